This design comes from an exercise in tuning for small area, a short achievable clock period and few clock cycles per item on the open sky130 flow, not from production work. At most, simulation tests tie the RTL to the original design; equivalence was not proved. The runs stand in the order in which they began. Some may have run side by side, so a run need not build on the results above it, and the first need not be the original design. Not every run is shown, and edits may drop behaviour that the tests do not exercise. The RTL of runs 3 to 7, 10 to 12 and 15 was laid out without a check of its function. Power and IR drop assume default switching activity.

[flow/design.v]
`default_nettype none
module mbps_pattern_store #(
  parameter int unsigned PatternMax = 32,
  parameter int unsigned IdxW       = 5,
  parameter int unsigned LenW       = 6,
  parameter int unsigned ByteW      = 8
) (
  input  wire                         clk_i,
  input  wire                         load_write_i,
  input  wire [IdxW-1:0]              load_idx_i,
  input  wire [ByteW-1:0]             load_data_i,
  input  wire                         load_wild_i,
  input  wire [LenW-1:0]              len_i,
  output logic [PatternMax*ByteW-1:0] exp_o,
  output logic [PatternMax-1:0]       care_o
);
  logic [ByteW-1:0] pat_q  [PatternMax];
  logic             wild_q [PatternMax];
  always_ff @(posedge clk_i) begin
    if (load_write_i) begin
      pat_q[load_idx_i]  <= load_data_i;
      wild_q[load_idx_i] <= load_wild_i;
    end
  end
  always_comb begin
    for (int unsigned k = 0; k < PatternMax; k++) begin
      exp_o[k*ByteW +: ByteW] = pat_q[IdxW'(len_i - LenW'(1) - LenW'(k))];
      care_o[k] = (LenW'(k) < len_i) && !wild_q[IdxW'(len_i - LenW'(1) - LenW'(k))];
    end
  end
endmodule
`default_nettype wire
`default_nettype none
module mbps_window_match #(
  parameter int unsigned PatternMax = 32,
  parameter int unsigned ByteW      = 8
) (
  input  wire                         clk_i,
  input  wire                         rst_ni,
  input  wire                         shift_i,
  input  wire                         clear_i,
  input  wire [ByteW-1:0]             data_i,
  input  wire [PatternMax*ByteW-1:0]  exp_i,
  input  wire [PatternMax-1:0]        care_i,
  output logic                        match_o
);
  logic [PatternMax*ByteW-1:0] win_q;
  logic [PatternMax*ByteW-1:0] shifted;
  logic [PatternMax-1:0]       tap_ok;
  always_comb begin
    shifted = {win_q[(PatternMax-1)*ByteW-1:0], data_i};
    for (int unsigned k = 0; k < PatternMax; k++) begin
      tap_ok[k] = !care_i[k] || (exp_i[k*ByteW +: ByteW] == shifted[k*ByteW +: ByteW]);
    end
    match_o = &tap_ok;
  end
  always_ff @(posedge clk_i or negedge rst_ni) begin
    if (!rst_ni) begin
      win_q <= '0;
    end else if (shift_i) begin
      win_q <= clear_i ? '0 : shifted;
    end
  end
endmodule
`default_nettype wire
`default_nettype none
module masked_byte_pattern_search (
  input  wire          clk_i,
  input  wire          rst_ni,
  input  wire          cfg_we_i,
  input  wire [5:0]    cfg_pattern_length_i,
  input  wire          in_valid_i,
  output logic         in_ready_o,
  input  wire          mode_i,
  input  wire [4:0]    element_index_i,
  input  wire [7:0]    byte_value_i,
  input  wire          wildcard_req_i,
  input  wire          last_byte_i,
  output logic         out_valid_o,
  input  wire          out_ready_i,
  output logic         found_o,
  output logic [15:0]  match_offset_o
);
  localparam int unsigned PatternMax = 32;
  localparam int unsigned IdxW       = 5;
  localparam int unsigned LenW       = 6;
  localparam int unsigned ByteW      = 8;
  localparam int unsigned ElemW      = 5;
  localparam int unsigned CfgW       = 6;
  localparam int unsigned CountW     = 16;
  localparam logic        ModeLoad   = 1'b0;
  localparam logic        ModeScan   = 1'b1;
  logic                 len_valid_unused;
  logic [LenW-1:0]      len_q;
  logic                 in_valid_q;
  logic                 beat_mode_q;
  logic [ElemW-1:0]     beat_idx_q;
  logic [ByteW-1:0]     beat_data_q;
  logic                 beat_wild_q;
  logic                 beat_last_q;
  logic [CountW-1:0]    seen_q, seen_d;
  logic                 reported_q, reported_d;
  logic                 out_valid_q, out_valid_d;
  logic                 found_q, found_d;
  logic [CountW-1:0]    offset_q, offset_d;
  logic                 exec, scan, sat, enough, match, hit, miss_end;
  logic [LenW-1:0]      sub;
  logic [CountW:0]      diff;
  logic                 load_write;
  logic [LenW-1:0]      len_clamped;
  logic [PatternMax*ByteW-1:0] exp_row;
  logic [PatternMax-1:0]       care_row;
  assign len_valid_unused = 1'b0;
  assign exec       = in_valid_q && (!out_valid_q || out_ready_i);
  assign scan       = exec && (beat_mode_q == ModeScan) && !len_valid_unused;
  assign in_ready_o = !in_valid_q || exec;
  always_comb begin
    if (cfg_pattern_length_i == '0) begin
      len_clamped = LenW'(1);
    end else if ({1'b0, cfg_pattern_length_i} > (CfgW + 1)'(PatternMax)) begin
      len_clamped = LenW'(PatternMax);
    end else begin
      len_clamped = LenW'(cfg_pattern_length_i);
    end
  end
  always_ff @(posedge clk_i or negedge rst_ni) begin
    if (!rst_ni) begin
      len_q <= LenW'(1);
    end else if (cfg_we_i) begin
      len_q <= len_clamped;
    end
  end
  always_ff @(posedge clk_i or negedge rst_ni) begin
    if (!rst_ni) begin
      in_valid_q <= 1'b0;
    end else if (in_ready_o) begin
      in_valid_q <= in_valid_i;
    end
  end
  always_ff @(posedge clk_i) begin
    if (in_valid_i && in_ready_o) begin
      beat_mode_q <= mode_i;
      beat_idx_q  <= element_index_i;
      beat_data_q <= byte_value_i;
      beat_wild_q <= wildcard_req_i;
      beat_last_q <= last_byte_i;
    end
  end
  assign load_write = exec && (beat_mode_q == ModeLoad) &&
                      ((ElemW + 1)'(beat_idx_q) < (ElemW + 1)'(PatternMax));
  mbps_pattern_store #(
    .PatternMax (PatternMax),
    .IdxW       (IdxW),
    .LenW       (LenW),
    .ByteW      (ByteW)
  ) u_store (
    .clk_i        (clk_i),
    .load_write_i (load_write),
    .load_idx_i   (IdxW'(beat_idx_q)),
    .load_data_i  (beat_data_q),
    .load_wild_i  (beat_wild_q),
    .len_i        (len_q),
    .exp_o        (exp_row),
    .care_o       (care_row)
  );
  mbps_window_match #(
    .PatternMax (PatternMax),
    .ByteW      (ByteW)
  ) u_window (
    .clk_i   (clk_i),
    .rst_ni  (rst_ni),
    .shift_i (scan),
    .clear_i (beat_last_q),
    .data_i  (beat_data_q),
    .exp_i   (exp_row),
    .care_i  (care_row),
    .match_o (match)
  );
  always_comb begin
    sat      = &seen_q;
    sub      = sat ? len_q : (len_q - LenW'(1));
    diff     = {1'b0, seen_q} - (CountW + 1)'(sub);
    enough   = !diff[CountW];
    hit      = scan && !reported_q && enough && match;
    miss_end = scan && beat_last_q && !reported_q && !hit;
  end
  always_comb begin
    seen_d     = seen_q;
    reported_d = reported_q;
    if (scan) begin
      if (beat_last_q) begin
        seen_d     = '0;
        reported_d = 1'b0;
      end else begin
        seen_d     = sat ? seen_q : (seen_q + CountW'(1));
        reported_d = reported_q || hit;
      end
    end
  end
  always_comb begin
    out_valid_d = out_valid_q && !out_ready_i;
    found_d     = found_q;
    offset_d    = offset_q;
    if (hit || miss_end) begin
      out_valid_d = 1'b1;
      found_d     = hit;
      offset_d    = hit ? diff[CountW-1:0] : '0;
    end
  end
  always_ff @(posedge clk_i or negedge rst_ni) begin
    if (!rst_ni) begin
      seen_q      <= '0;
      reported_q  <= 1'b0;
      out_valid_q <= 1'b0;
    end else begin
      seen_q      <= seen_d;
      reported_q  <= reported_d;
      out_valid_q <= out_valid_d;
    end
  end
  always_ff @(posedge clk_i) begin
    found_q  <= found_d;
    offset_q <= offset_d;
  end
  assign out_valid_o    = out_valid_q;
  assign found_o        = found_q;
  assign match_offset_o = offset_q;
endmodule
`default_nettype wire
[flow/run.sh]
#!/bin/bash
# synth_recipe.tcl (not shown) runs the flow's synth.tcl, then flattens the netlist and writes it again
# the make line also repeats each setting of config.mk as NAME=value (left out here)
make -C /OpenROAD-flow-scripts/flow DESIGN_CONFIG=/design/flow/config.mk WORK_HOME=/design/flow/orfs CLKGATE_MAP_FILE= SYNTH_SCRIPT=/design/flow/synth_recipe.tcl finish
[flow/config.mk]
export PLATFORM = sky130hd
export DESIGN_NAME = masked_byte_pattern_search
export DESIGN_NICKNAME = masked_byte_pattern_search
export VERILOG_FILES = /design/flow/design.v
export SDC_FILE = /design/flow/constraint.sdc
export NUM_CORES = 4
export LEC_CHECK = 0
export CAP_MARGIN = 20
export CORE_MARGIN = 2
export CORE_UTILIZATION = 40
export SLEW_MARGIN = 20
[flow/constraint.sdc]
create_clock -name core_clock -period 7.0 [get_ports {clk_i}]
set_input_delay 1.4000 -clock core_clock [delete_from_list [all_inputs] [get_ports {clk_i}]]
set_output_delay 1.4000 -clock core_clock [all_outputs]
set_load 0.01 [all_outputs]
==> out/qor.yml, run 1 <==
hold_class: "reg2reg"
setup_violations: 0
grt-ovfl-total: 0
clk_latency_ns: 0.70
pwr-share-seq_pct: 25.9
cts.path.max_buffers: 3
post_cts_buffers: 0
drc: 0
fp-row-count: 123
p_clk_share_pct: 25.7
drt-total-wl_um: 212000
dpl.hpwl_um: 168000
postCtsHoldBufs: 0
syn_area_per_cell_um2: 10.4
mappedNetlistArea_mm2: 0.0451
wl_met1_um: 86500
hold_slack_ns: 0.526
max-vdd-ir-drop_v: 0.000231
ys_types: 105
ant_nets: 0
die_x_um: 340
fmaxAchievable_ghz: 0.157
cts_root_buffer: "clkbuf_16"
final_common_cell: "nand2_1"
cts_buffers: 71
cp-end-kind: "register"
worstPathMaxFanout: 39
pwr-share-comb_pct: 48.4
cts.clk_slew.worst_paths_ns: 0.08
ys_seq_elements: 594
slew_headroom_pct: 10.8
power_switching_share_pct: 42.6
synthCells: 4336
ys.flop_type: "edfxtp_1"
via_per_inst: 6.48
vias: 37900
cts.repair.resized: 0
status: "finished clean"
final_cells: 5848
core_area_mm2: 0.112
finClkSkew_ns: 0.0480
cts-htree-levels: 3
fin_nets: 4332
crit_chain: "inv_6 > ha_4 > xnor2_4 > clkinv_2 > buf_4 > a31oi_4 > xnor2_4 > buf_12 > mux4_2 > xnor2_1 > nor4_1 > a211oi_1 > nor4_1 > and4_1 > nand3_4 > o21ai_1 > buf_12"
wl_met2_um: 87900
globalRouteTotalUtil_pct: 35.9
grt_max_degree: 188
leakage_uw: 0.0203
synthArstFlopShare_pct: 46.0
cap_violations: 0
finalHoldViolations: 0
crit_required_ns: 7.37
ys_seq_area_share_pct: 36.5
die_h_um: 340
post-route-period-util_pct: 91.2
start_util_pct: 40.2
pin_count: 46
cp_slowest_stage_delay_ns: 0.72
post_drt_wl_per_cell_um: 36.3
syn_to_final_growth_pct: 9.75
cts_tree: "done"
grt_pass1_wl_um: 287000
arrival_ns: 6.75
worstMarginPinSlew_ns: 1.30
rsz0062_at_grt: "no"
drtIter0Drc: 5580
antenna_found_initial: 6
top_layer_used: "met5"
wl_met3_um: 22300
layout.cells.most_common_list: "nand2_1, mux2i_1, edfxtp_1"
design.die.area_mm2: 0.116
ys_warn_count: 3
final_core_util_pct: 44.1
intPower_uw: 8510
routabilityCongestion: 1.09
min_period_ns: 6.38
critPathLaunchType: "register"
drt_pass1_iterations: 5
power_density_mw_per_mm2: 299
power_switching_uw: 6320
dp.cells: 5715
slowest_stage: "buf_4"
drive_above_1_share_pct: 13.5
fin_setup_tns_ns: 0
grt_pass1_vias: 34400
portBuffers: 45
synth_edf_count: 321
critPathKind: "reg2reg"
slew_violations: 0
cts_num_sinks: 594
through the flow:
stage / area (µm²) / worst slack (ns) / total power (µW)
after global routing: 49500 / 0.513 / 15200
after detailed placement: 47100 / 0.837 / 10800
after global placement: 47100 / 0.802 / 10800
after floorplan: 45100 / 0.0150 / 8450
after CTS: 49500 / 0.743 / 14600
final: 49500 / 0.615 / 14800
state kept, by name (all words and copies together), names as in the netlist, 5 cells and up:
register and count:
u_store.pat_q 256, u_window.win_q 248, u_store.wild_q 32, offset_q 16, seen_q 16, beat_data_q 8, len_q 6, beat_idx_q 5
area by class of cell:
cell class                 instances  area (µm²)
timing repair buffer             189        1720
antenna                            1        2.50
inverter                          32         126
sequential                       594       16500
tap                             1500        1880
fill                           10600       62700
clock buffer                      88        1930
clock inverter                    41         427
multi-input combinational       3403       27000
power by group through the flow:
stage | clock network [µW] | registers, µW | logic, µW
detailed placement | 0 | 3910 | 6890
global placement | 0 | 3910 | 6890
CTS | 3870 | 3840 | 6910
floorplan | 0 | 3870 | 4580
global route | 3990 | 3840 | 7380
finish | 3810 | 3840 | 7180
per-layer routing:
metal  global-route usage (%)  up-vias
li1                         -    16000
met2                     51.1     2240
met3                     9.08      456
met4                     22.1        4
met1                     49.0    19200
met5                        0        -
cell families (layout without fill, tap and decap cells):
| kind of cell | after synthesis | count (layout) | share of synthesized area (%) |
|---|---|---|---|
| compound gates | 527 | 527 | 7.89 |
| xor+xnor | 398 | 398 | 8.01 |
| fa+ha+maj | 14 | 14 | 0.405 |
| buf+inv | 339 | 350 | 4.04 |
| flops | 594 | 594 | 36.5 |
| mux | 868 | 868 | 24.7 |
| other cells | 0 | 1 | 0 |
| simple gates | 1596 | 1596 | 18.4 |
cell usage after synthesis, drive strengths merged (8+ instances only):
library cell  instances  area [µm²]
edfxtp              321        9640
nor3b                 8        71.3
o21ai                90         454
and3                 78         488
xnor2               249        2300
a31oi                15         109
a21o                 12        90.1
o31ai                14         119
nand3b              253        1900
mux2i               611        6120
nor3                 42         215
ha                   13         163
nor4                 59         412
mux2                 67         754
inv                  31         116
xor2                148        1300
or3                  18         118
o31a                 11        96.3
a21oi               125         626
and2                 88         551
nand4                60         375
buf                 169        1170
a22oi                19         143
dfrtp               272        6810
o211ai               79         598
o2111ai              10        93.8
nand2b                8        50.1
a211oi               23         190
nor2                159         687
nand2               652        2450
nand3               110         563
clkbuf              137         515
o22ai                66         413
or4                  11        90.1
nor2b                37         231
mux4                190        4300
path summary, 6_finish.rpt:
check	start	slack [ns]	endpoint	cells past startpoint
worst max register to register	len_q[0]	0.62	offset_q[0]	17
worst max-delay path	len_q[0]	0.62	offset_q[0]	17
min in group asynchronous	rst_ni	0.80	seen_q[7]	1
worst min-delay path	u_window.win_q[153]	0.53	u_window.win_q[153]	2
worst min register to register	u_window.win_q[153]	0.53	u_window.win_q[153]	2
max in group asynchronous	rst_ni	4.87	u_window.win_q[8]	2
critical path: cells and delay by family (launching register included):
family	cells	cell delay, ns
buffers and inverters	5	1.58
DFF	1	0.68
adders and majority gates	1	0.17
xor gates and xnor gates	3	0.88
and+or+nand+nor	4	1.55
AOI/OAI and AO/OA	3	0.61
muxes	1	0.55
Testbench counts, summed over its fixed seeds: cycles 35,837, items 35,633.
==> run 2: changes to the inputs <==
==> flow/design.v (replaced) <==
`default_nettype none
module mbps_pattern_store #(
  parameter int unsigned PatternMax = 32,
  parameter int unsigned IdxW       = 5,
  parameter int unsigned ByteW      = 8
) (
  input  wire                         clk_i,
  input  wire                         load_write_i,
  input  wire [IdxW-1:0]              load_idx_i,
  input  wire [ByteW-1:0]             load_data_i,
  input  wire                         load_wild_i,
  output logic [PatternMax*ByteW-1:0] pat_o,
  output logic [PatternMax-1:0]       wild_o
);
  always_ff @(posedge clk_i) begin
    for (int unsigned k = 0; k < PatternMax; k++) begin
      if (load_write_i && load_idx_i == IdxW'(k)) begin
        pat_o[k*ByteW +: ByteW] <= load_data_i;
        wild_o[k]               <= load_wild_i;
      end
    end
  end
endmodule
`default_nettype wire
`default_nettype none
module mbps_window_match #(
  parameter int unsigned PatternMax = 32,
  parameter int unsigned IdxW       = 5,
  parameter int unsigned ByteW      = 8
) (
  input  wire                         clk_i,
  input  wire                         shift_i,
  input  wire [IdxW-1:0]              lm1_i,
  input  wire [ByteW-1:0]             data_i,
  input  wire [PatternMax*ByteW-1:0]  pat_i,
  input  wire [PatternMax-1:0]        wild_i,
  output logic                        match_o
);
  logic [PatternMax*ByteW-1:0] win_q;
  logic [PatternMax-1:0]       tap_ok;
  always_ff @(posedge clk_i) begin
    if (shift_i) begin
      for (int unsigned j = 0; j < PatternMax; j++) begin
        if (j == PatternMax - 1 || IdxW'(j) >= lm1_i) begin
          win_q[j*ByteW +: ByteW] <= data_i;
        end else begin
          win_q[j*ByteW +: ByteW] <= win_q[(j+1)*ByteW +: ByteW];
        end
      end
    end
  end
  always_comb begin
    for (int unsigned j = 0; j < PatternMax; j++) begin
      tap_ok[j] = (IdxW'(j) > lm1_i) || wild_i[j] ||
                  (pat_i[j*ByteW +: ByteW] == win_q[j*ByteW +: ByteW]);
    end
    match_o = &tap_ok;
  end
endmodule
`default_nettype wire
`default_nettype none
module masked_byte_pattern_search (
  input  wire          clk_i,
  input  wire          rst_ni,
  input  wire          cfg_we_i,
  input  wire [5:0]    cfg_pattern_length_i,
  input  wire          in_valid_i,
  output logic         in_ready_o,
  input  wire          mode_i,
  input  wire [4:0]    element_index_i,
  input  wire [7:0]    byte_value_i,
  input  wire          wildcard_req_i,
  input  wire          last_byte_i,
  output logic         out_valid_o,
  input  wire          out_ready_i,
  output logic         found_o,
  output logic [15:0]  match_offset_o
);
  localparam int unsigned PatternMax = 32;
  localparam int unsigned IdxW       = 5;
  localparam int unsigned ByteW      = 8;
  localparam int unsigned CountW     = 16;
  localparam logic        ModeScan   = 1'b1;
  logic [IdxW-1:0]   lm1_q;
  logic              in_valid_q, b_scan_q, b_last_q;
  logic              closed_q;    
  logic              rep_q;       
  logic              en_q;        
  logic [CountW-1:0] off_q;       
  logic              out_valid_q, found_q;
  logic              accept, exec, scan, match, hit;
  logic              rep_cur, en_cur, sat;
  logic [CountW-1:0] off_cur;
  logic [CountW:0]   off_inc;
  logic [CountW-1:0] sat_val;
  logic [5:0]        len_v;
  logic [PatternMax*ByteW-1:0] pat_row;
  logic [PatternMax-1:0]       wild_row;
  always_ff @(posedge clk_i or negedge rst_ni) begin
    if (!rst_ni) begin
      lm1_q <= '0;
    end else if (cfg_we_i) begin
      if (cfg_pattern_length_i[5]) begin
        lm1_q <= IdxW'(PatternMax - 1);
      end else if (cfg_pattern_length_i[4:0] == '0) begin
        lm1_q <= '0;
      end else begin
        lm1_q <= cfg_pattern_length_i[4:0] - IdxW'(1);
      end
    end
  end
  assign exec       = in_valid_q && (!out_valid_q || out_ready_i);
  assign in_ready_o = !in_valid_q || !out_valid_q || out_ready_i;
  assign accept     = in_valid_i && in_ready_o;
  assign scan       = exec && (b_scan_q == ModeScan);
  always_ff @(posedge clk_i or negedge rst_ni) begin
    if (!rst_ni) begin
      in_valid_q <= 1'b0;
    end else if (in_ready_o) begin
      in_valid_q <= in_valid_i;
    end
  end
  always_ff @(posedge clk_i) begin
    if (accept) begin
      b_scan_q <= mode_i;
      b_last_q <= last_byte_i;
    end
  end
  mbps_pattern_store #(
    .PatternMax (PatternMax),
    .IdxW       (IdxW),
    .ByteW      (ByteW)
  ) u_store (
    .clk_i        (clk_i),
    .load_write_i (accept && (mode_i != ModeScan)),
    .load_idx_i   (element_index_i),
    .load_data_i  (byte_value_i),
    .load_wild_i  (wildcard_req_i),
    .pat_o        (pat_row),
    .wild_o       (wild_row)
  );
  mbps_window_match #(
    .PatternMax (PatternMax),
    .IdxW       (IdxW),
    .ByteW      (ByteW)
  ) u_window (
    .clk_i   (clk_i),
    .shift_i (accept && (mode_i == ModeScan)),
    .lm1_i   (lm1_q),
    .data_i  (byte_value_i),
    .pat_i   (pat_row),
    .wild_i  (wild_row),
    .match_o (match)
  );
  always_comb begin
    len_v   = {1'b0, lm1_q} + 6'd1;
    sat_val = ~{10'd0, len_v};
    off_inc = {1'b0, off_q} + (CountW + 1)'(1);
    sat     = en_q && (off_q == sat_val);
    if (closed_q) begin
      rep_cur = 1'b0;
      en_cur  = (lm1_q == '0);
      off_cur = '0 - CountW'(lm1_q);
    end else begin
      rep_cur = rep_q;
      en_cur  = en_q || off_inc[CountW];
      off_cur = (rep_q || sat) ? off_q : off_inc[CountW-1:0];
    end
    hit = !rep_cur && en_cur && match;
  end
  always_ff @(posedge clk_i or negedge rst_ni) begin
    if (!rst_ni) begin
      closed_q    <= 1'b1;
      out_valid_q <= 1'b0;
    end else begin
      if (scan) begin
        closed_q <= b_last_q;
      end
      if (exec) begin
        out_valid_q <= scan && (hit || (b_last_q && !rep_cur));
      end else if (out_ready_i) begin
        out_valid_q <= 1'b0;
      end
    end
  end
  always_ff @(posedge clk_i) begin
    if (scan) begin
      rep_q   <= rep_cur || hit;
      en_q    <= en_cur;
      off_q   <= (b_last_q && !rep_cur && !hit) ? '0 : off_cur;
      found_q <= hit;
    end
  end
  assign out_valid_o    = out_valid_q;
  assign found_o        = found_q;
  assign match_offset_o = off_q;
endmodule
`default_nettype wire
==> run 2 against run 1 <==
  * Highest routed layer is now met4
  * Combinational power fell by 91%
  * Die area shrank 45%
  * Via count is 66% lower
  * Critical path depth down 9
  * Fmax up 49%
  * Clock-buffer cell count fell by 12
  * Global-route usage is 17 points lower
  * Sequential cell count shrank 21
  * Design area down 43%
  * Synthesized area is 45% lower
==> out/qor.yml, run 2 <==
status: "finished clean"
synth_compound_area_share_pct: 2.97  # -4.9 points
mappedNetlistArea_mm2: 0.0248  # -45%
cts-htree-levels: 2  # -1
fin_nets: 1626  # -62%
drive_above_1_share_pct: 23.4  # +9.9 points
finalHoldViolations: 0  # unchanged
min_period_ns: 4.29  # -2.10 ns
core_area_mm2: 0.0615  # -45%
synth_area_leaders: "edfxtp_1, mux2_2, xor2_1"
fin_ws_ns: 2.71  # +2.10 ns
dpl_cell_area_mm2: 0.0261  # -45%
syn_to_final_growth_pct: 13.0
critPathKind: "reg2reg"
dp_slack_ns: 2.68  # +1.84 ns
grt-ovfl-total: 0  # unchanged
dpl.hpwl_um: 36600  # -78%
grt_pass1_wl_um: 87500  # -70%
ys_warn_count: 4  # +1
finClkSkew_ns: 0.0150  # -0.0330 ns
cts_root_buffer: "clkbuf_16"
cp-end-kind: "register"
layout.cells.most_common_list: "edfxtp_1, mux2_2, xor2_1"
fill_cells: 5316  # -50%
cts_buffers: 58  # -18%
yosysMostFrequentCell: "edfxtp_1"
postCtsHoldBufs: 0  # unchanged
hold_class: "reg2reg"
clk_latency_ns: 0.63  # -0.07 ns
design.die.area_mm2: 0.0640  # -45%
leakage_uw: 0.00900  # -56%
drc: 0  # unchanged
yosys.area_share.simple_pct: 5.00  # -13 points
cts.path.max_buffers: 3  # unchanged
ys.flop_type: "edfxtp_1"
synthCells: 1524  # -65%
die_x_um: 253  # -26%
antenna_found_initial: 1  # -5
ys_seq_elements: 573  # -3.5%
post_drt_wl_per_cell_um: 24.2  # -33%
crit_required_ns: 7.39  # +0.02 ns
synthArstFlopShare_pct: 1.40  # -45 points
cts.clk_slew.worst_paths_ns: 0.06  # -0.02 ns
post-route-period-util_pct: 61.3  # -30 points
syn_area_per_cell_um2: 16.3  # +56%
slew_violations: 0  # unchanged
whs_path_depth: 2  # unchanged
vias: 13100  # -66%
final_common_cell: "edfxtp_1"
power_density_mw_per_mm2: 277  # -7.6%
cts_num_sinks: 573  # -3.5%
max-vdd-ir-drop_v: 0.000196  # -15%
via_per_inst: 5.38  # -17%
grt_max_degree: 129  # -31%
arrival_ns: 4.68  # -2.07 ns
fin_area_mm2: 0.0280  # -43%
cts.repair.resized: 0  # unchanged
final_core_util_pct: 45.6  # +1.4 points
worstMarginPinSlew_ns: 1.05  # -0.252 ns
cts_tree: "done"
start_util_pct: 40.4  # +0.13 points
post_cts_buffers: 0  # unchanged
worstPathMaxFanout: 18  # -54%
fmaxAchievable_ghz: 0.233  # +49%
drt_pass1_iterations: 7  # +2
critPathLaunchType: "register"
ant_nets: 0  # unchanged
fin_setup_tns_ns: 0  # unchanged
synth_xor_area_share_pct: 9.92  # +1.9 points
synth_fa_ha_area_share_pct: 0.403  # -0.0014 points
yosys.area.top_type_share_pct: 68.4  # +47 points
synth_commonest_cells: "edfxtp_1, mux2_2, xor2_1"
drt-total-wl_um: 58700  # -72%
fp-row-count: 91  # -26%
drtIter0Drc: 945  # -83%
globalRouteTotalUtil_pct: 18.5  # -17 points
ys_seq_area_share_pct: 69.2  # +33 points
cap_violations: 0  # unchanged
die_h_um: 253  # -26%
portBuffers: 45  # unchanged
rsz0062_at_grt: "no"
diodes: 0  # -1
routabilityCongestion: 0.808  # -26%
grt_pass1_vias: 13400  # -61%
muxShareOfSynthArea_pct: 11.3  # -13 points
setup_violations: 0  # unchanged
synth_edf_count: 565  # +76%
seq_area_mm2: 0.0172  # +4.2%
multi_input_area_mm2: 0.00736  # -73%
slew_headroom_pct: 30.1  # +19 points
pin_count: 46  # unchanged
synth_comb_area_leader: "multiplexers"
largest_registers: "u_store.pat_o x256, u_window.win_q x256, u_store.wild_o x32"
r2r_cells: 8  # -9
ys_types: 61  # -42%
synth_top_cell_by_area: "edfxtp_1"
-- run 2: cell families after synthesis --
logic type,count (synthesis)
compound gates,107
fa+ha+maj,8
simple gates,233
buf+inv,73
xor+xnor,281
mux,249
flops,573
-- run 2: final timing paths --
kind / start / endpoint / slack [ns]
max reg2reg: lm1_q[0] / off_q[9] / 2.71
max in group asynchronous: rst_ni / in_valid_q / 5.48
min reg2reg: in_valid_q / in_valid_q / 0.56
min in group asynchronous: rst_ni / lm1_q[0] / 1.15
min: in_valid_q / in_valid_q / 0.56
max: lm1_q[0] / off_q[9] / 2.71
-- run 2: where the power goes --
| part | switching, µW | internal [µW] | leakage [µW] |
|---|---|---|---|
| logic | 372 | 270 | 0.00280 |
| registers | 94.0 | 3920 | 0.00527 |
| clock network | 1300 | 1800 | 0.000927 |
-- run 2: worst max-delay path, stage by stage, from the launching register on --
cell and delay [ns]:
dfrtp_1 0.86, inv_1 0.16, ha_1 0.36, a21oi_1 0.75, a221oi_1 0.32, or4_1 0.53
nor4_4 0.29, a21oi_2 0.31, a2111oi_0 0.46
-- run 2: layer usage --
layer	routed length (µm)	track usage [%]	part of all wire, %
met1	26500	25.8	45
met2	27600	29.9	47
met3	3500	3.18	6.0
met4	1200	4.85	2.0
met5	0	0	0
-- run 2: metrics by stage --
stage,hold slack [ns],power [µW],instances
after floorplan,0.478,4480,1524
after global placement,0.547,4720,2321
after detailed placement,0.548,4730,2321
after CTS,0.566,7820,2427
after global routing,0.592,8000,2427
final,0.556,7760,2427
-- run 2: cell type report --
class,instances,area share (%)
Timing Repair Buffer,64,2.02
Sequential cell,573,61.2
Multi-Input combinational cell,878,26.2
Tap cell,790,3.53
Clock buffer,76,5.60
Clock inverter,30,1.15
Inverter,16,0.214
Testbench counts for the RTL of run 2, summed over its fixed seeds: cycles 35,837, items 35,633.
==> run 3: changes to the inputs <==
--- a/flow/design.v
+++ b/flow/design.v
@@ -38,16 +38,26 @@
 );
   logic [PatternMax*ByteW-1:0] win_q;
   logic [PatternMax-1:0]       tap_ok;
-  always_ff @(posedge clk_i) begin
-    if (shift_i) begin
-      for (int unsigned j = 0; j < PatternMax; j++) begin
-        if (j == PatternMax - 1 || IdxW'(j) >= lm1_i) begin
-          win_q[j*ByteW +: ByteW] <= data_i;
-        end else begin
-          win_q[j*ByteW +: ByteW] <= win_q[(j+1)*ByteW +: ByteW];
-        end
-      end
-    end
+  logic [PatternMax*ByteW-1:0] win_d;
+  logic [PatternMax-1:0]       take_new, take_up;
+  logic                        keep;
+  always_comb begin
+    keep = !shift_i;
+    for (int unsigned j = 0; j < PatternMax; j++) begin
+      take_new[j] = shift_i && (j == PatternMax - 1 || IdxW'(j) >= lm1_i);
+      take_up[j]  = shift_i && !(j == PatternMax - 1 || IdxW'(j) >= lm1_i);
+    end
+    for (int unsigned j = 0; j < PatternMax; j++) begin
+      win_d[j*ByteW +: ByteW] = ({ByteW{keep}}        & win_q[j*ByteW +: ByteW]) |
+                                ({ByteW{take_new[j]}} & data_i);
+      if (j < PatternMax - 1) begin
+        win_d[j*ByteW +: ByteW] = win_d[j*ByteW +: ByteW] |
+                                  ({ByteW{take_up[j]}} & win_q[(j+1)*ByteW +: ByteW]);
+      end
+    end
+  end
+  always_ff @(posedge clk_i) begin
+    win_q <= win_d;
   end
   always_comb begin
     for (int unsigned j = 0; j < PatternMax; j++) begin
==> run 3 against run 2 <==
  * Still clean on timing, DRC and antenna
  * Fmax is 3.6% higher
  * Critical path depth decreased by 4
  * Register-to-register slack improved by 0.24 ns
  * Global-route usage grew 1.3 points
  * Core utilization shrank 0.053 points
  * Critical path type is now in2out
==> out/qor.yml, run 3 <==
status: "finished clean"
diodes: 0  # unchanged
hold_slack_ns: 0.478  # -0.0776 ns
worst-path-buf-inv: 2  # +1
syn_to_final_growth_pct: 12.8
cts_root_buffer: "clkbuf_16"
drc: 0  # unchanged
fill_cells: 5401  # +1.6%
crit_chain: "clkdlybuf4s50_1 > nor2b_1 > nand2_1 > clkdlybuf4s50_1"
slew_headroom_pct: 19.0  # -11 points
slowest_stage: "clkdlybuf4s50_1"
cp_common_cell: "clkdlybuf4s50_1"
ys.flop_type: "edfxtp_1"
grt_pass1_vias: 15400  # +15%
grt_max_degree: 113  # -12%
ys_seq_elements: 573  # unchanged
synth_edf_count: 317  # -44%
drt-total-wl_um: 62100  # +5.8%
post_cts_buffers: 0  # unchanged
cts.clk_slew.worst_paths_ns: 0.06  # about the same
final_common_cell: "edfxtp_1"
cts.repair.resized: 0  # unchanged
leakage_uw: 0.0102  # +14%
antenna_found_initial: 4  # +3
setup_violations: 0  # unchanged
yosys.area.top_type_share_pct: 39.1  # -29 points
pwr-share-comb_pct: 13.9  # +5.6 points
cp-startpoint: "out_ready_i"
r2r_start: "lm1_q[4]"
synth_area_leaders: "edfxtp_1, dfxtp_1, mux2i_1"
cp_slowest_stage_delay_ns: 0.52  # -0.34 ns
finClkSkew_ns: 0.0142  # -0.000812 ns
clk_latency_ns: 0.61  # -0.02 ns
design.die.area_mm2: 0.0628  # -2.0%
fin_nets: 2124  # +31%
cts-htree-levels: 2  # unchanged
fmaxAchievable_ghz: 0.242  # +3.6%
power_switching_share_pct: 27.3  # +4.5 points
dpl.hpwl_um: 39700  # +8.6%
mappedNetlistArea_mm2: 0.0243  # -2.0%
fp-row-count: 90  # -1.1%
synth_commonest_cells: "edfxtp_1, nand2_1, dfxtp_1"
rsz0062_at_grt: "no"
multi_input_area_mm2: 0.00914  # +24%
hold_start: "u_window.win_q[4]"
layout.cells.most_common_list: "edfxtp_1, nand2_1, dfxtp_1"
largest_reg_flops: 256
intPower_uw: 6340  # +5.8%
max-vdd-ir-drop_v: 0.000188  # -4.3%
crit_required_ns: 5.60  # -1.79 ns
ys_seq_area_share_pct: 60.4  # -8.8 points
cts_buffers: 57  # -1.7%
dp.cells: 2812  # +21%
p_clk_share_pct: 35.8  # -4.1 points
synth_top_cell_by_area: "edfxtp_1"
worstMarginPinSlew_ns: 1.20  # +0.155 ns
ys_warn_count: 3  # -1
start_util_pct: 40.4  # about the same
die_h_um: 251  # -0.99%
cts.path.max_buffers: 3  # unchanged
cp-end-kind: "primary output"
portBuffers: 45  # unchanged
globalRouteTotalUtil_pct: 19.7  # +1.3 points
power_switching_uw: 2380  # +35%
ys_types: 57  # -6.6%
via_per_inst: 5.34  # -0.80%
syn_area_per_cell_um2: 11.7  # -28%
postCtsHoldBufs: 0  # unchanged
pwr-share-seq_pct: 50.3  # -1.5 points
pin_count: 46  # unchanged
critPathKind: "in2out"
synthArstFlopShare_pct: 1.40  # unchanged
slew_violations: 0  # unchanged
final_cells: 2920  # +20%
die_x_um: 251  # -0.99%
hold_class: "reg2reg"
cap_violations: 0  # unchanged
routabilityCongestion: 0.858  # +6.2%
crit_family: "buffers and inverters"
largest_registers: "u_store.pat_o x256, u_window.win_q x248, u_store.wild_o x32"
worstPathMaxFanout: 4  # -14
ant_nets: 0  # unchanged
post_drt_wl_per_cell_um: 21.3  # -12%
cts_tree: "done"
drtIter0Drc: 1229  # +30%
fin_setup_tns_ns: 0  # unchanged
drt_pass1_iterations: 5  # -2
largest-register: "u_store.pat_o"
seq_area_mm2: 0.0147  # -14%
finalHoldViolations: 0  # unchanged
vias: 15600  # +19%
power_density_mw_per_mm2: 318  # +15%
synthCells: 2071  # +36%
arrival_ns: 2.74  # -1.94 ns
drive_above_1_share_pct: 6.88  # -17 points
core_area_mm2: 0.0602  # -2.0%
min_period_ns: 4.14  # -0.149 ns
yosysMostFrequentCell: "edfxtp_1"
cts_num_sinks: 573  # unchanged
grt_pass1_wl_um: 94600  # +8.2%
post-route-period-util_pct: 59.1  # -2.1 points
grt-ovfl-total: 0  # unchanged
critPathLaunchType: "input pin"
run 3: cell count changes after synthesis, moves of 66 or more:
cell / previous run / this run
dfxtp_1: 0 / 248
xnor2_1: 133 / 67
mux2_2: 248 / 0
o21ai_0: 18 / 242
edfxtp_1: 565 / 317
mux2i_1: 1 / 233
nand2_1: 32 / 274
run 3: final cells by class:
cell class              instances  share of cell area (%)
flip-flops and latches        573                    53.5
clock buffers                  84                    6.16
multi-input cells            1364                    33.3
inverters                      21                   0.287
well taps                     782                    3.57
clock inverters                24                   0.889
repair buffers                 72                    2.24
run 3: metal layers:
metal / up-vias / GRT usage [%] / part of all wire [%]
li1: 7436 / - / -
met1: 7581 / 27.3 / 46
met2: 433 / 30.4 / 44
met3: 124 / 3.77 / 5.8
met4: 8 / 8.26 / 3.7
met5: - / 0 / 0.087
run 3: path summary, 6_finish.rpt:
path	to	slack (ns)	cells after the start
hold / removal	u_window.win_q[4]	0.48	2
hold reg to reg	u_window.win_q[4]	0.48	2
setup reg to reg	off_q[7]	2.95	9
setup / recovery	in_ready_o	2.86	4
min in group asynchronous	lm1_q[1]	1.10	1
max in group asynchronous	closed_q	5.56	1
run 3: per-stage QoR:
stage / instance area (µm²) / utilization (%) / setup WS, ns / power (µW)
detailed placement: 25500 / 42.3 / 2.42 / 5650
CTS: 27400 / 45.5 / 2.85 / 8770
global placement: 25500 / 42.3 / 2.20 / 5610
finish: 27400 / 45.5 / 2.86 / 8710
floorplan: 24300 / - / 3.43 / 5180
global route: 27400 / 45.5 / 2.77 / 9120
run 3: power by group through the flow:
stage | Sequential [µW] | Clock, µW | Combinational, µW
6_report | 4380 | 3120 | 1210
5_1_grt | 4430 | 3320 | 1360
4_1_cts | 4380 | 3170 | 1210
3_5_place_dp | 4440 | 0 | 1210
2_1_floorplan | 4290 | 0 | 891
3_3_place_gp | 4440 | 0 | 1180
run 3: worst reg2reg max path, stage by stage, from the launching register on:
cell and delay, ns:
dfrtp_1 0.33, buf_4 0.42, or2_1 0.77, nor2_2 0.36
a221oi_1 0.50, nor4_1 0.12, and4_1 0.28, and2_1 0.21
a21oi_1 0.46, buf_4 0.31
run 3: cell families after synthesis:
kind of cell             after synthesis  share of synthesized area (%)
adder cells (fa/ha/maj)                8                          0.412
AO/OA/AOI/OAI                        353                           8.27
buffers and inverters                134                           2.15
XOR/XNOR                             280                           10.1
flip-flops                           573                           60.4
AND/OR/NAND/NOR                      490                           9.09
multiplexers                         233                           9.59
==> run 4: changes to the inputs <==
--- a/flow/design.v
+++ b/flow/design.v
@@ -30,7 +30,7 @@
 ) (
   input  wire                         clk_i,
   input  wire                         shift_i,
-  input  wire [IdxW-1:0]              lm1_i,
+  input  wire [IdxW:0]                len_i,
   input  wire [ByteW-1:0]             data_i,
   input  wire [PatternMax*ByteW-1:0]  pat_i,
   input  wire [PatternMax-1:0]        wild_i,
@@ -44,8 +44,8 @@
   always_comb begin
     keep = !shift_i;
     for (int unsigned j = 0; j < PatternMax; j++) begin
-      take_new[j] = shift_i && (j == PatternMax - 1 || IdxW'(j) >= lm1_i);
-      take_up[j]  = shift_i && !(j == PatternMax - 1 || IdxW'(j) >= lm1_i);
+      take_new[j] = shift_i && (j == PatternMax - 1 || (IdxW + 1)'(j + 1) >= len_i);
+      take_up[j]  = shift_i && !(j == PatternMax - 1 || (IdxW + 1)'(j + 1) >= len_i);
     end
     for (int unsigned j = 0; j < PatternMax; j++) begin
       win_d[j*ByteW +: ByteW] = ({ByteW{keep}}        & win_q[j*ByteW +: ByteW]) |
@@ -61,7 +61,7 @@
   end
   always_comb begin
     for (int unsigned j = 0; j < PatternMax; j++) begin
-      tap_ok[j] = (IdxW'(j) > lm1_i) || wild_i[j] ||
+      tap_ok[j] = ((IdxW + 1)'(j) >= len_i) || wild_i[j] ||
                   (pat_i[j*ByteW +: ByteW] == win_q[j*ByteW +: ByteW]);
     end
     match_o = &tap_ok;
@@ -91,7 +91,8 @@
   localparam int unsigned ByteW      = 8;
   localparam int unsigned CountW     = 16;
   localparam logic        ModeScan   = 1'b1;
-  logic [IdxW-1:0]   lm1_q;
+  logic [5:0]        len_q;
+  logic              busy_q;
   logic              in_valid_q, b_scan_q, b_last_q;
   logic              closed_q;    
   logic              rep_q;       
@@ -103,31 +104,30 @@
   logic [CountW-1:0] off_cur;
   logic [CountW:0]   off_inc;
   logic [CountW-1:0] sat_val;
-  logic [5:0]        len_v;
   logic [PatternMax*ByteW-1:0] pat_row;
   logic [PatternMax-1:0]       wild_row;
   always_ff @(posedge clk_i or negedge rst_ni) begin
     if (!rst_ni) begin
-      lm1_q <= '0;
+      len_q <= 6'd1;
     end else if (cfg_we_i) begin
       if (cfg_pattern_length_i[5]) begin
-        lm1_q <= IdxW'(PatternMax - 1);
+        len_q <= 6'(PatternMax);
       end else if (cfg_pattern_length_i[4:0] == '0) begin
-        lm1_q <= '0;
+        len_q <= 6'd1;
       end else begin
-        lm1_q <= cfg_pattern_length_i[4:0] - IdxW'(1);
+        len_q <= cfg_pattern_length_i;
       end
     end
   end
   assign exec       = in_valid_q && (!out_valid_q || out_ready_i);
-  assign in_ready_o = !in_valid_q || !out_valid_q || out_ready_i;
+  assign in_ready_o = !busy_q || out_ready_i;
   assign accept     = in_valid_i && in_ready_o;
   assign scan       = exec && (b_scan_q == ModeScan);
   always_ff @(posedge clk_i or negedge rst_ni) begin
     if (!rst_ni) begin
       in_valid_q <= 1'b0;
-    end else if (in_ready_o) begin
-      in_valid_q <= in_valid_i;
+    end else begin
+      in_valid_q <= in_valid_d;
     end
   end
   always_ff @(posedge clk_i) begin
@@ -156,21 +156,20 @@
   ) u_window (
     .clk_i   (clk_i),
     .shift_i (accept && (mode_i == ModeScan)),
-    .lm1_i   (lm1_q),
+    .len_i   (len_q),
     .data_i  (byte_value_i),
     .pat_i   (pat_row),
     .wild_i  (wild_row),
     .match_o (match)
   );
   always_comb begin
-    len_v   = {1'b0, lm1_q} + 6'd1;
-    sat_val = ~{10'd0, len_v};
+    sat_val = ~{10'd0, len_q};
     off_inc = {1'b0, off_q} + (CountW + 1)'(1);
     sat     = en_q && (off_q == sat_val);
     if (closed_q) begin
       rep_cur = 1'b0;
-      en_cur  = (lm1_q == '0);
-      off_cur = '0 - CountW'(lm1_q);
+      en_cur  = (len_q == 6'd1);
+      off_cur = CountW'(1) - CountW'(len_q);
     end else begin
       rep_cur = rep_q;
       en_cur  = en_q || off_inc[CountW];
@@ -178,6 +177,17 @@
     end
     hit = !rep_cur && en_cur && match;
   end
+  logic in_valid_d, out_valid_d;
+  assign in_valid_d  = in_ready_o ? in_valid_i : in_valid_q;
+  assign out_valid_d = exec ? (scan && (hit || (b_last_q && !rep_cur)))
+                            : (out_valid_q && !out_ready_i);
+  always_ff @(posedge clk_i or negedge rst_ni) begin
+    if (!rst_ni) begin
+      busy_q <= 1'b0;
+    end else begin
+      busy_q <= in_valid_d && out_valid_d;
+    end
+  end
   always_ff @(posedge clk_i or negedge rst_ni) begin
     if (!rst_ni) begin
       closed_q    <= 1'b1;
@@ -186,11 +196,7 @@
       if (scan) begin
         closed_q <= b_last_q;
       end
-      if (exec) begin
-        out_valid_q <= scan && (hit || (b_last_q && !rep_cur));
-      end else if (out_ready_i) begin
-        out_valid_q <= 1'b0;
-      end
+      out_valid_q <= out_valid_d;
     end
   end
   always_ff @(posedge clk_i) begin
--- a/flow/config.mk
+++ b/flow/config.mk
@@ -8,4 +8,5 @@
 export CAP_MARGIN = 20
 export CORE_MARGIN = 2
 export CORE_UTILIZATION = 40
+export SETUP_SLACK_MARGIN = 3.5
 export SLEW_MARGIN = 20
==> run 4 against run 3 <==
  * Global-route usage shrank 1.0 points
  * Hold slack gained 0.016 ns
  * Design area grew 1.0%
  * Sequential share of layout area shrank 0.33 points
  * Clock-buffer cell count shrank 2
==> out/qor.yml, run 4 <==
status: "finished clean"
finalHoldViolations: 0  # unchanged
synthCells: 2076  # +0.24%
yosysMostFrequentCell: "edfxtp_1"
busiest_layer: "met2"
whs_path_depth: 2  # unchanged
grt_pass1_vias: 15100  # -1.8%
drtIter0Drc: 1031  # -16%
pin_count: 46  # unchanged
synthArstFlopShare_pct: 1.74  # +0.34 points
via_per_inst: 5.31  # -0.47%
drt_pass1_iterations: 6  # +1
synth_commonest_cells: "edfxtp_1, nor2_1, dfxtp_1"
leakage_uw: 0.0104  # +1.2%
dpl_cell_area_mm2: 0.0255  # about the same
r2r_cells: 9  # unchanged
use_met3_pct: 2.80  # -0.98 points
core_area_mm2: 0.0604  # +0.19%
layout.cells.most_common_list: "edfxtp_1, nor2_1, dfxtp_1"
largest_registers: "u_store.pat_o x256, u_window.win_q x248, u_store.wild_o x32"
power_density_mw_per_mm2: 317  # -0.22%
drc: 0  # unchanged
ys.flop_type: "edfxtp_1"
vias: 15500  # -0.37%
setup_violations: 0  # unchanged
synth_edf_count: 317  # unchanged
cts_root_buffer: "clkbuf_16"
cts_buffers: 59  # +3.5%
post-route-period-util_pct: 48.1  # -11 points
critPathLaunchType: "input pin"
cts-htree-levels: 2  # unchanged
postCtsHoldBufs: 0  # unchanged
min_period_ns: 3.36  # -0.775 ns
fin_nets: 2121  # -0.14%
post_drt_wl_per_cell_um: 20.4  # -4.2%
cts_num_sinks: 575  # +0.35%
met1_usage_pct: 26.4  # -0.91 points
final_common_cell: "edfxtp_1"
die_x_um: 251  # +0.29%
hold_class: "reg2reg"
grt_pass1_wl_um: 91500  # -3.3%
start_util_pct: 40.5  # +0.16 points
cts_tree: "done"
worstPathMaxFanout: 161  # +157
max-vdd-ir-drop_v: 0.000215  # +15%
drive_above_1_share_pct: 8.73  # +1.9 points
crit_required_ns: 7.49  # +1.89 ns
yosys.area.top_type_share_pct: 38.9  # -0.23 points
portBuffers: 45  # unchanged
clk_latency_ns: 0.64  # +0.03 ns
globalRouteTotalUtil_pct: 18.7  # -1.0 points
syn_to_final_growth_pct: 13.3
design.die.area_mm2: 0.0631  # +0.57%
rsz0062_at_grt: "no"
critPathKind: "in2reg"
dpl.hpwl_um: 36600  # -7.7%
grt-ovfl-total: 0  # unchanged
drt-total-wl_um: 59600  # -4.1%
fp-row-count: 90  # unchanged
antenna_found_initial: 0  # -4
fin_area_mm2: 0.0277  # +1.0%
cts.path.max_buffers: 3  # unchanged
ys_types: 65  # +14%
slew_headroom_pct: 31.5  # +12 points
ys_seq_area_share_pct: 60.3  # -0.14 points
fin_setup_tns_ns: 0  # unchanged
finClkSkew_ns: 0.0261  # +0.0119 ns
cts.clk_slew.worst_paths_ns: 0.06  # about the same
ys_seq_elements: 575  # +0.35%
slew_violations: 0  # unchanged
synth_area_leaders: "edfxtp_1, dfxtp_1, mux2i_1"
mappedNetlistArea_mm2: 0.0245  # +0.58%
gr-usage-met2_pct: 30.6  # +0.18 points
cp-end-kind: "register"
grt_max_degree: 162  # +43%
ant_nets: 0  # unchanged
diodes: 0  # unchanged
largest-register: "u_store.pat_o"
syn_area_per_cell_um2: 11.8  # +0.34%
fmaxAchievable_ghz: 0.297  # +23%
worstMarginPinSlew_ns: 1.03  # -0.176 ns
cap_violations: 0  # unchanged
die_h_um: 251  # +0.29%
largest_reg_flops: 256  # unchanged
arrival_ns: 3.85  # +1.11 ns
ys_warn_count: 3  # unchanged
synth_top_cell_by_area: "edfxtp_1"
routabilityCongestion: 0.769  # -10%
-- run 4: kinds of logic after synthesis --
logic type | share of synthesized area [%]
AOI/OAI and AO/OA | 8.00
and+or+nand+nor | 9.47
muxes | 9.59
adders and majority gates | 0.205
xor gates and xnor gates | 9.96
buffers and inverters | 2.52
DFF | 60.3
-- run 4: where the power goes --
| part | switching [µW] | internal, µW |
|---|---|---|
| registers | 384 | 3920 |
| logic | 663 | 554 |
| clock network | 1350 | 1910 |
| total | 2400 | 6380 |
-- run 4: layout make-up --
cell class	instances	area, µm²
Clock buffer	82	1690
Tap cell	782	978
Timing Repair Buffer	77	673
Clock inverter	30	339
Multi-Input combinational cell	1366	9240
Fill cell	5506	32600
Sequential cell	575	14700
Inverter	11	57.6
-- run 4: final timing paths --
path,to,slack (ns),from
max reg2reg,off_q[11],3.64,len_q[2]
max,u_window.win_q[11],3.64,in_valid_i
max in group asynchronous,len_q[2],5.18,rst_ni
min reg2reg,u_window.win_q[156],0.49,u_window.win_q[156]
min in group asynchronous,in_valid_q,1.23,rst_ni
min,u_window.win_q[156],0.49,u_window.win_q[156]
-- run 4: layer usage --
layer,share of wire (%),up-vias
li1,-,7433
met1,47,7650
met2,47,364
met3,4.8,77
met4,1.7,0
met5,0,-
-- run 4: timing repair --
item | 4_1_cts | 5_1_grt
endpoints found under the hold margin | 0 | 0
resized for setup | 27 | 12
gates cloned | 0 | 0
pin swaps | 1 | 0
setup buffers | 1 | 4
endpoints found under the setup margin | 175 | 171
-- run 4: per-stage QoR --
stage	utilization [%]	setup slack (ns)	hold WS (ns)	cells	power, µW
2_1_floorplan	-	3.65	0.465	2076	5160
3_3_place_gp	42.3	1.93	0.479	2806	5540
3_5_place_dp	42.3	1.86	0.491	2806	5570
4_1_cts	45.8	3.53	0.502	2919	8840
5_1_grt	45.9	3.50	0.518	2923	9170
6_report	45.9	3.64	0.494	2923	8780
-- run 4: critical path, cell delays in order --
cell             delay, ns
clkdlybuf4s50_1       0.41
nand2_1               0.16
inv_1                 0.11
nand2_2               0.09
buf_6                 0.44
inv_16                0.27
buf_16                0.38
nor2_1                0.21
a21oi_1               0.06
==> run 5: changes to the inputs <==
--- a/flow/config.mk
+++ b/flow/config.mk
@@ -8,5 +8,5 @@
 export CAP_MARGIN = 20
 export CORE_MARGIN = 2
 export CORE_UTILIZATION = 40
-export SETUP_SLACK_MARGIN = 3.5
+export SETUP_SLACK_MARGIN = 3.9
 export SLEW_MARGIN = 20
==> run 5 against run 4 <==
  * Still clean
  * Critical path depth fell by 4
  * Routed wire length is 0.56% higher
  * Synthesized area unchanged
  * Global-route usage barely moved
  * Fmax rose by 5.9%
  * Synthesized cell count unchanged
  * Sequential power about the same
  * Combinational power is 6% higher
  * Non-clock buffer count is 31 higher
  * Critical endpoint is now u_store.pat_o[78]
==> out/qor.yml, run 5 <==
status: "finished clean"
pwr-share-comb_pct: 14.6  # +0.7 points
fmaxAchievable_ghz: 0.315  # +5.9%
drtIter0Drc: 1101  # +6.8%
synth_top_cell_by_area: "edfxtp_1"
cap_violations: 0  # unchanged
diodes: 0  # unchanged
synth_edf_count: 317  # unchanged
fill_cells: 5407  # -1.8%
finClkSkew_ns: 0.0283  # +0.00220 ns
largest-register: "u_store.pat_o"
syn_area_per_cell_um2: 11.8  # unchanged
final_common_cell: "edfxtp_1"
ys.flop_type: "edfxtp_1"
die_x_um: 251  # unchanged
drt_pass1_iterations: 7  # +1
critPathLaunchType: "input pin"
start_util_pct: 40.5  # unchanged
synth_area_leaders: "edfxtp_1, dfxtp_1, mux2i_1"
muxShareOfSynthArea_pct: 9.59  # unchanged
cts.clk_slew.worst_paths_ns: 0.06  # about the same
fp-row-count: 90  # unchanged
cp-end-kind: "register"
design.die.area_mm2: 0.0631  # unchanged
min_period_ns: 3.18  # -0.187 ns
yosysMostFrequentCell: "edfxtp_1"
antenna_found_initial: 0  # unchanged
critPathKind: "in2reg"
portBuffers: 45  # unchanged
globalRouteTotalUtil_pct: 18.8  # +0.046 points
cts.path.max_buffers: 3  # unchanged
cts-htree-levels: 2  # unchanged
synthCells: 2076  # unchanged
fin_setup_tns_ns: 0  # unchanged
max-vdd-ir-drop_v: 0.000231  # +7.3%
setup_violations: 0  # unchanged
cts_root_buffer: "clkbuf_16"
via_per_inst: 5.31  # about the same
die_h_um: 251  # unchanged
dp.cells: 2812  # +0.21%
rrSetupSlack_ns: 3.96  # +0.32 ns
drive_above_1_share_pct: 11.6  # +2.8 points
hold_start: "u_window.win_q[157]"
pin_count: 46  # unchanged
r2r_cells: 8  # -1
arrival_ns: 3.42  # -0.43 ns
clk_latency_ns: 0.63  # about the same
routabilityCongestion: 0.844  # +9.7%
r2r_end: "off_q[2]"
power_switching_uw: 2380  # -0.92%
synthArstFlopShare_pct: 1.74  # unchanged
ant_nets: 0  # unchanged
post_drt_wl_per_cell_um: 20.2  # -0.63%
grt_max_degree: 91  # -44%
worstMarginPinSlew_ns: 1.01  # -0.0127 ns
slew_headroom_pct: 32.4  # +0.85 points
synth_compound_area_share_pct: 8.00  # unchanged
final_cells: 2958  # +1.2%
finalHoldViolations: 0  # unchanged
layout.cells.most_common_list: "edfxtp_1, dfxtp_1, nor2_1"
ys_types: 65  # unchanged
r2r_start: "len_q[0]"
synth_xor_area_share_pct: 9.96  # unchanged
intPower_uw: 6450  # +0.97%
synth_comb_area_leader: "XOR/XNOR gates"
grt_pass1_vias: 15400  # +2.1%
crit_required_ns: 7.24  # -0.25 ns
syn_to_final_growth_pct: 15.4
yosys.area.top_type_share_pct: 38.9  # unchanged
post-route-period-util_pct: 45.4  # -2.7 points
worstPathMaxFanout: 9  # -94%
rsz0062_at_grt: "yes"
fin_ws_ns: 3.82  # +0.187 ns
postCtsHoldBufs: 0  # unchanged
drc: 0  # unchanged
ys_seq_elements: 575  # unchanged
power_density_mw_per_mm2: 313  # -1.4%
core_area_mm2: 0.0604  # unchanged
yosys.area_share.simple_pct: 9.47  # unchanged
cts_tree: "done"
grt_pass1_wl_um: 91800  # +0.41%
largest_registers: "u_store.pat_o x256, u_window.win_q x248, u_store.wild_o x32"
ys_warn_count: 3  # unchanged
cts_num_sinks: 575  # unchanged
power_uw: 8820  # +0.45%
cts_buffers: 60  # +1.7%
dpl.hpwl_um: 36700  # +0.21%
whs_path_depth: 2  # unchanged
ys_seq_area_share_pct: 60.3  # unchanged
leakage_uw: 0.0106  # +2.0%
vias: 15700  # +1.2%
fin_nets: 2155  # +1.6%
seq_area_mm2: 0.0147  # about the same
slew_violations: 0  # unchanged
dp_slack_ns: 2.55  # +0.698 ns
hold_class: "reg2reg"
mappedNetlistArea_mm2: 0.0245  # unchanged
synth_commonest_cells: "edfxtp_1, nor2_1, dfxtp_1"
synth_fa_ha_area_share_pct: 0.205  # unchanged
largest_reg_flops: 256  # unchanged
power_switching_share_pct: 26.9  # -0.37 points
drt-total-wl_um: 59900  # +0.56%
multi_input_area_mm2: 0.00944  # +2.2%
hold_slack_ns: 0.493  # -0.000986 ns
pwr-share-seq_pct: 48.6  # -0.4 points
hold-path-endpoint: "u_window.win_q[157]"
p_clk_share_pct: 36.9  # -0.2 points
grt-ovfl-total: 0  # unchanged
-- run 5: cell count changes in the layout (fill, tap and decap cells not counted), moves of 4 or more --
cell,previous run,this run
nor2_1,267,244
nor2_2,4,23
buf_6,3,8
nor2_4,1,5
buf_4,29,53
-- run 5: worst max path at each step --
stage / depth (start not counted) / to / slack, ns / startpoint
after floorplan: 12 / off_q[0] / 3.91 / len_q[1]
after global placement: 10 / u_window.win_q[115] / 2.53 / out_ready_i
after detailed placement: 10 / u_window.win_q[116] / 2.55 / out_ready_i
after CTS: 5 / u_store.pat_o[78] / 3.83 / in_valid_i
after global routing: 5 / u_store.pat_o[130] / 3.70 / in_valid_i
final: 5 / u_store.pat_o[78] / 3.82 / in_valid_i
-- run 5: metal layers --
| metal | share of wire, % | track usage [%] |
|---|---|---|
| met5 | 0 | 0 |
| met4 | 2.0 | 4.18 |
| met3 | 5.3 | 3.70 |
| met2 | 46 | 30.0 |
| met1 | 47 | 26.3 |
-- run 5: repair_timing --
| action | 4_1_cts | 5_1_grt |
|---|---|---|
| pin swaps | 5 | 10 |
| setup buffers | 7 | 23 |
| setup endpoints to repair | 543 | 392 |
| resized for setup | 53 | 52 |
| cloned | 2 | 0 |
-- run 5: per-stage QoR --
stage / util [%] / instance area, µm²
5_1_grt: 46.8 / 28200
3_3_place_gp: 42.3 / 25500
3_5_place_dp: 42.3 / 25500
6_report: 46.8 / 28200
2_1_floorplan: - / 24500
4_1_cts: 46.1 / 27800
-- run 5: logic make-up (layout without fill, tap and decap cells) --
family | after synthesis | in the layout
flops | 575 | 575
simple gates | 509 | 509
compound gates | 341 | 342
xor+xnor | 278 | 278
mux | 234 | 234
buf+inv | 135 | 234
fa+ha+maj | 4 | 4
-- run 5: critical path: stages --
cell,delay (ns)
clkdlybuf4s50_1,0.53
nand2_1,0.12
nor3_1,0.33
nand2_1,0.32
nor2_1,0.72
-- run 5: cell type report --
| type | count | share of cell area [%] |
|---|---|---|
| clock buffer | 89 | 6.32 |
| timing repair inverter | 1 | 0.0310 |
| timing repair buffer | 108 | 3.34 |
| sequential | 575 | 52.2 |
| clock inverter | 25 | 0.913 |
| multi-input combinational | 1367 | 33.5 |
| tap | 782 | 3.47 |
| inverter | 11 | 0.253 |
-- run 5: power by group through the flow --
stage               clock, µW  combinational, µW  sequential, µW
floorplan                   0                932            4230
global placement            0               1190            4350
detailed placement          0               1210            4360
CTS                      3310               1250            4290
global route             3440               1430            4330
finish                   3250               1290            4290
==> run 6: changes to the inputs <==
--- a/flow/design.v
+++ b/flow/design.v
@@ -99,7 +99,8 @@
   logic              en_q;        
   logic [CountW-1:0] off_q;       
   logic              out_valid_q, found_q;
-  logic              accept, exec, scan, match, hit;
+  logic              accept, apply, exec, scan, match, hit;
+  logic              taken_q, fresh_q, match_q, match_use;
   logic              rep_cur, en_cur, sat;
   logic [CountW-1:0] off_cur;
   logic [CountW:0]   off_inc;
@@ -122,6 +123,7 @@
   assign exec       = in_valid_q && (!out_valid_q || out_ready_i);
   assign in_ready_o = !busy_q || out_ready_i;
   assign accept     = in_valid_i && in_ready_o;
+  assign apply      = in_valid_i && !taken_q;
   assign scan       = exec && (b_scan_q == ModeScan);
   always_ff @(posedge clk_i or negedge rst_ni) begin
     if (!rst_ni) begin
@@ -142,7 +144,7 @@
     .ByteW      (ByteW)
   ) u_store (
     .clk_i        (clk_i),
-    .load_write_i (accept && (mode_i != ModeScan)),
+    .load_write_i (apply && (mode_i != ModeScan)),
     .load_idx_i   (element_index_i),
     .load_data_i  (byte_value_i),
     .load_wild_i  (wildcard_req_i),
@@ -155,13 +157,28 @@
     .ByteW      (ByteW)
   ) u_window (
     .clk_i   (clk_i),
-    .shift_i (accept && (mode_i == ModeScan)),
+    .shift_i (apply && (mode_i == ModeScan)),
     .len_i   (len_q),
     .data_i  (byte_value_i),
     .pat_i   (pat_row),
     .wild_i  (wild_row),
     .match_o (match)
   );
+  always_ff @(posedge clk_i or negedge rst_ni) begin
+    if (!rst_ni) begin
+      taken_q <= 1'b0;
+      fresh_q <= 1'b0;
+    end else begin
+      taken_q <= in_valid_i && !in_ready_o;
+      fresh_q <= accept;
+    end
+  end
+  always_ff @(posedge clk_i) begin
+    if (fresh_q) begin
+      match_q <= match;
+    end
+  end
+  assign match_use = fresh_q ? match : match_q;
   always_comb begin
     sat_val = ~{10'd0, len_q};
     off_inc = {1'b0, off_q} + (CountW + 1)'(1);
@@ -175,7 +192,7 @@
       en_cur  = en_q || off_inc[CountW];
       off_cur = (rep_q || sat) ? off_q : off_inc[CountW-1:0];
     end
-    hit = !rep_cur && en_cur && match;
+    hit = !rep_cur && en_cur && match_use;
   end
   logic in_valid_d, out_valid_d;
   assign in_valid_d  = in_ready_o ? in_valid_i : in_valid_q;
==> run 6 against run 5 <==
  * Sequential cell count increased by 3
  * Non-clock buffer count increased by 32
  * Hold slack got worse by 0.016 ns
  * Via count increased by 0.24%
  * Critical endpoint is now u_store.pat_o[211]
  * Clock-buffer cell count decreased by 14
  * Routed wire length increased by 4.5%
  * Setup slack got worse by 0.072 ns
  * Design area increased by 2.0%
==> out/qor.yml, run 6 <==
status: "finished clean"
cp-startpoint: "element_index_i[0]"
fill_cells: 5252  # -2.9%
min_period_ns: 3.25  # +0.0724 ns
dp.cells: 2788  # -0.85%
routabilityCongestion: 0.800  # -5.2%
post-route-period-util_pct: 46.4  # +1.0 points
cts_tree: "done"
post_drt_wl_per_cell_um: 21.1  # +4.3%
final_cells: 2965  # +0.24%
cap_violations: 0  # unchanged
dp_slack_ns: 2.77  # +0.220 ns
crit_required_ns: 7.26  # +0.02 ns
fin_setup_tns_ns: 0  # unchanged
pin_count: 46  # unchanged
fin_ws_ns: 3.75  # -0.0724 ns
cts.path.max_buffers: 3  # unchanged
grt_max_degree: 239  # +160%
cts-htree-levels: 2  # unchanged
largest-register: "u_store.pat_o"
ys_seq_elements: 578  # +0.52%
power_density_mw_per_mm2: 315  # +0.61%
worstMarginPinSlew_ns: 1.25  # +0.237 ns
mappedNetlistArea_mm2: 0.0243  # -0.49%
drc: 0  # unchanged
drtIter0Drc: 1092  # -0.82%
dpl_cell_area_mm2: 0.0255  # -0.19%
cts_num_sinks: 578  # +0.52%
drive_above_1_share_pct: 14.2  # +2.7 points
ys_types: 63  # -3.1%
synthArstFlopShare_pct: 2.08  # +0.34 points
clk_latency_ns: 0.63  # about the same
cts_buffers: 59  # -1.7%
via_per_inst: 5.31  # about the same
ys_warn_count: 3  # unchanged
cts_root_buffer: "clkbuf_16"
grt_pass1_vias: 15500  # +0.61%
hold_start: "u_window.win_q[6]"
final_common_cell: "edfxtp_1"
rsz0062_at_grt: "yes"
synth_edf_count: 317  # unchanged
power_switching_share_pct: 26.5  # -0.46 points
globalRouteTotalUtil_pct: 19.4  # +0.68 points
worstPathMaxFanout: 9  # unchanged
grt_pass1_wl_um: 93800  # +2.1%
syn_to_final_growth_pct: 18.3
design.die.area_mm2: 0.0628  # -0.48%
yosysMostFrequentCell: "edfxtp_1"
portBuffers: 45  # unchanged
p_clk_share_pct: 38.3  # +1.4 points
finalHoldViolations: 0  # unchanged
vias: 15800  # +0.24%
max-vdd-ir-drop_v: 0.000173  # -25%
ys.flop_type: "edfxtp_1"
pwr-share-seq_pct: 47.7  # -0.9 points
synth_top_cell_by_area: "edfxtp_1"
die_h_um: 251  # -0.24%
fin_nets: 2164  # +0.42%
core_area_mm2: 0.0602  # -0.19%
critPathLaunchType: "input pin"
power_switching_uw: 2400  # +0.90%
synth_commonest_cells: "edfxtp_1, nand2_1, dfxtp_1"
fp-row-count: 90  # unchanged
slew_headroom_pct: 16.6  # -16 points
multi_input_area_mm2: 0.00951  # +0.73%
layout.cells.most_common_list: "edfxtp_1, nand2_1, dfxtp_1"
synth_area_leaders: "edfxtp_1, dfxtp_1, xor2_1"
grt-ovfl-total: 0  # unchanged
yosys.area.top_type_share_pct: 39.1  # +0.19 points
seq_area_mm2: 0.0148  # +0.55%
drt_pass1_iterations: 8  # +1
setup_violations: 0  # unchanged
drt-total-wl_um: 62600  # +4.5%
diodes: 0  # unchanged
intPower_uw: 6660  # +3.3%
slew_violations: 0  # unchanged
largest_registers: "u_store.pat_o x256, u_window.win_q x248, u_store.wild_o x32"
start_util_pct: 40.4  # -0.12 points
pwr-share-comb_pct: 14.0  # -0.6 points
die_x_um: 251  # -0.24%
finClkSkew_ns: 0.0205  # -0.00781 ns
synthCells: 2055  # -1.0%
critPathKind: "in2reg"
fmaxAchievable_ghz: 0.308  # -2.2%
fin_area_mm2: 0.0288  # +2.0%
syn_area_per_cell_um2: 11.8  # +0.53%
ys_seq_area_share_pct: 60.8  # +0.59 points
dpl.hpwl_um: 38000  # +3.4%
leakage_uw: 0.0110  # +4.1%
ant_nets: 0  # unchanged
antenna_found_initial: 2  # +2
r2r_start: "len_q[0]"
hold_class: "reg2reg"
arrival_ns: 3.51  # +0.09 ns
largest_reg_flops: 256  # unchanged
cts.clk_slew.worst_paths_ns: 0.06  # about the same
cp-end-kind: "register"
run 6: cell families after synthesis:
kind of cell | count (synthesis) | synth area share [%]
flip-flops | 578 | 60.8
AND/OR/NAND/NOR | 508 | 9.58
AO/OA/AOI/OAI | 349 | 8.69
XOR/XNOR | 278 | 10.0
multiplexers | 205 | 8.45
buffers and inverters | 133 | 2.23
adder cells (fa/ha/maj) | 4 | 0.206
run 6: layer usage:
layer  track usage, %  wire length [µm]
met5                0                 8
met4             5.58              1430
met3             2.86              2930
met2             32.5             29900
met1             26.3             28300
run 6: critical path: stages:
cell and delay (ns):
clkdlybuf4s50_1 0.47, nand2b_1 0.78, nor2_1 0.85
run 6: per-stage QoR:
step | util, % | total power, µW | hold slack, ns
after global routing | 47.8 | 9420 | 0.512
after global placement | 42.3 | 5490 | 0.456
final | 47.8 | 9060 | 0.477
after CTS | 47.0 | 9050 | 0.482
after floorplan | - | 5090 | 0.445
after detailed placement | 42.3 | 5520 | 0.468
run 6: layout make-up:
cell class	count	share of cell area, %
inverters	10	0.139
well taps	782	3.40
clock buffers	75	5.70
multi-input cells	1344	33.0
clock inverters	36	1.79
repair buffers	140	4.48
flip-flops and latches	578	51.5
run 6: what timing repair did:
item / CTS / global route
resized for setup: 97 / 49
setup buffers: 41 / 22
hold buffers: 0 / 0
endpoints found under the setup margin: 369 / 343
gates cloned: 0 / 3
pin swaps: 14 / 8
run 6: power groups by stage:
stage | Combinational, µW | Clock [µW] | Sequential, µW
6_report | 1260 | 3470 | 4320
5_1_grt | 1400 | 3660 | 4360
4_1_cts | 1210 | 3520 | 4320
3_5_place_dp | 1130 | 0 | 4390
3_3_place_gp | 1100 | 0 | 4390
2_1_floorplan | 845 | 0 | 4250
run 6: path summary, 6_finish.rpt:
kind                                            to  slack (ns)  depth (start not counted)
worst max-delay path            u_store.pat_o[211]        3.75                          3
worst min-delay path             u_window.win_q[6]        0.48                          2
worst max register to register            off_q[4]        3.93                         10
worst min register to register   u_window.win_q[6]        0.48                          2
max in group asynchronous                 len_q[3]        5.41                          1
min in group asynchronous                  taken_q        1.14                          1
==> run 7: changes to the inputs <==
--- a/flow/config.mk
+++ b/flow/config.mk
@@ -7,6 +7,7 @@
 export LEC_CHECK = 0
 export CAP_MARGIN = 20
 export CORE_MARGIN = 2
-export CORE_UTILIZATION = 40
+export CORE_UTILIZATION = 55
+export CTS_BUF_LIST = sky130_fd_sc_hd__clkbuf_4 sky130_fd_sc_hd__clkbuf_8
 export SETUP_SLACK_MARGIN = 3.9
 export SLEW_MARGIN = 20
==> run 7 against run 6 <==
  * Final cell count is 4.2% lower
  * Routed wire length decreased by 3.3%
  * Combinational power about the same
  * Sequential power barely moved
  * Hold slack gained 0.0028 ns
  * Largest power group unchanged
  * Sequential share of layout area up 0.93 points
  * Fmax is 1.4% higher
  * Still clean on timing, DRC and antenna
==> out/qor.yml, run 7 <==
diodes: 0  # unchanged
finalHoldViolations: 0  # unchanged
yosys.area.top_type_share_pct: 39.1  # unchanged
cts.path.max_buffers: 3  # unchanged
worst-path-buf-inv: 3  # +2
layout.cells.most_common_list: "edfxtp_1, nand2_1, dfxtp_1"
r2r_start: "len_q[2]"
cts_root_buffer: "clkbuf_8"
cp-startpoint: "out_ready_i"
ys_seq_area_share_pct: 60.8  # unchanged
drc: 0  # unchanged
ant_nets: 0  # unchanged
drive_above_1_share_pct: 15.6  # +1.4 points
vias: 15800  # +0.49%
via_per_inst: 5.57  # +4.9%
power_switching_uw: 2370  # -1.2%
mappedNetlistArea_mm2: 0.0243  # unchanged
ys.flop_type: "edfxtp_1"
largest_reg_flops: 256  # unchanged
critPathKind: "in2out"
design.die.area_mm2: 0.0459  # -27%
gr-usage-met2_pct: 44.1  # +12 points
fill_cells: 3518  # -33%
grt_pass1_wl_um: 93700  # -0.14%
max-vdd-ir-drop_v: 0.000213  # +23%
hold_start: "u_window.win_q[3]"
final_core_util_pct: 64.4  # +17 points
fin_setup_tns_ns: 0  # unchanged
slowest_stage: "nor2b_4"
cp-end-kind: "primary output"
synth_commonest_cells: "edfxtp_1, nand2_1, dfxtp_1"
cts-htree-levels: 3  # +1
use_met3_pct: 4.20  # +1.3 points
finClkSkew_ns: 0.0234  # +0.00287 ns
power_switching_share_pct: 27.4  # +0.92 points
pin_count: 46  # unchanged
grt-ovfl-total: 0  # unchanged
ys_warn_count: 3  # unchanged
met1_usage_pct: 35.9  # +9.7 points
cts_tree: "done"
start_util_pct: 55.4  # +15 points
p_clk_share_pct: 35.7  # -2.6 points
synthCells: 2055  # unchanged
grt_max_degree: 121  # -49%
cp_slowest_stage_delay_ns: 0.13  # -0.72 ns
cts_buffers: 94  # +59%
synthArstFlopShare_pct: 2.08  # unchanged
rsz0062_at_grt: "yes"
power_density_mw_per_mm2: 306  # -2.8%
dpl.hpwl_um: 36000  # -5.2%
grt_pass1_vias: 15900  # +2.8%
post_drt_wl_per_cell_um: 21.3  # +1.0%
die_x_um: 214  # -14%
core_area_mm2: 0.0439  # -27%
slew_headroom_pct: 26.5  # +9.9 points
drt-total-wl_um: 60600  # -3.3%
ys_types: 63  # unchanged
crit_required_ns: 5.60  # -1.66 ns
busiest_layer: "met2"
largest-register: "u_store.pat_o"
status: "finished clean"
min_period_ns: 3.21  # -0.0447 ns
syn_area_per_cell_um2: 11.8  # unchanged
post-route-period-util_pct: 45.8  # -0.64 points
fp-row-count: 77  # -14%
slew_violations: 0  # unchanged
final_common_cell: "edfxtp_1"
drt_pass1_iterations: 5  # -3
synth_area_leaders: "edfxtp_1, dfxtp_1, xor2_1"
seq_area_mm2: 0.0148  # unchanged
antenna_found_initial: 0  # -2
pwr-share-seq_pct: 49.9  # +2.2 points
synth_top_cell_by_area: "edfxtp_1"
worstMarginPinSlew_ns: 1.10  # -0.148 ns
cap_violations: 0  # unchanged
multi_input_area_mm2: 0.00935  # -1.7%
leakage_uw: 0.0110  # +0.39%
pwr-share-comb_pct: 14.4  # +0.4 points
synth_edf_count: 317  # unchanged
hold_class: "reg2reg"
fin_nets: 2197  # +1.5%
fmaxAchievable_ghz: 0.312  # +1.4%
globalRouteTotalUtil_pct: 26.5  # +7.0 points
ys_seq_elements: 578  # unchanged
syn_to_final_growth_pct: 16.2
crit_chain: "buf_8 > nor2b_4 > inv_1 > buf_2"
worstPathMaxFanout: 4  # -5
portBuffers: 45  # unchanged
intPower_uw: 6280  # -5.7%
cts_num_sinks: 578  # unchanged
routabilityCongestion: 0.808  # +1.0%
clk_latency_ns: 0.68  # +0.05 ns
yosysMostFrequentCell: "edfxtp_1"
die_h_um: 214  # -14%
largest_registers: "u_store.pat_o x256, u_window.win_q x248, u_store.wild_o x32"
setup_violations: 0  # unchanged
arrival_ns: 1.81  # -1.70 ns
critPathLaunchType: "input pin"
drtIter0Drc: 1062  # -2.7%
crit_family: "buffers and inverters"
cts.clk_slew.worst_paths_ns: 0.06  # about the same
hold_slack_ns: 0.479  # +0.00277 ns
## run 7: cell type report
type / count / share of cell area, %
clock buffer: 149 / 6.41
clock inverter: 29 / 0.752
inverter: 10 / 0.133
multi-input combinational: 1344 / 33.1
sequential: 578 / 52.4
tap: 592 / 2.62
timing repair buffer: 138 / 4.63
## run 7: routing by layer
metal,wire [µm],part of all wire (%)
met1,27600,46
met2,29000,48
met3,2570,4.2
met4,1400,2.3
met5,0,0
## run 7: timing repair
item                       CTS  global route
resized for setup           73            43
setup buffers               43            16
setup endpoints to repair  185           256
cloned                       1             2
hold buffers                 0             0
pin swaps                   17            13
## run 7: per-stage QoR
step / power, µW / area, µm² / setup slack (ns) / std cells
floorplan: 5090 / 24400 / 3.90 / 2055
global placement: 5480 / 25200 / 2.11 / 2597
detailed placement: 5510 / 25300 / 2.69 / 2600
CTS: 8660 / 27900 / 3.79 / 2822
global route: 9040 / 28300 / 3.77 / 2840
finish: 8650 / 28300 / 3.79 / 2840
## run 7: final timing paths
check                                    end  slack (ns)  cells past startpoint
setup / recovery                  in_ready_o        3.79                      4
hold / removal             u_window.win_q[3]        0.48                      2
setup reg to reg                   off_q[15]        3.95                     12
hold reg to reg            u_window.win_q[3]        0.48                      2
max in group asynchronous           len_q[2]        5.48                      1
min in group asynchronous         in_valid_q        1.09                      1
## run 7: tightest hold or removal path, stage by stage (launching register included)
cell,delay [ns]
dfxtp_1,0.32
nand2_1,0.05
o21ai_0,0.06
## run 7: cells by family (layout without fill, tap and decap cells)
kind of cell,Yosys count,after routing,share of synthesized area (%)
and+or+nand+nor,508,508,9.58
muxes,205,205,8.45
DFF,578,578,60.8
AOI/OAI and AO/OA,349,349,8.69
buffers and inverters,133,326,2.23
xor gates and xnor gates,278,278,10.0
adders and majority gates,4,4,0.206
## run 7: power groups by stage
stage / Sequential (µW) / Combinational [µW] / Clock, µW
finish: 4320 / 1250 / 3080
floorplan: 4250 / 845 / 0
detailed placement: 4400 / 1120 / 0
global route: 4360 / 1390 / 3290
global placement: 4390 / 1090 / 0
CTS: 4320 / 1210 / 3140
==> run 8: changes to the inputs <==
--- a/flow/design.v
+++ b/flow/design.v
@@ -101,6 +101,9 @@
   logic              out_valid_q, found_q;
   logic              accept, apply, exec, scan, match, hit;
   logic              taken_q, fresh_q, match_q, match_use;
+  logic              ld_go_q, ld_wild_q;
+  logic [IdxW-1:0]   ld_idx_q;
+  logic [ByteW-1:0]  ld_data_q;
   logic              rep_cur, en_cur, sat;
   logic [CountW-1:0] off_cur;
   logic [CountW:0]   off_inc;
@@ -144,10 +147,10 @@
     .ByteW      (ByteW)
   ) u_store (
     .clk_i        (clk_i),
-    .load_write_i (apply && (mode_i != ModeScan)),
-    .load_idx_i   (element_index_i),
-    .load_data_i  (byte_value_i),
-    .load_wild_i  (wildcard_req_i),
+    .load_write_i (ld_go_q),
+    .load_idx_i   (ld_idx_q),
+    .load_data_i  (ld_data_q),
+    .load_wild_i  (ld_wild_q),
     .pat_o        (pat_row),
     .wild_o       (wild_row)
   );
@@ -166,6 +169,18 @@
   );
   always_ff @(posedge clk_i or negedge rst_ni) begin
     if (!rst_ni) begin
+      ld_go_q <= 1'b0;
+    end else begin
+      ld_go_q <= apply && (mode_i != ModeScan);
+    end
+  end
+  always_ff @(posedge clk_i) begin
+    ld_idx_q  <= element_index_i;
+    ld_data_q <= byte_value_i;
+    ld_wild_q <= wildcard_req_i;
+  end
+  always_ff @(posedge clk_i or negedge rst_ni) begin
+    if (!rst_ni) begin
       taken_q <= 1'b0;
       fresh_q <= 1'b0;
     end else begin
--- a/flow/config.mk
+++ b/flow/config.mk
@@ -7,7 +7,9 @@
 export LEC_CHECK = 0
 export CAP_MARGIN = 20
 export CORE_MARGIN = 2
-export CORE_UTILIZATION = 55
-export CTS_BUF_LIST = sky130_fd_sc_hd__clkbuf_4 sky130_fd_sc_hd__clkbuf_8
-export SETUP_SLACK_MARGIN = 3.9
+export CORE_UTILIZATION = 40
+export CTS_CLUSTER_DIAMETER = 100
+export CTS_CLUSTER_SIZE = 30
+export SETUP_SLACK_MARGIN = 3.84
 export SLEW_MARGIN = 20
+export TNS_END_PERCENT = 0
==> run 8 against run 7 <==
  * Still clean on timing, DRC and antenna
  * Die area grew 38%
  * Combinational power decreased by 8%
  * Synthesized cell count is 0.63% higher
  * Synthesized area up 0.77%
  * Via count is 0.59% higher
==> out/qor.yml, run 8 <==
crit_required_ns: 7.45  # +1.85 ns
synth_compound_area_share_pct: 9.46  # +0.78 points
seq_area_mm2: 0.0151  # +2.1%
synth_xor_area_share_pct: 9.89  # -0.11 points
post-route-period-util_pct: 46.0  # +0.19 points
drt-total-wl_um: 68100  # +12%
yosysMostFrequentCell: "edfxtp_1"
fmaxAchievable_ghz: 0.311  # -0.42%
ant_nets: 0  # unchanged
synthCells: 2068  # +0.63%
min_period_ns: 3.22  # +0.0135 ns
cap_violations: 0  # unchanged
worstPathMaxFanout: 9  # +5
die_h_um: 252  # +17%
cp_slowest_stage_delay_ns: 0.52  # +0.39 ns
muxShareOfSynthArea_pct: 7.32  # -1.1 points
postCtsHoldBufs: 0  # unchanged
drc: 0  # unchanged
setup_violations: 0  # unchanged
rrSetupSlack_ns: 3.78  # -0.17 ns
vias: 15900  # +0.59%
syn_to_final_growth_pct: 10.8
largest-register: "u_store.pat_o"
largest_reg_flops: 256  # unchanged
slew_violations: 0  # unchanged
drt_pass1_iterations: 5  # unchanged
crit_family: "simple AND/OR/NAND/NOR gates"
hold-path-endpoint: "ld_go_q"
arrival_ns: 3.66  # +1.85 ns
design.die.area_mm2: 0.0633  # +38%
slowest_stage: "or4_4"
fill_cells: 5497  # +56%
r2r_end: "off_q[4]"
synth_commonest_cells: "edfxtp_1, dfxtp_1, nand2_1"
cts-htree-levels: 1  # -2
syn_area_per_cell_um2: 11.9  # +0.14%
routabilityCongestion: 0.880  # +8.9%
mappedNetlistArea_mm2: 0.0245  # +0.77%
layout.cells.most_common_list: "edfxtp_1, dfxtp_1, nand2_1"
fin_setup_tns_ns: 0  # unchanged
leakage_uw: 0.0102  # -7.7%
rsz0062_at_grt: "yes"
synth_comb_area_leader: "XOR/XNOR gates"
r2r_start: "len_q[2]"
cp-end-kind: "register"
synthArstFlopShare_pct: 2.19  # +0.12 points
grt_max_degree: 187  # +55%
crit_chain: "buf_12 > ha_2 > nand2_2 > a41oi_2 > buf_6 > a211oi_1 > buf_4 > or4_4 > nor4_4 > a31oi_4 > buf_6 > buf_12 > a221oi_4"
fp-row-count: 90  # +17%
ys_warn_count: 3  # unchanged
ys_seq_elements: 593  # +2.6%
drive_above_1_share_pct: 8.69  # -6.9 points
pin_count: 46  # unchanged
cts_buffers: 24  # -74%
hold_slack_ns: 0.435  # -0.0439 ns
grt-ovfl-total: 0  # unchanged
largest_registers: "u_store.pat_o x256, u_window.win_q x248, u_store.wild_o x32"
antenna_found_initial: 2  # +2
yosys.area.top_type_share_pct: 38.8  # -0.30 points
ys_seq_area_share_pct: 61.6  # +0.78 points
portBuffers: 45  # unchanged
cts_tree: "done"
drtIter0Drc: 1673  # +58%
ys.flop_type: "edfxtp_1"
core_area_mm2: 0.0605  # +38%
grt_pass1_vias: 15500  # -2.9%
synth_area_leaders: "edfxtp_1, dfxtp_1, xor2_1"
dpl.hpwl_um: 43100  # +20%
start_util_pct: 40.6  # -15 points
cts_num_sinks: 593  # +2.6%
multi_input_area_mm2: 0.00915  # -2.2%
max-vdd-ir-drop_v: 0.000186  # -12%
hold_class: "reg2reg"
cts.clk_slew.worst_paths_ns: 0.12  # +0.06 ns
yosys.area_share.simple_pct: 9.15  # -0.43 points
hold_start: "taken_q"
synth_top_cell_by_area: "edfxtp_1"
cts.path.max_buffers: 3  # unchanged
critPathLaunchType: "register"
finalHoldViolations: 0  # unchanged
ys_types: 63  # unchanged
grt_pass1_wl_um: 101000  # +8.1%
final_common_cell: "edfxtp_1"
r2r_cells: 13  # +1
clk_latency_ns: 0.61  # -0.07 ns
cp-startpoint: "len_q[2]"
worstMarginPinSlew_ns: 1.15  # +0.0507 ns
critPathKind: "reg2reg"
status: "finished clean"
globalRouteTotalUtil_pct: 21.2  # -5.3 points
worst-path-buf-inv: 5  # +2
post_drt_wl_per_cell_um: 23.6  # +11%
whs_path_depth: 1  # -1
via_per_inst: 5.51  # -1.1%
power_density_mw_per_mm2: 274  # -10%
slew_headroom_pct: 23.1  # -3.4 points
fin_nets: 2119  # -3.6%
finClkSkew_ns: 0.0330  # +0.00965 ns
synth_fa_ha_area_share_pct: 0.204  # -0.0016 points
diodes: 0  # unchanged
die_x_um: 252  # +17%
cts_root_buffer: "clkbuf_16"
synth_edf_count: 317  # unchanged
## run 8: cell types whose count changed after synthesis, moves of 11 or more
| cell | change |
|---|---|
| a21oi_1 | +20 |
| a22oi_1 | +30 |
| a31oi_1 | -15 |
| and3_1 | -11 |
| dfxtp_1 | +14 |
| mux2i_1 | -24 |
| nand2_1 | -27 |
| nand3_1 | +25 |
| nor2_1 | -12 |
| xor2_1 | -11 |
## run 8: how the worst max path moves through the flow
stage / to / slack (ns) / cells after the start
after detailed placement: off_q[13] / 2.56 / 11
after global placement: u_window.win_q[24] / 2.42 / 7
after floorplan: off_q[0] / 3.90 / 14
final: off_q[4] / 3.78 / 13
after global routing: off_q[4] / 3.70 / 13
after CTS: off_q[13] / 3.61 / 11
## run 8: worst reg2reg max path, cell delays in order (launching register included)
cell	delay, ns
dfrtp_4	0.49
buf_12	0.13
ha_2	0.17
nand2_2	0.08
a41oi_2	0.21
buf_6	0.16
a211oi_1	0.05
buf_4	0.19
or4_4	0.53
nor4_4	0.32
a31oi_4	0.18
buf_6	0.18
buf_12	0.13
a221oi_4	0.25
## run 8: per-layer routing
layer	GRT usage [%]	up-vias	wire [µm]	part of all wire (%)
li1	-	7444	-	-
met1	30.3	7880	30800	45
met2	34.6	508	32000	47
met3	2.64	89	3950	5.8
met4	4.37	2	1360	2.0
met5	0	-	15	0.022
## run 8: kinds of logic after synthesis
family / count (synthesis)
flip-flops: 593
AND/OR/NAND/NOR: 486
AO/OA/AOI/OAI: 389
XOR/XNOR: 277
multiplexers: 179
buffers and inverters: 140
adder cells (fa/ha/maj): 4
## run 8: metrics by stage
step	total power [µW]	setup slack (ns)	utilization, %	cells	instance area [µm²]
floorplan	5140	3.90	-	2068	24500
global placement	5570	2.42	42.6	2809	25700
detailed placement	5600	2.56	42.6	2809	25700
CTS	7430	3.61	44.2	2866	26800
global route	7750	3.70	44.9	2888	27200
finish	7440	3.78	44.9	2888	27200
## run 8: area by class of cell
cell class	instances	area share (%)
Sequential cell	593	55.7
Multi-Input combinational cell	1335	33.7
Timing Repair Buffer	120	3.97
Tap cell	782	3.60
Clock buffer	41	2.60
Clock inverter	3	0.226
Inverter	14	0.203
## run 8: timing repair
item	in CTS	in global routing
pin swaps	5	10
setup buffers	13	21
resized for setup	39	46
setup endpoints to repair	95	104
gates cloned	0	1
## run 8: power breakdown
group | leakage, µW | internal (µW) | switching, µW
clock network | 0.000368 | 750 | 1090
logic | 0.00460 | 525 | 623
registers | 0.00523 | 4010 | 439
Testbench counts for the RTL of run 8, summed over its fixed seeds: cycles 35,837, items 35,633.
==> run 9: changes to the inputs <==
--- a/flow/config.mk
+++ b/flow/config.mk
@@ -10,6 +10,5 @@
 export CORE_UTILIZATION = 40
 export CTS_CLUSTER_DIAMETER = 100
 export CTS_CLUSTER_SIZE = 30
-export SETUP_SLACK_MARGIN = 3.84
+export SETUP_SLACK_MARGIN = 3.9
 export SLEW_MARGIN = 20
-export TNS_END_PERCENT = 0
==> run 9 against run 8 <==
  * First-iteration DRC count is 3.0% higher
  * Clock-buffer cell count unchanged
  * Synthesized area stayed put
  * Critical path type is now in2out
  * Highest routed layer is now met4
==> out/qor.yml, run 9 <==
fp-row-count: 90  # unchanged
via_per_inst: 5.54  # +0.41%
grt_max_degree: 187  # unchanged
largest-register: "u_store.pat_o"
crit_family: "buffers and inverters"
final_common_cell: "edfxtp_1"
pin_count: 46  # unchanged
cts_root_buffer: "clkbuf_16"
slowest_stage: "buf_6"
setup_violations: 0  # unchanged
largest_reg_flops: 256  # unchanged
mappedNetlistArea_mm2: 0.0245  # unchanged
critPathLaunchType: "input pin"
power_density_mw_per_mm2: 272  # -0.61%
slew_violations: 0  # unchanged
fin_setup_tns_ns: 0  # unchanged
drt-total-wl_um: 68800  # +1.0%
worstPathMaxFanout: 2  # -7
fmaxAchievable_ghz: 0.317  # +2.0%
synthArstFlopShare_pct: 2.19  # unchanged
use_met3_pct: 3.67  # +1.0 points
worst-path-buf-inv: 3  # -2
ys.flop_type: "edfxtp_1"
post_drt_wl_per_cell_um: 23.6  # +0.13%
ys_seq_area_share_pct: 61.6  # unchanged
yosys.area.top_type_share_pct: 38.8  # unchanged
cap_violations: 0  # unchanged
globalRouteTotalUtil_pct: 21.4  # +0.21 points
syn_to_final_growth_pct: 12.1
cts-htree-levels: 1  # unchanged
grt-ovfl-total: 0  # unchanged
layout.cells.most_common_list: "edfxtp_1, dfxtp_1, nand2_1"
cts.path.max_buffers: 3  # unchanged
synth_commonest_cells: "edfxtp_1, dfxtp_1, nand2_1"
die_h_um: 252  # unchanged
routabilityCongestion: 0.880  # unchanged
busiest_layer: "met2"
start_util_pct: 40.6  # unchanged
crit_required_ns: 5.60  # -1.85 ns
die_x_um: 252  # unchanged
dpl_cell_area_mm2: 0.0257  # unchanged
drt_pass1_iterations: 5  # unchanged
drtIter0Drc: 1724  # +3.0%
yosysMostFrequentCell: "edfxtp_1"
syn_area_per_cell_um2: 11.9  # unchanged
synthCells: 2068  # unchanged
min_period_ns: 3.16  # -0.0619 ns
ys_seq_elements: 593  # unchanged
rsz0062_at_grt: "yes"
design.die.area_mm2: 0.0633  # unchanged
cts_num_sinks: 593  # unchanged
portBuffers: 45  # unchanged
slew_headroom_pct: 23.5  # +0.46 points
max-vdd-ir-drop_v: 0.000186  # -0.21%
cp_slowest_stage_delay_ns: 0.11  # -0.41 ns
vias: 16100  # +1.3%
drc: 0  # unchanged
crit_chain: "buf_8 > nor2b_4 > inv_2 > buf_6"
fin_nets: 2145  # +1.2%
postCtsHoldBufs: 0  # unchanged
grt_pass1_vias: 15700  # +1.3%
drive_above_1_share_pct: 10.5  # +1.8 points
ys_types: 63  # unchanged
synth_top_cell_by_area: "edfxtp_1"
finClkSkew_ns: 0.0368  # +0.00377 ns
arrival_ns: 1.76  # -1.90 ns
dpl.hpwl_um: 43100  # unchanged
fin_area_mm2: 0.0275  # +1.2%
core_area_mm2: 0.0605  # unchanged
cts_buffers: 24  # unchanged
leakage_uw: 0.0104  # +1.6%
finalHoldViolations: 0  # unchanged
cts_tree: "done"
clk_latency_ns: 0.61  # about the same
worstMarginPinSlew_ns: 1.15  # -0.00685 ns
status: "finished clean"
ys_warn_count: 3  # unchanged
met1_usage_pct: 29.8  # -0.45 points
post-route-period-util_pct: 45.1  # -0.88 points
synth_area_leaders: "edfxtp_1, dfxtp_1, xor2_1"
critPathKind: "in2out"
gr-usage-met2_pct: 34.6  # about the same
synth_edf_count: 317  # unchanged
largest_registers: "u_store.pat_o x256, u_window.win_q x248, u_store.wild_o x32"
diodes: 0  # unchanged
cts.clk_slew.worst_paths_ns: 0.11  # about the same
hold_class: "reg2reg"
cp-end-kind: "primary output"
ant_nets: 0  # unchanged
antenna_found_initial: 2  # unchanged
grt_pass1_wl_um: 102000  # +0.55%
## run 9: cell counts after synthesis
No cell type changed its count.
## run 9: per-layer routing
metal / vias up / routed length (µm) / share of wire [%]
li1: 7505 / - / -
met1: 7973 / 30700 / 45
met2: 547 / 31800 / 46
met3: 108 / 4540 / 6.6
met4: 0 / 1770 / 2.6
met5: - / 0 / 0
## run 9: layout make-up
| class | instances | area [µm²] |
|---|---|---|
| fill | 5482 | 33000 |
| sequential | 593 | 15100 |
| multi-input combinational | 1335 | 9220 |
| timing repair buffer | 146 | 1340 |
| tap | 782 | 978 |
| clock buffer | 41 | 707 |
| clock inverter | 3 | 61.3 |
| inverter | 14 | 55.1 |
## run 9: final timing paths
check,startpoint,end,slack [ns],cells past startpoint
setup reg to reg,len_q[5],off_q[4],3.91,11
setup / recovery,out_ready_i,in_ready_o,3.84,4
hold / removal,taken_q,ld_go_q,0.44,1
min in group asynchronous,rst_ni,busy_q,1.16,1
hold reg to reg,taken_q,ld_go_q,0.44,1
max in group asynchronous,rst_ni,len_q[1],5.38,1
## run 9: report_power, final
| group | internal (µW) | switching [µW] |
|---|---|---|
| combinational | 555 | 643 |
| clock | 750 | 1090 |
| sequential | 4010 | 434 |
| total | 5320 | 2170 |
## run 9: per-stage QoR
step | util (%) | hold slack [ns] | instances | power, µW | setup slack (ns)
2_1_floorplan | - | 0.397 | 2068 | 5140 | 3.90
3_3_place_gp | 42.6 | 0.419 | 2809 | 5570 | 2.42
3_5_place_dp | 42.6 | 0.425 | 2809 | 5600 | 2.56
4_1_cts | 44.9 | 0.440 | 2891 | 7470 | 3.83
5_1_grt | 45.5 | 0.448 | 2914 | 7800 | 3.83
6_report | 45.5 | 0.439 | 2914 | 7490 | 3.84
## run 9: logic make-up after synthesis
group	after synthesis	synth area share, %
buffers and inverters	140	2.35
DFF	593	61.6
adders and majority gates	4	0.204
and+or+nand+nor	486	9.15
muxes	179	7.32
xor gates and xnor gates	277	9.89
AOI/OAI and AO/OA	389	9.46
## run 9: what timing repair did
item,CTS,global route
pin swaps,13,12
endpoints found under the setup margin,104,115
cloned,1,2
setup buffers,37,21
gates resized for setup,81,30
## run 9: worst reg2reg max path: cells and delay by family (launching register included)
kind | cells | cell delay [ns]
compound gates | 3 | 0.64
simple gates | 4 | 1.19
flops | 1 | 0.45
buf+inv | 4 | 0.64
==> run 10: changes to the inputs <==
--- a/flow/design.v
+++ b/flow/design.v
@@ -38,7 +38,6 @@
 );
   logic [PatternMax*ByteW-1:0] win_q;
   logic [PatternMax-1:0]       tap_ok;
-  logic [PatternMax*ByteW-1:0] win_d;
   logic [PatternMax-1:0]       take_new, take_up;
   logic                        keep;
   always_comb begin
@@ -47,17 +46,21 @@
       take_new[j] = shift_i && (j == PatternMax - 1 || (IdxW + 1)'(j + 1) >= len_i);
       take_up[j]  = shift_i && !(j == PatternMax - 1 || (IdxW + 1)'(j + 1) >= len_i);
     end
-    for (int unsigned j = 0; j < PatternMax; j++) begin
-      win_d[j*ByteW +: ByteW] = ({ByteW{keep}}        & win_q[j*ByteW +: ByteW]) |
-                                ({ByteW{take_new[j]}} & data_i);
-      if (j < PatternMax - 1) begin
-        win_d[j*ByteW +: ByteW] = win_d[j*ByteW +: ByteW] |
-                                  ({ByteW{take_up[j]}} & win_q[(j+1)*ByteW +: ByteW]);
-      end
-    end
-  end
-  always_ff @(posedge clk_i) begin
-    win_q <= win_d;
+  end
+  logic [(PatternMax+1)*ByteW-1:0] up_row;
+  assign up_row = {{ByteW{1'b0}}, win_q};
+  for (genvar j = 0; j < PatternMax; j++) begin : g_pos
+    mbps_window_byte #(
+      .ByteW (ByteW)
+    ) u_byte (
+      .clk_i      (clk_i),
+      .keep_i     (keep),
+      .take_new_i (take_new[j]),
+      .take_up_i  (take_up[j]),
+      .new_i      (data_i),
+      .up_i       (up_row[(j+1)*ByteW +: ByteW]),
+      .q_o        (win_q[j*ByteW +: ByteW])
+    );
   end
   always_comb begin
     for (int unsigned j = 0; j < PatternMax; j++) begin
@@ -65,6 +68,25 @@
                   (pat_i[j*ByteW +: ByteW] == win_q[j*ByteW +: ByteW]);
     end
     match_o = &tap_ok;
+  end
+endmodule
+`default_nettype wire
+`default_nettype none
+module mbps_window_byte #(
+  parameter int unsigned ByteW = 8
+) (
+  input  wire              clk_i,
+  input  wire              keep_i,
+  input  wire              take_new_i,
+  input  wire              take_up_i,
+  input  wire [ByteW-1:0]  new_i,
+  input  wire [ByteW-1:0]  up_i,
+  output logic [ByteW-1:0] q_o
+);
+  always_ff @(posedge clk_i) begin
+    q_o <= ({ByteW{keep_i}}     & q_o) |
+           ({ByteW{take_new_i}} & new_i) |
+           ({ByteW{take_up_i}}  & up_i);
   end
 endmodule
 `default_nettype wire
--- a/flow/config.mk
+++ b/flow/config.mk
@@ -12,3 +12,4 @@
 export CTS_CLUSTER_SIZE = 30
 export SETUP_SLACK_MARGIN = 3.9
 export SLEW_MARGIN = 20
+export SYNTH_HIERARCHICAL = 1
==> run 10 against run 9 <==
  * Synthesized cell count decreased by 8.4%
  * Fmax decreased by 9.1%
  * Largest power group unchanged
  * Non-clock buffer count decreased by 40
  * Combinational power about the same
==> out/qor.yml, run 10 <==
rsz0062_at_grt: "yes"
post_drt_wl_per_cell_um: 24.6  # +4.2%
via_per_inst: 5.99  # +8.2%
globalRouteTotalUtil_pct: 20.7  # -0.72 points
drc: 0  # unchanged
max-vdd-ir-drop_v: 0.000218  # +17%
synthCells: 1894  # -8.4%
leakage_uw: 0.0106  # +2.3%
power_density_mw_per_mm2: 283  # +4.1%
cts.path.max_buffers: 3  # unchanged
finClkSkew_ns: 0.0516  # +0.0147 ns
dpl.hpwl_um: 41300  # -4.3%
cts_num_sinks: 593  # unchanged
cts_root_buffer: "clkbuf_16"
slew_headroom_pct: 25.1  # +1.6 points
synth_area_leaders: "edfxtp_1, dfxtp_1, a222oi_1"
drt_pass1_iterations: 11  # +6
hold_start: "taken_q"
vias: 16200  # +0.25%
crit_chain: "buf_12 > or4_4 > a21oi_4 > a211oi_4 > or4_4 > nor4_4 > mux2i_2 > a22o_4 > o21a_4 > a211oi_2"
drt-total-wl_um: 66500  # -3.4%
min_period_ns: 3.47  # +0.318 ns
core_area_mm2: 0.0592  # -2.0%
cts-htree-levels: 1  # unchanged
worstPathMaxFanout: 6  # +4
synth_commonest_cells: "edfxtp_1, dfxtp_1, inv_1"
mappedNetlistArea_mm2: 0.0241  # -1.8%
critPathKind: "reg2reg"
ys_types: 59  # -6.3%
ys_seq_elements: 593  # unchanged
fp-row-count: 89  # -1.1%
yosys.area.top_type_share_pct: 38.5  # -0.31 points
rrSetupSlack_ns: 3.53  # -0.38 ns
ant_nets: 0  # unchanged
design.die.area_mm2: 0.0622  # -1.7%
diodes: 0  # unchanged
hold_class: "reg2reg"
layout.cells.most_common_list: "edfxtp_1, dfxtp_1, inv_1"
final_common_cell: "edfxtp_1"
clk_latency_ns: 0.62  # about the same
grt_max_degree: 117  # -37%
routabilityCongestion: 0.885  # +0.65%
finalHoldViolations: 0  # unchanged
cts_tree: "done"
synth_top_cell_by_area: "edfxtp_1"
ys_seq_area_share_pct: 62.4  # +0.77 points
fill_cells: 5355  # -2.3%
grt-ovfl-total: 0  # unchanged
drtIter0Drc: 2939  # +70%
die_x_um: 249  # -0.86%
ys_warn_count: 10  # +7
cts_buffers: 24  # unchanged
cts.clk_slew.worst_paths_ns: 0.12  # about the same
die_h_um: 249  # -0.86%
worstMarginPinSlew_ns: 1.12  # -0.0240 ns
status: "finished clean"
cp_common_cell: "or4_4"
slowest_stage: "or4_4"
hold-path-endpoint: "ld_go_q"
setup_violations: 0  # unchanged
arrival_ns: 3.89  # +2.13 ns
cp_slowest_stage_delay_ns: 0.57  # +0.46 ns
syn_area_per_cell_um2: 12.7  # +7.3%
whs_path_depth: 1  # unchanged
synth_edf_count: 309  # -2.5%
fmaxAchievable_ghz: 0.288  # -9.1%
crit_required_ns: 7.42  # +1.82 ns
fin_nets: 1940  # -9.6%
antenna_found_initial: 2  # unchanged
syn_to_final_growth_pct: 10.9
dp_slack_ns: 2.42  # -0.141 ns
grt_pass1_wl_um: 99100  # -2.7%
r2r_end: "off_q[15]"
synthArstFlopShare_pct: 2.19  # unchanged
yosysMostFrequentCell: "edfxtp_1"
critPathLaunchType: "register"
fin_setup_tns_ns: 0  # unchanged
post-route-period-util_pct: 49.6  # +4.5 points
largest_registers: "u_store.pat_o x256, u_window.g_pos.u_byte.q_o x256, u_store.wild_o x32"
portBuffers: 45  # unchanged
drive_above_1_share_pct: 11.0  # +0.54 points
pin_count: 46  # unchanged
slew_violations: 0  # unchanged
r2r_cells: 10  # -1
fin_ws_ns: 3.53  # -0.318 ns
cp-end-kind: "register"
grt_pass1_vias: 15400  # -1.5%
hold_slack_ns: 0.512  # +0.0726 ns
r2r_start: "len_q[5]"
cap_violations: 0  # unchanged
start_util_pct: 40.7  # +0.12 points
ys.flop_type: "edfxtp_1"
==> run 10: cell types whose count changed after synthesis, moves of 18 or more <==
cell      delta
o21ai_0    -215
nand3_1     -30
nand2_1    -231
a21oi_1     -19
inv_1      +254
a22oi_1     -30
mux2i_1    -175
clkbuf_2    +64
buf_6       +31
clkbuf_1    -70
a222oi_1   +256
and2_1      +18
==> run 10: how the worst max path moves through the flow <==
stage / endpoint / from / cells past startpoint / slack [ns]
finish: off_q[15] / len_q[5] / 10 / 3.53
global route: off_q[15] / len_q[5] / 11 / 3.47
CTS: off_q[15] / len_q[3] / 10 / 3.58
detailed placement: u_window.g_pos[0].u_byte.q_o[4] / in_valid_i / 9 / 2.42
global placement: u_window.g_pos[0].u_byte.q_o[0] / in_valid_i / 9 / 2.42
floorplan: off_q[0] / len_q[1] / 9 / 3.96
==> run 10: critical path: cells and delay by family (launching register included) <==
family                 cells  cell delay, ns
AND/OR/NAND/NOR            3            1.53
AO/OA/AOI/OAI              5            1.02
flip-flops                 1            0.44
multiplexers               1            0.15
buffers and inverters      1            0.14
==> run 10: report_power, final <==
group	internal (µW)	switching [µW]	total, µW
Sequential	4050	471	4520
Clock	743	1080	1820
Combinational	609	623	1230
==> run 10: cell type report <==
class / count / area [µm²] / area share (%)
clock inverter: 4 / 61.3 / 0.229
timing repair inverter: 1 / 11.3 / 0.0421
inverter: 267 / 1030 / 3.85
clock buffer: 39 / 698 / 2.61
sequential: 593 / 15000 / 56.3
multi-input combinational: 918 / 7850 / 29.4
tap: 773 / 967 / 3.62
timing repair buffer: 106 / 1060 / 3.98
==> run 10: logic make-up after synthesis <==
logic type,after synthesis,share of synthesized area (%)
buf+inv,393,7.51
flops,593,62.4
other cells,1,0.0156
fa+ha+maj,2,0.104
simple gates,274,6.32
mux,6,0.270
compound gates,348,13.3
xor+xnor,277,10.1
==> run 10: timing repair <==
action	4_1_cts	5_1_grt
hold buffers	0	0
resized for setup	118	34
pin swaps	17	13
setup buffers	25	12
cloned	3	2
endpoints found under the setup margin	299	211
==> run 10: metal layers <==
layer / vias up / GRT usage [%] / wire length (µm)
li1: 7149 / - / -
met1: 8084 / 28.6 / 27600
met2: 826 / 33.0 / 30800
met3: 113 / 3.90 / 6240
met4: 2 / 6.23 / 1860
met5: - / 0 / 15
==> run 10: metrics by stage <==
stage | util, % | power, µW | instance area [µm²] | std cells
global route | 45.1 | 7890 | 26700 | 2701
CTS | 44.6 | 7550 | 26400 | 2687
global placement | 42.0 | 5660 | 24900 | 2616
finish | 45.1 | 7570 | 26700 | 2701
floorplan | - | 5290 | 24100 | 1902
detailed placement | 42.0 | 5700 | 24900 | 2616
==> run 11: changes to the inputs <==
==> flow/flow/run.sh (new file) <==
#!/bin/bash
# Layout: the standard flow (standard.sh, unchanged synthesis) with two changes:
# the port buffers start as plain buffers (buf_4) rather than the resizer's default pick,
# and the out_ready_i / in_ready_o pins, joined by the only port-to-port path, are placed
# next to each other. The whole make output goes to flow_make.log in this folder.
set -euo pipefail
bash standard.sh \
  "BUFFER_PORTS_ARGS=-buffer_cell sky130_fd_sc_hd__buf_4" \
  "PLACE_PINS_ARGS=-group_pins {out_ready_i in_ready_o}" \
  finish > flow_make.log 2>&1
==> flow/standard.sh (new file) <==
#!/bin/bash
# synth_recipe.tcl (not shown) runs the flow's synth.tcl, then flattens the netlist and writes it again
# the make line also repeats each setting of config.mk as NAME=value (left out here)
make -C /OpenROAD-flow-scripts/flow DESIGN_CONFIG=/design/flow/config.mk WORK_HOME=/design/flow/orfs CLKGATE_MAP_FILE= SYNTH_SCRIPT=/design/flow/synth_recipe.tcl "${@:-finish}"
removed: flow/run.sh
==> run 11 against run 10 <==
  * Still clean
  * Clock-buffer cell count unchanged
  * Sequential cell count unchanged
  * Synthesized area unchanged
  * Combinational power about the same
  * Hold slack got worse by 0.041 ns
  * Critical endpoint is now off_q[1]
  * Largest power group unchanged
  * Highest routed layer is now met4
==> out/qor.yml, run 11 <==
cts_root_buffer: "clkbuf_16"
cts_tree: "done"
wl_met2_um: 32400  # +5.2%
fin_area_mm2: 0.0264  # -1.1%
ys_seq_area_share_pct: 62.4  # unchanged
grt_max_degree: 158  # +35%
via_per_inst: 6.06  # +1.1%
synth_fa_ha_area_share_pct: 0.104  # unchanged
syn_area_per_cell_um2: 12.7  # unchanged
dpl_cell_area_mm2: 0.0248  # -0.20%
drc: 0  # unchanged
hold_class: "reg2reg"
dpl.hpwl_um: 43000  # +4.3%
ys_types: 59  # unchanged
antenna_found_initial: 0  # -2
cts-htree-levels: 1  # unchanged
crit_required_ns: 7.36  # -0.06 ns
drtIter0Drc: 2845  # -3.2%
synth_xor_area_share_pct: 10.1  # unchanged
syn_to_final_growth_pct: 9.66
min_period_ns: 3.31  # -0.168 ns
fin_ws_ns: 3.69  # +0.168 ns
fp-row-count: 89  # unchanged
drt-total-wl_um: 68700  # +3.4%
routabilityCongestion: 0.850  # -4.0%
layout.cells.most_common_list: "edfxtp_1, dfxtp_1, inv_1"
final_cells: 2698  # -0.11%
fin_nets: 1938  # -0.10%
ys_seq_elements: 593  # unchanged
yosysMostFrequentCell: "edfxtp_1"
muxShareOfSynthArea_pct: 0.270  # unchanged
drt_pass1_iterations: 11  # unchanged
ys.flop_type: "edfxtp_1"
leakage_uw: 0.0105  # -0.51%
vias: 16300  # +1.0%
mappedNetlistArea_mm2: 0.0241  # unchanged
die_x_um: 249  # unchanged
synth_comb_area_leader: "compound AO/OA/AOI/OAI gates"
synth_top_cell_by_area: "edfxtp_1"
drive_above_1_share_pct: 12.7  # +1.7 points
worstMarginPinSlew_ns: 1.03  # -0.0930 ns
power_density_mw_per_mm2: 283  # -0.16%
cts.path.max_buffers: 3  # unchanged
grt_pass1_vias: 15500  # +0.58%
post_drt_wl_per_cell_um: 25.5  # +3.5%
slew_headroom_pct: 31.2  # +6.1 points
dp.cells: 2617  # +0.038%
wl_met3_um: 6380  # +2.3%
fill_cells: 5343  # -0.22%
clk_latency_ns: 0.61  # about the same
final_common_cell: "edfxtp_1"
fmaxAchievable_ghz: 0.302  # +5.1%
critPathLaunchType: "register"
status: "finished clean"
synthCells: 1894  # unchanged
dp_slack_ns: 2.86  # +0.445 ns
die_h_um: 249  # unchanged
globalRouteTotalUtil_pct: 21.4  # +0.74 points
yosys.area_share.simple_pct: 6.32  # unchanged
critPathKind: "reg2reg"
rsz0062_at_grt: "yes"
largest_registers: "u_store.pat_o x256, u_window.g_pos.u_byte.q_o x256, u_store.wild_o x32"
postCtsHoldBufs: 0  # unchanged
slew_violations: 0  # unchanged
post-route-period-util_pct: 47.2  # -2.4 points
hold_slack_ns: 0.471  # -0.0412 ns
cap_violations: 0  # unchanged
diodes: 0  # unchanged
start_util_pct: 40.7  # unchanged
cp-end-kind: "register"
design.die.area_mm2: 0.0622  # unchanged
core_area_mm2: 0.0592  # unchanged
synth_commonest_cells: "edfxtp_1, dfxtp_1, inv_1"
worstPathMaxFanout: 8  # +2
synth_compound_area_share_pct: 13.3  # unchanged
pin_count: 46  # unchanged
fin_setup_tns_ns: 0  # unchanged
synth_area_leaders: "edfxtp_1, dfxtp_1, a222oi_1"
arrival_ns: 3.66  # -0.23 ns
cts_buffers: 23  # -4.2%
max-vdd-ir-drop_v: 0.000164  # -25%
wl_met1_um: 28800  # +4.5%
top_layer_used: "met4"
grt_pass1_wl_um: 102000  # +2.8%
portBuffers: 45  # unchanged
cts_num_sinks: 593  # unchanged
ys_warn_count: 10  # unchanged
grt-ovfl-total: 0  # unchanged
finClkSkew_ns: 0.0333  # -0.0182 ns
setup_violations: 0  # unchanged
synth_edf_count: 309  # unchanged
cts.clk_slew.worst_paths_ns: 0.12  # about the same
yosys.area.top_type_share_pct: 38.5  # unchanged
ant_nets: 0  # unchanged
synthArstFlopShare_pct: 2.19  # unchanged
finalHoldViolations: 0  # unchanged
==> run 11: cell counts after synthesis <==
Identical to the previous run, type by type.
==> run 11: final timing paths <==
path / slack, ns / from / endpoint / cells past startpoint
setup reg to reg: 3.69 / len_q[3] / off_q[1] / 11
min in group asynchronous: 0.63 / rst_ni / len_q[3] / 1
hold reg to reg: 0.47 / taken_q / ld_go_q / 1
setup / recovery: 3.69 / len_q[3] / off_q[1] / 11
hold / removal: 0.47 / taken_q / ld_go_q / 1
max in group asynchronous: 6.11 / rst_ni / len_q[0] / 1
==> run 11: routing by layer <==
metal  vias up  GRT usage, %
met1      8323          30.7
met5         -             0
met3        68          2.65
li1       7125             -
met2       821          34.9
met4         0          4.41
==> run 11: worst max-delay path, cell delays in order (launching register included) <==
cell	delay [ns]
dfrtp_2	0.44
buf_6	0.12
buf_4	0.16
or2_2	0.37
a21oi_2	0.20
a211oi_1	0.10
nor4_1	0.35
nand4_1	0.22
nor4_4	0.32
mux2i_2	0.15
a22o_4	0.33
o211a_4	0.28
==> run 11: kinds of logic (layout without fill, tap and decap cells) <==
family	Yosys count	after routing
DFF	593	593
buffers and inverters	393	414
AOI/OAI and AO/OA	348	349
xor gates and xnor gates	277	277
and+or+nand+nor	274	275
muxes	6	6
adders and majority gates	2	2
other	1	9
==> run 11: cell type report <==
type                            instances  area, µm²  share of cell area, %
Sequential cell                       593      15000                   56.9
Multi-Input combinational cell        918       7820                   29.6
Inverter                              267       1020                   3.85
Tap cell                              773        967                   3.66
Timing Repair Buffer                  106        913                   3.46
Clock buffer                           39        656                   2.48
Clock inverter                          2       13.8                 0.0521
==> run 11: timing repair <==
item | in CTS | in global routing
setup buffers | 30 | 7
gates cloned | 3 | 0
endpoints found under the setup margin | 173 | 146
pin swaps | 22 | 16
resized for setup | 86 | 38
==> run 11: per-stage QoR <==
stage | util [%] | power, µW
floorplan | - | 5290
global placement | 41.9 | 5680
detailed placement | 41.9 | 5720
CTS | 44.2 | 7450
global route | 44.6 | 7780
finish | 44.6 | 7480
==> run 11: where the power goes <==
part | leakage, µW | switching, µW | internal [µW]
registers | 0.00522 | 474 | 4050
logic | 0.00500 | 649 | 607
clock network | 0.000323 | 1040 | 654
==> run 12: changes to the inputs <==
--- a/flow/design.v
+++ b/flow/design.v
@@ -19,55 +19,6 @@
         wild_o[k]               <= load_wild_i;
       end
     end
-  end
-endmodule
-`default_nettype wire
-`default_nettype none
-module mbps_window_match #(
-  parameter int unsigned PatternMax = 32,
-  parameter int unsigned IdxW       = 5,
-  parameter int unsigned ByteW      = 8
-) (
-  input  wire                         clk_i,
-  input  wire                         shift_i,
-  input  wire [IdxW:0]                len_i,
-  input  wire [ByteW-1:0]             data_i,
-  input  wire [PatternMax*ByteW-1:0]  pat_i,
-  input  wire [PatternMax-1:0]        wild_i,
-  output logic                        match_o
-);
-  logic [PatternMax*ByteW-1:0] win_q;
-  logic [PatternMax-1:0]       tap_ok;
-  logic [PatternMax-1:0]       take_new, take_up;
-  logic                        keep;
-  always_comb begin
-    keep = !shift_i;
-    for (int unsigned j = 0; j < PatternMax; j++) begin
-      take_new[j] = shift_i && (j == PatternMax - 1 || (IdxW + 1)'(j + 1) >= len_i);
-      take_up[j]  = shift_i && !(j == PatternMax - 1 || (IdxW + 1)'(j + 1) >= len_i);
-    end
-  end
-  logic [(PatternMax+1)*ByteW-1:0] up_row;
-  assign up_row = {{ByteW{1'b0}}, win_q};
-  for (genvar j = 0; j < PatternMax; j++) begin : g_pos
-    mbps_window_byte #(
-      .ByteW (ByteW)
-    ) u_byte (
-      .clk_i      (clk_i),
-      .keep_i     (keep),
-      .take_new_i (take_new[j]),
-      .take_up_i  (take_up[j]),
-      .new_i      (data_i),
-      .up_i       (up_row[(j+1)*ByteW +: ByteW]),
-      .q_o        (win_q[j*ByteW +: ByteW])
-    );
-  end
-  always_comb begin
-    for (int unsigned j = 0; j < PatternMax; j++) begin
-      tap_ok[j] = ((IdxW + 1)'(j) >= len_i) || wild_i[j] ||
-                  (pat_i[j*ByteW +: ByteW] == win_q[j*ByteW +: ByteW]);
-    end
-    match_o = &tap_ok;
   end
 endmodule
 `default_nettype wire
@@ -176,19 +127,39 @@
     .pat_o        (pat_row),
     .wild_o       (wild_row)
   );
-  mbps_window_match #(
-    .PatternMax (PatternMax),
-    .IdxW       (IdxW),
-    .ByteW      (ByteW)
-  ) u_window (
-    .clk_i   (clk_i),
-    .shift_i (apply && (mode_i == ModeScan)),
-    .len_i   (len_q),
-    .data_i  (byte_value_i),
-    .pat_i   (pat_row),
-    .wild_i  (wild_row),
-    .match_o (match)
-  );
+  logic [PatternMax*ByteW-1:0]     win_q;
+  logic [(PatternMax+1)*ByteW-1:0] up_row;
+  logic [PatternMax-1:0]           take_new, take_up, tap_ok;
+  logic                            shift, keep;
+  assign shift  = apply && (mode_i == ModeScan);
+  assign up_row = {{ByteW{1'b0}}, win_q};
+  always_comb begin
+    keep = !shift;
+    for (int unsigned j = 0; j < PatternMax; j++) begin
+      take_new[j] = shift && (j == PatternMax - 1 || 6'(j + 1) >= len_q);
+      take_up[j]  = shift && !(j == PatternMax - 1 || 6'(j + 1) >= len_q);
+    end
+  end
+  for (genvar j = 0; j < PatternMax; j++) begin : g_pos
+    mbps_window_byte #(
+      .ByteW (ByteW)
+    ) u_byte (
+      .clk_i      (clk_i),
+      .keep_i     (keep),
+      .take_new_i (take_new[j]),
+      .take_up_i  (take_up[j]),
+      .new_i      (byte_value_i),
+      .up_i       (up_row[(j+1)*ByteW +: ByteW]),
+      .q_o        (win_q[j*ByteW +: ByteW])
+    );
+  end
+  always_comb begin
+    for (int unsigned j = 0; j < PatternMax; j++) begin
+      tap_ok[j] = (6'(j) >= len_q) || wild_row[j] ||
+                  (pat_row[j*ByteW +: ByteW] == win_q[j*ByteW +: ByteW]);
+    end
+    match = &tap_ok;
+  end
   always_ff @(posedge clk_i or negedge rst_ni) begin
     if (!rst_ni) begin
       ld_go_q <= 1'b0;
==> flow/run.sh (new file) <==
#!/bin/bash
# synth_recipe.tcl (not shown) runs the flow's synth.tcl, then flattens the netlist and writes it again
# the make line also repeats each setting of config.mk as NAME=value (left out here)
make -C /OpenROAD-flow-scripts/flow DESIGN_CONFIG=/design/flow/config.mk WORK_HOME=/design/flow/orfs CLKGATE_MAP_FILE= SYNTH_SCRIPT=/design/flow/synth_recipe.tcl finish
removed: flow/flow/run.sh
removed: flow/standard.sh
==> run 12 against run 11 <==
  * Die area rose by 0.58%
  * Critical path depth fell by 2
  * Core utilization about the same
  * Global-route usage increased by 0.28 points
  * Still clean
  * Register-to-register slack got worse by 0.02 ns
  * Total power is 1.5% higher
  * Synthesized cell count up 1.1%
  * Clock power grew 2%
  * Sequential power about the same
  * Sequential cell count stayed put
  * Routed wire length increased by 3.4%
==> out/qor.yml, run 12 <==
status: "finished clean"
design.die.area_mm2: 0.0626  # +0.58%
hold-path-endpoint: "ld_go_q"
slowest_stage: "or4_4"
mappedNetlistArea_mm2: 0.0242  # +0.59%
power_uw: 7580  # +1.5%
pin_count: 46  # unchanged
cts.clk_slew.worst_paths_ns: 0.12  # about the same
routabilityCongestion: 0.826  # -2.8%
antenna_found_initial: 2  # +2
finalHoldViolations: 0  # unchanged
start_util_pct: 40.3  # -0.37 points
ys_types: 62  # +5.1%
synthCells: 1915  # +1.1%
layout.cells.most_common_list: "edfxtp_1, dfxtp_1, inv_1"
syn_to_final_growth_pct: 10.7
finClkSkew_ns: 0.0347  # +0.00131 ns
synth_top_cell_by_area: "edfxtp_1"
crit_family: "simple AND/OR/NAND/NOR gates"
pwr-share-seq_pct: 59.7  # -0.8 points
drc: 0  # unchanged
hold_class: "reg2reg"
ys.flop_type: "edfxtp_1"
vias: 16500  # +0.80%
min_period_ns: 3.32  # +0.0154 ns
synth_area_leaders: "edfxtp_1, dfxtp_1, a222oi_1"
diodes: 0  # unchanged
drt_pass1_iterations: 15  # +4
leakage_uw: 0.0107  # +1.1%
cap_violations: 0  # unchanged
hold_slack_ns: 0.497  # +0.0263 ns
slew_violations: 0  # unchanged
clk_latency_ns: 0.61  # about the same
cp_common_cell: "or4_4"
die_h_um: 250  # +0.29%
hold_start: "taken_q"
yosys.area.top_type_share_pct: 38.3  # -0.22 points
cts.path.max_buffers: 3  # unchanged
drt-total-wl_um: 71000  # +3.4%
critPathLaunchType: "register"
p_clk_share_pct: 23.0  # +0.3 points
grt_max_degree: 107  # -32%
synth_commonest_cells: "edfxtp_1, dfxtp_1, inv_1"
multi_input_area_mm2: 0.00777  # -0.62%
crit_chain: "or2_4 > a31oi_2 > a211oi_1 > or4_4 > or4_4 > o31ai_4 > buf_6 > a21oi_4 > nor2_2"
setup_violations: 0  # unchanged
fin_nets: 1979  # +2.1%
cts_root_buffer: "clkbuf_16"
power_switching_uw: 2210  # +1.9%
pwr-share-comb_pct: 17.3  # +0.5 points
grt_pass1_vias: 15700  # +1.2%
crit_required_ns: 7.46  # +0.10 ns
cts-htree-levels: 1  # unchanged
synthArstFlopShare_pct: 2.19  # unchanged
fmaxAchievable_ghz: 0.301  # -0.46%
whs_path_depth: 1  # unchanged
critPathKind: "reg2reg"
portBuffers: 45  # unchanged
rsz0062_at_grt: "yes"
power_density_mw_per_mm2: 283  # about the same
rrSetupSlack_ns: 3.68  # -0.02 ns
grt_pass1_wl_um: 103000  # +1.0%
ant_nets: 0  # unchanged
max-vdd-ir-drop_v: 0.000238  # +45%
yosysMostFrequentCell: "edfxtp_1"
fin_setup_tns_ns: 0  # unchanged
grt-ovfl-total: 0  # unchanged
globalRouteTotalUtil_pct: 21.7  # +0.28 points
cts_tree: "done"
largest_registers: "g_pos.u_byte.q_o x256, u_store.pat_o x256, u_store.wild_o x32"
cp-end-kind: "register"
core_area_mm2: 0.0601  # +1.5%
die_x_um: 250  # +0.29%
r2r_cells: 9  # -2
worst-path-buf-inv: 1  # -1
power_switching_share_pct: 29.1  # +0.13 points
cts_num_sinks: 593  # unchanged
intPower_uw: 5380  # +1.3%
ys_seq_area_share_pct: 62.0  # -0.36 points
r2r_start: "len_q[0]"
cp_slowest_stage_delay_ns: 0.59  # +0.15 ns
r2r_end: "off_q[11]"
ys_warn_count: 9  # -1
postCtsHoldBufs: 0  # unchanged
drtIter0Drc: 3180  # +12%
dpl.hpwl_um: 42100  # -2.1%
fp-row-count: 90  # +1.1%
seq_area_mm2: 0.0150  # about the same
ys_seq_elements: 593  # unchanged
cts_buffers: 24  # +4.3%
worstPathMaxFanout: 11  # +3
synth_edf_count: 309  # unchanged
drive_above_1_share_pct: 10.4  # -2.3 points
post_drt_wl_per_cell_um: 25.8  # +1.5%
fill_cells: 5451  # +2.0%
post-route-period-util_pct: 47.5  # +0.22 points
final_common_cell: "edfxtp_1"
worstMarginPinSlew_ns: 1.17  # +0.136 ns
syn_area_per_cell_um2: 12.7  # -0.52%
via_per_inst: 5.99  # -1.0%
slew_headroom_pct: 22.3  # -9.0 points
arrival_ns: 3.78  # +0.12 ns
==> run 12: cell types whose count changed after synthesis, moves of 4 or more <==
| cell | change |
|---|---|
| nor4_1 | -17 |
| nand4_1 | +15 |
| a211o_1 | +11 |
| o21ai_0 | +6 |
| and2_1 | -5 |
| nand3_1 | +7 |
| nor3_1 | +4 |
| a211oi_1 | -18 |
| nor2_2 | +10 |
| o21a_1 | +4 |
| and3_1 | +5 |
| xnor2_1 | +48 |
| xor2_1 | -47 |
==> run 12: through the flow <==
stage,std cells,setup slack [ns],utilization [%],instance area [µm²]
after global routing,2748,3.60,44.6,26800
after detailed placement,2648,2.48,41.7,25100
after global placement,2648,2.65,41.7,25100
final,2748,3.68,44.6,26800
after floorplan,1923,3.93,-,24300
after CTS,2735,3.73,44.2,26600
==> run 12: layout make-up <==
cell class	count	area share [%]
clock inverter	6	0.233
clock buffer	38	2.43
inverter	265	3.73
multi-input combinational	938	28.9
tap	782	3.65
timing repair buffer	126	4.96
sequential	593	56.1
==> run 12: power by group through the flow <==
| stage | Clock [µW] | Combinational [µW] | Sequential, µW |
|---|---|---|---|
| final | 1740 | 1310 | 4530 |
| after global routing | 1880 | 1420 | 4560 |
| after CTS | 1770 | 1280 | 4520 |
| after detailed placement | 0 | 1170 | 4600 |
| after global placement | 0 | 1120 | 4590 |
| after floorplan | 0 | 912 | 4420 |
==> run 12: worst reg2reg max path, stage by stage (launching register included) <==
cell      delay (ns)
dfstp_4         0.55
or2_4           0.36
a31oi_2         0.24
a211oi_1        0.10
or4_4           0.59
or4_4           0.59
o31ai_4         0.36
buf_6           0.16
a21oi_4         0.11
nor2_2          0.13
==> run 12: how the worst max path moves through the flow <==
stage | end | slack (ns) | cells past startpoint | start
finish | off_q[11] | 3.68 | 9 | len_q[0]
CTS | off_q[2] | 3.73 | 10 | len_q[5]
global placement | g_pos[21].u_byte.q_o[6] | 2.65 | 7 | in_valid_i
floorplan | off_q[0] | 3.93 | 12 | len_q[2]
detailed placement | g_pos[22].u_byte.q_o[3] | 2.48 | 7 | in_valid_i
global route | off_q[2] | 3.60 | 9 | len_q[0]
==> run 12: per-layer routing <==
metal	share of wire, %	global-route usage [%]
met5	0.017	0
met3	8.5	3.29
met2	49	37.3
met4	2.3	5.46
met1	40	28.7
==> run 12: cell families after synthesis <==
family | Yosys count | share of synthesized area (%)
adders and majority gates | 4 | 0.207
and+or+nand+nor | 282 | 6.34
xor gates and xnor gates | 278 | 10.0
AOI/OAI and AO/OA | 359 | 13.6
buffers and inverters | 393 | 7.52
other | 1 | 0.0155
muxes | 5 | 0.222
DFF | 593 | 62.0
==> run 12: timing repair <==
| item | CTS | global route |
|---|---|---|
| setup buffers | 36 | 12 |
| setup endpoints to repair | 277 | 164 |
| cloned | 7 | 1 |
| resized for setup | 82 | 27 |
| pin swaps | 32 | 19 |
| hold endpoints to repair | 0 | 0 |
==> run 13: changes to the inputs <==
--- a/flow/design.v
+++ b/flow/design.v
@@ -23,21 +23,17 @@
 endmodule
 `default_nettype wire
 `default_nettype none
-module mbps_window_byte #(
-  parameter int unsigned ByteW = 8
-) (
-  input  wire              clk_i,
-  input  wire              keep_i,
-  input  wire              take_new_i,
-  input  wire              take_up_i,
-  input  wire [ByteW-1:0]  new_i,
-  input  wire [ByteW-1:0]  up_i,
-  output logic [ByteW-1:0] q_o
+module mbps_window_bit (
+  input  wire  clk_i,
+  input  wire  keep_i,
+  input  wire  take_new_i,
+  input  wire  take_up_i,
+  input  wire  new_i,
+  input  wire  up_i,
+  output logic q_o
 );
   always_ff @(posedge clk_i) begin
-    q_o <= ({ByteW{keep_i}}     & q_o) |
-           ({ByteW{take_new_i}} & new_i) |
-           ({ByteW{take_up_i}}  & up_i);
+    q_o <= (keep_i & q_o) | (take_new_i & new_i) | (take_up_i & up_i);
   end
 endmodule
 `default_nettype wire
@@ -141,17 +137,17 @@
     end
   end
   for (genvar j = 0; j < PatternMax; j++) begin : g_pos
-    mbps_window_byte #(
-      .ByteW (ByteW)
-    ) u_byte (
-      .clk_i      (clk_i),
-      .keep_i     (keep),
-      .take_new_i (take_new[j]),
-      .take_up_i  (take_up[j]),
-      .new_i      (byte_value_i),
-      .up_i       (up_row[(j+1)*ByteW +: ByteW]),
-      .q_o        (win_q[j*ByteW +: ByteW])
-    );
+    for (genvar b = 0; b < ByteW; b++) begin : g_bit
+      mbps_window_bit u_bit (
+        .clk_i      (clk_i),
+        .keep_i     (keep),
+        .take_new_i (take_new[j]),
+        .take_up_i  (take_up[j]),
+        .new_i      (byte_value_i[b]),
+        .up_i       (up_row[(j+1)*ByteW + b]),
+        .q_o        (win_q[j*ByteW + b])
+      );
+    end
   end
   always_comb begin
     for (int unsigned j = 0; j < PatternMax; j++) begin
==> run 13 against run 12 <==
  * Still clean on timing, DRC and antenna
  * Global-route usage fell by 0.28 points
  * Die area fell by 3.5%
  * Sequential power fell by 1%
  * Clock-buffer cell count rose by 3
  * Core utilization rose by 1.4 points
  * Total power fell by 2.5%
  * Via count fell by 1.7%
  * Clock skew fell by 0.0093 ns
  * Synthesized cell count fell by 6.0%
  * Final cell count fell by 1.5%
  * Fmax rose by 5.8%
  * Design area fell by 1.0%
  * Critical endpoint is now in_ready_o
  * Highest routed layer is now met4
==> out/qor.yml, run 13 <==
final_common_cell: "edfxtp_1"
synth_commonest_cells: "edfxtp_1, dfxtp_1, inv_1"
drc: 0  # unchanged
cts.path.max_buffers: 3  # unchanged
portBuffers: 45  # unchanged
finalHoldViolations: 0  # unchanged
mappedNetlistArea_mm2: 0.0234  # -3.6%
seq_area_mm2: 0.0150  # about the same
start_util_pct: 40.5  # +0.20 points
grt_pass1_wl_um: 97900  # -4.9%
pin_count: 46  # unchanged
drt-total-wl_um: 67600  # -4.8%
core_area_mm2: 0.0577  # -4.1%
arrival_ns: 1.74  # -2.04 ns
max-vdd-ir-drop_v: 0.000149  # -37%
cts_root_buffer: "clkbuf_16"
syn_to_final_growth_pct: 13.6
hold_slack_ns: 0.423  # -0.0745 ns
pwr-share-comb_pct: 15.6  # -1.7 points
largest_registers: "g_pos.g_bit.u_bit.q_o x256, u_store.pat_o x256, u_store.wild_o x32"
cts_tree: "done"
clk_latency_ns: 0.59  # -0.02 ns
synthArstFlopShare_pct: 2.19  # unchanged
cts-htree-levels: 1  # unchanged
drive_above_1_share_pct: 10.1  # -0.24 points
yosys.area.top_type_share_pct: 39.7  # +1.4 points
finClkSkew_ns: 0.0254  # -0.00929 ns
grt_max_degree: 95  # -11%
fin_nets: 1956  # -1.2%
cts_num_sinks: 593  # unchanged
drt_pass1_iterations: 10  # -5
grt-ovfl-total: 0  # unchanged
cts.clk_slew.worst_paths_ns: 0.11  # about the same
layout.cells.most_common_list: "edfxtp_1, dfxtp_1, inv_1"
postCtsHoldBufs: 0  # unchanged
die_x_um: 246  # -1.8%
via_per_inst: 5.98  # -0.21%
diodes: 0  # unchanged
cap_violations: 0  # unchanged
fmaxAchievable_ghz: 0.318  # +5.8%
rsz0062_at_grt: "yes"
ys_seq_area_share_pct: 64.3  # +2.3 points
syn_area_per_cell_um2: 13.0  # +2.6%
intPower_uw: 5290  # -1.6%
power_density_mw_per_mm2: 279  # -1.5%
slew_violations: 0  # unchanged
pwr-share-seq_pct: 60.4  # +0.7 points
cp-end-kind: "primary output"
grt_pass1_vias: 15400  # -2.2%
critPathKind: "in2out"
routabilityCongestion: 0.823  # -0.29%
design.die.area_mm2: 0.0604  # -3.5%
fin_area_mm2: 0.0266  # -1.0%
synth_edf_count: 309  # unchanged
synth_top_cell_by_area: "edfxtp_1"
vias: 16200  # -1.7%
fill_cells: 5208  # -4.5%
power_switching_uw: 2100  # -4.7%
worstPathMaxFanout: 2  # -9
min_period_ns: 3.14  # -0.182 ns
post_drt_wl_per_cell_um: 25.0  # -3.4%
dpl.hpwl_um: 41600  # -1.2%
p_clk_share_pct: 24.0  # +1.0 points
die_h_um: 246  # -1.8%
fp-row-count: 88  # -2.2%
power_uw: 7400  # -2.5%
ys_seq_elements: 593  # unchanged
drtIter0Drc: 3037  # -4.5%
power_switching_share_pct: 28.4  # -0.66 points
multi_input_area_mm2: 0.00772  # -0.55%
crit_required_ns: 5.60  # -1.86 ns
synthCells: 1800  # -6.0%
ant_nets: 0  # unchanged
final_core_util_pct: 46.0  # +1.4 points
setup_violations: 0  # unchanged
fin_setup_tns_ns: 0  # unchanged
slew_headroom_pct: 26.1  # +3.8 points
antenna_found_initial: 0  # -2
synth_area_leaders: "edfxtp_1, dfxtp_1, a222oi_1"
ys_types: 54  # -13%
cts_buffers: 24  # unchanged
post-route-period-util_pct: 44.9  # -2.6 points
dpl_cell_area_mm2: 0.0249  # -0.88%
critPathLaunchType: "input pin"
ys.flop_type: "edfxtp_1"
leakage_uw: 0.0107  # about the same
yosysMostFrequentCell: "edfxtp_1"
status: "finished clean"
worstMarginPinSlew_ns: 1.11  # -0.0571 ns
globalRouteTotalUtil_pct: 21.4  # -0.28 points
ys_warn_count: 9  # unchanged
hold_class: "reg2reg"
## run 13: cell count changes after synthesis, sizes merged, moves of 4 or more
cell    previous run  this run
a31oi             11         7
xor2             201       249
a211o             12         0
xnor2             77        29
nor4              50        68
and3              10         6
a211oi            14        34
clkbuf            84        22
buf               44         8
nand3             13         6
or4                5         1
nor3              22        16
inv              265       269
nand4             28        13
## run 13: layout make-up
class	instances	share of cell area [%]
Sequential cell	593	56.6
Clock inverter	3	0.137
Timing Repair Buffer	112	4.03
Inverter	269	3.80
Clock buffer	41	2.70
Tap cell	765	3.60
Multi-Input combinational cell	925	29.1
## run 13: layer usage
metal  global-route usage [%]  vias up  part of all wire, %
met5                        0        -                    0
met4                     6.35        0                  2.9
met3                     2.10      120                  7.5
met2                     37.5      842                   49
met1                     28.0     8105                   40
li1                         -     7127                    -
## run 13: stage by stage
stage                     cells  worst slack, ns
final                      2708             3.86
after global routing       2708             3.83
after CTS                  2674             3.85
after detailed placement   2617             2.61
after global placement     2617             2.72
after floorplan            1815             3.92
## run 13: power groups by stage
stage                     Combinational, µW  Sequential (µW)  Clock (µW)
final                                  1160             4470        1770
after global routing                   1270             4510        1930
after CTS                              1080             4460        1810
after detailed placement               1040             4540           0
after global placement                 1010             4530           0
after floorplan                         761             4370           0
## run 13: Yosys stat by module (local to each module, per instance), a selection
| module | area (µm²) | cells | times used | flip-flops and latches |
|---|---|---|---|---|
| masked_byte_pattern_search | 5810 | 694 | 1 | 49 |
| mbps_window_bit | 33.8 | 3 | 256 | 1 |
## run 13: worst paths after layout
check,startpoint,slack (ns),endpoint,cells past startpoint
setup / recovery,out_ready_i,3.86,in_ready_o,3
hold / removal,taken_q,0.42,ld_go_q,1
setup reg to reg,len_q[1],3.95,off_q[14],9
hold reg to reg,taken_q,0.42,ld_go_q,1
max in group asynchronous,rst_ni,5.18,len_q[4],1
min in group asynchronous,rst_ni,1.25,ld_go_q,1
## run 13: what timing repair did
action	4_1_cts	5_1_grt
setup buffers	11	29
endpoints found under the setup margin	217	208
pin swaps	9	23
resized for setup	62	55
gates cloned	2	5
## run 13: cells by family after synthesis
| family | after synthesis | share of synthesized area [%] |
|---|---|---|
| other | 1 | 0.0160 |
| buffers and inverters | 299 | 4.89 |
| adder cells (fa/ha/maj) | 4 | 0.214 |
| XOR/XNOR | 278 | 10.4 |
| multiplexers | 3 | 0.139 |
| AO/OA/AOI/OAI | 359 | 14.0 |
| AND/OR/NAND/NOR | 263 | 5.96 |
| flip-flops | 593 | 64.3 |
## run 13: critical path, stage by stage
cell and delay, ns:
buf_6 0.09, nand2b_4 0.13, buf_6 0.12
Testbench counts for the RTL of run 13, summed over its fixed seeds: cycles 35,837, items 35,633.
==> run 14: changes to the inputs <==
--- a/flow/config.mk
+++ b/flow/config.mk
@@ -7,7 +7,7 @@
 export LEC_CHECK = 0
 export CAP_MARGIN = 20
 export CORE_MARGIN = 2
-export CORE_UTILIZATION = 40
+export CORE_UTILIZATION = 50
 export CTS_CLUSTER_DIAMETER = 100
 export CTS_CLUSTER_SIZE = 30
 export SETUP_SLACK_MARGIN = 3.9
==> run 14 against run 13 <==
  * Clock power decreased by 5%
  * Critical path type unchanged
  * Routed wire length increased by 1.2%
  * Synthesized cell count unchanged
  * Final cell count decreased by 6.4%
  * Clock-buffer cell count decreased by 3
  * Global-route usage increased by 6.5 points
  * Sequential share of layout area increased by 0.78 points
==> out/qor.yml, run 14 <==
syn_area_per_cell_um2: 13.0  # unchanged
synth_area_leaders: "edfxtp_1, dfxtp_1, a222oi_1"
pin_count: 46  # unchanged
fp-row-count: 79  # -10%
crit_required_ns: 5.60  # about the same
fill_cells: 3816  # -27%
ys_types: 54  # unchanged
final_common_cell: "edfxtp_1"
layout.cells.most_common_list: "edfxtp_1, inv_1, dfxtp_1"
die_h_um: 220  # -10%
top_layer_used: "met4"
power_uw: 7320  # -0.98%
rsz0062_at_grt: "yes"
dp_slack_ns: 2.66  # +0.0490 ns
die_x_um: 220  # -10%
cap_violations: 0  # unchanged
synthArstFlopShare_pct: 2.19  # unchanged
max-vdd-ir-drop_v: 0.000214  # +44%
finClkSkew_ns: 0.0193  # -0.00610 ns
post_drt_wl_per_cell_um: 27.0  # +8.1%
yosysMostFrequentCell: "edfxtp_1"
cts_root_buffer: "clkbuf_16"
arrival_ns: 1.74  # about the same
cts.clk_slew.worst_paths_ns: 0.12  # about the same
yosys.area.top_type_share_pct: 39.7  # unchanged
leakage_uw: 0.0105  # -1.2%
wl_met3_um: 5500  # +7.9%
critPathKind: "in2out"
portBuffers: 45  # unchanged
dpl.hpwl_um: 42900  # +3.1%
slew_headroom_pct: 18.5  # -7.5 points
largest_registers: "g_pos.g_bit.u_bit.q_o x256, u_store.pat_o x256, u_store.wild_o x32"
multi_input_area_mm2: 0.00775  # +0.32%
cp-end-kind: "primary output"
fmaxAchievable_ghz: 0.318  # -0.10%
wl_met2_um: 33000  # -1.1%
cts.path.max_buffers: 3  # unchanged
crit_family: "buffers and inverters"
crit_chain: "clkbuf_2 > nand2b_4 > buf_6"
fin_setup_tns_ns: 0  # unchanged
ys_warn_count: 9  # unchanged
slowest_stage: "nand2b_4"
synth_edf_count: 309  # unchanged
status: "finished clean"
mappedNetlistArea_mm2: 0.0234  # unchanged
cp_slowest_stage_delay_ns: 0.14  # about the same
synth_top_cell_by_area: "edfxtp_1"
drt_pass1_iterations: 10  # unchanged
start_util_pct: 50.4  # +9.9 points
setup_violations: 0  # unchanged
syn_to_final_growth_pct: 12.1
grt_pass1_vias: 15400  # -0.046%
drtIter0Drc: 2905  # -4.3%
vias: 16200  # +0.15%
finalHoldViolations: 0  # unchanged
ys_seq_elements: 593  # unchanged
cts_num_sinks: 593  # unchanged
critPathLaunchType: "input pin"
min_period_ns: 3.14  # +0.00320 ns
cts_buffers: 23  # -4.2%
grt_max_degree: 119  # +25%
seq_area_mm2: 0.0150  # about the same
grt_pass1_wl_um: 100000  # +2.5%
ys_seq_area_share_pct: 64.3  # unchanged
hold_class: "reg2reg"
ant_nets: 0  # unchanged
core_area_mm2: 0.0464  # -20%
design.die.area_mm2: 0.0485  # -20%
clk_latency_ns: 0.59  # about the same
fin_nets: 1944  # -0.61%
power_density_mw_per_mm2: 280  # +0.35%
post-route-period-util_pct: 44.9  # +0.046 points
drive_above_1_share_pct: 9.76  # -0.38 points
routabilityCongestion: 0.862  # +4.7%
drt-total-wl_um: 68500  # +1.2%
worstMarginPinSlew_ns: 1.22  # +0.113 ns
fin_ws_ns: 3.86  # -0.00320 ns
synth_commonest_cells: "edfxtp_1, dfxtp_1, inv_1"
final_core_util_pct: 56.5  # +10 points
antenna_found_initial: 1  # +1
grt-ovfl-total: 0  # unchanged
slew_violations: 0  # unchanged
ys.flop_type: "edfxtp_1"
via_per_inst: 6.40  # +7.0%
wl_met1_um: 28300  # +4.1%
globalRouteTotalUtil_pct: 27.9  # +6.5 points
cts-htree-levels: 1  # unchanged
synthCells: 1800  # unchanged
worstPathMaxFanout: 2  # unchanged
cts_tree: "done"
worst-path-buf-inv: 2  # unchanged
drc: 0  # unchanged
postCtsHoldBufs: 0  # unchanged
[run 14: cell counts after synthesis]
No cell type changed its count.
[run 14: per-layer routing]
layer,up-vias,GRT usage (%)
li1,7117,-
met1,8178,38.8
met2,816,46.7
met3,107,3.23
met4,0,7.65
met5,-,0
[run 14: repair_timing]
item | in CTS | in global routing
pin swaps | 13 | 12
gates cloned | 2 | 2
setup buffers | 12 | 21
endpoints found under the setup margin | 272 | 148
gates resized for setup | 80 | 50
[run 14: report_power, final]
part	internal [µW]	switching [µW]	total, µW	leakage (µW)
logic	543	610	1150	0.00500
registers	4030	454	4480	0.00522
clock network	652	1040	1690	0.000316
total	5220	2100	7320	0.0105
[run 14: path summary, 6_finish.rpt]
kind | from | to | slack [ns] | cells after the start
hold / removal | taken_q | ld_go_q | 0.49 | 1
min in group asynchronous | rst_ni | ld_go_q | 1.24 | 1
setup reg to reg | len_q[0] | off_q[10] | 3.91 | 9
hold reg to reg | taken_q | ld_go_q | 0.49 | 1
setup / recovery | out_ready_i | in_ready_o | 3.86 | 3
max in group asynchronous | rst_ni | len_q[4] | 5.24 | 1
[run 14: logic make-up (layout without fill, tap and decap cells)]
| logic type | count (synthesis) | count (layout) | synth area share (%) |
|---|---|---|---|
| buf+inv | 299 | 410 | 4.89 |
| mux | 3 | 3 | 0.139 |
| flops | 593 | 593 | 64.3 |
| simple gates | 263 | 263 | 5.96 |
| fa+ha+maj | 4 | 4 | 0.214 |
| xor+xnor | 278 | 278 | 10.4 |
| other cells | 1 | 17 | 0.0160 |
| compound gates | 359 | 360 | 14.0 |
[run 14: area by class of cell]
class / count / share of cell area, %
antenna: 1 / 0.00955
clock buffer: 38 / 2.49
clock inverter: 1 / 0.0191
inverter: 269 / 3.89
multi-input combinational: 924 / 29.6
sequential: 593 / 57.4
tap: 607 / 2.90
timing repair buffer: 101 / 3.68
timing repair inverter: 1 / 0.0286
[run 14: stage by stage]
stage | area (µm²) | std cells | hold WS, ns
2_1_floorplan | 23500 | 1815 | 0.398
3_3_place_gp | 24700 | 2458 | 0.470
3_5_place_dp | 24700 | 2458 | 0.473
4_1_cts | 25800 | 2511 | 0.479
5_1_grt | 26200 | 2535 | 0.491
6_report | 26200 | 2535 | 0.485
[run 14: per-module statistics from Yosys, one instance, submodules excluded, excerpt]
module,flip-flops and latches,copies in the design,cells inside
mbps_window_bit,1,256,3
masked_byte_pattern_search,49,1,694
==> run 15: changes to the inputs <==
--- a/flow/design.v
+++ b/flow/design.v
@@ -12,13 +12,41 @@
   output logic [PatternMax*ByteW-1:0] pat_o,
   output logic [PatternMax-1:0]       wild_o
 );
-  always_ff @(posedge clk_i) begin
+  logic [PatternMax-1:0] write, hold;
+  always_comb begin
     for (int unsigned k = 0; k < PatternMax; k++) begin
-      if (load_write_i && load_idx_i == IdxW'(k)) begin
-        pat_o[k*ByteW +: ByteW] <= load_data_i;
-        wild_o[k]               <= load_wild_i;
-      end
-    end
+      write[k] = load_write_i && load_idx_i == IdxW'(k);
+      hold[k]  = !write[k];
+    end
+  end
+  logic [ByteW:0] load_word;
+  assign load_word = {load_wild_i, load_data_i};
+  for (genvar k = 0; k < PatternMax; k++) begin : g_pos
+    logic [ByteW:0] word;
+    assign pat_o[k*ByteW +: ByteW] = word[ByteW-1:0];
+    assign wild_o[k]               = word[ByteW];
+    for (genvar b = 0; b <= ByteW; b++) begin : g_bit
+      mbps_pattern_bit u_bit (
+        .clk_i   (clk_i),
+        .write_i (write[k]),
+        .hold_i  (hold[k]),
+        .d_i     (load_word[b]),
+        .q_o     (word[b])
+      );
+    end
+  end
+endmodule
+`default_nettype wire
+`default_nettype none
+module mbps_pattern_bit (
+  input  wire  clk_i,
+  input  wire  write_i,
+  input  wire  hold_i,
+  input  wire  d_i,
+  output logic q_o
+);
+  always_ff @(posedge clk_i) begin
+    q_o <= (write_i & d_i) | (hold_i & q_o);
   end
 endmodule
 `default_nettype wire
==> run 15 against run 14 <==
  * Global-route usage is 2.4 points higher
  * Largest cell class unchanged
  * Critical path type unchanged
  * Routed wire length is 11% higher
  * Clock power hardly changed
  * Setup slack better by 0.0056 ns
  * Non-clock buffer count is 17 higher
==> out/qor.yml, run 15 <==
min_period_ns: 3.14  # -0.00561 ns
pin_count: 46  # unchanged
worst-path-buf-inv: 2  # unchanged
fill_cells: 4018  # +5.3%
ant_nets: 0  # unchanged
r2r_start: "len_q[2]"
syn_to_final_growth_pct: 12.5
cap_violations: 0  # unchanged
drive_above_1_share_pct: 9.59  # -0.17 points
ys_types: 69  # +28%
ys_seq_elements: 593  # unchanged
arrival_ns: 1.74  # about the same
drtIter0Drc: 3069  # +5.6%
leakage_uw: 0.0119  # +13%
synth_commonest_cells: "dfxtp_1, a22o_1, inv_1"
vias: 19100  # +18%
r2r_end: "off_q[7]"
worstMarginPinSlew_ns: 1.14  # -0.0781 ns
critPathLaunchType: "input pin"
yosysMostFrequentCell: "dfxtp_1"
crit_chain: "buf_6 > nand2b_4 > buf_6"
drt_pass1_iterations: 13  # +3
drt-total-wl_um: 75800  # +11%
diodes: 0  # -1
drc: 0  # unchanged
cp-startpoint: "out_ready_i"
cts_buffers: 23  # unchanged
syn_area_per_cell_um2: 10.9  # -16%
fin_setup_tns_ns: 0  # unchanged
crit_required_ns: 5.60  # about the same
largest-register: "u_store.g_pos.g_bit.u_bit.q_o"
multi_input_area_mm2: 0.0105  # +35%
cts.path.max_buffers: 3  # unchanged
rrSetupSlack_ns: 3.87  # -0.04 ns
crit_family: "buffers and inverters"
ys_seq_area_share_pct: 52.1  # -12 points
cts.clk_slew.worst_paths_ns: 0.11  # about the same
setup_violations: 0  # unchanged
layout.cells.most_common_list: "dfxtp_1, a22o_1, inv_1"
via_per_inst: 6.62  # +3.4%
largest_reg_flops: 288
synth_edf_count: 21  # -93%
die_h_um: 220  # -0.11%
dp.cells: 2795  # +14%
r2r_cells: 10  # +1
rsz0062_at_grt: "yes"
cts_tree: "done"
cp_slowest_stage_delay_ns: 0.13  # about the same
grt_max_degree: 106  # -11%
fin_nets: 2300  # +18%
mappedNetlistArea_mm2: 0.0233  # -0.21%
dpl_cell_area_mm2: 0.0246  # -0.42%
hold_class: "reg2reg"
slew_violations: 0  # unchanged
final_core_util_pct: 56.7  # +0.16 points
cp_common_cell: "buf_6"
start_util_pct: 50.4  # about the same
fmaxAchievable_ghz: 0.319  # +0.18%
slew_headroom_pct: 23.7  # +5.2 points
antenna_found_initial: 2  # +1
final_cells: 2881  # +14%
cp.depth: 3  # unchanged
cp-end-kind: "primary output"
grt-ovfl-total: 0  # unchanged
ys.flop_type: "dfxtp_1"
grt_pass1_wl_um: 112000  # +12%
dpl.hpwl_um: 46300  # +8.1%
post_drt_wl_per_cell_um: 26.3  # -2.5%
die_x_um: 220  # -0.11%
portBuffers: 45  # unchanged
ys_warn_count: 10  # +1
finClkSkew_ns: 0.0292  # +0.00995 ns
core_area_mm2: 0.0463  # -0.21%
slowest_stage: "nand2b_4"
largest_registers: "u_store.g_pos.g_bit.u_bit.q_o x288, g_pos.g_bit.u_bit.q_o x256, off_q x16"
yosys.area.top_type_share_pct: 48.0  # +8.3 points
synth_area_leaders: "dfxtp_1, a222oi_1, a22o_1"
max-vdd-ir-drop_v: 0.000215  # about the same
globalRouteTotalUtil_pct: 30.4  # +2.4 points
fin_area_mm2: 0.0262  # about the same
routabilityCongestion: 0.833  # -3.4%
finalHoldViolations: 0  # unchanged
grt_pass1_vias: 17900  # +16%
critPathKind: "in2out"
seq_area_mm2: 0.0122  # -19%
fp-row-count: 79  # unchanged
final_common_cell: "dfxtp_1"
post-route-period-util_pct: 44.8  # -0.080 points
crit_path_end: "in_ready_o"
clk_latency_ns: 0.61  # +0.02 ns
synth_top_cell_by_area: "dfxtp_1"
power_uw: 7910  # +8.1%
synthArstFlopShare_pct: 2.19  # unchanged
design.die.area_mm2: 0.0484  # -0.21%
status: "finished clean"
synthCells: 2143  # +19%
cts-htree-levels: 1  # unchanged
cts_num_sinks: 593  # unchanged
worstPathMaxFanout: 2  # unchanged
cts_root_buffer: "clkbuf_16"
power_density_mw_per_mm2: 302  # +8.0%
==> run 15: changes by cell type in the layout (fill, tap and decap cells not counted), moves of 12 or more <==
cell and change:
dfxtp_1 +283, a22o_1 +288, xnor2_1 +28, edfxtp_1 -288, buf_4 +13, a211oi_1 -12
a21oi_1 +13, nand2_1 +32, xor2_1 -27
==> run 15: modules after synthesis, one instance, submodules excluded, a selection <==
module	cells	cell area, µm²
mbps_pattern_bit	2	28.8
masked_byte_pattern_search	701	5890
mbps_window_bit	3	33.8
==> run 15: report_power, final <==
part           internal (µW)  switching [µW]
clock                    627            1060
sequential              3990             599
combinational            837             807
total                   5450            2460
==> run 15: repair_timing <==
item,4_1_cts,5_1_grt
hold endpoints to repair,0,0
setup buffers,23,26
setup endpoints to repair,286,245
hold buffers,0,0
gates resized for setup,72,56
pin swaps,9,22
cloned,4,3
==> run 15: cell families (layout without fill, tap and decap cells) <==
kind of cell             Yosys count  in the layout  share of synthesized area (%)
multiplexers                       4              4                          0.188
buffers and inverters            305            420                           5.03
other                              1             16                         0.0161
adder cells (fa/ha/maj)            4              4                          0.215
flip-flops                       593            593                           52.1
AO/OA/AOI/OAI                    659            660                           25.1
XOR/XNOR                         279            279                           10.5
AND/OR/NAND/NOR                  298            298                           6.88
==> run 15: worst reg2reg max path: stages (launching register included) <==
cell	delay, ns
dfrtp_4	0.53
buf_4	0.18
buf_4	0.18
nand3_1	0.23
a221oi_1	0.18
or4_4	0.47
nor4_4	0.32
and4bb_2	0.34
nor3_4	0.07
buf_6	0.14
o21a_4	0.24
==> run 15: how the worst min path moves through the flow <==
stage	slack, ns	depth (start not counted)	from	to
final	0.44	1	taken_q	ld_go_q
after detailed placement	0.42	1	taken_q	ld_go_q
after CTS	0.44	1	taken_q	ld_go_q
after global routing	0.46	1	taken_q	ld_go_q
after global placement	0.42	1	taken_q	ld_go_q
after floorplan	0.40	1	taken_q	ld_go_q
==> run 15: routing by layer <==
metal  up-vias  part of all wire (%)  GRT usage, %
li1       8464                     -             -
met1      9554                    43          42.2
met2       930                    45          48.4
met3       116                   9.5          5.69
met4         0                   2.9          8.14
met5         -                     0             0
==> run 15: cell type report <==
| type | instances | area share, % |
|---|---|---|
| clock inverter | 4 | 0.138 |
| clock buffer | 26 | 2.24 |
| timing repair buffer | 118 | 4.45 |
| multi-input combinational | 1261 | 39.9 |
| inverter | 271 | 3.92 |
| sequential | 593 | 46.4 |
| tap | 607 | 2.90 |
| timing repair inverter | 1 | 0.0286 |
==> run 15: stage by stage <==
step	hold WS, ns	setup slack (ns)
4_1_cts	0.437	3.86
6_report	0.437	3.86
3_5_place_dp	0.418	1.78
3_3_place_gp	0.417	1.74
5_1_grt	0.459	3.83
2_1_floorplan	0.396	3.91
==> run 16: changes to the inputs <==
--- a/flow/design.v
+++ b/flow/design.v
@@ -12,41 +12,13 @@
   output logic [PatternMax*ByteW-1:0] pat_o,
   output logic [PatternMax-1:0]       wild_o
 );
-  logic [PatternMax-1:0] write, hold;
-  always_comb begin
+  always_ff @(posedge clk_i) begin
     for (int unsigned k = 0; k < PatternMax; k++) begin
-      write[k] = load_write_i && load_idx_i == IdxW'(k);
-      hold[k]  = !write[k];
-    end
-  end
-  logic [ByteW:0] load_word;
-  assign load_word = {load_wild_i, load_data_i};
-  for (genvar k = 0; k < PatternMax; k++) begin : g_pos
-    logic [ByteW:0] word;
-    assign pat_o[k*ByteW +: ByteW] = word[ByteW-1:0];
-    assign wild_o[k]               = word[ByteW];
-    for (genvar b = 0; b <= ByteW; b++) begin : g_bit
-      mbps_pattern_bit u_bit (
-        .clk_i   (clk_i),
-        .write_i (write[k]),
-        .hold_i  (hold[k]),
-        .d_i     (load_word[b]),
-        .q_o     (word[b])
-      );
-    end
-  end
-endmodule
-`default_nettype wire
-`default_nettype none
-module mbps_pattern_bit (
-  input  wire  clk_i,
-  input  wire  write_i,
-  input  wire  hold_i,
-  input  wire  d_i,
-  output logic q_o
-);
-  always_ff @(posedge clk_i) begin
-    q_o <= (write_i & d_i) | (hold_i & q_o);
+      if (load_write_i && load_idx_i == IdxW'(k)) begin
+        pat_o[k*ByteW +: ByteW] <= load_data_i;
+        wild_o[k]               <= load_wild_i;
+      end
+    end
   end
 endmodule
 `default_nettype wire
--- a/flow/config.mk
+++ b/flow/config.mk
@@ -10,6 +10,7 @@
 export CORE_UTILIZATION = 50
 export CTS_CLUSTER_DIAMETER = 100
 export CTS_CLUSTER_SIZE = 30
-export SETUP_SLACK_MARGIN = 3.9
+export SETUP_SLACK_MARGIN = 3.86
 export SLEW_MARGIN = 20
 export SYNTH_HIERARCHICAL = 1
+export TNS_END_PERCENT = 20
==> run 16 against run 15 <==
  * Clock-buffer cell count up 14
  * Final cell count down 12%
  * Design area down 1.1%
  * Clock power about the same
  * Combinational power down 34%
  * Still clean
  * Largest power group unchanged
  * Setup slack worse by 0.010 ns
  * Register-to-register slack about the same
  * Sequential share of layout area up 12 points
  * Fmax down 0.32%
  * Via count down 16%
  * Highest routed layer is now met5
==> out/qor.yml, run 16 <==
drt-total-wl_um: 67900  # -11%
synthArstFlopShare_pct: 2.19  # unchanged
finClkSkew_ns: 0.0180  # -0.0112 ns
grt-ovfl-total: 0  # unchanged
drtIter0Drc: 2662  # -13%
final_common_cell: "edfxtp_1"
yosysMostFrequentCell: "edfxtp_1"
fp-row-count: 79  # unchanged
ys_seq_elements: 593  # unchanged
die_x_um: 220  # +0.11%
pin_count: 46  # unchanged
portBuffers: 45  # unchanged
critPathLaunchType: "input pin"
syn_area_per_cell_um2: 13.0  # +19%
largest_registers: "g_pos.g_bit.u_bit.q_o x256, u_store.pat_o x256, u_store.wild_o x32"
drt_pass1_iterations: 14  # +1
seq_area_mm2: 0.0151  # +24%
intPower_uw: 5190  # -4.7%
post-route-period-util_pct: 45.0  # +0.15 points
cts_root_buffer: "clkbuf_16"
clk_latency_ns: 0.59  # -0.02 ns
fin_setup_tns_ns: 0  # unchanged
cap_violations: 0  # unchanged
min_period_ns: 3.15  # +0.0102 ns
synth_area_leaders: "edfxtp_1, dfxtp_1, a222oi_1"
arrival_ns: 1.75  # about the same
ys.flop_type: "edfxtp_1"
via_per_inst: 6.30  # -4.9%
fmaxAchievable_ghz: 0.318  # -0.32%
routabilityCongestion: 0.846  # +1.6%
slew_headroom_pct: 21.6  # -2.1 points
worst-path-buf-inv: 2  # unchanged
power_switching_share_pct: 28.5  # -2.6 points
ys_warn_count: 9  # -1
cts_buffers: 23  # unchanged
ys_types: 54  # -22%
rsz0062_at_grt: "yes"
fill_cells: 3887  # -3.3%
cts-htree-levels: 1  # unchanged
cts.clk_slew.worst_paths_ns: 0.12  # about the same
core_area_mm2: 0.0464  # +0.21%
ant_nets: 0  # unchanged
die_h_um: 220  # +0.11%
vias: 15900  # -16%
power_uw: 7260  # -8.2%
grt_pass1_vias: 15100  # -15%
slowest_stage: "nand2b_4"
cts.path.max_buffers: 3  # unchanged
setup_violations: 0  # unchanged
worstPathMaxFanout: 2  # unchanged
crit_chain: "buf_6 > nand2b_4 > buf_6"
syn_to_final_growth_pct: 11.0
cp_common_cell: "buf_6"
power_density_mw_per_mm2: 280  # -7.2%
status: "finished clean"
drc: 0  # unchanged
max-vdd-ir-drop_v: 0.000215  # +0.26%
leakage_uw: 0.0105  # -12%
slew_violations: 0  # unchanged
layout.cells.most_common_list: "edfxtp_1, inv_1, dfxtp_1"
power_switching_uw: 2070  # -16%
cp_slowest_stage_delay_ns: 0.14  # about the same
postCtsHoldBufs: 0  # unchanged
synthCells: 1800  # -16%
post_drt_wl_per_cell_um: 26.8  # +1.9%
final_core_util_pct: 56.0  # -0.73 points
yosys.area.top_type_share_pct: 39.7  # -8.3 points
design.die.area_mm2: 0.0485  # +0.21%
worstMarginPinSlew_ns: 1.18  # +0.0322 ns
cts_tree: "done"
hold_class: "reg2reg"
grt_max_degree: 78  # -26%
pwr-share-seq_pct: 62.0  # +4.1 points
p_clk_share_pct: 23.0  # +1.7 points
synth_top_cell_by_area: "edfxtp_1"
synth_commonest_cells: "edfxtp_1, dfxtp_1, inv_1"
synth_edf_count: 309  # +1400%
mappedNetlistArea_mm2: 0.0234  # +0.21%
ys_seq_area_share_pct: 64.3  # +12 points
start_util_pct: 50.4  # about the same
cp-end-kind: "primary output"
grt_pass1_wl_um: 101000  # -10%
pwr-share-comb_pct: 15.1  # -5.7 points
crit_family: "buffers and inverters"
dp.cells: 2455  # -12%
finalHoldViolations: 0  # unchanged
critPathKind: "in2out"
diodes: 0  # unchanged
drive_above_1_share_pct: 8.16  # -1.4 points
multi_input_area_mm2: 0.00752  # -28%
fin_nets: 1939  # -16%
dpl.hpwl_um: 41100  # -11%
crit_required_ns: 5.60  # about the same
antenna_found_initial: 2  # unchanged
globalRouteTotalUtil_pct: 28.0  # -2.4 points
final_cells: 2531  # -12%
cts_num_sinks: 593  # unchanged
run 16: cell types whose count changed in the layout (fill, tap and decap cells not counted), moves of 27 or more:
cell,before,now
a22o_1,288,0
dfxtp_1,550,263
edfxtp_1,21,309
nand2_1,51,19
xnor2_1,57,29
xor2_1,222,249
run 16: final cells by class:
type / instances / share of cell area, %
clock buffer: 40 / 2.46
inverter: 269 / 3.91
timing repair buffer: 97 / 3.64
multi-input combinational: 924 / 29.0
tap: 607 / 2.93
sequential: 593 / 58.1
clock inverter: 1 / 0.0338
run 16: Yosys stat by module, one instance, submodules excluded, excerpt:
module	cell area, µm²	copies in the design
masked_byte_pattern_search	5810	1
mbps_window_bit	33.8	256
run 16: cell families (layout without fill, tap and decap cells):
group,after synthesis,after routing,share of synthesized area [%]
AOI/OAI and AO/OA,359,360,14.0
buffers and inverters,299,407,4.89
other,1,16,0.0160
DFF,593,593,64.3
and+or+nand+nor,263,263,5.96
xor gates and xnor gates,278,278,10.4
muxes,3,3,0.139
adders and majority gates,4,4,0.214
run 16: worst reg2reg max path: stages, from the launching register on:
cell	delay, ns
dfrtp_2	0.45
buf_12	0.16
or3_4	0.45
buf_6	0.16
nor2_4	0.15
a211oi_4	0.07
nor4_2	0.45
nand4_1	0.21
o31ai_4	0.28
buf_6	0.15
a21oi_4	0.08
o21a_4	0.29
run 16: worst paths after layout:
kind / cells after the start / startpoint / endpoint / slack [ns]
worst min register to register: 1 / taken_q / ld_go_q / 0.49
worst min-delay path: 1 / taken_q / ld_go_q / 0.49
max in group asynchronous: 1 / rst_ni / len_q[3] / 5.22
min in group asynchronous: 1 / rst_ni / ld_go_q / 1.24
worst max-delay path: 3 / out_ready_i / in_ready_o / 3.85
worst max register to register: 11 / len_q[5] / off_q[5] / 3.88
run 16: metrics by stage:
stage / setup WS [ns] / hold WS (ns) / cell area (µm²)
6_report: 3.85 / 0.492 / 25900
5_1_grt: 3.80 / 0.506 / 25900
4_1_cts: 3.85 / 0.495 / 25800
3_5_place_dp: 2.23 / 0.484 / 24600
3_3_place_gp: 2.34 / 0.466 / 24600
2_1_floorplan: 3.84 / 0.398 / 23400
run 16: what timing repair did:
item | in CTS | in global routing
resized for setup | 68 | 18
setup endpoints to repair | 222 | 114
hold endpoints to repair | 0 | 0
gates cloned | 3 | 1
pin swaps | 8 | 14
setup buffers | 28 | 3
run 16: per-layer routing:
metal / up-vias / GRT usage [%] / part of all wire, %
met4: 2 / 6.58 / 2.3
met2: 731 / 46.4 / 48
li1: 7115 / - / -
met5: - / 0 / 0.018
met3: 95 / 3.56 / 7.9
met1: 7990 / 39.4 / 42
run 16: power groups by stage:
stage | clock (µW) | combinational, µW | sequential (µW)
6_report | 1670 | 1090 | 4500
4_1_cts | 1700 | 1070 | 4490
3_5_place_dp | 0 | 998 | 4580
2_1_floorplan | 0 | 760 | 4370
5_1_grt | 1820 | 1210 | 4550
3_3_place_gp | 0 | 974 | 4570
Testbench counts for the RTL of run 16, summed over its fixed seeds: cycles 35,837, items 35,633.
==> run 17: changes to the inputs <==
==> flow/flow/run.sh (new file) <==
#!/bin/bash
# Layout: the standard flow (standard.sh, with its unchanged synthesis) with two
# changes: the port buffers start as the smallest plain buffer (buf_1) instead of the
# resizer's default pick, and the out_ready_i / in_ready_o pins, joined by the only
# port-to-port path, are placed next to each other. Timing repair resizes the buffers
# that need it. The whole make output goes to flow_make.log in this folder.
set -euo pipefail
bash standard.sh \
  "BUFFER_PORTS_ARGS=-buffer_cell sky130_fd_sc_hd__buf_1" \
  "PLACE_PINS_ARGS=-group_pins {out_ready_i in_ready_o}" \
  finish > flow_make.log 2>&1
==> flow/standard.sh (new file) <==
#!/bin/bash
# synth_recipe.tcl (not shown) runs the flow's synth.tcl, then flattens the netlist and writes it again
# the make line also repeats each setting of config.mk as NAME=value (left out here)
make -C /OpenROAD-flow-scripts/flow DESIGN_CONFIG=/design/flow/config.mk WORK_HOME=/design/flow/orfs CLKGATE_MAP_FILE= SYNTH_SCRIPT=/design/flow/synth_recipe.tcl "${@:-finish}"
--- a/flow/config.mk
+++ b/flow/config.mk
@@ -10,7 +10,6 @@
 export CORE_UTILIZATION = 50
 export CTS_CLUSTER_DIAMETER = 100
 export CTS_CLUSTER_SIZE = 30
-export SETUP_SLACK_MARGIN = 3.86
+export SETUP_SLACK_MARGIN = 3.9
 export SLEW_MARGIN = 20
 export SYNTH_HIERARCHICAL = 1
-export TNS_END_PERCENT = 20
removed: flow/run.sh
==> run 17 against run 16 <==
  * Global-route usage down 0.71 points
  * Fmax up 0.24%
  * Via count up 0.50%
  * Synthesized cell count unchanged
  * Critical path type unchanged
  * Non-clock buffer count down 13
  * Core utilization down 0.77 points
  * Clock-buffer cell count unchanged
  * Synthesized area unchanged
  * Largest cell class unchanged
  * Highest routed layer unchanged
  * Sequential power about the same
  * Critical path depth unchanged
==> out/qor.yml, run 17 <==
globalRouteTotalUtil_pct: 27.3  # -0.71 points
ys_warn_count: 9  # unchanged
dpl.hpwl_um: 42000  # +2.3%
synth_edf_count: 309  # unchanged
vias: 16000  # +0.50%
setup_violations: 0  # unchanged
leakage_uw: 0.0103  # -1.8%
synth_commonest_cells: "edfxtp_1, dfxtp_1, inv_1"
ys_types: 54  # unchanged
ys_seq_elements: 593  # unchanged
max-vdd-ir-drop_v: 0.000178  # -17%
slew_violations: 0  # unchanged
synth_area_leaders: "edfxtp_1, dfxtp_1, a222oi_1"
worstPathMaxFanout: 2  # unchanged
post-route-period-util_pct: 44.9  # -0.11 points
cts_buffers: 23  # unchanged
pin_count: 46  # unchanged
rsz0062_at_grt: "yes"
drc: 0  # unchanged
syn_to_final_growth_pct: 9.49
drt-total-wl_um: 66500  # -2.0%
fin_nets: 1926  # -0.67%
ant_nets: 0  # unchanged
worstMarginPinSlew_ns: 1.09  # -0.0817 ns
start_util_pct: 50.4  # unchanged
cts.clk_slew.worst_paths_ns: 0.12  # about the same
cp_common_cell: "buf_6"
cts-htree-levels: 1  # unchanged
drtIter0Drc: 2977  # +12%
cap_violations: 0  # unchanged
status: "finished clean"
fp-row-count: 79  # unchanged
multi_input_area_mm2: 0.00757  # +0.78%
cts.path.max_buffers: 3  # unchanged
final_common_cell: "edfxtp_1"
layout.cells.most_common_list: "edfxtp_1, inv_1, dfxtp_1"
synthArstFlopShare_pct: 2.19  # unchanged
critPathKind: "in2out"
synthCells: 1800  # unchanged
routabilityCongestion: 0.880  # +3.9%
cts_tree: "done"
cts_root_buffer: "clkbuf_16"
crit_required_ns: 5.60  # about the same
dp_slack_ns: 2.85  # +0.619 ns
fin_setup_tns_ns: 0  # unchanged
die_x_um: 220  # unchanged
grt-ovfl-total: 0  # unchanged
yosysMostFrequentCell: "edfxtp_1"
ys.flop_type: "edfxtp_1"
via_per_inst: 6.36  # +1.0%
syn_area_per_cell_um2: 13.0  # unchanged
slew_headroom_pct: 27.0  # +5.4 points
ys_seq_area_share_pct: 64.3  # unchanged
design.die.area_mm2: 0.0485  # unchanged
yosys.area.top_type_share_pct: 39.7  # unchanged
arrival_ns: 1.74  # about the same
cts_num_sinks: 593  # unchanged
critPathLaunchType: "input pin"
drive_above_1_share_pct: 7.74  # -0.42 points
hold_class: "reg2reg"
cp_slowest_stage_delay_ns: 0.13  # about the same
fin_ws_ns: 3.86  # +0.00766 ns
core_area_mm2: 0.0464  # unchanged
min_period_ns: 3.14  # -0.00766 ns
synth_top_cell_by_area: "edfxtp_1"
die_h_um: 220  # unchanged
antenna_found_initial: 2  # unchanged
grt_pass1_vias: 15000  # -0.76%
fill_cells: 3873  # -0.36%
finalHoldViolations: 0  # unchanged
diodes: 0  # unchanged
post_drt_wl_per_cell_um: 26.4  # -1.4%
finClkSkew_ns: 0.0306  # +0.0126 ns
slowest_stage: "nand2b_4"
crit_chain: "buf_6 > nand2b_4 > buf_6"
fmaxAchievable_ghz: 0.318  # +0.24%
largest_registers: "g_pos.g_bit.u_bit.q_o x256, u_store.pat_o x256, u_store.wild_o x32"
grt_max_degree: 230  # +190%
seq_area_mm2: 0.0151  # about the same
drt_pass1_iterations: 14  # unchanged
portBuffers: 45  # unchanged
cp-end-kind: "primary output"
mappedNetlistArea_mm2: 0.0234  # unchanged
power_density_mw_per_mm2: 283  # +0.92%
clk_latency_ns: 0.59  # about the same
postCtsHoldBufs: 0  # unchanged
grt_pass1_wl_um: 97800  # -2.8%
[run 17: final timing paths]
kind / startpoint / end / slack (ns) / cells past startpoint
max: out_ready_i / in_ready_o / 3.86 / 3
min: taken_q / ld_go_q / 0.52 / 1
max reg2reg: len_q[0] / off_q[14] / 3.95 / 8
min reg2reg: taken_q / ld_go_q / 0.52 / 1
max in group asynchronous: rst_ni / len_q[3] / 5.47 / 1
min in group asynchronous: rst_ni / taken_q / 0.89 / 1
[run 17: cells by family after synthesis]
family | count (synthesis) | share of synthesized area, %
mux | 3 | 0.139
compound gates | 359 | 14.0
simple gates | 263 | 5.96
flops | 593 | 64.3
xor+xnor | 278 | 10.4
other cells | 1 | 0.0160
fa+ha+maj | 4 | 0.214
buf+inv | 299 | 4.89
[run 17: layout make-up]
cell class | count | share of cell area, %
clock buffer | 40 | 2.50
clock inverter | 1 | 0.0342
multi-input combinational | 924 | 29.6
sequential | 593 | 58.9
inverter | 269 | 3.95
tap | 607 | 2.97
timing repair buffer | 84 | 2.09
[run 17: critical path: cells and delay by family]
kind / cells / cell delay (ns)
buf+inv: 2 / 0.21
simple gates: 1 / 0.13
[run 17: through the flow]
stage | cells | utilization, % | instance area (µm²) | hold WS [ns] | total power, µW
after floorplan | 1815 | - | 23500 | 0.398 | 5130
after global placement | 2461 | 52.7 | 24400 | 0.472 | 5540
after detailed placement | 2461 | 52.8 | 24500 | 0.489 | 5570
after CTS | 2506 | 54.6 | 25300 | 0.508 | 7200
after global routing | 2518 | 55.2 | 25600 | 0.530 | 7530
final | 2518 | 55.2 | 25600 | 0.522 | 7230
[run 17: per-layer routing]
metal	share of wire (%)	track usage, %	up-vias	wire length (µm)
met5	0.018	0	-	12
met4	2.8	8.08	2	1860
li1	-	-	7081	-
met3	9.1	4.23	104	6040
met1	41	38.5	8027	27500
met2	47	43.7	798	31100
[run 17: power by group]
group          switching, µW  internal, µW  leakage, µW
Clock                   1030           635     0.000308
Combinational            566           498      0.00478
Sequential               472          4030      0.00522
[run 17: what timing repair did]
item                       in CTS  in global routing
setup buffers                   4                 10
gates resized for setup        32                 36
setup endpoints to repair      45                 87
pin swaps                       5                 10
cloned                          0                  1
[run 17: modules after synthesis, one instance, submodules excluded, a selection]
module / cell area [µm²] / flops+latches / cells inside / times used
masked_byte_pattern_search: 5810 / 49 / 694 / 1
mbps_window_bit: 33.8 / 1 / 3 / 256
==> run 18: changes to the inputs <==
--- a/flow/design.v
+++ b/flow/design.v
@@ -79,6 +79,7 @@
   logic [CountW-1:0] sat_val;
   logic [PatternMax*ByteW-1:0] pat_row;
   logic [PatternMax-1:0]       wild_row;
+  logic              in_valid_d, out_valid_d;
   always_ff @(posedge clk_i or negedge rst_ni) begin
     if (!rst_ni) begin
       len_q <= 6'd1;
@@ -198,7 +199,6 @@
     end
     hit = !rep_cur && en_cur && match_use;
   end
-  logic in_valid_d, out_valid_d;
   assign in_valid_d  = in_ready_o ? in_valid_i : in_valid_q;
   assign out_valid_d = exec ? (scan && (hit || (b_last_q && !rep_cur)))
                             : (out_valid_q && !out_ready_i);
==> flow/run.sh (new file) <==
#!/bin/bash
# synth_recipe.tcl (not shown) runs the flow's synth.tcl, then flattens the netlist and writes it again
# the make line also repeats each setting of config.mk as NAME=value (left out here)
make -C /OpenROAD-flow-scripts/flow DESIGN_CONFIG=/design/flow/config.mk WORK_HOME=/design/flow/orfs CLKGATE_MAP_FILE= SYNTH_SCRIPT=/design/flow/synth_recipe.tcl finish
removed: flow/flow/run.sh
removed: flow/standard.sh
==> run 18 against run 17 <==
  * Still clean on timing, DRC and antenna
  * Combinational power up 8%
  * Total power up 1.3%
  * Clock power about the same
  * Register-to-register slack worse by 0.04 ns
  * Routed wire length up 2.9%
  * Critical path type unchanged
  * Highest routed layer is now met4
==> out/qor.yml, run 18 <==
grt_max_degree: 119  # -48%
power_density_mw_per_mm2: 280  # -1.1%
power_switching_uw: 2100  # +1.6%
grt_pass1_vias: 15400  # +2.2%
syn_area_per_cell_um2: 13.0  # unchanged
routabilityCongestion: 0.862  # -2.0%
critPathLaunchType: "input pin"
die_x_um: 220  # unchanged
top_layer_used: "met4"
crit_required_ns: 5.60  # about the same
worstMarginPinSlew_ns: 1.22  # +0.128 ns
core_area_mm2: 0.0464  # unchanged
postCtsHoldBufs: 0  # unchanged
synthCells: 1800  # unchanged
vias: 16200  # +1.3%
yosys.area.top_type_share_pct: 39.7  # unchanged
ys.flop_type: "edfxtp_1"
fp-row-count: 79  # unchanged
p_clk_share_pct: 23.0  # about the same
rrSetupSlack_ns: 3.91  # -0.04 ns
wl_met1_um: 28300  # +2.7%
drc: 0  # unchanged
mappedNetlistArea_mm2: 0.0234  # unchanged
finalHoldViolations: 0  # unchanged
slew_headroom_pct: 18.5  # -8.5 points
wl_met2_um: 33000  # +6.2%
cap_violations: 0  # unchanged
layout.cells.most_common_list: "edfxtp_1, inv_1, dfxtp_1"
min_period_ns: 3.14  # +0.00307 ns
dpl.hpwl_um: 42900  # +2.1%
dp.cells: 2458  # -0.12%
dp_slack_ns: 2.66  # -0.191 ns
ys_warn_count: 9  # unchanged
portBuffers: 45  # unchanged
antenna_found_initial: 1  # -1
drive_above_1_share_pct: 9.76  # +2.0 points
pwr-share-comb_pct: 15.7  # +1.0 points
final_common_cell: "edfxtp_1"
drt_pass1_iterations: 10  # -4
globalRouteTotalUtil_pct: 27.9  # +0.67 points
fmaxAchievable_ghz: 0.318  # about the same
syn_to_final_growth_pct: 12.1
start_util_pct: 50.4  # unchanged
synth_top_cell_by_area: "edfxtp_1"
pin_count: 46  # unchanged
synth_commonest_cells: "edfxtp_1, dfxtp_1, inv_1"
largest_registers: "g_pos.g_bit.u_bit.q_o x256, u_store.pat_o x256, u_store.wild_o x32"
finClkSkew_ns: 0.0193  # -0.0113 ns
via_per_inst: 6.40  # +0.61%
ys_seq_elements: 593  # unchanged
drt-total-wl_um: 68500  # +2.9%
cts-htree-levels: 1  # unchanged
synth_edf_count: 309  # unchanged
ys_seq_area_share_pct: 64.3  # unchanged
grt-ovfl-total: 0  # unchanged
cp-end-kind: "primary output"
hold_slack_ns: 0.485  # -0.0368 ns
cts.clk_slew.worst_paths_ns: 0.12  # about the same
critPathKind: "in2out"
drtIter0Drc: 2905  # -2.4%
wl_met3_um: 5500  # -8.9%
yosysMostFrequentCell: "edfxtp_1"
hold_class: "reg2reg"
power_switching_share_pct: 28.7  # +0.091 points
synth_area_leaders: "edfxtp_1, dfxtp_1, a222oi_1"
synthArstFlopShare_pct: 2.19  # unchanged
fin_setup_tns_ns: 0  # unchanged
ys_types: 54  # unchanged
status: "finished clean"
clk_latency_ns: 0.59  # about the same
leakage_uw: 0.0105  # +2.2%
cts_num_sinks: 593  # unchanged
cts.path.max_buffers: 3  # unchanged
design.die.area_mm2: 0.0485  # unchanged
final_core_util_pct: 56.5  # +1.3 points
post-route-period-util_pct: 44.9  # about the same
post_drt_wl_per_cell_um: 27.0  # +2.2%
cts_root_buffer: "clkbuf_16"
rsz0062_at_grt: "yes"
fin_ws_ns: 3.86  # -0.00307 ns
max-vdd-ir-drop_v: 0.000214  # +21%
cts_buffers: 23  # unchanged
intPower_uw: 5220  # +1.2%
fin_nets: 1944  # +0.93%
arrival_ns: 1.74  # about the same
die_h_um: 220  # unchanged
final_cells: 2535  # +0.68%
worstPathMaxFanout: 2  # unchanged
cts_tree: "done"
slew_violations: 0  # unchanged
pwr-share-seq_pct: 61.2  # -1.1 points
grt_pass1_wl_um: 100000  # +2.6%
setup_violations: 0  # unchanged
ant_nets: 0  # unchanged
run 18: cell counts after synthesis:
Identical to the previous run, type by type.
run 18: cell families after synthesis:
logic type      synth area share (%)
buf+inv                         4.89
fa+ha+maj                      0.214
mux                            0.139
flops                           64.3
other cells                   0.0160
compound gates                  14.0
xor+xnor                        10.4
simple gates                    5.96
run 18: final timing paths:
path	to	start	cells after the start
min in group asynchronous	ld_go_q	rst_ni	1
hold reg to reg	ld_go_q	taken_q	1
hold / removal	ld_go_q	taken_q	1
setup reg to reg	off_q[10]	len_q[0]	9
setup / recovery	in_ready_o	out_ready_i	3
max in group asynchronous	len_q[4]	rst_ni	1
run 18: cell type report:
| type | instances | area, µm² |
|---|---|---|
| repair buffers | 101 | 963 |
| flip-flops and latches | 593 | 15000 |
| diodes | 1 | 2.50 |
| multi-input cells | 924 | 7750 |
| inverters | 269 | 1020 |
| fillers | 3816 | 20200 |
| clock inverters | 1 | 5.00 |
| repair inverters | 1 | 7.51 |
| clock buffers | 38 | 653 |
| well taps | 607 | 759 |
run 18: stage by stage:
step | area (µm²) | power [µW]
after floorplan | 23500 | 5130
after global placement | 24700 | 5560
after detailed placement | 24700 | 5590
after CTS | 25800 | 7280
after global routing | 26200 | 7620
final | 26200 | 7320
run 18: what timing repair did:
item                       in CTS  in global routing
setup buffers                  12                 21
pin swaps                      13                 12
gates cloned                    2                  2
setup endpoints to repair     272                148
hold endpoints to repair        0                  0
resized for setup              80                 50
run 18: critical path, cell delays in order:
cell and delay [ns]:
clkbuf_2 0.09, nand2b_4 0.14, buf_6 0.12
run 18: power groups by stage:
stage	Sequential, µW	Combinational (µW)	Clock, µW
finish	4480	1150	1690
global route	4520	1270	1830
CTS	4480	1090	1710
detailed placement	4560	1040	0
global placement	4550	1010	0
floorplan	4370	761	0
run 18: per-layer routing:
layer / up-vias / track usage [%]
met5: - / 0
met4: 0 / 7.65
met2: 816 / 46.7
li1: 7117 / -
met1: 8178 / 38.8
met3: 107 / 3.23
run 18: per-module statistics from Yosys, one instance, submodules excluded, a selection:
| module | cells inside | area (µm²) |
|---|---|---|
| masked_byte_pattern_search | 694 | 5810 |
| mbps_window_bit | 3 | 33.8 |
Testbench counts for the RTL of run 18, summed over its fixed seeds: cycles 35,837, items 35,633.
==> run 19: changes to the inputs <==
==> flow/flow/run.sh (new file) <==
#!/bin/bash
# Layout: the standard flow (standard.sh, with its unchanged synthesis) with two
# changes: the port buffers start as the smallest plain buffer (buf_1) instead of the
# resizer's default pick, and the out_ready_i / in_ready_o pins, joined by the only
# port-to-port path, are placed next to each other. Timing repair resizes the buffers
# that need it. The whole make output goes to flow_make.log in this folder.
set -euo pipefail
bash standard.sh \
  "BUFFER_PORTS_ARGS=-buffer_cell sky130_fd_sc_hd__buf_1" \
  "PLACE_PINS_ARGS=-group_pins {out_ready_i in_ready_o}" \
  finish > flow_make.log 2>&1
==> flow/standard.sh (new file) <==
#!/bin/bash
# synth_recipe.tcl (not shown) runs the flow's synth.tcl, then flattens the netlist and writes it again
# the make line also repeats each setting of config.mk as NAME=value (left out here)
make -C /OpenROAD-flow-scripts/flow DESIGN_CONFIG=/design/flow/config.mk WORK_HOME=/design/flow/orfs CLKGATE_MAP_FILE= SYNTH_SCRIPT=/design/flow/synth_recipe.tcl "${@:-finish}"
removed: flow/run.sh
==> run 19 against run 18 <==
  * Clock-buffer cell count up 2
  * Die area stayed put
  * Still clean on timing, DRC and antenna
  * Synthesized cell count unchanged
  * Final cell count down 0.67%
==> out/qor.yml, run 19 <==
status: "finished clean"
fp-row-count: 79  # unchanged
drc: 0  # unchanged
seq_area_mm2: 0.0151  # about the same
cts.path.max_buffers: 3  # unchanged
ys_warn_count: 9  # unchanged
cp-startpoint: "out_ready_i"
synth_area_leaders: "edfxtp_1, dfxtp_1, a222oi_1"
hold_slack_ns: 0.522  # +0.0368 ns
pwr-share-comb_pct: 14.7  # -1.0 points
post_drt_wl_per_cell_um: 26.4  # -2.2%
finalHoldViolations: 0  # unchanged
via_per_inst: 6.36  # -0.60%
hold_class: "reg2reg"
dpl.hpwl_um: 42000  # -2.0%
slew_violations: 0  # unchanged
cts_tree: "done"
worstMarginPinSlew_ns: 1.09  # -0.128 ns
grt_max_degree: 230  # +93%
hold_start: "taken_q"
design.die.area_mm2: 0.0485  # unchanged
rsz0062_at_grt: "yes"
synthCells: 1800  # unchanged
min_period_ns: 3.14  # -0.00307 ns
critPathKind: "in2out"
setup_violations: 0  # unchanged
synth_edf_count: 309  # unchanged
synth_top_cell_by_area: "edfxtp_1"
pwr-share-seq_pct: 62.3  # +1.1 points
drt_pass1_iterations: 14  # +4
power_switching_uw: 2070  # -1.6%
vias: 16000  # -1.3%
globalRouteTotalUtil_pct: 27.3  # -0.67 points
drtIter0Drc: 2977  # +2.5%
syn_area_per_cell_um2: 13.0  # unchanged
worstPathMaxFanout: 2  # unchanged
routabilityCongestion: 0.880  # +2.0%
grt_pass1_wl_um: 97800  # -2.5%
layout.cells.most_common_list: "edfxtp_1, inv_1, dfxtp_1"
syn_to_final_growth_pct: 9.49
cts_num_sinks: 593  # unchanged
die_x_um: 220  # unchanged
portBuffers: 45  # unchanged
finClkSkew_ns: 0.0306  # +0.0113 ns
ys_seq_elements: 593  # unchanged
antenna_found_initial: 2  # +1
leakage_uw: 0.0103  # -2.1%
yosysMostFrequentCell: "edfxtp_1"
drt-total-wl_um: 66500  # -2.8%
ys_seq_area_share_pct: 64.3  # unchanged
final_common_cell: "edfxtp_1"
slowest_stage: "nand2b_4"
cts.clk_slew.worst_paths_ns: 0.12  # about the same
final_core_util_pct: 55.2  # -1.3 points
max-vdd-ir-drop_v: 0.000178  # -17%
fmaxAchievable_ghz: 0.318  # about the same
ant_nets: 0  # unchanged
grt-ovfl-total: 0  # unchanged
cts_buffers: 23  # unchanged
start_util_pct: 50.4  # unchanged
cap_violations: 0  # unchanged
yosys.area.top_type_share_pct: 39.7  # unchanged
p_clk_share_pct: 23.0  # about the same
synth_commonest_cells: "edfxtp_1, dfxtp_1, inv_1"
dp.cells: 2461  # +0.12%
fin_nets: 1926  # -0.93%
multi_input_area_mm2: 0.00757  # -2.2%
die_h_um: 220  # unchanged
post-route-period-util_pct: 44.9  # about the same
cts_root_buffer: "clkbuf_16"
mappedNetlistArea_mm2: 0.0234  # unchanged
ys_types: 54  # unchanged
clk_latency_ns: 0.59  # about the same
core_area_mm2: 0.0464  # unchanged
cp_common_cell: "buf_6"
largest_registers: "g_pos.g_bit.u_bit.q_o x256, u_store.pat_o x256, u_store.wild_o x32"
cp_slowest_stage_delay_ns: 0.13  # about the same
synthArstFlopShare_pct: 2.19  # unchanged
power_density_mw_per_mm2: 283  # +1.1%
crit_chain: "buf_6 > nand2b_4 > buf_6"
cts-htree-levels: 1  # unchanged
critPathLaunchType: "input pin"
power_switching_share_pct: 28.6  # -0.091 points
intPower_uw: 5160  # -1.2%
ys.flop_type: "edfxtp_1"
grt_pass1_vias: 15000  # -2.2%
fin_setup_tns_ns: 0  # unchanged
fill_cells: 3873  # +1.5%
r2r_start: "len_q[0]"
diodes: 0  # -1
drive_above_1_share_pct: 7.74  # -2.0 points
crit_required_ns: 5.60  # about the same
cp-end-kind: "primary output"
arrival_ns: 1.74  # about the same
final_cells: 2518  # -0.67%
slew_headroom_pct: 27.0  # +8.5 points
pin_count: 46  # unchanged
==> run 19: cell counts after synthesis <==
Identical to the previous run, type by type.
==> run 19: final cells by class <==
cell class,count,area share [%]
Clock buffer,40,2.50
Tap cell,607,2.97
Sequential cell,593,58.9
Inverter,269,3.95
Timing Repair Buffer,84,2.09
Multi-Input combinational cell,924,29.6
Clock inverter,1,0.0342
==> run 19: path summary, 6_finish.rpt <==
check | end | slack, ns | depth (start not counted)
worst max-delay path | in_ready_o | 3.86 | 3
worst min-delay path | ld_go_q | 0.52 | 1
worst max register to register | off_q[14] | 3.95 | 8
worst min register to register | ld_go_q | 0.52 | 1
max in group asynchronous | len_q[3] | 5.47 | 1
min in group asynchronous | taken_q | 0.89 | 1
==> run 19: Yosys stat by module, one instance, submodules excluded, excerpt <==
module	flip-flops and latches	cells inside	copies in the design
masked_byte_pattern_search	49	694	1
mbps_window_bit	1	3	256
==> run 19: routing by layer <==
layer | share of wire, % | global-route usage, % | vias to the layer above | wire length, µm
met2 | 47 | 43.7 | 798 | 31100
met1 | 41 | 38.5 | 8027 | 27500
met3 | 9.1 | 4.23 | 104 | 6040
met4 | 2.8 | 8.08 | 2 | 1860
li1 | - | - | 7081 | -
met5 | 0.018 | 0 | - | 12
==> run 19: power groups by stage <==
| stage | clock network (µW) | logic [µW] | registers, µW |
|---|---|---|---|
| 3_5_place_dp | 0 | 990 | 4580 |
| 2_1_floorplan | 0 | 761 | 4370 |
| 5_1_grt | 1810 | 1180 | 4540 |
| 3_3_place_gp | 0 | 965 | 4570 |
| 6_report | 1660 | 1060 | 4500 |
| 4_1_cts | 1690 | 1020 | 4500 |
==> run 19: what timing repair did <==
action / 4_1_cts / 5_1_grt
gates resized for setup: 32 / 36
pin swaps: 5 / 10
hold buffers: 0 / 0
setup buffers: 4 / 10
cloned: 0 / 1
setup endpoints to repair: 45 / 87
==> run 19: metrics by stage <==
stage	worst slack, ns	cell area (µm²)	power, µW
6_report	3.86	25600	7230
5_1_grt	3.79	25600	7530
4_1_cts	3.87	25300	7200
3_5_place_dp	2.85	24500	5570
3_3_place_gp	2.89	24400	5540
2_1_floorplan	3.92	23500	5130
==> run 19: worst max-delay path, delay by kind of cell <==
| family | cells | cell delay, ns |
|---|---|---|
| buffers and inverters | 2 | 0.21 |
| and+or+nand+nor | 1 | 0.13 |
==> run 19: cells by family after synthesis <==
logic type               share of synthesized area (%)
XOR/XNOR                                          10.4
other                                           0.0160
flip-flops                                        64.3
multiplexers                                     0.139
adder cells (fa/ha/maj)                          0.214
AND/OR/NAND/NOR                                   5.96
buffers and inverters                             4.89
AO/OA/AOI/OAI                                     14.0
==> run 20: changes to the inputs <==
--- a/flow/config.mk
+++ b/flow/config.mk
@@ -11,5 +11,5 @@
 export CTS_CLUSTER_DIAMETER = 100
 export CTS_CLUSTER_SIZE = 30
 export SETUP_SLACK_MARGIN = 3.9
-export SLEW_MARGIN = 20
+export SLEW_MARGIN = 45
 export SYNTH_HIERARCHICAL = 1
==> run 20 against run 19 <==
  * Setup slack got worse by 0.0040 ns
  * Largest cell class unchanged
  * Non-clock buffer count is 8 higher
  * Critical path type unchanged
  * Sequential share of layout area is 0.40 points lower
  * Global-route usage rose by 0.069 points
  * Critical endpoint unchanged
  * Clock skew shrank 0.0050 ns
  * Final cell count is 0.44% higher
  * Via count hardly changed
==> out/qor.yml, run 20 <==
grt_pass1_wl_um: 98500  # +0.71%
drt-total-wl_um: 66800  # +0.46%
drt_pass1_iterations: 12  # -2
yosysMostFrequentCell: "edfxtp_1"
power_switching_share_pct: 28.7  # +0.14 points
cts.clk_slew.worst_paths_ns: 0.12  # about the same
rrSetupSlack_ns: 3.92  # -0.03 ns
portBuffers: 45  # unchanged
design.die.area_mm2: 0.0485  # unchanged
die_x_um: 220  # unchanged
ant_nets: 0  # unchanged
fill_cells: 3844  # -0.75%
syn_area_per_cell_um2: 13.0  # unchanged
post-route-period-util_pct: 44.9  # +0.058 points
drtIter0Drc: 2850  # -4.3%
drc: 0  # unchanged
min_period_ns: 3.14  # +0.00403 ns
cp-end-kind: "primary output"
core_area_mm2: 0.0464  # unchanged
synth_edf_count: 309  # unchanged
syn_to_final_growth_pct: 10.3
globalRouteTotalUtil_pct: 27.3  # +0.069 points
final_common_cell: "edfxtp_1"
largest_registers: "g_pos.g_bit.u_bit.q_o x256, u_store.pat_o x256, u_store.wild_o x32"
ys.flop_type: "edfxtp_1"
slew_headroom_pct: 47.1  # +20 points
pwr-share-comb_pct: 14.6  # about the same
ys_types: 54  # unchanged
pwr-share-seq_pct: 61.4  # -0.9 points
worstMarginPinSlew_ns: 0.789  # -0.305 ns
seq_area_mm2: 0.0151  # about the same
cts_buffers: 24  # +4.3%
diodes: 0  # unchanged
arrival_ns: 1.74  # about the same
top_layer_used: "met4"
vias: 16000  # +0.050%
mappedNetlistArea_mm2: 0.0234  # unchanged
routabilityCongestion: 0.880  # unchanged
multi_input_area_mm2: 0.00760  # +0.31%
cts_num_sinks: 593  # unchanged
wl_met2_um: 31800  # +2.2%
finalHoldViolations: 0  # unchanged
layout.cells.most_common_list: "edfxtp_1, inv_1, dfxtp_1"
wl_met3_um: 5880  # -2.6%
synth_top_cell_by_area: "edfxtp_1"
setup_violations: 0  # unchanged
cap_violations: 0  # unchanged
via_per_inst: 6.33  # -0.39%
cts_tree: "done"
antenna_found_initial: 0  # -2
power_switching_uw: 2100  # +1.9%
postCtsHoldBufs: 0  # unchanged
fin_setup_tns_ns: 0  # unchanged
pin_count: 46  # unchanged
cts_root_buffer: "clkbuf_16"
finClkSkew_ns: 0.0256  # -0.00504 ns
power_density_mw_per_mm2: 284  # +0.60%
synth_commonest_cells: "edfxtp_1, dfxtp_1, inv_1"
intPower_uw: 5220  # +1.2%
fp-row-count: 79  # unchanged
critPathKind: "in2out"
grt-ovfl-total: 0  # unchanged
rsz0062_at_grt: "yes"
max-vdd-ir-drop_v: 0.000211  # +18%
final_core_util_pct: 55.6  # +0.42 points
cts-htree-levels: 1  # unchanged
leakage_uw: 0.0104  # +0.83%
die_h_um: 220  # unchanged
dpl.hpwl_um: 42300  # +0.69%
wl_met1_um: 27900  # +1.4%
ys_seq_area_share_pct: 64.3  # unchanged
clk_latency_ns: 0.60  # about the same
hold_class: "reg2reg"
ys_seq_elements: 593  # unchanged
critPathLaunchType: "input pin"
grt_pass1_vias: 15000  # -0.42%
worstPathMaxFanout: 2  # unchanged
yosys.area.top_type_share_pct: 39.7  # unchanged
crit_required_ns: 5.60  # about the same
synth_area_leaders: "edfxtp_1, dfxtp_1, a222oi_1"
status: "finished clean"
start_util_pct: 50.4  # unchanged
ys_warn_count: 9  # unchanged
cts.path.max_buffers: 3  # unchanged
synthArstFlopShare_pct: 2.19  # unchanged
post_drt_wl_per_cell_um: 26.4  # about the same
drive_above_1_share_pct: 9.42  # +1.7 points
fmaxAchievable_ghz: 0.318  # -0.13%
synthCells: 1800  # unchanged
fin_nets: 1935  # +0.47%
slew_violations: 0  # unchanged
p_clk_share_pct: 24.1  # +1.1 points
grt_max_degree: 119  # -48%
-- run 20: changes by cell type in the layout (fill, tap and decap cells not counted), moves of 3 or more --
cell	change
clkbuf_16	+3
dfxtp_2	-4
buf_4	+8
dfxtp_4	+4
nor2_2	+23
nor2_1	-23
-- run 20: path summary, 6_finish.rpt --
kind	start	to	cells past startpoint
max	out_ready_i	in_ready_o	3
min	taken_q	ld_go_q	1
max reg2reg	u_store.pat_o[68]	off_q[3]	9
min reg2reg	taken_q	ld_go_q	1
max in group asynchronous	rst_ni	len_q[0]	1
min in group asynchronous	rst_ni	busy_q	1
-- run 20: power groups by stage --
stage / registers, µW / logic, µW / clock network, µW
5_1_grt: 4540 / 1180 / 1900
4_1_cts: 4500 / 1030 / 1790
6_report: 4500 / 1070 / 1760
3_5_place_dp: 4580 / 1010 / 0
3_3_place_gp: 4570 / 965 / 0
2_1_floorplan: 4370 / 761 / 0
-- run 20: layout make-up --
type	instances	area share (%)
Clock buffer	41	2.66
Clock inverter	3	0.160
Inverter	269	3.92
Multi-Input combinational cell	924	29.5
Sequential cell	593	58.5
Tap cell	607	2.95
Timing Repair Buffer	92	2.38
-- run 20: logic make-up (layout without fill, tap and decap cells) --
family	after synthesis	after routing	synth area share, %
xor+xnor	278	278	10.4
simple gates	263	263	5.96
compound gates	359	360	14.0
buf+inv	299	405	4.89
mux	3	3	0.139
fa+ha+maj	4	4	0.214
other cells	1	16	0.0160
flops	593	593	64.3
-- run 20: metal layers --
metal | up-vias | track usage [%]
li1 | 7097 | -
met1 | 8093 | 39.1
met2 | 749 | 44.6
met3 | 81 | 3.38
met4 | 0 | 6.51
met5 | - | 0
-- run 20: worst max-delay path, cell delays in order --
cell and delay [ns]:
buf_6 0.09, nand2b_4 0.14, buf_6 0.12
-- run 20: modules after synthesis, one instance, submodules excluded, a selection --
module | times used | cells | flops+latches
masked_byte_pattern_search | 1 | 694 | 49
mbps_window_bit | 256 | 3 | 1
-- run 20: timing repair --
action / CTS / global route
pin swaps: 7 / 8
setup buffers: 6 / 14
cloned: 0 / 2
gates resized for setup: 28 / 15
setup endpoints to repair: 37 / 42
-- run 20: metrics by stage --
stage	total power, µW	worst slack, ns	cells	hold WS [ns]	area (µm²)
final	7330	3.86	2529	0.493	25800
after global routing	7620	3.84	2529	0.522	25800
after CTS	7310	3.87	2512	0.505	25500
after detailed placement	5580	2.86	2462	0.484	24600
after global placement	5540	2.89	2461	0.472	24400
after floorplan	5130	3.92	1815	0.398	23500
==> run 21: changes to the inputs <==
--- a/flow/config.mk
+++ b/flow/config.mk
@@ -7,7 +7,7 @@
 export LEC_CHECK = 0
 export CAP_MARGIN = 20
 export CORE_MARGIN = 2
-export CORE_UTILIZATION = 50
+export CORE_UTILIZATION = 60
 export CTS_CLUSTER_DIAMETER = 100
 export CTS_CLUSTER_SIZE = 30
 export SETUP_SLACK_MARGIN = 3.9
==> run 21 against run 20 <==
  * Die area fell by 16%
  * Sequential power decreased by 1%
  * Synthesized area unchanged
  * Critical path type unchanged
==> out/qor.yml, run 21 <==
p_clk_share_pct: 23.0  # -1.1 points
r2r_end: "off_q[9]"
power_switching_share_pct: 28.2  # -0.53 points
slowest_stage: "nand2b_4"
fill_cells: 2983  # -22%
pwr-share-seq_pct: 62.0  # +0.6 points
ys_seq_area_share_pct: 64.3  # unchanged
grt_pass1_vias: 15500  # +3.4%
slew_violations: 0  # unchanged
cap_violations: 0  # unchanged
ys.flop_type: "edfxtp_1"
drt-total-wl_um: 64000  # -4.2%
cp_slowest_stage_delay_ns: 0.13  # about the same
rrSetupSlack_ns: 3.89  # -0.03 ns
pin_count: 46  # unchanged
fp-row-count: 72  # -8.9%
ys_warn_count: 9  # unchanged
crit_chain: "buf_6 > nand2b_4 > buf_6"
cp-end-kind: "primary output"
synth_top_cell_by_area: "edfxtp_1"
via_per_inst: 6.55  # +3.5%
ys_types: 54  # unchanged
synth_area_leaders: "edfxtp_1, dfxtp_1, a222oi_1"
final_common_cell: "edfxtp_1"
diodes: 0  # unchanged
arrival_ns: 1.74  # about the same
cts_root_buffer: "clkbuf_16"
syn_to_final_growth_pct: 8.99
fin_ws_ns: 3.86  # +0.00623 ns
globalRouteTotalUtil_pct: 31.6  # +4.3 points
layout.cells.most_common_list: "edfxtp_1, inv_1, dfxtp_1"
final_cells: 2428  # -4.0%
critPathKind: "in2out"
cts.clk_slew.worst_paths_ns: 0.10  # -0.02 ns
fin_area_mm2: 0.0255  # -1.2%
fin_nets: 1926  # -0.47%
status: "finished clean"
cts-htree-levels: 1  # unchanged
crit_path_end: "in_ready_o"
antenna_found_initial: 0  # unchanged
portBuffers: 45  # unchanged
r2r_cells: 8  # -1
cts_num_sinks: 593  # unchanged
worstMarginPinSlew_ns: 0.845  # +0.0557 ns
dpl_cell_area_mm2: 0.0244  # -0.80%
min_period_ns: 3.14  # -0.00623 ns
hold_class: "reg2reg"
critPathLaunchType: "input pin"
synthArstFlopShare_pct: 2.19  # unchanged
setup_violations: 0  # unchanged
dp_slack_ns: 2.42  # -0.438 ns
fmaxAchievable_ghz: 0.319  # +0.20%
vias: 15900  # -0.67%
power_switching_uw: 2030  # -3.8%
drc: 0  # unchanged
fin_setup_tns_ns: 0  # unchanged
start_util_pct: 60.6  # +10 points
synth_commonest_cells: "edfxtp_1, dfxtp_1, inv_1"
finClkSkew_ns: 0.0224  # -0.00314 ns
yosysMostFrequentCell: "edfxtp_1"
ys_seq_elements: 593  # unchanged
cts_buffers: 23  # -4.2%
syn_area_per_cell_um2: 13.0  # unchanged
drt_pass1_iterations: 10  # -2
r2r_start: "len_q[4]"
dpl.hpwl_um: 41300  # -2.3%
post_drt_wl_per_cell_um: 26.4  # -0.19%
max-vdd-ir-drop_v: 0.000213  # +1.4%
cts_tree: "done"
cts.path.max_buffers: 3  # unchanged
cp-startpoint: "out_ready_i"
power_density_mw_per_mm2: 282  # -0.77%
grt_max_degree: 113  # -5.0%
grt-ovfl-total: 0  # unchanged
grt_pass1_wl_um: 97100  # -1.4%
crit_required_ns: 5.60  # about the same
mappedNetlistArea_mm2: 0.0234  # unchanged
dp.cells: 2370  # -3.7%
hold_slack_ns: 0.447  # -0.0451 ns
intPower_uw: 5160  # -1.2%
largest_registers: "g_pos.g_bit.u_bit.q_o x256, u_store.pat_o x256, u_store.wild_o x32"
ant_nets: 0  # unchanged
post-route-period-util_pct: 44.8  # -0.089 points
yosys.area.top_type_share_pct: 39.7  # unchanged
pwr-share-comb_pct: 15.0  # +0.4 points
die_h_um: 201  # -8.6%
worstPathMaxFanout: 2  # unchanged
design.die.area_mm2: 0.0405  # -16%
leakage_uw: 0.0103  # -0.84%
synth_edf_count: 309  # unchanged
core_area_mm2: 0.0386  # -17%
slew_headroom_pct: 43.6  # -3.5 points
drive_above_1_share_pct: 8.06  # -1.4 points
cp_common_cell: "buf_6"
die_x_um: 201  # -8.6%
finalHoldViolations: 0  # unchanged
synthCells: 1800  # unchanged
routabilityCongestion: 0.870  # -1.1%
drtIter0Drc: 2871  # +0.74%
rsz0062_at_grt: "yes"
clk_latency_ns: 0.59  # about the same
-- run 21: cell types whose count changed in the layout (fill, tap and decap cells not counted), moves of 5 or more --
cell	delta
clkbuf_2	-8
buf_4	-7
clkbuf_4	+7
nor4_2	-8
dfxtp_1	+5
dfxtp_4	-5
nor4_1	+8
-- run 21: timing repair --
item	4_1_cts	5_1_grt
setup endpoints to repair	142	108
hold buffers	0	0
cloned	0	1
pin swaps	6	8
setup buffers	11	6
gates resized for setup	34	18
-- run 21: metal layers --
metal | part of all wire [%] | global-route usage (%)
met3 | 9.0 | 4.57
met2 | 48 | 52.0
met1 | 40 | 44.3
met5 | 0 | 0
met4 | 2.5 | 8.43
-- run 21: cell type report --
type	instances	area, µm²	share of cell area, %
sequential	593	15100	59.1
clock inverter	1	8.76	0.0344
clock buffer	39	636	2.50
multi-input combinational	924	7560	29.7
timing repair buffer	84	561	2.20
inverter	269	1010	3.96
tap	518	648	2.54
-- run 21: kinds of logic after synthesis --
group / share of synthesized area (%)
AO/OA/AOI/OAI: 14.0
XOR/XNOR: 10.4
adder cells (fa/ha/maj): 0.214
buffers and inverters: 4.89
flip-flops: 64.3
multiplexers: 0.139
other: 0.0160
AND/OR/NAND/NOR: 5.96
-- run 21: power groups by stage --
stage / Sequential [µW] / Combinational [µW] / Clock, µW
detailed placement: 4530 / 1020 / 0
global route: 4500 / 1190 / 1800
floorplan: 4370 / 761 / 0
CTS: 4450 / 1060 / 1680
finish: 4450 / 1080 / 1650
global placement: 4520 / 986 / 0
-- run 21: Yosys stat by module (local to each module, per instance), excerpt --
module | flip-flops and latches | cells | cell area (µm²)
masked_byte_pattern_search | 49 | 694 | 5810
mbps_window_bit | 1 | 3 | 33.8
-- run 21: how the worst min path moves through the flow --
stage                  from                 end  slack, ns  cells past startpoint
2_1_floorplan       taken_q             ld_go_q       0.40                      1
3_3_place_gp   ld_data_q[5]  u_store.pat_o[125]       0.42                      0
3_5_place_dp   ld_data_q[5]  u_store.pat_o[125]       0.42                      0
4_1_cts        ld_data_q[5]  u_store.pat_o[125]       0.45                      0
5_1_grt        ld_data_q[5]  u_store.pat_o[125]       0.47                      0
6_report       ld_data_q[5]  u_store.pat_o[125]       0.45                      0
-- run 21: worst max-delay path: cells and delay by family --
kind / cells / cell delay (ns)
simple gates: 1 / 0.13
buf+inv: 2 / 0.20
-- run 21: per-stage QoR --
stage               utilization (%)  power, µW
global route                   66.1       7490
CTS                            65.6       7180
global placement               63.0       5510
detailed placement             63.3       5550
floorplan                         -       5130
finish                         66.1       7180

## static timing again, ports no longer ideal
The results above use ideal ports. As a check the final layouts listed here were re-extracted and re-timed, cells and wires unchanged. Step 1: set_driving_cell puts a clkbuf_16 on clk_i and a buf_2 on each other input, an assumption about the parent block. Step 2 adds t to the input delays and takes it off the output delays; t is the mean of the earliest and latest rising clock arrival at the registers after step 1. Input paths then give back, and output paths get back, about the clock's delay inside the block. a / b / c = no drivers / after step 1 / after step 2; a / b = the first two.
| run | shift t [ns] | slack for setup (ns) | hold WS [ns] | worst setup path after step 2 | slew at the worst register clock pin (ns) |
|---|---|---|---|---|---|
| run 1 | 0.746 | 0.615 / 0.615 / 0.615 | 0.526 / 0.526 / 0.526 | register to register | 0.08 / 0.08 |
| run 2 | 0.677 | 2.711 / 2.711 / 2.711 | 0.556 / 0.556 / 0.556 | register to register | 0.07 / 0.07 |
| run 3 | 0.657 | 2.860 / 2.832 / 2.292 | 0.478 / 0.478 / 0.478 | input to register | 0.07 / 0.07 |
| run 4 | 0.688 | 3.635 / 3.640 / 2.976 | 0.494 / 0.494 / 0.494 | input to register | 0.07 / 0.07 |
| run 5 | 0.676 | 3.822 / 3.797 / 3.178 | 0.493 / 0.493 / 0.493 | input to register | 0.06 / 0.06 |
| run 6 | 0.678 | 3.750 / 3.789 / 3.111 | 0.477 / 0.477 / 0.477 | input to register | 0.07 / 0.07 |
| run 7 | 0.724 | 3.795 / 3.757 / 3.228 | 0.479 / 0.479 / 0.479 | input to register | 0.07 / 0.07 |
| run 8 | 0.650 | 3.781 / 3.769 / 3.549 | 0.435 / 0.435 / 0.435 | input to register | 0.12 / 0.12 |
| run 9 | 0.649 | 3.843 / 3.801 / 3.564 | 0.439 / 0.439 / 0.439 | input to register | 0.12 / 0.12 |
| run 10 | 0.644 | 3.525 / 3.525 / 3.525 | 0.512 / 0.512 / 0.512 | register to register | 0.12 / 0.12 |
| run 11 | 0.651 | 3.693 / 3.693 / 3.420 | 0.471 / 0.471 / 0.471 | input to register | 0.12 / 0.12 |
| run 12 | 0.656 | 3.678 / 3.678 / 3.214 | 0.497 / 0.497 / 0.497 | input to register | 0.12 / 0.12 |
| run 13 | 0.627 | 3.859 / 3.825 / 3.395 | 0.423 / 0.423 / 0.423 | input to register | 0.12 / 0.12 |
| run 14 | 0.631 | 3.856 / 3.836 / 3.410 | 0.485 / 0.485 / 0.485 | input to register | 0.12 / 0.12 |
| run 15 | 0.651 | 3.862 / 3.830 / 3.293 | 0.437 / 0.437 / 0.437 | input to register | 0.12 / 0.12 |
| run 16 | 0.641 | 3.852 / 3.821 / 3.275 | 0.492 / 0.492 / 0.492 | input to register | 0.12 / 0.12 |
| run 17 | 0.630 | 3.859 / 3.827 / 3.299 | 0.522 / 0.522 / 0.522 | input to register | 0.12 / 0.12 |
| run 18 | 0.631 | 3.856 / 3.836 / 3.410 | 0.485 / 0.485 / 0.485 | input to register | 0.12 / 0.12 |
| run 19 | 0.630 | 3.859 / 3.827 / 3.299 | 0.522 / 0.522 / 0.522 | input to register | 0.12 / 0.12 |
| run 20 | 0.641 | 3.855 / 3.823 / 3.488 | 0.493 / 0.493 / 0.493 | input to register | 0.12 / 0.12 |
| run 21 | 0.637 | 3.862 / 3.831 / 3.300 | 0.447 / 0.447 / 0.447 | input to register | 0.12 / 0.12 |
After both steps every run listed still meets setup and hold. For run 4, which loses most, drivers alone change the setup slack by +0.005 ns; drivers and shift together by -0.659 ns.
